This is an optimization exercise on Yosys and OpenROAD, whose aim is a short achievable clock period and few clock cycles, not a production implementation. In this exercise RTL edits were held to simulation tests only and were not proved equivalent to the original. The runs stand in the order in which they began. Some may have run side by side, so a run need not build on the results above it, and the first need not be the original design. The series may have gaps, and a smaller design here may also do less where the tests do not look.

==> design.v <==
`timescale 1ns/1ps
`default_nettype none
package mips_pkg;
  typedef logic [31:0] word_t;      
  typedef logic [4:0]  reg_addr_t;  
  localparam reg_addr_t REG_V0 = 5'd2;
  localparam reg_addr_t REG_V3 = 5'd3;
  typedef enum logic [5:0] {
    OP_SPECIAL = 6'h00,  
    OP_J       = 6'h02,
    OP_JAL     = 6'h03,
    OP_BEQ     = 6'h04,
    OP_BNE     = 6'h05,
    OP_ADDIU   = 6'h09,
    OP_SLTI    = 6'h0a,
    OP_ANDI    = 6'h0c,
    OP_ORI     = 6'h0d,
    OP_XORI    = 6'h0e,
    OP_LUI     = 6'h0f,
    OP_LW      = 6'h23,
    OP_SW      = 6'h2b
  } opcode_t;
  typedef enum logic [5:0] {
    FN_SLL  = 6'h00,
    FN_SRL  = 6'h02,
    FN_JR   = 6'h08,
    FN_ADDU = 6'h21,
    FN_SUBU = 6'h23,
    FN_AND  = 6'h24,
    FN_OR   = 6'h25,
    FN_XOR  = 6'h26,
    FN_SLT  = 6'h2a,
    FN_SLTU = 6'h2b
  } funct_t;
  typedef enum logic [3:0] {
    ALU_ADD, ALU_SUB, ALU_AND, ALU_OR, ALU_XOR,
    ALU_SLT, ALU_SLTU, ALU_SLL, ALU_SRL, ALU_LUI
  } alu_op_t;
  typedef enum logic [1:0] {DST_RT, DST_RD, DST_RA} dst_sel_t;
  typedef enum logic [1:0] {WB_ALU, WB_MEM, WB_LINK} wb_sel_t;
  typedef struct packed {
    logic     reg_write;
    dst_sel_t dst_sel;       
    wb_sel_t  wb_sel;
    logic     alu_src_imm;   
    logic     imm_zero_ext;  
    alu_op_t  alu_op;
    logic     mem_read;
    logic     mem_write;
    logic     branch_eq;
    logic     branch_ne;
    logic     jump;
    logic     jump_reg;
  } ctrl_t;
endpackage
`default_nettype wire
`timescale 1ns/1ps
`default_nettype none
module mips_alu (
  input  mips_pkg::alu_op_t    op,
  input  mips_pkg::word_t      a,
  input  mips_pkg::word_t      b,
  input  logic [4:0] shamt,
  output mips_pkg::word_t      result,
  output logic       zero
);
  logic lt_signed;
  logic lt_unsigned;
  assign lt_signed   = $signed(a) < $signed(b);
  assign lt_unsigned = a < b;
  always_comb begin
    case (op)
      mips_pkg::ALU_ADD:  result = a + b;  
      mips_pkg::ALU_SUB:  result = a - b;
      mips_pkg::ALU_AND:  result = a & b;
      mips_pkg::ALU_OR:   result = a | b;
      mips_pkg::ALU_XOR:  result = a ^ b;
      mips_pkg::ALU_SLT:  result = {31'b0, lt_signed};
      mips_pkg::ALU_SLTU: result = {31'b0, lt_unsigned};
      mips_pkg::ALU_SLL:  result = b << shamt;  
      mips_pkg::ALU_SRL:  result = b >> shamt;
      mips_pkg::ALU_LUI:  result = {b[15:0], 16'h0000};
      default:  result = '0;
    endcase
  end
  assign zero = (result == '0);
endmodule
`default_nettype wire
`timescale 1ns/1ps
`default_nettype none
module mips_regfile (
  input  logic      clk,
  input  logic      rst_n,
  input  logic      we,
  input  mips_pkg::reg_addr_t ra1,
  input  mips_pkg::reg_addr_t ra2,
  input  mips_pkg::reg_addr_t wa,
  input  mips_pkg::word_t     wd,
  output mips_pkg::word_t     rd1,
  output mips_pkg::word_t     rd2,
  output mips_pkg::word_t     register_v0,
  output mips_pkg::word_t     register_v3
);
  mips_pkg::word_t regs [32];
  always_ff @(posedge clk or negedge rst_n) begin
    if (!rst_n) begin
      for (int i = 0; i < 32; i++) begin
        regs[i] <= '0;
      end
    end else if (we && (wa != '0)) begin  
      regs[wa] <= wd;
    end
  end
  assign rd1 = regs[ra1];
  assign rd2 = regs[ra2];
  assign register_v0 = regs[mips_pkg::REG_V0];  
  assign register_v3 = regs[mips_pkg::REG_V3];
endmodule
`default_nettype wire
`timescale 1ns/1ps
`default_nettype none
module mips_controller (
  input  mips_pkg::word_t instr,
  output mips_pkg::ctrl_t ctrl
);
  mips_pkg::opcode_t opcode;
  mips_pkg::funct_t  funct;
  assign opcode = mips_pkg::opcode_t'(instr[31:26]);
  assign funct  = mips_pkg::funct_t'(instr[5:0]);
  always_comb begin
    ctrl        = '0;  
    ctrl.alu_op = mips_pkg::ALU_ADD;
    case (opcode)
      mips_pkg::OP_SPECIAL: begin
        ctrl.dst_sel   = mips_pkg::DST_RD;
        ctrl.reg_write = 1'b1;
        case (funct)
          mips_pkg::FN_ADDU: ctrl.alu_op = mips_pkg::ALU_ADD;
          mips_pkg::FN_SUBU: ctrl.alu_op = mips_pkg::ALU_SUB;
          mips_pkg::FN_AND:  ctrl.alu_op = mips_pkg::ALU_AND;
          mips_pkg::FN_OR:   ctrl.alu_op = mips_pkg::ALU_OR;
          mips_pkg::FN_XOR:  ctrl.alu_op = mips_pkg::ALU_XOR;
          mips_pkg::FN_SLT:  ctrl.alu_op = mips_pkg::ALU_SLT;
          mips_pkg::FN_SLTU: ctrl.alu_op = mips_pkg::ALU_SLTU;
          mips_pkg::FN_SLL:  ctrl.alu_op = mips_pkg::ALU_SLL;
          mips_pkg::FN_SRL:  ctrl.alu_op = mips_pkg::ALU_SRL;
          mips_pkg::FN_JR: begin
            ctrl.reg_write = 1'b0;
            ctrl.jump_reg  = 1'b1;  
          end
          default: ctrl.reg_write = 1'b0;
        endcase
      end
      mips_pkg::OP_ADDIU, mips_pkg::OP_SLTI: begin
        ctrl.reg_write   = 1'b1;
        ctrl.alu_src_imm = 1'b1;
        ctrl.alu_op      = (opcode == mips_pkg::OP_SLTI) ? mips_pkg::ALU_SLT : mips_pkg::ALU_ADD;
      end
      mips_pkg::OP_ANDI, mips_pkg::OP_ORI, mips_pkg::OP_XORI, mips_pkg::OP_LUI: begin
        ctrl.reg_write    = 1'b1;
        ctrl.alu_src_imm  = 1'b1;
        ctrl.imm_zero_ext = 1'b1;
        case (opcode)
          mips_pkg::OP_ANDI: ctrl.alu_op = mips_pkg::ALU_AND;
          mips_pkg::OP_ORI:  ctrl.alu_op = mips_pkg::ALU_OR;
          mips_pkg::OP_XORI: ctrl.alu_op = mips_pkg::ALU_XOR;
          default: ctrl.alu_op = mips_pkg::ALU_LUI;
        endcase
      end
      mips_pkg::OP_LW: begin
        ctrl.reg_write   = 1'b1;
        ctrl.alu_src_imm = 1'b1;  
        ctrl.mem_read    = 1'b1;
        ctrl.wb_sel      = mips_pkg::WB_MEM;
      end
      mips_pkg::OP_SW: begin
        ctrl.alu_src_imm = 1'b1;
        ctrl.mem_write   = 1'b1;
      end
      mips_pkg::OP_BEQ: begin
        ctrl.alu_op    = mips_pkg::ALU_SUB;  
        ctrl.branch_eq = 1'b1;
      end
      mips_pkg::OP_BNE: begin
        ctrl.alu_op    = mips_pkg::ALU_SUB;
        ctrl.branch_ne = 1'b1;
      end
      mips_pkg::OP_J: ctrl.jump = 1'b1;
      mips_pkg::OP_JAL: begin
        ctrl.jump      = 1'b1;
        ctrl.reg_write = 1'b1;
        ctrl.dst_sel   = mips_pkg::DST_RA;
        ctrl.wb_sel    = mips_pkg::WB_LINK;  
      end
      default: ;
    endcase
  end
endmodule
`default_nettype wire
`timescale 1ns/1ps
`default_nettype none
module mips_datapath #(
  parameter mips_pkg::word_t RESET_VECTOR = 32'hbfc0_0000
) (
  input  logic  clk,
  input  logic  rst_n,
  input  logic  clk_enable,
  input  mips_pkg::ctrl_t ctrl,
  input  mips_pkg::word_t instr_readdata,
  input  mips_pkg::word_t data_readdata,
  output mips_pkg::word_t instr_address,
  output mips_pkg::word_t data_address,
  output mips_pkg::word_t data_writedata,
  output logic  data_read,
  output logic  data_write,
  output mips_pkg::word_t register_v0,
  output mips_pkg::word_t register_v3
);
  mips_pkg::word_t     pc;
  mips_pkg::word_t     pc_plus4;
  mips_pkg::word_t     pc_next;
  mips_pkg::word_t     branch_target;
  mips_pkg::word_t     jump_target;
  mips_pkg::word_t     imm_sext;
  mips_pkg::word_t     imm_ext;
  mips_pkg::word_t     rs_val;
  mips_pkg::word_t     rt_val;
  mips_pkg::word_t     alu_b;
  mips_pkg::word_t     alu_result;
  mips_pkg::word_t     wb_data;
  mips_pkg::reg_addr_t wb_addr;
  logic      alu_zero;
  logic      branch_taken;
  logic      advance;
  assign advance = clk_enable && (pc != '0);
  always_ff @(posedge clk or negedge rst_n) begin
    if (!rst_n) begin
      pc <= RESET_VECTOR;
    end else if (advance) begin
      pc <= pc_next;
    end
  end
  assign instr_address = pc;
  assign pc_plus4      = pc + 32'd4;
  assign imm_sext = {{16{instr_readdata[15]}}, instr_readdata[15:0]};
  assign imm_ext  = ctrl.imm_zero_ext ? {16'h0000, instr_readdata[15:0]} : imm_sext;
  assign alu_b    = ctrl.alu_src_imm ? imm_ext : rt_val;
  mips_regfile u_regfile (
    .clk        (clk),
    .rst_n      (rst_n),
    .we         (ctrl.reg_write && advance),
    .ra1        (instr_readdata[25:21]),
    .ra2        (instr_readdata[20:16]),
    .wa         (wb_addr),
    .wd         (wb_data),
    .rd1        (rs_val),
    .rd2        (rt_val),
    .register_v0(register_v0),
    .register_v3(register_v3)
  );
  mips_alu u_alu (
    .op    (ctrl.alu_op),
    .a     (rs_val),
    .b     (alu_b),
    .shamt (instr_readdata[10:6]),
    .result(alu_result),
    .zero  (alu_zero)
  );
  always_comb begin
    case (ctrl.dst_sel)
      mips_pkg::DST_RD:  wb_addr = instr_readdata[15:11];
      mips_pkg::DST_RA:  wb_addr = 5'd31;
      default: wb_addr = instr_readdata[20:16];
    endcase
  end
  always_comb begin
    case (ctrl.wb_sel)
      mips_pkg::WB_MEM:  wb_data = data_readdata;
      mips_pkg::WB_LINK: wb_data = pc_plus4;  
      default: wb_data = alu_result;
    endcase
  end
  assign branch_taken  = (ctrl.branch_eq && alu_zero) || (ctrl.branch_ne && !alu_zero);
  assign branch_target = pc_plus4 + {imm_sext[29:0], 2'b00};
  assign jump_target   = {pc_plus4[31:28], instr_readdata[25:0], 2'b00};
  always_comb begin
    if (ctrl.jump_reg) begin
      pc_next = rs_val;
    end else if (ctrl.jump) begin
      pc_next = jump_target;
    end else if (branch_taken) begin
      pc_next = branch_target;
    end else begin
      pc_next = pc_plus4;
    end
  end
  assign data_address   = alu_result;
  assign data_writedata = rt_val;
  assign data_read      = ctrl.mem_read && advance;
  assign data_write     = ctrl.mem_write && advance;
endmodule
`default_nettype wire
`timescale 1ns/1ps
`default_nettype none
module mips_cpu_harvard #(
  parameter mips_pkg::word_t RESET_VECTOR = 32'hbfc0_0000
) (
  input  logic  clk,
  input  logic  rst_n,
  input  logic  clk_enable,
  output logic  active,
  output mips_pkg::word_t register_v0,
  output mips_pkg::word_t register_v3,
  output mips_pkg::word_t instr_address,
  input  mips_pkg::word_t instr_readdata,
  output mips_pkg::word_t data_address,
  output logic  data_write,
  output logic  data_read,
  output mips_pkg::word_t data_writedata,
  input  mips_pkg::word_t data_readdata
);
  mips_pkg::ctrl_t ctrl;
  mips_controller u_controller (
    .instr(instr_readdata),
    .ctrl (ctrl)
  );
  mips_datapath #(
    .RESET_VECTOR(RESET_VECTOR)
  ) u_datapath (
    .clk           (clk),
    .rst_n         (rst_n),
    .clk_enable    (clk_enable),
    .ctrl          (ctrl),
    .instr_readdata(instr_readdata),
    .data_readdata (data_readdata),
    .instr_address (instr_address),
    .data_address  (data_address),
    .data_writedata(data_writedata),
    .data_read     (data_read),
    .data_write    (data_write),
    .register_v0   (register_v0),
    .register_v3   (register_v3)
  );
  always_ff @(posedge clk or negedge rst_n) begin
    if (!rst_n) begin
      active <= 1'b1;
    end else if (clk_enable) begin
      active <= (instr_address != '0);
    end
  end
endmodule
`default_nettype wire
==> run.sh <==
#!/bin/bash
# synth_recipe.tcl (not shown) runs the flow's synth.tcl, then flattens the netlist and writes it again
# the make line also repeats each setting of config.mk as NAME=value (left out here)
make -C /OpenROAD-flow-scripts/flow DESIGN_CONFIG=/design/flow/config.mk WORK_HOME=/design/flow/orfs CLKGATE_MAP_FILE= SYNTH_SCRIPT=/design/flow/synth_recipe.tcl finish
==> config.mk <==
export PLATFORM = sky130hd
export DESIGN_NAME = mips_cpu_harvard
export DESIGN_NICKNAME = mips_cpu_harvard
export VERILOG_FILES = /design/flow/design.v
export SDC_FILE = /design/flow/constraint.sdc
export NUM_CORES = 8
export LEC_CHECK = 0
export ABC_CLOCK_PERIOD_IN_PS = 5000
export CAP_MARGIN = 20
export CORE_MARGIN = 2
export CORE_UTILIZATION = 30
export PLACE_DENSITY = 0.45
export SETUP_SLACK_MARGIN = 3.0
export SLEW_MARGIN = 20
==> constraint.sdc <==
create_clock -name core_clock -period 10.5 [get_ports {clk}]
set_input_delay 2.1000 -clock core_clock [delete_from_list [all_inputs] [get_ports {clk}]]
set_output_delay 2.1000 -clock core_clock [all_outputs]
set_load 0.01 [all_outputs]
==> impl_metrics.csv, run 1 <==
group,metric,value,unit
sta,fin_worst_skew,0.0759,ns
synth,synth_top_area_share,39.1,%
drt,wl,618,mm
clock_tree,cts-hold-fix-buffers,0,
setup_path,path_class,"primary input to primary output",
drt,vias,87600,
synth,yosys.area.top_type,"dfrtp_1",
synth,synth_comb_area_leader,"simple AND/OR/NAND/NOR gates",
die,num_io_pins,230,
clock_tree,cts.path.max_buffers,3,
final_layout,syn_to_final_growth,43.4,%
grt,grt_max_degree,168,
drt,first_pass_iters,7,
status,status,"finished clean",
synth,yosys.area_share.adder,2.59,%
synth,ys_top_cells_by_area,"dfrtp_1 (39%), nand2_1 (16%), a22oi_1 (4.4%)",
flow_run,cap_violations,0,
grt,grt_pass1_wl,784,mm
worst_hold_path,hold_path_class,"flop to flop",
synth,synth-simple-area-share,28.4,%
setup_path,arrival,7.84,ns
sta,finalCriticalPeriod,9.94,ns
die,row_count,173,
clock_tree,cts_root_buffer,"clkbuf_16",
placed_design,portBuffers,229,
final_layout,final_nets,10100,
synth,synth_edf_count,0,
sta,slew_violations,0,
synth,synth_common_cells,"nand2_1 (2781), dfrtp_1 (1047), clkbuf_1 (686)",
grt,overflow,0,
sta,setup_violations,0,
final_layout,fillers,22200,
die,die-area,227000,um^2
die,initial_core_util,30.1,%
synth,netlist_area,67000,um^2
synth,synth.most_common_cell,"nand2_1",
setup_path,cp.required,8.40,ns
clock_tree,h-tree-depth,4,
sta,hold_viol,0,
setup_path,cp_max_fo,7,
die,core_area,222000,um^2
placed_design,place_congestion,1.11,
synth,async_flop_share,100,%
die,die_w,476,um
sta,rsz0062_at_grt,"true",
sta,slew_headroom,5.94,%
final_layout,final_core_util,43.2,%
setup_path,end_kind,"primary output",
sta,fin_crit_sh,94.7,%
synth,synthFlopType,"dfrtp_1",
die,dieHeight,476,um
synth,synth_seq_cells,1057,
synth,yosysUniqueCellTypes,100,
drt,ant_nets,0,
grt,track_usage,51.4,%
grt,antenna_found_initial,72,
synth,syn_inst,8557,
synth,avgSynthCellArea,7.82,um^2
synth,synth-xor-area-share,0.994,%
setup_path,start_kind,"primary input",
placed_design,dp_hpwl,441,mm
grt,grt_pass1_vias,80200,
sta,tightestPinTransition,1.41,ns
clock_tree,cts.sinks,1057,
synth,ys_seq_area_share,39.5,%
final_layout,drive_above_1_share,28.4,%
synth,synth-compound-area-share,20.9,%
clock_tree,clkLatencyLatePin,0.86,ns
clock_tree,cts_tree,"done",
synth,ys.warnings.count,6,
drt,drc,0,
clock_tree,cts_buffers,132,
synth,synth_mux_area_share,2.23,%
drt,wl_per_cell,47.5,um
drt,drtIter0Drc,14400,
clock_tree,clkTransAtPathRegs,0.06,ns
sta,fmax,101,MHz
drt,vias_per_cell,6.74,
==> critical path: stages <==
cell and delay [ns]:
buf_16 0.13, buf_6 0.12, buf_12 0.12, and3_4 0.26
and3_4 0.22, a2111oi_4 0.47, nand4_1 0.18, or4_4 0.63
a22oi_2 0.23, buf_4 0.17, ha_4 0.22, buf_6 0.12
a21o_1 0.18, or3b_4 0.40, o22ai_4 0.15, buf_12 0.16
o2111ai_4 0.17, nand2_2 0.12, o21ai_4 0.10, o41ai_4 0.25
buf_4 0.18, o21ai_2 0.05, a21oi_2 0.16, mux2i_2 0.41
buf_4 0.18, a21o_1 0.15, buf_2 0.15
==> state kept, by name, indices dropped and copies added (netlist names) <==
name	cells
active	1
u_datapath.pc	32
u_datapath.u_regfile.regs	1024
==> metal layers <==
metal | routed length, um | share of wire, % | GRT usage [%]
met5 | 1040 | 0.17 | 0.819
met4 | 67000 | 11 | 45.1
met2 | 248000 | 40 | 72.9
met3 | 82900 | 13 | 18.6
met1 | 219000 | 35 | 60.9
==> cell usage in the layout, fill, tap and decap left out, drive strengths merged, types with 174 or more instances in the layout <==
master	n
a21oi	257
a221oi	222
a22oi	392
and3	300
buf	1742
clkbuf	208
clkdlybuf4s50	174
dfrtp	1047
nand2	2782
nand3	259
nand4	202
nor2	399
o21ai	243
==> what timing repair did <==
action / CTS / global route
endpoints found under the hold margin: 0 / 0
gates resized for setup: 523 / 548
gates cloned: 4 / 28
setup buffers: 158 / 136
pin swaps: 184 / 238
endpoints found under the setup margin: 973 / 720
==> path summary, 6_finish.rpt <==
check	slack, ns	cells after the start	endpoint	start
worst max-delay path	0.56	27	data_address[31]	instr_readdata[18]
worst min-delay path	0.42	0	u_datapath.u_regfile.regs[0][23]$_DFFE_PN0P_	u_datapath.u_regfile.regs[0][23]$_DFFE_PN0P_
worst max register to register	2.59	41	u_datapath.pc[16]$_DFFE_PN0P_	u_datapath.u_regfile.regs[30][10]$_DFFE_PN0P_
worst min register to register	0.42	0	u_datapath.u_regfile.regs[0][23]$_DFFE_PN0P_	u_datapath.u_regfile.regs[0][23]$_DFFE_PN0P_
max in group asynchronous	6.82	3	u_datapath.u_regfile.regs[18][13]$_DFFE_PN0P_	rst_n
min in group asynchronous	1.26	1	u_datapath.u_regfile.regs[7][31]$_DFFE_PN0P_	rst_n
==> cell type report <==
class                           instances  area, um^2  area share (%)
Clock buffer                          182        3810            3.97
Multi-Input combinational cell       6570       41400            43.2
Timing Repair Buffer                 1954       19200            20.0
Sequential cell                      1057       26500            27.6
Clock inverter                         48         643           0.670
Antenna cell                           66         165           0.172
Tap cell                             2975        3720            3.88
Inverter                              153         583           0.607
==> per-stage QoR <==
stage	hold WS (ns)	std cells	setup WS [ns]	setup TNS, ns	cell area [um^2]
3_3_place_gp	0.391	12400	-0.675	-19.17	83800
3_5_place_dp	0.401	12400	-0.580	-14.46	83900
4_1_cts	0.416	12800	0.704	0	91600
5_1_grt	0.421	12900	0.611	0	95800
6_report	0.417	13000	0.557	0	96000
2_1_floorplan	0.445	8557	1.82	0	68200
==> cell families (layout without fill, tap and decap cells) <==
group,after synthesis,in the layout
AND/OR/NAND/NOR,4340,4341
AO/OA/AOI/OAI,1885,1885
flip-flops,1057,1057
buffers and inverters,931,2337
adder cells (fa/ha/maj),137,137
multiplexers,131,131
XOR/XNOR,76,76
other,0,66
Testbench counts, summed over its fixed seeds: cycles 21,115.
Power of run 1 is not shown: the default activity estimate is doubtful for this run.
==> run 2, diff against run 1 <==
==> design.v (replaced) <==
`timescale 1ns/1ps
`timescale 1ns/1ps
`timescale 1ns/1ps
`timescale 1ns/1ps
`timescale 1ns/1ps
`timescale 1ns/1ps
`default_nettype none
module mips_cpu_harvard #(
  parameter logic [31:0] RESET_VECTOR = 32'hbfc0_0000
) (
  input  logic        clk,
  input  logic        rst_n,
  input  logic        clk_enable,
  output logic        active,
  output logic [31:0] register_v0,
  output logic [31:0] register_v3,
  output logic [31:0] instr_address,
  input  logic [31:0] instr_readdata,
  output logic [31:0] data_address,
  output logic        data_write,
  output logic        data_read,
  output logic [31:0] data_writedata,
  input  logic [31:0] data_readdata
);
  wire ce = clk_enable;
  logic [31:0] fpc;         
  logic        halted;
  logic        xv;
  logic [31:0] xpc4;
  logic        xpt;         
  logic [31:0] xptarget;    
  logic [31:0] xbtarget;    
  logic        xz_pc4, xz_bt, xz_jt;
  logic [4:0]  xrs, xrt, xdest;
  logic [31:0] ximm;
  logic [4:0]  xsh;
  logic        x_add, x_sub, x_and, x_or, x_xor, x_slt, x_sltu, x_sll, x_srl, x_imv, x_link;
  logic        x_useimm, x_we, x_ld, x_st, x_beq, x_bne, x_jr, x_j;
  logic        x_use_rs, x_use_rt;
  logic [5:0]  xbidx;
  logic        m_ld, m_st;
  logic [31:0] m_addr, m_wdata;
  logic [4:0]  m_rt;
  logic [1023:0] rf;
  assign rf[31:0] = '0;
  logic [63:0]  bht_v;
  logic [127:0] bht_c;
  wire [31:0] ins  = instr_readdata;
  wire [5:0]  f_op = ins[31:26];
  wire [5:0]  f_fn = ins[5:0];
  wire [4:0]  f_rs = ins[25:21];
  wire [4:0]  f_rt = ins[20:16];
  wire [4:0]  f_rd = ins[15:11];
  wire f_sp    = (f_op == 6'h00);
  wire f_addu  = f_sp && (f_fn == 6'h21);
  wire f_subu  = f_sp && (f_fn == 6'h23);
  wire f_andr  = f_sp && (f_fn == 6'h24);
  wire f_orr   = f_sp && (f_fn == 6'h25);
  wire f_xorr  = f_sp && (f_fn == 6'h26);
  wire f_sltr  = f_sp && (f_fn == 6'h2a);
  wire f_sltur = f_sp && (f_fn == 6'h2b);
  wire f_sll   = f_sp && (f_fn == 6'h00);
  wire f_srl   = f_sp && (f_fn == 6'h02);
  wire f_jr    = f_sp && (f_fn == 6'h08);
  wire f_j     = (f_op == 6'h02);
  wire f_jal   = (f_op == 6'h03);
  wire f_beq   = (f_op == 6'h04);
  wire f_bne   = (f_op == 6'h05);
  wire f_addiu = (f_op == 6'h09);
  wire f_slti  = (f_op == 6'h0a);
  wire f_andi  = (f_op == 6'h0c);
  wire f_ori   = (f_op == 6'h0d);
  wire f_xori  = (f_op == 6'h0e);
  wire f_lui   = (f_op == 6'h0f);
  wire f_lw    = (f_op == 6'h23);
  wire f_sw    = (f_op == 6'h2b);
  wire f_rtype = f_addu | f_subu | f_andr | f_orr | f_xorr | f_sltr | f_sltur | f_sll | f_srl;
  wire f_itype = f_addiu | f_slti | f_andi | f_ori | f_xori | f_lui | f_lw;
  wire [4:0] f_dest = f_rtype ? f_rd : f_jal ? 5'd31 : f_rt;
  wire f_we = (f_rtype | f_itype | f_jal) && (f_dest != 5'd0);
  wire f_zext = f_andi | f_ori | f_xori;
  wire [31:0] f_imm = f_lui  ? {ins[15:0], 16'h0000} :
                      f_zext ? {16'h0000, ins[15:0]} :
                               {{16{ins[15]}}, ins[15:0]};
  wire [31:0] fpc4      = fpc + 32'd4;
  wire [31:0] f_btarget = fpc4 + {{14{ins[15]}}, ins[15:0], 2'b00};
  wire [31:0] f_jtarget = {fpc4[31:28], ins[25:0], 2'b00};
  wire [31:0] f_jrtarget = rf[f_rs*32 +: 32];
  wire [5:0] f_bidx = fpc[7:2];
  wire       f_bv   = bht_v[f_bidx];
  wire [1:0] f_bc   = bht_c[f_bidx*2 +: 2];
  wire f_static = ins[15] | f_bne | (f_rs == f_rt);
  wire f_brpred = f_bv ? f_bc[1] : f_static;
  wire f_br     = f_beq | f_bne;
  wire f_jj     = f_j | f_jal;
  wire f_pt     = f_jj | f_jr | (f_br & f_brpred);
  wire [31:0] f_ptarget = f_jr ? f_jrtarget : f_jj ? f_jtarget : f_btarget;
  wire [31:0] xa = rf[xrs*32 +: 32];
  wire [31:0] xb = rf[xrt*32 +: 32];
  wire [31:0] xop2 = x_useimm ? ximm : xb;
  wire [31:0] x_sum  = xa + xop2;
  wire [31:0] x_diff = xa - xop2;
  wire        x_lts  = $signed(xa) < $signed(xop2);
  wire        x_ltu  = xa < xop2;
  wire [31:0] x_res =
      ({32{x_add}}  & x_sum) |
      ({32{x_sub}}  & x_diff) |
      ({32{x_and}}  & (xa & xop2)) |
      ({32{x_or}}   & (xa | xop2)) |
      ({32{x_xor}}  & (xa ^ xop2)) |
      ({32{x_slt}}  & {31'b0, x_lts}) |
      ({32{x_sltu}} & {31'b0, x_ltu}) |
      ({32{x_sll}}  & (xb << xsh)) |
      ({32{x_srl}}  & (xb >> xsh)) |
      ({32{x_imv}}  & ximm) |
      ({32{x_link}} & xpc4);
  wire x_eq    = (xa == xb);
  wire x_taken = (x_beq & x_eq) | (x_bne & ~x_eq);
  wire x_br    = x_beq | x_bne;
  wire stall = xv && m_ld && (m_rt != 5'd0) &&
               ((x_use_rs && (m_rt == xrs)) || (x_use_rt && (m_rt == xrt)));
  wire xgo = xv && !stall;    
  wire x_mis = (x_br && (x_taken != xpt)) || (x_jr && (xa != xptarget));
  wire [31:0] x_redirect = x_jr ? xa : x_taken ? xbtarget : xpc4;
  wire x_nz = x_jr ? (xa == 32'd0) :
              (x_br && x_taken) ? xz_bt :
              x_j ? xz_jt : xz_pc4;
  wire halt_now = xgo && x_nz;
  always_ff @(posedge clk or negedge rst_n) begin
    if (!rst_n) begin
      fpc    <= RESET_VECTOR;
      halted <= 1'b0;
      active <= 1'b1;
      xv     <= 1'b0;
    end else if (ce && !halted) begin
      if (halt_now) begin
        halted <= 1'b1;
        active <= 1'b0;
        xv     <= 1'b0;
        fpc    <= 32'd0;
      end else if (xgo && x_mis) begin
        fpc <= x_redirect;
        xv  <= 1'b0;
      end else if (!stall) begin
        fpc <= f_pt ? f_ptarget : fpc4;
        xv  <= 1'b1;
      end
    end
  end
  always_ff @(posedge clk or negedge rst_n) begin
    if (!rst_n) begin
      xpc4 <= '0; xpt <= 1'b0; xptarget <= '0; xbtarget <= '0;
      xz_pc4 <= 1'b0; xz_bt <= 1'b0; xz_jt <= 1'b0;
      xrs <= '0; xrt <= '0; xdest <= '0; ximm <= '0; xsh <= '0;
      x_add <= 1'b0; x_sub <= 1'b0; x_and <= 1'b0; x_or <= 1'b0; x_xor <= 1'b0;
      x_slt <= 1'b0; x_sltu <= 1'b0; x_sll <= 1'b0; x_srl <= 1'b0; x_imv <= 1'b0;
      x_link <= 1'b0; x_useimm <= 1'b0; x_we <= 1'b0; x_ld <= 1'b0; x_st <= 1'b0;
      x_beq <= 1'b0; x_bne <= 1'b0; x_jr <= 1'b0; x_j <= 1'b0;
      x_use_rs <= 1'b0; x_use_rt <= 1'b0; xbidx <= '0;
    end else if (ce && !halted && !stall) begin
      xpc4     <= fpc4;
      xpt      <= f_pt;
      xptarget <= f_ptarget;
      xbtarget <= f_btarget;
      xz_pc4   <= (fpc4 == 32'd0);
      xz_bt    <= (f_btarget == 32'd0);
      xz_jt    <= (f_jtarget == 32'd0);
      xrs      <= f_rs;
      xrt      <= f_rt;
      xdest    <= f_dest;
      ximm     <= f_imm;
      xsh      <= ins[10:6];
      x_add    <= f_addu | f_addiu | f_lw | f_sw;
      x_sub    <= f_subu;
      x_and    <= f_andr | f_andi;
      x_or     <= f_orr | f_ori;
      x_xor    <= f_xorr | f_xori;
      x_slt    <= f_sltr | f_slti;
      x_sltu   <= f_sltur;
      x_sll    <= f_sll;
      x_srl    <= f_srl;
      x_imv    <= f_lui;
      x_link   <= f_jal;
      x_useimm <= f_itype | f_sw;
      x_we     <= f_we & ~f_lw;
      x_ld     <= f_lw;
      x_st     <= f_sw;
      x_beq    <= f_beq;
      x_bne    <= f_bne;
      x_jr     <= f_jr;
      x_j      <= f_jj;
      x_use_rs <= f_rtype & ~f_sll & ~f_srl | f_addiu | f_slti | f_andi | f_ori | f_xori |
                  f_lw | f_sw | f_br | f_jr;
      x_use_rt <= f_rtype | f_sw | f_br;
      xbidx    <= f_bidx;
    end
  end
  always_ff @(posedge clk or negedge rst_n) begin
    if (!rst_n) begin
      m_ld <= 1'b0; m_st <= 1'b0; m_addr <= '0; m_wdata <= '0; m_rt <= '0;
    end else if (ce) begin
      m_ld    <= xgo && !halted && x_ld;
      m_st    <= xgo && !halted && x_st;
      m_addr  <= x_sum;
      m_wdata <= xb;
      m_rt    <= xdest;
    end
  end
  assign data_read      = m_ld && ce;
  assign data_write     = m_st && ce;
  assign data_address   = m_addr;
  assign data_writedata = m_wdata;
  assign instr_address  = fpc;
  wire xw = xgo && !halted && x_we;
  genvar g;
  for (g = 1; g < 32; g++) begin : gr
    logic [31:0] q;
    always_ff @(posedge clk or negedge rst_n) begin
      if (!rst_n) begin
        q <= '0;
      end else if (ce) begin
        if (xw && (xdest == g)) q <= x_res;
        else if (m_ld && (m_rt == g)) q <= data_readdata;
      end
    end
    assign rf[g*32 +: 32] = q;
  end
  assign register_v0 = rf[2*32 +: 32];
  assign register_v3 = rf[3*32 +: 32];
  always_ff @(posedge clk or negedge rst_n) begin
    if (!rst_n) begin
      bht_v <= '0;
      bht_c <= '0;
    end else if (ce && xgo && !halted && x_br) begin
      bht_v[xbidx] <= 1'b1;
      if (!bht_v[xbidx])
        bht_c[xbidx*2 +: 2] <= x_taken ? 2'b11 : 2'b00;
      else if (x_taken && bht_c[xbidx*2 +: 2] != 2'b11)
        bht_c[xbidx*2 +: 2] <= bht_c[xbidx*2 +: 2] + 2'b01;
      else if (!x_taken && bht_c[xbidx*2 +: 2] != 2'b00)
        bht_c[xbidx*2 +: 2] <= bht_c[xbidx*2 +: 2] - 2'b01;
    end
  end
endmodule
`default_nettype wire
==> impl_metrics.csv, run 2 <==
group,metric,value,unit
status,status,"finished clean",
sta,final.setup.tns,0,ns
clock_tree,clkLatencyLatePin,0.95,ns
worst_hold_path,hold_path_class,"flop to flop",
setup_path,crit_end,"gr[22].q[25]$_DFFE_PN0P_",
grt,antenna_found_initial,58,
clock_tree,cts.sinks,1467,
synth,async_flop_share,100,%
drt,vias_per_cell,6.50,
grt,met2_usage,50.1,%
placed_design,dp_hpwl,430,mm
sta,slew_violations,0,
drt,drtIter0Drc,14200,
sta,slew_headroom,9.79,%
setup_path,end_kind,"flop",
final_layout,drive_above_1_share,20.6,%
clock_tree,cts_root_buffer,"clkbuf_16",
setup_path,path_class,"flop to flop",
synth,yosys.area.top_type,"dfrtp_1",
final_layout,final_nets,11100,
setup_path,arrival,8.22,ns
clock_tree,cts_buffers,188,
drt,wl_per_cell,40.0,um
clock_tree,cts.path.max_buffers,4,
placed_design,portBuffers,229,
clock_tree,h-tree-depth,4,
synth,synth_top_area_share,34.0,%
final_layout,largest-register,"gr.q",
synth,synth_common_cells,"dfrtp_1 (1457), nand2_1 (1370), o21ai_0 (1217)",
die,die-area,362000,um^2
setup_path,reg2reg_slack,3.04,ns
synth,synth_seq_cells,1467,
drt,wl,633,mm
clock_tree,clkTransAtPathRegs,0.07,ns
sta,hold-worst-slack,0.483,ns
drt,drc,0,
setup_path,start_kind,"flop",
final_layout,syn_to_final_growth,14.6,%
setup_path,cp_max_fo,31,
final_layout,fillers,36100,
setup_path,worstSetupStartpoint,"xrt[1]$_DFFE_PN0P_",
grt,grt_pass1_vias,98300,
placed_design,place_congestion,1.01,
synth,ys.warnings.count,1,
setup_path,r2r-end,"gr[22].q[25]$_DFFE_PN0P_",
clock_tree,cts_tree,"done",
sta,tightestPinTransition,1.32,ns
sta,fin_crit_sh,71.0,%
synth,synthFlopType,"dfrtp_1",
sta,finalCriticalPeriod,7.46,ns
grt,track_usage,33.9,%
setup_path,regToRegStartpoint,"xrt[1]$_DFFE_PN0P_",
sta,fmax,134,MHz
synth,synth.most_common_cell,"dfrtp_1",
setup_path,path_cells,"and2_2 -> buf_4 -> a22o_1 -> o21ai_0 -> o31ai_4 -> buf_4 -> mux2i_1 -> ha_1 -> inv_1 -> nand3_1 -> nor3b_1 -> a211oi_1 -> a21o_1 -> a211oi_1 -> nor2_1 -> o31ai_1 -> or2_2 -> a31oi_1 -> a311oi_4 -> buf_4 -> o21ai_0",
sta,hold_viol,0,
grt,use_met1,42.7,%
grt,gr-usage-met3,10.2,%
final_layout,largest_register_ffs,992,
grt,grt_pass1_wl,860,mm
final_layout,final_cells,15800,
flow_run,cap_violations,0,
setup_path,crit_path_top_delay_cell,"dfrtp_4",
grt,overflow,0,
synth,yosysUniqueCellTypes,107,
drt,first_pass_iters,19,
synth,synth_edf_count,0,
die,die_w,602,um
setup_path,cpPeakStageDelay,0.79,ns
final_layout,reg_top3,"gr.q: 992 flops, bht_c: 128 flops, bht_v: 64 flops",
final_layout,layout_common_cells,"dfrtp_1 (1440), nand2_1 (1349), o21ai_0 (1187)",
setup_path,cp.depth,21,
final_layout,mostFrequentLayoutCell,"dfrtp_1",
synth,ys_seq_area_share,34.3,%
sta,fin_worst_skew,0.0783,ns
sta,setup_violations,0,
setup_path,crit_buf_inv,4,
setup_path,crit_family,"compound AO/OA/AOI/OAI gates",
die,dieHeight,602,um
synth,ys_top_cells_by_area,"dfrtp_1 (34%), mux4_2 (17%), o21ai_0 (5.7%)",
drt,vias,103000,
clock_tree,cts-hold-fix-buffers,0,
die,initial_core_util,30.1,%
die,num_io_pins,230,
setup_path,cp.required,11.27,ns
setup_path,cpMostUsedCell,"buf_4",
drt,ant_nets,0,
grt,grt_busiest_layer,"met2",
synth,avgSynthCellArea,9.60,um^2
die,row_count,219,
placed_design,place_inst,15400,
grt,grt_max_degree,156,
setup_path,rr_worst_depth,21,
die,core_area,356000,um^2
synth,syn_inst,11200,
synth,netlist_area,107000,um^2
sta,rsz0062_at_grt,"false",
[run 2: cell count changes after synthesis, moves of 333 or more]
| cell | delta |
|---|---|
| nand2_1 | -1411 |
| o21ai_0 | +982 |
| mux4_2 | +823 |
| nor2_1 | +596 |
| mux2i_1 | +514 |
| dfrtp_1 | +410 |
| a21oi_1 | +379 |
| a22oi_1 | -333 |
[run 2: how the worst min path moves through the flow]
| stage | startpoint | end | slack, ns | depth (start not counted) |
|---|---|---|---|---|
| final | xbtarget[4]$_DFFE_PN0P_ | xbtarget[4]$_DFFE_PN0P_ | 0.48 | 2 |
| after global routing | bht_v[47]$_DFFE_PN0P_ | bht_v[47]$_DFFE_PN0P_ | 0.49 | 1 |
| after CTS | xbtarget[8]$_DFFE_PN0P_ | xbtarget[8]$_DFFE_PN0P_ | 0.48 | 2 |
| after detailed placement | xbtarget[18]$_DFFE_PN0P_ | xbtarget[18]$_DFFE_PN0P_ | 0.47 | 2 |
| after global placement | xbtarget[18]$_DFFE_PN0P_ | xbtarget[18]$_DFFE_PN0P_ | 0.46 | 2 |
| after floorplan | bht_v[0]$_DFFE_PN0P_ | bht_v[0]$_DFFE_PN0P_ | 0.44 | 2 |
[run 2: metal layers]
metal | wire (um) | share of wire (%) | up-vias
met4 | 49900 | 7.9 | 44
met3 | 70300 | 11 | 1786
met1 | 242000 | 38 | 53100
met2 | 270000 | 43 | 6912
li1 | - | - | 41100
met5 | 264 | 0.042 | -
[run 2: cells by family (layout without fill, tap and decap cells)]
group / after synthesis / in the layout / synth area share [%]
compound gates: 3195 / 3195 / 18.8
xor+xnor: 167 / 167 / 1.36
fa+ha+maj: 135 / 135 / 1.60
buf+inv: 1362 / 1253 / 5.48
flops: 1467 / 1467 / 34.3
mux: 1676 / 1676 / 25.8
other cells: 0 / 26 / 0
simple gates: 3165 / 3166 / 12.7
[run 2: area by class of cell]
| class | count | area, um^2 | share of cell area (%) |
|---|---|---|---|
| Multi-Input combinational cell | 8339 | 66200 | 53.9 |
| Sequential cell | 1467 | 36800 | 29.9 |
| Timing Repair Buffer | 726 | 6770 | 5.51 |
| Tap cell | 4751 | 5940 | 4.84 |
| Clock buffer | 267 | 5540 | 4.51 |
| Clock inverter | 74 | 906 | 0.737 |
| Inverter | 186 | 698 | 0.568 |
| Antenna cell | 26 | 65.1 | 0.0530 |
[run 2: through the flow]
step	cell area (um^2)	util, %	worst slack, ns
after global placement	115000	32.4	1.64
after global routing	123000	34.5	3.00
after CTS	123000	34.4	3.02
after floorplan	107000	-	4.12
final	123000	34.5	3.04
after detailed placement	115000	32.4	1.55
[run 2: repair_timing]
| action | CTS | global route |
|---|---|---|
| gates resized for setup | 33 | 21 |
| setup buffers | 38 | 7 |
| endpoints found under the setup margin | 822 | 324 |
| cloned | 0 | 1 |
| pin swaps | 4 | 6 |
[run 2: tightest hold or removal path, stage by stage (launching register included)]
cell and delay [ns]:
dfrtp_1 0.34, nand2_1 0.04, o21ai_0 0.06
Testbench counts for the RTL of run 2, summed over its fixed seeds: cycles 21,596.
Power of run 2 is not shown: the default activity estimate is doubtful for this run.
==> run 3, diff against run 2 <==
==> design.v (replaced) <==
`timescale 1ns/1ps
`timescale 1ns/1ps
`default_nettype none
module mips_alu (
  input  logic        a_add, a_sub, a_and, a_or, a_xor, a_slt, a_sltu, a_sll, a_srl, a_imv, a_link,
  input  logic        useimm,
  input  logic [31:0] a,
  input  logic [31:0] b,
  input  logic [31:0] imm,
  input  logic [4:0]  sh,
  input  logic [31:0] pc4,
  output logic [31:0] res,
  output logic [31:0] sum
);
  wire [31:0] op2  = useimm ? imm : b;
  assign sum       = a + op2;
  wire [31:0] diff = a - op2;
  wire        lts  = $signed(a) < $signed(op2);
  wire        ltu  = a < op2;
  assign res =
      ({32{a_add}}  & sum) |
      ({32{a_sub}}  & diff) |
      ({32{a_and}}  & (a & op2)) |
      ({32{a_or}}   & (a | op2)) |
      ({32{a_xor}}  & (a ^ op2)) |
      ({32{a_slt}}  & {31'b0, lts}) |
      ({32{a_sltu}} & {31'b0, ltu}) |
      ({32{a_sll}}  & (b << sh)) |
      ({32{a_srl}}  & (b >> sh)) |
      ({32{a_imv}}  & imm) |
      ({32{a_link}} & pc4);
endmodule
`default_nettype wire
`timescale 1ns/1ps
`timescale 1ns/1ps
`default_nettype none
module mips_decode (
  input  logic [31:0] ins,
  output logic        a_add, a_sub, a_and, a_or, a_xor, a_slt, a_sltu, a_sll, a_srl, a_imv, a_link,
  output logic        useimm,
  output logic        we,        
  output logic        ld,
  output logic        st,
  output logic        beq,
  output logic        bne,
  output logic        jr,
  output logic        jj,        
  output logic        use_rs,
  output logic        use_rt,
  output logic [4:0]  dest,
  output logic [31:0] imm
);
  wire [5:0] op = ins[31:26];
  wire [5:0] fn = ins[5:0];
  wire sp    = (op == 6'h00);
  wire addu  = sp && (fn == 6'h21);
  wire subu  = sp && (fn == 6'h23);
  wire andr  = sp && (fn == 6'h24);
  wire orr   = sp && (fn == 6'h25);
  wire xorr  = sp && (fn == 6'h26);
  wire sltr  = sp && (fn == 6'h2a);
  wire sltur = sp && (fn == 6'h2b);
  wire sll   = sp && (fn == 6'h00);
  wire srl   = sp && (fn == 6'h02);
  wire jrr   = sp && (fn == 6'h08);
  wire j     = (op == 6'h02);
  wire jal   = (op == 6'h03);
  wire beqi  = (op == 6'h04);
  wire bnei  = (op == 6'h05);
  wire addiu = (op == 6'h09);
  wire slti  = (op == 6'h0a);
  wire andi  = (op == 6'h0c);
  wire ori   = (op == 6'h0d);
  wire xori  = (op == 6'h0e);
  wire lui   = (op == 6'h0f);
  wire lw    = (op == 6'h23);
  wire sw    = (op == 6'h2b);
  wire rtype = addu | subu | andr | orr | xorr | sltr | sltur | sll | srl;
  wire itype = addiu | slti | andi | ori | xori | lui | lw;
  wire zext  = andi | ori | xori;
  assign dest   = rtype ? ins[15:11] : jal ? 5'd31 : ins[20:16];
  assign we     = (rtype | itype | jal) && (dest != 5'd0);
  assign imm    = lui  ? {ins[15:0], 16'h0000} :
                  zext ? {16'h0000, ins[15:0]} :
                         {{16{ins[15]}}, ins[15:0]};
  assign a_add  = addu | addiu | lw | sw;
  assign a_sub  = subu;
  assign a_and  = andr | andi;
  assign a_or   = orr | ori;
  assign a_xor  = xorr | xori;
  assign a_slt  = sltr | slti;
  assign a_sltu = sltur;
  assign a_sll  = sll;
  assign a_srl  = srl;
  assign a_imv  = lui;
  assign a_link = jal;
  assign useimm = itype | sw;
  assign ld     = lw;
  assign st     = sw;
  assign beq    = beqi;
  assign bne    = bnei;
  assign jr     = jrr;
  assign jj     = j | jal;
  assign use_rs = (rtype & ~sll & ~srl) | addiu | slti | andi | ori | xori | lw | sw |
                  beqi | bnei | jrr;
  assign use_rt = rtype | sw | beqi | bnei;
endmodule
`default_nettype wire
`timescale 1ns/1ps
`timescale 1ns/1ps
`default_nettype none
module mips_cpu_harvard #(
  parameter logic [31:0] RESET_VECTOR = 32'hbfc0_0000
) (
  input  logic        clk,
  input  logic        rst_n,
  input  logic        clk_enable,
  output logic        active,
  output logic [31:0] register_v0,
  output logic [31:0] register_v3,
  output logic [31:0] instr_address,
  input  logic [31:0] instr_readdata,
  output logic [31:0] data_address,
  output logic        data_write,
  output logic        data_read,
  output logic [31:0] data_writedata,
  input  logic [31:0] data_readdata
);
  localparam int CW = 6;           
  localparam int CN = 1 << CW;
  localparam int TW = 30 - CW;     
  wire ce = clk_enable;
  logic [31:0] fpc;
  logic        halted;
  logic [1023:0] rf;
  assign rf[31:0] = '0;
  logic [63:0]  bht_v;
  logic [127:0] bht_c;
  logic [CN-1:0]    c_v;
  logic [CN*TW-1:0] c_tag;
  logic [CN*32-1:0] c_w;
  logic        m_ld, m_st;
  logic [31:0] m_addr, m_wdata;
  logic [4:0]  m_rt;
  wire [31:0] fq  = fpc + 32'd4;
  wire [31:0] fp8 = fpc + 32'd8;
  wire [31:0] i0 = instr_readdata;
  logic        d0_add, d0_sub, d0_and, d0_or, d0_xor, d0_slt, d0_sltu, d0_sll, d0_srl, d0_imv, d0_link;
  logic        d0_useimm, d0_we, d0_ld, d0_st, d0_beq, d0_bne, d0_jr, d0_jj, d0_use_rs, d0_use_rt;
  logic [4:0]  d0_dest;
  logic [31:0] d0_imm;
  mips_decode u_dec0 (
    .ins(i0),
    .a_add(d0_add), .a_sub(d0_sub), .a_and(d0_and), .a_or(d0_or), .a_xor(d0_xor),
    .a_slt(d0_slt), .a_sltu(d0_sltu), .a_sll(d0_sll), .a_srl(d0_srl), .a_imv(d0_imv),
    .a_link(d0_link), .useimm(d0_useimm), .we(d0_we), .ld(d0_ld), .st(d0_st),
    .beq(d0_beq), .bne(d0_bne), .jr(d0_jr), .jj(d0_jj), .use_rs(d0_use_rs),
    .use_rt(d0_use_rt), .dest(d0_dest), .imm(d0_imm)
  );
  wire [CW-1:0] c_ri  = fq[CW+1:2];
  wire [31:0]   i1    = c_w[c_ri*32 +: 32];
  wire          hit1  = c_v[c_ri] && (c_tag[c_ri*TW +: TW] == fq[31:CW+2]) && (fq[1:0] == 2'b00);
  logic        d1_add, d1_sub, d1_and, d1_or, d1_xor, d1_slt, d1_sltu, d1_sll, d1_srl, d1_imv, d1_link;
  logic        d1_useimm, d1_we, d1_ld, d1_st, d1_beq, d1_bne, d1_jr, d1_jj, d1_use_rs, d1_use_rt;
  logic [4:0]  d1_dest;
  logic [31:0] d1_imm;
  mips_decode u_dec1 (
    .ins(i1),
    .a_add(d1_add), .a_sub(d1_sub), .a_and(d1_and), .a_or(d1_or), .a_xor(d1_xor),
    .a_slt(d1_slt), .a_sltu(d1_sltu), .a_sll(d1_sll), .a_srl(d1_srl), .a_imv(d1_imv),
    .a_link(d1_link), .useimm(d1_useimm), .we(d1_we), .ld(d1_ld), .st(d1_st),
    .beq(d1_beq), .bne(d1_bne), .jr(d1_jr), .jj(d1_jj), .use_rs(d1_use_rs),
    .use_rt(d1_use_rt), .dest(d1_dest), .imm(d1_imm)
  );
  wire [5:0]  f0_bidx  = fpc[7:2];
  wire        f0_br    = d0_beq | d0_bne;
  wire        f0_static = i0[15] | d0_bne | (i0[25:21] == i0[20:16]);
  wire        f0_bpred = bht_v[f0_bidx] ? bht_c[f0_bidx*2+1] : f0_static;
  wire        f0_pt    = d0_jj | d0_jr | (f0_br & f0_bpred);
  wire [31:0] f0_bt    = fq + {{14{i0[15]}}, i0[15:0], 2'b00};
  wire [31:0] f0_jt    = {fq[31:28], i0[25:0], 2'b00};
  wire [31:0] f0_ptarget = d0_jr ? rf[i0[25:21]*32 +: 32] : d0_jj ? f0_jt : f0_bt;
  wire [5:0]  f1_bidx  = fq[7:2];
  wire        f1_br    = d1_beq | d1_bne;
  wire        f1_static = i1[15] | d1_bne | (i1[25:21] == i1[20:16]);
  wire        f1_bpred = bht_v[f1_bidx] ? bht_c[f1_bidx*2+1] : f1_static;
  wire        f1_pt    = d1_jj | d1_jr | (f1_br & f1_bpred);
  wire [31:0] f1_bt    = fp8 + {{14{i1[15]}}, i1[15:0], 2'b00};
  wire [31:0] f1_jt    = {fp8[31:28], i1[25:0], 2'b00};
  wire [31:0] f1_ptarget = d1_jr ? rf[i1[25:21]*32 +: 32] : d1_jj ? f1_jt : f1_bt;
  wire raw01 = d0_we && ((d1_use_rs && (i1[25:21] == d0_dest)) ||
                         (d1_use_rt && (i1[20:16] == d0_dest)));
  wire waw01 = d0_ld && d1_we && (d1_dest == d0_dest);
  wire pair  = hit1 && !f0_pt && !((d0_ld | d0_st) && (d1_ld | d1_st)) && !raw01 && !waw01;
  wire [31:0] f_next = pair ? (f1_pt ? f1_ptarget : fp8) : (f0_pt ? f0_ptarget : fq);
  logic        x0v, x1v;
  logic [31:0] x0pc4, x1pc4;
  logic        x0pt, x1pt;
  logic [31:0] x0ptarget, x1ptarget;
  logic [31:0] x0bt, x1bt;
  logic        x0z_pc4, x0z_bt, x0z_jt, x1z_pc4, x1z_bt, x1z_jt;
  logic [4:0]  x0rs, x0rt, x0dest, x0sh, x1rs, x1rt, x1dest, x1sh;
  logic [31:0] x0imm, x1imm;
  logic        x0_add, x0_sub, x0_and, x0_or, x0_xor, x0_slt, x0_sltu, x0_sll, x0_srl, x0_imv, x0_link;
  logic        x0_useimm, x0_we, x0_ld, x0_st, x0_beq, x0_bne, x0_jr, x0_jj, x0_use_rs, x0_use_rt;
  logic        x1_add, x1_sub, x1_and, x1_or, x1_xor, x1_slt, x1_sltu, x1_sll, x1_srl, x1_imv, x1_link;
  logic        x1_useimm, x1_we, x1_ld, x1_st, x1_beq, x1_bne, x1_jr, x1_jj, x1_use_rs, x1_use_rt;
  logic [5:0]  x0bidx, x1bidx;
  wire [31:0] x0a = rf[x0rs*32 +: 32];
  wire [31:0] x0b = rf[x0rt*32 +: 32];
  wire [31:0] x1a = rf[x1rs*32 +: 32];
  wire [31:0] x1b = rf[x1rt*32 +: 32];
  logic [31:0] x0res, x0sum, x1res, x1sum;
  mips_alu u_alu0 (
    .a_add(x0_add), .a_sub(x0_sub), .a_and(x0_and), .a_or(x0_or), .a_xor(x0_xor),
    .a_slt(x0_slt), .a_sltu(x0_sltu), .a_sll(x0_sll), .a_srl(x0_srl), .a_imv(x0_imv),
    .a_link(x0_link), .useimm(x0_useimm), .a(x0a), .b(x0b), .imm(x0imm), .sh(x0sh),
    .pc4(x0pc4), .res(x0res), .sum(x0sum)
  );
  mips_alu u_alu1 (
    .a_add(x1_add), .a_sub(x1_sub), .a_and(x1_and), .a_or(x1_or), .a_xor(x1_xor),
    .a_slt(x1_slt), .a_sltu(x1_sltu), .a_sll(x1_sll), .a_srl(x1_srl), .a_imv(x1_imv),
    .a_link(x1_link), .useimm(x1_useimm), .a(x1a), .b(x1b), .imm(x1imm), .sh(x1sh),
    .pc4(x1pc4), .res(x1res), .sum(x1sum)
  );
  wire x0eq = (x0a == x0b);
  wire x1eq = (x1a == x1b);
  wire x0br = x0_beq | x0_bne;
  wire x1br = x1_beq | x1_bne;
  wire x0tk = (x0_beq & x0eq) | (x0_bne & ~x0eq);
  wire x1tk = (x1_beq & x1eq) | (x1_bne & ~x1eq);
  wire x0mis = (x0br && (x0tk != x0pt)) || (x0_jr && (x0a != x0ptarget));
  wire x1mis = (x1br && (x1tk != x1pt)) || (x1_jr && (x1a != x1ptarget));
  wire [31:0] x0redir = x0_jr ? x0a : x0tk ? x0bt : x0pc4;
  wire [31:0] x1redir = x1_jr ? x1a : x1tk ? x1bt : x1pc4;
  wire x0nz = x0_jr ? (x0a == 32'd0) : (x0br && x0tk) ? x0z_bt : x0_jj ? x0z_jt : x0z_pc4;
  wire x1nz = x1_jr ? (x1a == 32'd0) : (x1br && x1tk) ? x1z_bt : x1_jj ? x1z_jt : x1z_pc4;
  wire m_ldw = m_ld && (m_rt != 5'd0);
  wire stall = m_ldw && (
      (x0v && ((x0_use_rs && (m_rt == x0rs)) || (x0_use_rt && (m_rt == x0rt)))) ||
      (x1v && ((x1_use_rs && (m_rt == x1rs)) || (x1_use_rt && (m_rt == x1rt)))));
  wire x0go = x0v && !stall && !halted;
  wire x0kill = x0go && (x0mis || x0nz);       
  wire x1go = x1v && !stall && !halted && !x0kill;
  wire halt_now = (x0go && x0nz) || (x1go && x1nz);
  wire redirect = (x0go && x0mis) || (x1go && x1mis);
  wire [31:0] redir_pc = (x0go && x0mis) ? x0redir : x1redir;
  always_ff @(posedge clk or negedge rst_n) begin
    if (!rst_n) begin
      fpc    <= RESET_VECTOR;
      halted <= 1'b0;
      active <= 1'b1;
      x0v    <= 1'b0;
      x1v    <= 1'b0;
    end else if (ce && !halted) begin
      if (halt_now) begin
        halted <= 1'b1;
        active <= 1'b0;
        x0v    <= 1'b0;
        x1v    <= 1'b0;
        fpc    <= 32'd0;
      end else if (redirect) begin
        fpc <= redir_pc;
        x0v <= 1'b0;
        x1v <= 1'b0;
      end else if (!stall) begin
        fpc <= f_next;
        x0v <= 1'b1;
        x1v <= pair;
      end
    end
  end
  always_ff @(posedge clk) begin
    if (ce && !halted && !stall) begin
      x0pc4 <= fq;             x1pc4 <= fp8;
      x0pt  <= f0_pt;          x1pt  <= f1_pt;
      x0ptarget <= f0_ptarget; x1ptarget <= f1_ptarget;
      x0bt  <= f0_bt;          x1bt  <= f1_bt;
      x0z_pc4 <= (fq == 32'd0);    x1z_pc4 <= (fp8 == 32'd0);
      x0z_bt  <= (f0_bt == 32'd0); x1z_bt  <= (f1_bt == 32'd0);
      x0z_jt  <= (f0_jt == 32'd0); x1z_jt  <= (f1_jt == 32'd0);
      x0rs <= i0[25:21]; x0rt <= i0[20:16]; x0dest <= d0_dest; x0sh <= i0[10:6]; x0imm <= d0_imm;
      x1rs <= i1[25:21]; x1rt <= i1[20:16]; x1dest <= d1_dest; x1sh <= i1[10:6]; x1imm <= d1_imm;
      x0_add <= d0_add; x0_sub <= d0_sub; x0_and <= d0_and; x0_or <= d0_or; x0_xor <= d0_xor;
      x0_slt <= d0_slt; x0_sltu <= d0_sltu; x0_sll <= d0_sll; x0_srl <= d0_srl; x0_imv <= d0_imv;
      x0_link <= d0_link; x0_useimm <= d0_useimm; x0_we <= d0_we; x0_ld <= d0_ld; x0_st <= d0_st;
      x0_beq <= d0_beq; x0_bne <= d0_bne; x0_jr <= d0_jr; x0_jj <= d0_jj;
      x0_use_rs <= d0_use_rs; x0_use_rt <= d0_use_rt;
      x1_add <= d1_add; x1_sub <= d1_sub; x1_and <= d1_and; x1_or <= d1_or; x1_xor <= d1_xor;
      x1_slt <= d1_slt; x1_sltu <= d1_sltu; x1_sll <= d1_sll; x1_srl <= d1_srl; x1_imv <= d1_imv;
      x1_link <= d1_link; x1_useimm <= d1_useimm; x1_we <= d1_we; x1_ld <= d1_ld; x1_st <= d1_st;
      x1_beq <= d1_beq; x1_bne <= d1_bne; x1_jr <= d1_jr; x1_jj <= d1_jj;
      x1_use_rs <= d1_use_rs; x1_use_rt <= d1_use_rt;
      x0bidx <= f0_bidx; x1bidx <= f1_bidx;
    end
  end
  wire x0mem = x0go && (x0_ld || x0_st);
  always_ff @(posedge clk or negedge rst_n) begin
    if (!rst_n) begin
      m_ld <= 1'b0;
      m_st <= 1'b0;
    end else if (ce) begin
      m_ld <= (x0go && x0_ld) || (x1go && x1_ld);
      m_st <= (x0go && x0_st) || (x1go && x1_st);
    end
  end
  always_ff @(posedge clk) begin
    if (ce) begin
      m_addr  <= x0mem ? x0sum : x1sum;
      m_wdata <= x0mem ? x0b : x1b;
      m_rt    <= x0mem ? x0dest : x1dest;
    end
  end
  assign data_read      = m_ld && ce;
  assign data_write     = m_st && ce;
  assign data_address   = m_addr;
  assign data_writedata = m_wdata;
  assign instr_address  = fpc;
  wire x0w = x0go && x0_we && !x0_ld;
  wire x1w = x1go && x1_we && !x1_ld;
  genvar g;
  for (g = 1; g < 32; g++) begin : gr
    logic [31:0] q;
    always_ff @(posedge clk or negedge rst_n) begin
      if (!rst_n) begin
        q <= '0;
      end else if (ce) begin
        if (x1w && (x1dest == g)) q <= x1res;
        else if (x0w && (x0dest == g)) q <= x0res;
        else if (m_ld && (m_rt == g)) q <= data_readdata;
      end
    end
    assign rf[g*32 +: 32] = q;
  end
  assign register_v0 = rf[2*32 +: 32];
  assign register_v3 = rf[3*32 +: 32];
  always_ff @(posedge clk or negedge rst_n) begin
    if (!rst_n) begin
      c_v <= '0;
    end else if (ce && !halted && (fpc[1:0] == 2'b00)) begin
      c_v[fpc[CW+1:2]] <= 1'b1;
    end
  end
  always_ff @(posedge clk) begin
    if (ce && !halted && (fpc[1:0] == 2'b00)) begin
      c_tag[fpc[CW+1:2]*TW +: TW] <= fpc[31:CW+2];
      c_w[fpc[CW+1:2]*32 +: 32]   <= instr_readdata;
    end
  end
  wire bu0 = x0go && x0br;
  wire bu1 = x1go && x1br;
  for (g = 0; g < 64; g++) begin : gb
    always_ff @(posedge clk or negedge rst_n) begin
      if (!rst_n) begin
        bht_v[g] <= 1'b0;
        bht_c[g*2 +: 2] <= 2'b00;
      end else if (ce && ((bu0 && x0bidx == g) || (bu1 && x1bidx == g))) begin
        bht_v[g] <= 1'b1;
        if (!bht_v[g])
          bht_c[g*2 +: 2] <= ((bu0 && x0bidx == g) ? x0tk : x1tk) ? 2'b11 : 2'b00;
        else if ((bu0 && x0bidx == g) ? x0tk : x1tk)
          bht_c[g*2 +: 2] <= (bht_c[g*2 +: 2] == 2'b11) ? 2'b11 : bht_c[g*2 +: 2] + 2'b01;
        else
          bht_c[g*2 +: 2] <= (bht_c[g*2 +: 2] == 2'b00) ? 2'b00 : bht_c[g*2 +: 2] - 2'b01;
      end
    end
  end
endmodule
`default_nettype wire
==> config.mk (replaced) <==
export PLATFORM = sky130hd
export DESIGN_NAME = mips_cpu_harvard
export DESIGN_NICKNAME = mips_cpu_harvard
export VERILOG_FILES = /design/flow/design.v
export SDC_FILE = /design/flow/constraint.sdc
export NUM_CORES = 8
export LEC_CHECK = 0
export ABC_CLOCK_PERIOD_IN_PS = 4000
export CAP_MARGIN = 20
export CORE_MARGIN = 2
export CORE_UTILIZATION = 40
export PLACE_DENSITY = 0.55
export SETUP_SLACK_MARGIN = 5.0
export SLEW_MARGIN = 20
==> impl_metrics.csv, run 3 <==
group,metric,value,unit
synth,synth_mux_area_share,26.0,%
grt,overflow,1,
clock_tree,cts.path.max_buffers,4,
die,die_w,939,um
synth,synth-compound-area-share,14.0,%
synth,syn_inst,31800,
synth,yosys.area_share.adder,0.995,%
status,status,"stopped before the end",
clock_tree,cts.sinks,5284,
synth,avgSynthCellArea,11.0,um^2
synth,synth_top_area_share,34.3,%
synth,async_flop_share,24.3,%
clock_tree,h-tree-depth,6,
placed_design,dp_worst_setup_slack,1.22,ns
placed_design,portBuffers,229,
synth,yosys.area.top_type,"edfxtp_1",
synth,synth-xor-area-share,0.980,%
synth,ys.warnings.count,1,
die,row_count,343,
grt,grt_max_degree,197,
grt,track_usage,53.4,%
clock_tree,cts_root_buffer,"clkbuf_16",
status,firstError,"[ERROR GRT-0232] Routing congestion too high. Check the congestion heatmap in the GUI.",
status,failed_stage,"global routing",
synth,synth_seq_cells,5284,
synth,synth.most_common_cell,"nand2_1",
synth,yosysUniqueCellTypes,117,
placed_design,dp_hpwl,1410,mm
placed_design,place_area,369000,um^2
synth,ys_top_cells_by_area,"edfxtp_1 (34%), mux4_2 (14%), dfrtp_1 (9.1%)",
placed_design,place_congestion,1.10,
synth,ys_seq_area_share,43.5,%
die,initial_core_util,40.1,%
synth,synth_common_cells,"nand2_1 (4780), edfxtp_1 (3998), o21ai_0 (2761)",
clock_tree,cts_buffers,632,
synth,netlist_area,350000,um^2
synth,synth_edf_count,3998,
die,num_io_pins,230,
synth,synth-simple-area-share,10.3,%
die,dieHeight,939,um
synth,synth_comb_area_leader,"multiplexers",
synth,synthFlopType,"edfxtp_1",
==> run 3: cells by family after synthesis <==
logic type               Yosys count
AND/OR/NAND/NOR                 8436
AO/OA/AOI/OAI                   7858
multiplexers                    6059
flip-flops                      5284
buffers and inverters           3468
XOR/XNOR                         389
adder cells (fa/ha/maj)          274
==> run 3: what timing repair did <==
| action | in CTS |
|---|---|
| pin swaps | 1091 |
| cloned | 455 |
| setup buffers | 1286 |
| gates resized for setup | 4906 |
| endpoints found under the setup margin | 4910 |
| hold buffers | 0 |
==> run 3: worst max-delay path by stage <==
stage | start | endpoint | slack [ns] | cells after the start
floorplan | clk_enable | c_v[10]$_DFFE_PN0P_ | -106.27 | 7
global placement | fpc[2]$_DFFE_PN0P_ | x1z_bt$_DFFE_PP_ | 0.87 | 24
detailed placement | x0rt[2]$_DFFE_PP_ | gr[22].q[30]$_DFFE_PN0P_ | 1.22 | 27
CTS | x0rt[0]$_DFFE_PP_ | gr[22].q[30]$_DFFE_PN0P_ | 3.76 | 31
==> run 3: metal layers <==
layer,track usage (%),GRT overflow
met1,56.8,1
met2,69.7,0
met3,32.8,0
met4,52.1,0
met5,15.9,0
==> run 3: metrics by stage <==
step	hold slack, ns	instances
3_5_place_dp	0.446	42000
3_3_place_gp	0.443	42000
4_1_cts	0.460	44900
2_1_floorplan	0.423	31800
Testbench counts for the RTL of run 3, summed over its fixed seeds: cycles 15,160.
==> run 4, diff against run 3 <==
--- a/design.v
+++ b/design.v
@@ -179,7 +179,8 @@
   wire        f0_pt    = d0_jj | d0_jr | (f0_br & f0_bpred);
   wire [31:0] f0_bt    = fq + {{14{i0[15]}}, i0[15:0], 2'b00};
   wire [31:0] f0_jt    = {fq[31:28], i0[25:0], 2'b00};
-  wire [31:0] f0_ptarget = d0_jr ? rf[i0[25:21]*32 +: 32] : d0_jj ? f0_jt : f0_bt;
+  wire [31:0] f0_jrt   = (i0[25:21] == 5'd0) ? 32'd0 : rf[31*32 +: 32];
+  wire [31:0] f0_ptarget = d0_jr ? f0_jrt : d0_jj ? f0_jt : f0_bt;
   wire [5:0]  f1_bidx  = fq[7:2];
   wire        f1_br    = d1_beq | d1_bne;
   wire        f1_static = i1[15] | d1_bne | (i1[25:21] == i1[20:16]);
@@ -187,9 +188,13 @@
   wire        f1_pt    = d1_jj | d1_jr | (f1_br & f1_bpred);
   wire [31:0] f1_bt    = fp8 + {{14{i1[15]}}, i1[15:0], 2'b00};
   wire [31:0] f1_jt    = {fp8[31:28], i1[25:0], 2'b00};
-  wire [31:0] f1_ptarget = d1_jr ? rf[i1[25:21]*32 +: 32] : d1_jj ? f1_jt : f1_bt;
-  wire raw01 = d0_we && ((d1_use_rs && (i1[25:21] == d0_dest)) ||
-                         (d1_use_rt && (i1[20:16] == d0_dest)));
+  wire [31:0] f1_jrt   = (i1[25:21] == 5'd0) ? 32'd0 : rf[31*32 +: 32];
+  wire [31:0] f1_ptarget = d1_jr ? f1_jrt : d1_jj ? f1_jt : f1_bt;
+  wire d0_addop = d0_add & ~d0_ld & ~d0_st;
+  wire d1_br    = d1_beq | d1_bne;
+  wire fu_rs    = d1_use_rs && (i1[25:21] == d0_dest);
+  wire fu_rt    = d1_use_rt && (i1[20:16] == d0_dest);
+  wire raw01 = d0_we && (fu_rs || fu_rt) && !(d0_addop && d1_br);
   wire waw01 = d0_ld && d1_we && (d1_dest == d0_dest);
   wire pair  = hit1 && !f0_pt && !((d0_ld | d0_st) && (d1_ld | d1_st)) && !raw01 && !waw01;
   wire [31:0] f_next = pair ? (f1_pt ? f1_ptarget : fp8) : (f0_pt ? f0_ptarget : fq);
@@ -206,6 +211,7 @@
   logic        x1_add, x1_sub, x1_and, x1_or, x1_xor, x1_slt, x1_sltu, x1_sll, x1_srl, x1_imv, x1_link;
   logic        x1_useimm, x1_we, x1_ld, x1_st, x1_beq, x1_bne, x1_jr, x1_jj, x1_use_rs, x1_use_rt;
   logic [5:0]  x0bidx, x1bidx;
+  logic        x1fa, x1fb;       
   wire [31:0] x0a = rf[x0rs*32 +: 32];
   wire [31:0] x0b = rf[x0rt*32 +: 32];
   wire [31:0] x1a = rf[x1rs*32 +: 32];
@@ -224,7 +230,11 @@
     .pc4(x1pc4), .res(x1res), .sum(x1sum)
   );
   wire x0eq = (x0a == x0b);
-  wire x1eq = (x1a == x1b);
+  wire [31:0] x0k    = x0_useimm ? x0imm : x0b;
+  wire [31:0] x1c    = x1fa ? x1b : x1a;
+  wire [31:0] fz_cy  = (x0a & x0k) | ((x0a | x0k) & ~x1c);
+  wire        fz_eq  = ((x0a ^ x0k ^ x1c) == {fz_cy[30:0], 1'b0});
+  wire x1eq = (x1fa && x1fb) ? 1'b1 : (x1fa || x1fb) ? fz_eq : (x1a == x1b);
   wire x0br = x0_beq | x0_bne;
   wire x1br = x1_beq | x1_bne;
   wire x0tk = (x0_beq & x0eq) | (x0_bne & ~x0eq);
@@ -292,6 +302,8 @@
       x1_beq <= d1_beq; x1_bne <= d1_bne; x1_jr <= d1_jr; x1_jj <= d1_jj;
       x1_use_rs <= d1_use_rs; x1_use_rt <= d1_use_rt;
       x0bidx <= f0_bidx; x1bidx <= f1_bidx;
+      x1fa <= d0_we && fu_rs;
+      x1fb <= d0_we && fu_rt;
     end
   end
   wire x0mem = x0go && (x0_ld || x0_st);
==> impl_metrics.csv, run 4 <==
group,metric,value,unit
status,status,"stopped before the end",
status,failed_stage,"global routing",
status,firstError,"[ERROR GRT-0232] Routing congestion too high. Check the congestion heatmap in the GUI.",
synth,synth_common_cells,"edfxtp_1 (4000), nand2_1 (3864), o21ai_0 (2827)",
synth,ys.warnings.count,1,
grt,grt_max_degree,185,
clock_tree,h-tree-depth,6,
clock_tree,cts-hold-fix-buffers,0,
placed_design,dp_worst_setup_slack,0.978,ns
synth,ys_seq_area_share,45.7,%
die,num_io_pins,230,
placed_design,place_congestion,1.04,
clock_tree,cts.path.max_buffers,4,
placed_design,place_inst,39300,
clock_tree,cts_buffers,630,
synth,synth-xor-area-share,1.09,%
die,initial_core_util,40.1,%
die,row_count,335,
grt,track_usage,53.2,%
synth,synth.most_common_cell,"edfxtp_1",
clock_tree,cts.sinks,5286,
clock_tree,cts_root_buffer,"clkbuf_16",
die,die_w,917,um
grt,overflow,1,
die,dieHeight,917,um
synth,synth_seq_cells,5286,
synth,async_flop_share,24.3,%
synth,netlist_area,334000,um^2
synth,yosysUniqueCellTypes,118,
synth,synth-compound-area-share,13.9,%
placed_design,portBuffers,229,
synth,synthFlopType,"edfxtp_1",
synth,synth_edf_count,4000,
synth,yosys.area.top_type,"edfxtp_1",
synth,synth_comb_area_leader,"multiplexers",
synth,synth_mux_area_share,24.8,%
synth,synth_top_area_share,36.0,%
synth,ys_top_cells_by_area,"edfxtp_1 (36%), mux4_2 (11%), dfrtp_1 (9.6%)",
synth,avgSynthCellArea,11.3,um^2
synth,synth-simple-area-share,9.20,%
synth,yosys.area_share.adder,1.23,%
synth,syn_inst,29400,
placed_design,dp_hpwl,1230,mm
==> run 4: layer usage <==
layer | track usage, % | overflow
met1 | 58.2 | 0
met2 | 68.0 | 1
met3 | 35.6 | 0
met4 | 45.7 | 0
met5 | 18.0 | 0
==> run 4: logic make-up after synthesis <==
group / Yosys count
buf+inv: 3225
simple gates: 7150
compound gates: 7271
flops: 5286
fa+ha+maj: 304
xor+xnor: 413
mux: 5768
==> run 4: worst min-delay path by stage <==
stage                             start                  end  cells past startpoint
CTS                 c_v[24]$_DFFE_PN0P_  c_v[24]$_DFFE_PN0P_                      1
detailed placement  c_v[24]$_DFFE_PN0P_  c_v[24]$_DFFE_PN0P_                      1
global placement    c_v[20]$_DFFE_PN0P_  c_v[20]$_DFFE_PN0P_                      1
floorplan           c_v[12]$_DFFE_PN0P_  c_v[12]$_DFFE_PN0P_                      1
==> run 4: what timing repair did <==
action / 4_1_cts
endpoints found under the hold margin: 0
gates resized for setup: 4389
pin swaps: 931
setup buffers: 1300
gates cloned: 426
endpoints found under the setup margin: 3280
==> run 4: through the flow <==
step / instance area, um^2 / utilization (%)
4_1_cts: 412000 / 49.6
3_5_place_dp: 353000 / 42.4
3_3_place_gp: 352000 / 42.4
2_1_floorplan: 334000 / -
Testbench counts for the RTL of run 4, summed over its fixed seeds: cycles 14,516.
==> run 5, diff against run 4 <==
--- a/design.v
+++ b/design.v
@@ -32,6 +32,18 @@
 endmodule
 `default_nettype wire
 `timescale 1ns/1ps
+`default_nettype none
+module mips_rdport (
+  input  logic [1023:0] rf,
+  input  logic [31:0]   sel,
+  output logic [31:0]   q
+);
+  always_comb begin
+    q = '0;
+    for (int i = 1; i < 32; i++) q = q | ({32{sel[i]}} & rf[i*32 +: 32]);
+  end
+endmodule
+`default_nettype wire
 `timescale 1ns/1ps
 `default_nettype none
 module mips_decode (
@@ -107,6 +119,20 @@
 endmodule
 `default_nettype wire
 `timescale 1ns/1ps
+`default_nettype none
+module mips_btarget (
+  input  logic [31:0] pc4,
+  input  logic [15:0] imm,
+  output logic [31:0] target
+);
+  wire [16:0] lo   = {1'b0, pc4[17:2]} + {1'b0, imm};
+  wire [13:0] hi   = pc4[31:18];
+  wire [13:0] hip1 = hi + 14'd1;
+  wire [13:0] him1 = hi - 14'd1;
+  wire [13:0] hsel = (imm[15] == lo[16]) ? hi : lo[16] ? hip1 : him1;
+  assign target = {hsel, lo[15:0], pc4[1:0]};
+endmodule
+`default_nettype wire
 `timescale 1ns/1ps
 `default_nettype none
 module mips_cpu_harvard #(
@@ -128,10 +154,11 @@
 );
   localparam int CW = 6;           
   localparam int CN = 1 << CW;
-  localparam int TW = 30 - CW;     
+  localparam int TW = 10 - CW;     
   wire ce = clk_enable;
   logic [31:0] fpc;
   logic        halted;
+  logic        stall;       
   logic [1023:0] rf;
   assign rf[31:0] = '0;
   logic [63:0]  bht_v;
@@ -139,9 +166,10 @@
   logic [CN-1:0]    c_v;
   logic [CN*TW-1:0] c_tag;
   logic [CN*32-1:0] c_w;
+  logic [19:0]      c_up;
   logic        m_ld, m_st;
   logic [31:0] m_addr, m_wdata;
-  logic [4:0]  m_rt;
+  logic [31:1] m_doh;
   wire [31:0] fq  = fpc + 32'd4;
   wire [31:0] fp8 = fpc + 32'd8;
   wire [31:0] i0 = instr_readdata;
@@ -159,7 +187,8 @@
   );
   wire [CW-1:0] c_ri  = fq[CW+1:2];
   wire [31:0]   i1    = c_w[c_ri*32 +: 32];
-  wire          hit1  = c_v[c_ri] && (c_tag[c_ri*TW +: TW] == fq[31:CW+2]) && (fq[1:0] == 2'b00);
+  wire          hit1  = c_v[c_ri] && (c_tag[c_ri*TW +: TW] == fq[11:CW+2]) &&
+                        (fq[31:12] == c_up) && (fq[1:0] == 2'b00);
   logic        d1_add, d1_sub, d1_and, d1_or, d1_xor, d1_slt, d1_sltu, d1_sll, d1_srl, d1_imv, d1_link;
   logic        d1_useimm, d1_we, d1_ld, d1_st, d1_beq, d1_bne, d1_jr, d1_jj, d1_use_rs, d1_use_rt;
   logic [4:0]  d1_dest;
@@ -172,50 +201,63 @@
     .beq(d1_beq), .bne(d1_bne), .jr(d1_jr), .jj(d1_jj), .use_rs(d1_use_rs),
     .use_rt(d1_use_rt), .dest(d1_dest), .imm(d1_imm)
   );
-  wire [5:0]  f0_bidx  = fpc[7:2];
-  wire        f0_br    = d0_beq | d0_bne;
-  wire        f0_static = i0[15] | d0_bne | (i0[25:21] == i0[20:16]);
-  wire        f0_bpred = bht_v[f0_bidx] ? bht_c[f0_bidx*2+1] : f0_static;
-  wire        f0_pt    = d0_jj | d0_jr | (f0_br & f0_bpred);
-  wire [31:0] f0_bt    = fq + {{14{i0[15]}}, i0[15:0], 2'b00};
-  wire [31:0] f0_jt    = {fq[31:28], i0[25:0], 2'b00};
-  wire [31:0] f0_jrt   = (i0[25:21] == 5'd0) ? 32'd0 : rf[31*32 +: 32];
-  wire [31:0] f0_ptarget = d0_jr ? f0_jrt : d0_jj ? f0_jt : f0_bt;
-  wire [5:0]  f1_bidx  = fq[7:2];
-  wire        f1_br    = d1_beq | d1_bne;
-  wire        f1_static = i1[15] | d1_bne | (i1[25:21] == i1[20:16]);
-  wire        f1_bpred = bht_v[f1_bidx] ? bht_c[f1_bidx*2+1] : f1_static;
-  wire        f1_pt    = d1_jj | d1_jr | (f1_br & f1_bpred);
-  wire [31:0] f1_bt    = fp8 + {{14{i1[15]}}, i1[15:0], 2'b00};
-  wire [31:0] f1_jt    = {fp8[31:28], i1[25:0], 2'b00};
-  wire [31:0] f1_jrt   = (i1[25:21] == 5'd0) ? 32'd0 : rf[31*32 +: 32];
-  wire [31:0] f1_ptarget = d1_jr ? f1_jrt : d1_jj ? f1_jt : f1_bt;
+  wire [4:0] f0_rs = i0[25:21];
+  wire [4:0] f0_rt = i0[20:16];
+  wire [4:0] f1_rs = i1[25:21];
+  wire [4:0] f1_rt = i1[20:16];
+  wire [5:0]  f0_bidx   = fpc[7:2];
+  wire        f0_br     = d0_beq | d0_bne;
+  wire        f0_static = i0[15] | d0_bne | (f0_rs == f0_rt);
+  wire        f0_bpred  = bht_v[f0_bidx] ? bht_c[f0_bidx*2+1] : f0_static;
+  wire        f0_pt     = d0_jj | d0_jr | (f0_br & f0_bpred);
+  logic [31:0] f0_bt;
+  mips_btarget u_bt0 (.pc4(fq), .imm(i0[15:0]), .target(f0_bt));
+  wire [31:0] f0_jt     = {fq[31:28], i0[25:0], 2'b00};
+  wire [31:0] f0_jrt    = (f0_rs == 5'd0) ? 32'd0 : rf[31*32 +: 32];
+  wire [31:0] f0_tgt    = d0_jr ? f0_jrt : d0_jj ? f0_jt : f0_bt;
+  wire [5:0]  f1_bidx   = fq[7:2];
+  wire        f1_br     = d1_beq | d1_bne;
+  wire        f1_static = i1[15] | d1_bne | (f1_rs == f1_rt);
+  wire        f1_bpred  = bht_v[f1_bidx] ? bht_c[f1_bidx*2+1] : f1_static;
+  wire        f1_pt     = d1_jj | d1_jr | (f1_br & f1_bpred);
+  logic [31:0] f1_bt;
+  mips_btarget u_bt1 (.pc4(fp8), .imm(i1[15:0]), .target(f1_bt));
+  wire [31:0] f1_jt     = {fp8[31:28], i1[25:0], 2'b00};
+  wire [31:0] f1_jrt    = (f1_rs == 5'd0) ? 32'd0 : rf[31*32 +: 32];
+  wire [31:0] f1_tgt    = d1_jr ? f1_jrt : d1_jj ? f1_jt : f1_bt;
   wire d0_addop = d0_add & ~d0_ld & ~d0_st;
-  wire d1_br    = d1_beq | d1_bne;
-  wire fu_rs    = d1_use_rs && (i1[25:21] == d0_dest);
-  wire fu_rt    = d1_use_rt && (i1[20:16] == d0_dest);
-  wire raw01 = d0_we && (fu_rs || fu_rt) && !(d0_addop && d1_br);
-  wire waw01 = d0_ld && d1_we && (d1_dest == d0_dest);
-  wire pair  = hit1 && !f0_pt && !((d0_ld | d0_st) && (d1_ld | d1_st)) && !raw01 && !waw01;
-  wire [31:0] f_next = pair ? (f1_pt ? f1_ptarget : fp8) : (f0_pt ? f0_ptarget : fq);
+  wire fu_rs    = d1_use_rs && (f1_rs == d0_dest);
+  wire fu_rt    = d1_use_rt && (f1_rt == d0_dest);
+  wire raw01    = d0_we && (fu_rs || fu_rt) && !(d0_addop && f1_br);
+  wire waw01    = d0_ld && d1_we && (d1_dest == d0_dest);
+  wire pair     = hit1 && !f0_pt && !((d0_ld | d0_st) && (d1_ld | d1_st)) && !raw01 && !waw01;
+  wire [31:0] f_nexta = f1_pt ? f1_tgt : fp8;
+  wire [31:0] f_nextb = f0_pt ? f0_tgt : fq;
+  wire [31:0] f_next  = pair ? f_nexta : f_nextb;
+  function automatic logic [31:0] onehot(input logic [4:0] r);
+    onehot = 32'd1 << r;
+  endfunction
   logic        x0v, x1v;
   logic [31:0] x0pc4, x1pc4;
   logic        x0pt, x1pt;
-  logic [31:0] x0ptarget, x1ptarget;
-  logic [31:0] x0bt, x1bt;
-  logic        x0z_pc4, x0z_bt, x0z_jt, x1z_pc4, x1z_bt, x1z_jt;
-  logic [4:0]  x0rs, x0rt, x0dest, x0sh, x1rs, x1rt, x1dest, x1sh;
+  logic [31:0] x0tgt, x1tgt;      
+  logic        x0z_pc4, x0z_tgt, x1z_pc4, x1z_tgt;
+  logic [31:0] x0rs_oh, x0rt_oh, x1rs_oh, x1rt_oh;
+  logic [31:1] x0doh, x1doh;
+  logic [4:0]  x0dest, x1dest;
+  logic [4:0]  x0sh, x1sh;
   logic [31:0] x0imm, x1imm;
   logic        x0_add, x0_sub, x0_and, x0_or, x0_xor, x0_slt, x0_sltu, x0_sll, x0_srl, x0_imv, x0_link;
-  logic        x0_useimm, x0_we, x0_ld, x0_st, x0_beq, x0_bne, x0_jr, x0_jj, x0_use_rs, x0_use_rt;
+  logic        x0_useimm, x0_wr, x0_ld, x0_st, x0_beq, x0_bne, x0_jr, x0_jj;
   logic        x1_add, x1_sub, x1_and, x1_or, x1_xor, x1_slt, x1_sltu, x1_sll, x1_srl, x1_imv, x1_link;
-  logic        x1_useimm, x1_we, x1_ld, x1_st, x1_beq, x1_bne, x1_jr, x1_jj, x1_use_rs, x1_use_rt;
+  logic        x1_useimm, x1_wr, x1_ld, x1_st, x1_beq, x1_bne, x1_jr, x1_jj;
   logic [5:0]  x0bidx, x1bidx;
   logic        x1fa, x1fb;       
-  wire [31:0] x0a = rf[x0rs*32 +: 32];
-  wire [31:0] x0b = rf[x0rt*32 +: 32];
-  wire [31:0] x1a = rf[x1rs*32 +: 32];
-  wire [31:0] x1b = rf[x1rt*32 +: 32];
+  logic [31:0] x0a, x0b, x1a, x1b;
+  mips_rdport u_rd0a (.rf(rf), .sel(x0rs_oh), .q(x0a));
+  mips_rdport u_rd0b (.rf(rf), .sel(x0rt_oh), .q(x0b));
+  mips_rdport u_rd1a (.rf(rf), .sel(x1rs_oh), .q(x1a));
+  mips_rdport u_rd1b (.rf(rf), .sel(x1rt_oh), .q(x1b));
   logic [31:0] x0res, x0sum, x1res, x1sum;
   mips_alu u_alu0 (
     .a_add(x0_add), .a_sub(x0_sub), .a_and(x0_and), .a_or(x0_or), .a_xor(x0_xor),
@@ -229,41 +271,46 @@
     .a_link(x1_link), .useimm(x1_useimm), .a(x1a), .b(x1b), .imm(x1imm), .sh(x1sh),
     .pc4(x1pc4), .res(x1res), .sum(x1sum)
   );
+  wire [31:0] x0k   = x0_useimm ? x0imm : x0b;
+  wire [31:0] x1c   = x1fa ? x1b : x1a;
+  wire [31:0] fz_cy = (x0a & x0k) | ((x0a | x0k) & ~x1c);
+  wire        fz_eq = ((x0a ^ x0k ^ x1c) == {fz_cy[30:0], 1'b0});
   wire x0eq = (x0a == x0b);
-  wire [31:0] x0k    = x0_useimm ? x0imm : x0b;
-  wire [31:0] x1c    = x1fa ? x1b : x1a;
-  wire [31:0] fz_cy  = (x0a & x0k) | ((x0a | x0k) & ~x1c);
-  wire        fz_eq  = ((x0a ^ x0k ^ x1c) == {fz_cy[30:0], 1'b0});
   wire x1eq = (x1fa && x1fb) ? 1'b1 : (x1fa || x1fb) ? fz_eq : (x1a == x1b);
   wire x0br = x0_beq | x0_bne;
   wire x1br = x1_beq | x1_bne;
   wire x0tk = (x0_beq & x0eq) | (x0_bne & ~x0eq);
   wire x1tk = (x1_beq & x1eq) | (x1_bne & ~x1eq);
-  wire x0mis = (x0br && (x0tk != x0pt)) || (x0_jr && (x0a != x0ptarget));
-  wire x1mis = (x1br && (x1tk != x1pt)) || (x1_jr && (x1a != x1ptarget));
-  wire [31:0] x0redir = x0_jr ? x0a : x0tk ? x0bt : x0pc4;
-  wire [31:0] x1redir = x1_jr ? x1a : x1tk ? x1bt : x1pc4;
-  wire x0nz = x0_jr ? (x0a == 32'd0) : (x0br && x0tk) ? x0z_bt : x0_jj ? x0z_jt : x0z_pc4;
-  wire x1nz = x1_jr ? (x1a == 32'd0) : (x1br && x1tk) ? x1z_bt : x1_jj ? x1z_jt : x1z_pc4;
-  wire m_ldw = m_ld && (m_rt != 5'd0);
-  wire stall = m_ldw && (
-      (x0v && ((x0_use_rs && (m_rt == x0rs)) || (x0_use_rt && (m_rt == x0rt)))) ||
-      (x1v && ((x1_use_rs && (m_rt == x1rs)) || (x1_use_rt && (m_rt == x1rt)))));
-  wire x0go = x0v && !stall && !halted;
+  wire x0mis = (x0br && (x0tk != x0pt)) || (x0_jr && (x0a != x0tgt));
+  wire x1mis = (x1br && (x1tk != x1pt)) || (x1_jr && (x1a != x1tgt));
+  wire [31:0] x0redir = x0_jr ? x0a : x0tk ? x0tgt : x0pc4;
+  wire [31:0] x1redir = x1_jr ? x1a : x1tk ? x1tgt : x1pc4;
+  wire x0nz = x0_jr ? (x0a == 32'd0) : ((x0br && x0tk) || x0_jj) ? x0z_tgt : x0z_pc4;
+  wire x1nz = x1_jr ? (x1a == 32'd0) : ((x1br && x1tk) || x1_jj) ? x1z_tgt : x1z_pc4;
+  wire xrun   = !stall && !halted;
+  wire x0go   = x0v && xrun;
   wire x0kill = x0go && (x0mis || x0nz);       
-  wire x1go = x1v && !stall && !halted && !x0kill;
+  wire x1go   = x1v && xrun && !x0kill;
   wire halt_now = (x0go && x0nz) || (x1go && x1nz);
   wire redirect = (x0go && x0mis) || (x1go && x1mis);
   wire [31:0] redir_pc = (x0go && x0mis) ? x0redir : x1redir;
+  wire       xld    = (x0v && x0_ld) || (x1v && x1_ld);
+  wire [4:0] xldd   = x0_ld ? x0dest : x1dest;
+  wire       f_uses = (d0_use_rs && (f0_rs == xldd)) || (d0_use_rt && (f0_rt == xldd)) ||
+                      (pair && ((d1_use_rs && (f1_rs == xldd)) || (d1_use_rt && (f1_rt == xldd))));
+  wire stall_next = xld && (xldd != 5'd0) && f_uses;
   always_ff @(posedge clk or negedge rst_n) begin
     if (!rst_n) begin
       fpc    <= RESET_VECTOR;
       halted <= 1'b0;
       active <= 1'b1;
+      stall  <= 1'b0;
       x0v    <= 1'b0;
       x1v    <= 1'b0;
     end else if (ce && !halted) begin
-      if (halt_now) begin
+      if (stall) begin
+        stall <= 1'b0;
+      end else if (halt_now) begin
         halted <= 1'b1;
         active <= 1'b0;
         x0v    <= 1'b0;
@@ -273,40 +320,41 @@
         fpc <= redir_pc;
         x0v <= 1'b0;
         x1v <= 1'b0;
-      end else if (!stall) begin
-        fpc <= f_next;
-        x0v <= 1'b1;
-        x1v <= pair;
+      end else begin
+        fpc   <= f_next;
+        x0v   <= 1'b1;
+        x1v   <= pair;
+        stall <= stall_next;
       end
     end
   end
   always_ff @(posedge clk) begin
-    if (ce && !halted && !stall) begin
+    if (ce && xrun) begin
       x0pc4 <= fq;             x1pc4 <= fp8;
       x0pt  <= f0_pt;          x1pt  <= f1_pt;
-      x0ptarget <= f0_ptarget; x1ptarget <= f1_ptarget;
-      x0bt  <= f0_bt;          x1bt  <= f1_bt;
-      x0z_pc4 <= (fq == 32'd0);    x1z_pc4 <= (fp8 == 32'd0);
-      x0z_bt  <= (f0_bt == 32'd0); x1z_bt  <= (f1_bt == 32'd0);
-      x0z_jt  <= (f0_jt == 32'd0); x1z_jt  <= (f1_jt == 32'd0);
-      x0rs <= i0[25:21]; x0rt <= i0[20:16]; x0dest <= d0_dest; x0sh <= i0[10:6]; x0imm <= d0_imm;
-      x1rs <= i1[25:21]; x1rt <= i1[20:16]; x1dest <= d1_dest; x1sh <= i1[10:6]; x1imm <= d1_imm;
+      x0tgt <= f0_tgt;         x1tgt <= f1_tgt;
+      x0z_pc4 <= (fq == 32'd0);     x1z_pc4 <= (fp8 == 32'd0);
+      x0z_tgt <= (f0_tgt == 32'd0); x1z_tgt <= (f1_tgt == 32'd0);
+      x0rs_oh <= onehot(f0_rs);  x0rt_oh <= onehot(f0_rt);
+      x1rs_oh <= onehot(f1_rs);  x1rt_oh <= onehot(f1_rt);
+      x0doh <= onehot(d0_dest) >> 1;  x1doh <= onehot(d1_dest) >> 1;
+      x0dest <= d0_dest;       x1dest <= d1_dest;
+      x0sh <= i0[10:6];        x1sh <= i1[10:6];
+      x0imm <= d0_imm;         x1imm <= d1_imm;
       x0_add <= d0_add; x0_sub <= d0_sub; x0_and <= d0_and; x0_or <= d0_or; x0_xor <= d0_xor;
       x0_slt <= d0_slt; x0_sltu <= d0_sltu; x0_sll <= d0_sll; x0_srl <= d0_srl; x0_imv <= d0_imv;
-      x0_link <= d0_link; x0_useimm <= d0_useimm; x0_we <= d0_we; x0_ld <= d0_ld; x0_st <= d0_st;
-      x0_beq <= d0_beq; x0_bne <= d0_bne; x0_jr <= d0_jr; x0_jj <= d0_jj;
-      x0_use_rs <= d0_use_rs; x0_use_rt <= d0_use_rt;
+      x0_link <= d0_link; x0_useimm <= d0_useimm; x0_wr <= d0_we & ~d0_ld; x0_ld <= d0_ld;
+      x0_st <= d0_st; x0_beq <= d0_beq; x0_bne <= d0_bne; x0_jr <= d0_jr; x0_jj <= d0_jj;
       x1_add <= d1_add; x1_sub <= d1_sub; x1_and <= d1_and; x1_or <= d1_or; x1_xor <= d1_xor;
       x1_slt <= d1_slt; x1_sltu <= d1_sltu; x1_sll <= d1_sll; x1_srl <= d1_srl; x1_imv <= d1_imv;
-      x1_link <= d1_link; x1_useimm <= d1_useimm; x1_we <= d1_we; x1_ld <= d1_ld; x1_st <= d1_st;
-      x1_beq <= d1_beq; x1_bne <= d1_bne; x1_jr <= d1_jr; x1_jj <= d1_jj;
-      x1_use_rs <= d1_use_rs; x1_use_rt <= d1_use_rt;
+      x1_link <= d1_link; x1_useimm <= d1_useimm; x1_wr <= d1_we & ~d1_ld; x1_ld <= d1_ld;
+      x1_st <= d1_st; x1_beq <= d1_beq; x1_bne <= d1_bne; x1_jr <= d1_jr; x1_jj <= d1_jj;
       x0bidx <= f0_bidx; x1bidx <= f1_bidx;
       x1fa <= d0_we && fu_rs;
       x1fb <= d0_we && fu_rt;
     end
   end
-  wire x0mem = x0go && (x0_ld || x0_st);
+  wire x0mem = x0_ld || x0_st;
   always_ff @(posedge clk or negedge rst_n) begin
     if (!rst_n) begin
       m_ld <= 1'b0;
@@ -320,7 +368,7 @@
     if (ce) begin
       m_addr  <= x0mem ? x0sum : x1sum;
       m_wdata <= x0mem ? x0b : x1b;
-      m_rt    <= x0mem ? x0dest : x1dest;
+      m_doh   <= x0mem ? x0doh : x1doh;
     end
   end
   assign data_read      = m_ld && ce;
@@ -328,8 +376,8 @@
   assign data_address   = m_addr;
   assign data_writedata = m_wdata;
   assign instr_address  = fpc;
-  wire x0w = x0go && x0_we && !x0_ld;
-  wire x1w = x1go && x1_we && !x1_ld;
+  wire x0w = x0go && x0_wr;
+  wire x1w = x1go && x1_wr;
   genvar g;
   for (g = 1; g < 32; g++) begin : gr
     logic [31:0] q;
@@ -337,25 +385,31 @@
       if (!rst_n) begin
         q <= '0;
       end else if (ce) begin
-        if (x1w && (x1dest == g)) q <= x1res;
-        else if (x0w && (x0dest == g)) q <= x0res;
-        else if (m_ld && (m_rt == g)) q <= data_readdata;
+        if (x1w && x1doh[g]) q <= x1res;
+        else if (x0w && x0doh[g]) q <= x0res;
+        else if (m_ld && m_doh[g]) q <= data_readdata;
       end
     end
     assign rf[g*32 +: 32] = q;
   end
   assign register_v0 = rf[2*32 +: 32];
   assign register_v3 = rf[3*32 +: 32];
-  always_ff @(posedge clk or negedge rst_n) begin
-    if (!rst_n) begin
-      c_v <= '0;
-    end else if (ce && !halted && (fpc[1:0] == 2'b00)) begin
-      c_v[fpc[CW+1:2]] <= 1'b1;
+  wire c_we   = !halted && (fpc[1:0] == 2'b00);
+  wire c_newu = (fpc[31:12] != c_up);
+  for (g = 0; g < CN; g++) begin : gc
+    always_ff @(posedge clk or negedge rst_n) begin
+      if (!rst_n) begin
+        c_v[g] <= 1'b0;
+      end else if (ce && c_we) begin
+        if (fpc[CW+1:2] == g) c_v[g] <= 1'b1;
+        else if (c_newu) c_v[g] <= 1'b0;
+      end
     end
   end
   always_ff @(posedge clk) begin
-    if (ce && !halted && (fpc[1:0] == 2'b00)) begin
-      c_tag[fpc[CW+1:2]*TW +: TW] <= fpc[31:CW+2];
+    if (ce && c_we) begin
+      c_up <= fpc[31:12];
+      c_tag[fpc[CW+1:2]*TW +: TW] <= fpc[11:CW+2];
       c_w[fpc[CW+1:2]*32 +: 32]   <= instr_readdata;
     end
   end
--- a/config.mk
+++ b/config.mk
@@ -8,7 +8,7 @@
 export ABC_CLOCK_PERIOD_IN_PS = 4000
 export CAP_MARGIN = 20
 export CORE_MARGIN = 2
-export CORE_UTILIZATION = 40
-export PLACE_DENSITY = 0.55
+export CORE_UTILIZATION = 30
+export PLACE_DENSITY = 0.45
 export SETUP_SLACK_MARGIN = 5.0
 export SLEW_MARGIN = 20
==> impl_metrics.csv, run 5 <==
group,metric,value,unit
synth,ys_seq_area_share,45.1,%
placed_design,place_congestion,1.06,
synth,ys.warnings.count,2,
die,num_io_pins,230,
synth,synth.most_common_cell,"edfxtp_1",
clock_tree,cts_buffers,530,
synth,synth_seq_cells,4153,
clock_tree,cts.sinks,4153,
die,dieHeight,939,um
synth,ys_top_cells_by_area,"edfxtp_1 (33%), dfrtp_1 (12%), mux2_2 (11%)",
synth,syn_inst,24600,
synth,synth_edf_count,2866,
grt,grt_max_degree,186,
clock_tree,cts-hold-fix-buffers,0,
synth,netlist_area,262000,um^2
status,firstError,"[ERROR GRT-0229] Vertical edge usage exceeds the maximum allowed. (123, 127) usage=65535 limit=2200",
clock_tree,cts.path.max_buffers,4,
synth,async_flop_share,31.0,%
synth,synthFlopType,"edfxtp_1",
synth,avgSynthCellArea,10.7,um^2
die,initial_core_util,30.1,%
status,failed_stage,"global routing",
synth,synth_top_area_share,32.8,%
placed_design,dp_worst_setup_slack,0.859,ns
synth,yosysUniqueCellTypes,121,
die,die_w,939,um
clock_tree,cts_root_buffer,"clkbuf_16",
die,row_count,343,
status,status,"stopped before the end",
synth,synth_common_cells,"edfxtp_1 (2866), nand2_1 (2617), mux2_2 (2476)",
placed_design,dp_hpwl,1110,mm
synth,yosys.area.top_type,"edfxtp_1",
clock_tree,h-tree-depth,6,
placed_design,portBuffers,229,
-- run 5: changes by cell type after synthesis, moves of 170 or more --
cell | previous run | this run
o21ai_0 | 2827 | 1692
nand2_1 | 3864 | 2617
a22oi_1 | 293 | 1572
mux2_1 | 10 | 184
o211ai_1 | 488 | 318
mux2i_1 | 1246 | 457
a22o_1 | 651 | 178
nand3_1 | 419 | 620
buf_2 | 556 | 344
mux4_2 | 1693 | 695
mux2_2 | 2810 | 2476
edfxtp_1 | 4000 | 2866
-- run 5: logic make-up after synthesis --
family | Yosys count | share of synthesized area (%)
XOR/XNOR | 431 | 1.45
buffers and inverters | 2982 | 4.88
adder cells (fa/ha/maj) | 295 | 1.52
multiplexers | 3827 | 19.3
AO/OA/AOI/OAI | 6680 | 17.3
AND/OR/NAND/NOR | 6255 | 10.6
flip-flops | 4153 | 45.1
-- run 5: repair_timing --
action	4_1_cts
cloned	376
endpoints found under the setup margin	1450
pin swaps	1180
gates resized for setup	4972
setup buffers	1458
-- run 5: how the worst min path moves through the flow --
stage / from / cells past startpoint / end
global placement: c_v[48]$_DFFE_PN0P_ / 2 / c_v[48]$_DFFE_PN0P_
floorplan: c_v[11]$_DFFE_PN0P_ / 2 / c_v[11]$_DFFE_PN0P_
detailed placement: c_v[28]$_DFFE_PN0P_ / 2 / c_v[28]$_DFFE_PN0P_
CTS: c_v[28]$_DFFE_PN0P_ / 2 / c_v[28]$_DFFE_PN0P_
-- run 5: per-stage QoR --
| step | cells | area (um^2) |
|---|---|---|
| 2_1_floorplan | 24600 | 262000 |
| 4_1_cts | 37700 | 340000 |
| 3_5_place_dp | 35000 | 279000 |
| 3_3_place_gp | 34900 | 279000 |
Testbench counts for the RTL of run 5, summed over its fixed seeds: cycles 14,516.
==> run 6, diff against run 5 <==
==> flow/run.sh (new file) <==
#!/bin/bash
set -uo pipefail
bash standard.sh SETUP_SLACK_MARGIN=6.0 finish > standard_flow.log 2>&1
==> standard.sh (new file) <==
#!/bin/bash
# synth_recipe.tcl (not shown) runs the flow's synth.tcl, then flattens the netlist and writes it again
# the make line also repeats each setting of config.mk as NAME=value (left out here)
make -C /OpenROAD-flow-scripts/flow DESIGN_CONFIG=/design/flow/config.mk WORK_HOME=/design/flow/orfs CLKGATE_MAP_FILE= SYNTH_SCRIPT=/design/flow/synth_recipe.tcl "${@:-finish}"
--- a/config.mk
+++ b/config.mk
@@ -10,5 +10,4 @@
 export CORE_MARGIN = 2
 export CORE_UTILIZATION = 30
 export PLACE_DENSITY = 0.45
-export SETUP_SLACK_MARGIN = 5.0
 export SLEW_MARGIN = 20
removed: run.sh
==> impl_metrics.csv, run 6 <==
group,metric,value,unit
status,status,"stopped before the end",
status,failed_stage,"global routing",
status,firstError,"[ERROR GRT-0229] Vertical edge usage exceeds the maximum allowed. (123, 127) usage=65535 limit=2200",
synth,synth_common_cells,"edfxtp_1 (2866), nand2_1 (2617), mux2_2 (2476)",
synth,syn_inst,24600,
die,die_w,939,um
clock_tree,cts_buffers,530,
clock_tree,cts_root_buffer,"clkbuf_16",
placed_design,dp_worst_setup_slack,0.859,ns
synth,avgSynthCellArea,10.7,um^2
clock_tree,cts.path.max_buffers,4,
synth,ys_seq_area_share,45.1,%
die,row_count,343,
grt,grt_max_degree,186,
synth,ys.warnings.count,2,
synth,synth.most_common_cell,"edfxtp_1",
synth,netlist_area,262000,um^2
die,num_io_pins,230,
placed_design,place_congestion,1.06,
synth,async_flop_share,31.0,%
die,initial_core_util,30.1,%
synth,yosysUniqueCellTypes,121,
synth,ys_top_cells_by_area,"edfxtp_1 (33%), dfrtp_1 (12%), mux2_2 (11%)",
synth,synth_top_area_share,32.8,%
synth,synth_edf_count,2866,
clock_tree,cts.sinks,4153,
synth,yosys.area.top_type,"edfxtp_1",
clock_tree,h-tree-depth,6,
synth,synth_seq_cells,4153,
placed_design,portBuffers,229,
die,dieHeight,939,um
synth,synthFlopType,"edfxtp_1",
clock_tree,cts-hold-fix-buffers,0,
placed_design,dp_hpwl,1110,mm
run 6: stage by stage:
stage / std cells / hold slack [ns] / util (%) / cell area (um^2)
2_1_floorplan: 24600 / 0.445 / - / 262000
3_3_place_gp: 34900 / 0.457 / 32.0 / 279000
3_5_place_dp: 35000 / 0.466 / 32.0 / 279000
4_1_cts: 37900 / 0.478 / 39.3 / 343000
run 6: logic make-up after synthesis:
family | share of synthesized area [%]
compound gates | 17.3
simple gates | 10.6
flops | 45.1
mux | 19.3
buf+inv | 4.88
xor+xnor | 1.45
fa+ha+maj | 1.52
run 6: how the worst max path moves through the flow:
stage,endpoint,slack (ns),depth (start not counted)
floorplan,c_v[49]$_DFFE_PN0P_,-57.17,6
global placement,fpc[26]$_DFFE_PN1P_,0.68,36
detailed placement,fpc[26]$_DFFE_PN1P_,0.86,36
CTS,fpc[29]$_DFFE_PN1P_,3.23,38
run 6: repair_timing:
item                                    in CTS
resized for setup                         5468
pin swaps                                 1233
endpoints found under the setup margin    2709
setup buffers                             1574
gates cloned                               385
==> run 7, diff against run 6 <==
==> design.v (replaced) <==
`timescale 1ns/1ps
`default_nettype none
module mips_icbank #(
  parameter int DW = 58
) (
  input  logic          clk,
  input  logic          rst_n,
  input  logic          ce,
  input  logic          we,
  input  logic          clr,
  input  logic [4:0]    wi,
  input  logic [DW-1:0] wd,
  input  logic [31:0]   rsel,
  output logic          rv,
  output logic [DW-1:0] rd
);
  logic [31:0]    v;
  logic [32*DW-1:0] d;
  for (genvar g = 0; g < 32; g++) begin : ge
    always_ff @(posedge clk or negedge rst_n) begin
      if (!rst_n) begin
        v[g] <= 1'b0;
      end else if (ce) begin
        if (we && (wi == g)) v[g] <= 1'b1;
        else if (clr) v[g] <= 1'b0;
      end
    end
    always_ff @(posedge clk) begin
      if (ce && we && (wi == g)) d[g*DW +: DW] <= wd;
    end
  end
  always_comb begin
    rv = |(v & rsel);
    rd = '0;
    for (int i = 0; i < 32; i++) rd = rd | ({DW{rsel[i]}} & d[i*DW +: DW]);
  end
endmodule
`default_nettype wire
`timescale 1ns/1ps
`default_nettype none
module mips_ks_add #(
  parameter int W = 32,
  parameter int L = 5       
) (
  input  logic [W-1:0] a,
  input  logic [W-1:0] b,
  input  logic         ci,
  output logic [W-1:0] s,
  output logic         co
);
  logic [W-1:0] g [0:L];
  logic [W-1:0] p [0:L];
  assign g[0] = (a & b) | ({{(W-1){1'b0}}, ci} & (a ^ b));
  assign p[0] = a ^ b;
  for (genvar k = 0; k < L; k++) begin : lvl
    for (genvar i = 0; i < W; i++) begin : bits
      if (i >= (1 << k)) begin : comb
        assign g[k+1][i] = g[k][i] | (p[k][i] & g[k][i-(1<<k)]);
        assign p[k+1][i] = p[k][i] & p[k][i-(1<<k)];
      end else begin : pass
        assign g[k+1][i] = g[k][i];
        assign p[k+1][i] = p[k][i];
      end
    end
  end
  assign s  = (a ^ b) ^ {g[L][W-2:0], ci};
  assign co = g[L][W-1];
endmodule
module mips_incdec #(
  parameter int W = 14
) (
  input  logic [W-1:0] x,
  output logic [W-1:0] inc,
  output logic [W-1:0] dec
);
  assign inc[0] = ~x[0];
  assign dec[0] = ~x[0];
  for (genvar i = 1; i < W; i++) begin : bits
    assign inc[i] = x[i] ^ (&x[i-1:0]);
    assign dec[i] = x[i] ^ ~(|x[i-1:0]);
  end
endmodule
module mips_alu (
  input  logic        a_add, a_sub, a_and, a_or, a_xor, a_slt, a_sltu, a_sll, a_srl, a_imv, a_link,
  input  logic [31:0] a,
  input  logic [31:0] b,
  input  logic [31:0] op2,
  input  logic [4:0]  sh,
  input  logic [31:0] pc4,
  output logic [31:0] res,
  output logic [31:0] sum
);
  logic [31:0] diff;
  logic        cs, cd;
  mips_ks_add #(.W(32), .L(5)) u_sum  (.a(a), .b(op2),  .ci(1'b0), .s(sum),  .co(cs));
  mips_ks_add #(.W(32), .L(5)) u_diff (.a(a), .b(~op2), .ci(1'b1), .s(diff), .co(cd));
  wire ltu = ~cd;
  wire lts = (a[31] ^ op2[31]) ? a[31] : diff[31];
  assign res =
      ({32{a_add}}  & sum) |
      ({32{a_sub}}  & diff) |
      ({32{a_and}}  & (a & op2)) |
      ({32{a_or}}   & (a | op2)) |
      ({32{a_xor}}  & (a ^ op2)) |
      ({32{a_slt}}  & {31'b0, lts}) |
      ({32{a_sltu}} & {31'b0, ltu}) |
      ({32{a_sll}}  & (b << sh)) |
      ({32{a_srl}}  & (b >> sh)) |
      ({32{a_imv}}  & op2) |
      ({32{a_link}} & pc4);
endmodule
`default_nettype wire
`timescale 1ns/1ps
`default_nettype none
module mips_rdport (
  input  logic [1023:0] rf,
  input  logic [31:0]   sel,
  output logic [31:0]   q
);
  always_comb begin
    q = '0;
    for (int i = 1; i < 32; i++) q = q | ({32{sel[i]}} & rf[i*32 +: 32]);
  end
endmodule
`default_nettype wire
`default_nettype none
module mips_opnd (
  input  logic [4:0]  r,
  input  logic [31:0] rfv,
  input  logic        w1,
  input  logic [4:0]  d1,
  input  logic [31:0] v1,
  input  logic        w0,
  input  logic [4:0]  d0,
  input  logic [31:0] v0,
  input  logic        ww,
  input  logic [4:0]  dw,
  input  logic [31:0] vw,
  input  logic        wm,
  input  logic [4:0]  dm,
  input  logic [31:0] vm,
  input  logic        useimm,
  input  logic [31:0] imm,
  output logic [31:0] q,
  output logic [31:0] q2
);
  wire h1  = w1 && (d1 == r);
  wire h0  = w0 && (d0 == r);
  wire hw  = ww && (dw == r);
  wire hm  = wm && (dm == r) && (r != 5'd0);
  wire [31:0] fv = h1 ? v1 : h0 ? v0 : hw ? vw : vm;
  wire any = h1 | h0 | hw | hm;
  assign q  = any ? fv : rfv;
  assign q2 = (useimm | any) ? (useimm ? imm : fv) : rfv;
endmodule
`default_nettype wire
`timescale 1ns/1ps
`default_nettype none
module mips_decode (
  input  logic [31:0] ins,
  output logic        a_add, a_sub, a_and, a_or, a_xor, a_slt, a_sltu, a_sll, a_srl, a_imv, a_link,
  output logic        useimm,
  output logic        we,        
  output logic        ld,
  output logic        st,
  output logic        beq,
  output logic        bne,
  output logic        jr,
  output logic        jj,        
  output logic        use_rs,
  output logic        use_rt,
  output logic [4:0]  dest,
  output logic [31:0] imm
);
  wire [5:0] op = ins[31:26];
  wire [5:0] fn = ins[5:0];
  wire sp    = (op == 6'h00);
  wire addu  = sp && (fn == 6'h21);
  wire subu  = sp && (fn == 6'h23);
  wire andr  = sp && (fn == 6'h24);
  wire orr   = sp && (fn == 6'h25);
  wire xorr  = sp && (fn == 6'h26);
  wire sltr  = sp && (fn == 6'h2a);
  wire sltur = sp && (fn == 6'h2b);
  wire sll   = sp && (fn == 6'h00);
  wire srl   = sp && (fn == 6'h02);
  wire jrr   = sp && (fn == 6'h08);
  wire j     = (op == 6'h02);
  wire jal   = (op == 6'h03);
  wire beqi  = (op == 6'h04);
  wire bnei  = (op == 6'h05);
  wire addiu = (op == 6'h09);
  wire slti  = (op == 6'h0a);
  wire andi  = (op == 6'h0c);
  wire ori   = (op == 6'h0d);
  wire xori  = (op == 6'h0e);
  wire lui   = (op == 6'h0f);
  wire lw    = (op == 6'h23);
  wire sw    = (op == 6'h2b);
  wire rtype = addu | subu | andr | orr | xorr | sltr | sltur | sll | srl;
  wire itype = addiu | slti | andi | ori | xori | lui | lw;
  wire zext  = andi | ori | xori;
  assign dest   = rtype ? ins[15:11] : jal ? 5'd31 : ins[20:16];
  assign we     = (rtype | itype | jal) && (dest != 5'd0);
  assign imm    = lui  ? {ins[15:0], 16'h0000} :
                  zext ? {16'h0000, ins[15:0]} :
                         {{16{ins[15]}}, ins[15:0]};
  assign a_add  = addu | addiu | lw | sw;
  assign a_sub  = subu;
  assign a_and  = andr | andi;
  assign a_or   = orr | ori;
  assign a_xor  = xorr | xori;
  assign a_slt  = sltr | slti;
  assign a_sltu = sltur;
  assign a_sll  = sll;
  assign a_srl  = srl;
  assign a_imv  = lui;
  assign a_link = jal;
  assign useimm = itype | sw;
  assign ld     = lw;
  assign st     = sw;
  assign beq    = beqi;
  assign bne    = bnei;
  assign jr     = jrr;
  assign jj     = j | jal;
  assign use_rs = (rtype & ~sll & ~srl) | addiu | slti | andi | ori | xori | lw | sw |
                  beqi | bnei | jrr;
  assign use_rt = rtype | sw | beqi | bnei;
endmodule
`default_nettype wire
`timescale 1ns/1ps
`default_nettype none
module mips_btarget (
  input  logic [31:0] pc4,
  input  logic [15:0] imm,
  output logic [31:0] target
);
  logic [15:0] lo;
  logic        c;
  mips_ks_add #(.W(16), .L(4)) u_lo (.a(pc4[17:2]), .b(imm), .ci(1'b0), .s(lo), .co(c));
  logic [13:0] hip1, him1;
  mips_incdec #(.W(14)) u_hi (.x(pc4[31:18]), .inc(hip1), .dec(him1));
  wire up = c & ~imm[15];
  wire dn = ~c & imm[15];
  wire [13:0] hsel = ({14{up}} & hip1) | ({14{dn}} & him1) | ({14{~up & ~dn}} & pc4[31:18]);
  assign target = {hsel, lo, pc4[1:0]};
endmodule
`default_nettype wire
`timescale 1ns/1ps
`default_nettype none
module mips_cpu_harvard #(
  parameter logic [31:0] RESET_VECTOR = 32'hbfc0_0000
) (
  input  logic        clk,
  input  logic        rst_n,
  input  logic        clk_enable,
  output logic        active,
  output logic [31:0] register_v0,
  output logic [31:0] register_v3,
  output logic [31:0] instr_address,
  input  logic [31:0] instr_readdata,
  output logic [31:0] data_address,
  output logic        data_write,
  output logic        data_read,
  output logic [31:0] data_writedata,
  input  logic [31:0] data_readdata
);
  localparam int DW = 67;
  localparam logic [31:0] RV4 = RESET_VECTOR + 32'd4;
  wire ce = clk_enable;
  logic [31:0] fpc;
  logic        halted;
  logic [1023:0] rf;
  assign rf[31:0] = '0;
  logic [63:0]  bht_v;
  logic [127:0] bht_c;
  logic [7:0]   lp_v, lp_conf;
  logic [55:0]  lp_tag, lp_trip, lp_cnt;
  function automatic logic lp_exit(input logic [9:0] a);    
    lp_exit = lp_v[a[2:0]] && lp_conf[a[2:0]] && (lp_tag[a[2:0]*7 +: 7] == a[9:3]) &&
              (lp_cnt[a[2:0]*7 +: 7] + 7'd1 == lp_trip[a[2:0]*7 +: 7]);
  endfunction
  logic [19:0]      c_up;
  logic [31:0]      oe, oo;        
  logic [9:0]       a1i;           
  wire              apar = a1i[0];             
  wire  [9:0]       a1i4 = a1i + 10'd1;        
  wire  [3:0]       a1t  = a1i[9:6];
  wire  [3:0]       a1pt = a1i4[9:6];
  logic        w1v;
  logic [31:1] w1doh;
  logic [4:0]  w1dest;
  logic [31:0] w1res;
  logic        m_ld, m_st;
  logic [31:0] m_addr, m_wdata;
  logic [31:1] m_doh;
  logic [4:0]  m_dest;
  logic        s0v, s0pt;
  logic [31:0] s0w, s0tgt;
  logic [31:0] pf;
  wire [31:0] fq  = fpc + 32'd4;
  wire [31:0] fp8 = fpc + 32'd8;
  wire        tpair = s0v && s0pt;
  wire [31:0] a1    = tpair ? s0tgt : fq;
  wire [31:0] a1p4  = a1 + 32'd4;
  wire [31:0] a1p8  = a1 + 32'd8;
  logic          ve, vo;
  logic [DW-1:0] de, do_;
  wire  [DW-1:0] ea = apar ? do_ : de;
  wire  [DW-1:0] eb = apar ? de : do_;
  wire           va = apar ? vo : ve;
  wire           vb = apar ? ve : vo;
  wire [31:0]    wa   = ea[62:31];
  wire [31:0]    wb   = eb[62:31];
  wire [3:0]     pda  = ea[30:27];
  wire           p1_use_rs = ea[8];
  wire           p1_use_rt = ea[7];
  wire           p1_mem    = ea[6];
  wire           p1_we     = ea[5];
  wire [4:0]     p1_dest   = ea[4:0];
  wire [15:0]    tloa = ea[26:11];
  wire [1:0]     adja = ea[10:9];
  wire [3:0]     pdb  = eb[30:27];
  wire [15:0]    tlob = eb[26:11];
  wire [1:0]     adjb = eb[10:9];
  wire           up_fq = (fpc[31:12] == c_up) && (fpc[11:2] != 10'h3ff);
  wire           up_s0 = (s0tgt[31:12] == c_up);
  wire           up_a  = tpair ? up_s0 : up_fq;
  wire           up_b  = tpair ? (up_s0 && (s0tgt[11:2] != 10'h3ff)) : (up_fq && (fpc[11:3] != 9'h1ff));
  wire           al_a  = tpair ? (s0tgt[1:0] == 2'b00) : (fpc[1:0] == 2'b00);
  wire           hita  = va && (ea[66:63] == a1t) && up_a && al_a;
  wire           hitb  = vb && (eb[66:63] == a1pt) && up_b && al_a;
  wire [31:0] i0 = s0v ? s0w : instr_readdata;
  logic        d0_add, d0_sub, d0_and, d0_or, d0_xor, d0_slt, d0_sltu, d0_sll, d0_srl, d0_imv, d0_link;
  logic        d0_useimm, d0_we, d0_ld, d0_st, d0_beq, d0_bne, d0_jr, d0_jj, d0_use_rs, d0_use_rt;
  logic [4:0]  d0_dest;
  logic [31:0] d0_imm;
  mips_decode u_dec0 (
    .ins(i0),
    .a_add(d0_add), .a_sub(d0_sub), .a_and(d0_and), .a_or(d0_or), .a_xor(d0_xor),
    .a_slt(d0_slt), .a_sltu(d0_sltu), .a_sll(d0_sll), .a_srl(d0_srl), .a_imv(d0_imv),
    .a_link(d0_link), .useimm(d0_useimm), .we(d0_we), .ld(d0_ld), .st(d0_st),
    .beq(d0_beq), .bne(d0_bne), .jr(d0_jr), .jj(d0_jj), .use_rs(d0_use_rs),
    .use_rt(d0_use_rt), .dest(d0_dest), .imm(d0_imm)
  );
  wire [13:0] a1_hi   = a1[31:18];
  wire [13:0] a1p4_hi = a1p4[31:18];
  logic [13:0] a1_hip1, a1_him1, a1p4_hip1, a1p4_him1;
  mips_incdec #(.W(14)) u_id0 (.x(a1_hi), .inc(a1_hip1), .dec(a1_him1));
  mips_incdec #(.W(14)) u_id4 (.x(a1p4_hi), .inc(a1p4_hip1), .dec(a1p4_him1));
  wire [31:0] i1 = wa;
  logic        d1_add, d1_sub, d1_and, d1_or, d1_xor, d1_slt, d1_sltu, d1_sll, d1_srl, d1_imv, d1_link;
  logic        d1_useimm, d1_we, d1_ld, d1_st, d1_beq, d1_bne, d1_jr, d1_jj, d1_use_rs, d1_use_rt;
  logic [4:0]  d1_dest;
  logic [31:0] d1_imm;
  mips_decode u_dec1 (
    .ins(i1),
    .a_add(d1_add), .a_sub(d1_sub), .a_and(d1_and), .a_or(d1_or), .a_xor(d1_xor),
    .a_slt(d1_slt), .a_sltu(d1_sltu), .a_sll(d1_sll), .a_srl(d1_srl), .a_imv(d1_imv),
    .a_link(d1_link), .useimm(d1_useimm), .we(d1_we), .ld(d1_ld), .st(d1_st),
    .beq(d1_beq), .bne(d1_bne), .jr(d1_jr), .jj(d1_jj), .use_rs(d1_use_rs),
    .use_rt(d1_use_rt), .dest(d1_dest), .imm(d1_imm)
  );
  wire [4:0] f0_rs = i0[25:21];
  wire [4:0] f0_rt = i0[20:16];
  wire [4:0] f1_rs = i1[25:21];
  wire [4:0] f1_rt = i1[20:16];
  wire [31:0] rf31v = (w1v && (w1dest == 5'd31)) ? w1res : rf[31*32 +: 32];
  wire [31:0] rf31  = {rf31v[31:2], 2'b00};
  wire [5:0]  f0_bidx   = fpc[7:2];
  wire        f0_br     = d0_beq | d0_bne;
  wire        f0_static = i0[15] | d0_bne | (f0_rs == f0_rt);
  wire        f0_bpred  = (i0[15] && lp_exit(fpc[11:2])) ? 1'b0 :
                          bht_v[f0_bidx] ? bht_c[f0_bidx*2+1] : f0_static;
  wire        f0_ptm    = d0_jj | d0_jr | (f0_br & f0_bpred);
  logic [31:0] f0_bt;
  mips_btarget u_bt0 (.pc4(fq), .imm(i0[15:0]), .target(f0_bt));
  wire [31:0] f0_jt     = {fq[31:28], i0[25:0], 2'b00};
  wire [31:0] f0_jrt    = (f0_rs == 5'd0) ? 32'd0 : rf31;
  wire [31:0] f0_tgtm   = d0_jr ? f0_jrt : d0_jj ? f0_jt : f0_bt;
  wire        f0_pt     = s0v ? s0pt : f0_ptm;
  wire [31:0] f0_tgt    = s0v ? s0tgt : f0_tgtm;
  wire [5:0]  f1_bidx   = a1i[5:0];
  wire        f1_br     = pda[3];
  wire        f1_bpred  = (wa[15] && lp_exit(a1i)) ? 1'b0 :
                          bht_v[f1_bidx] ? bht_c[f1_bidx*2+1] : pda[0];
  wire        f1_pt     = pda[2] | pda[1] | (f1_br & f1_bpred);
  wire [13:0] f1_bthi   = ({14{adja[0]}} & a1_hip1) | ({14{adja[1]}} & a1_him1) |
                          ({14{adja == 2'b00}} & a1_hi);
  wire [31:0] f1_bt     = {f1_bthi, tloa, 2'b00};
  wire [31:0] f1_jt     = {a1p4[31:28], i1[25:0], 2'b00};
  wire [31:0] f1_jrt    = (f1_rs == 5'd0) ? 32'd0 : rf31;
  wire [31:0] f1_tgt    = pda[1] ? f1_jrt : pda[2] ? f1_jt : f1_bt;
  wire [5:0]  fb_bidx   = a1i4[5:0];
  wire        fb_bpred  = (wb[15] && lp_exit(a1i4)) ? 1'b0 :
                          bht_v[fb_bidx] ? bht_c[fb_bidx*2+1] : pdb[0];
  wire        fb_pt     = pdb[2] | pdb[1] | (pdb[3] & fb_bpred);
  wire [13:0] fb_bthi   = ({14{adjb[0]}} & a1p4_hip1) | ({14{adjb[1]}} & a1p4_him1) |
                          ({14{adjb == 2'b00}} & a1p4_hi);
  wire [31:0] fb_bt     = {fb_bthi, tlob, 2'b00};
  wire [31:0] fb_jt     = {a1p8[31:28], wb[25:0], 2'b00};
  wire [31:0] fb_jrt    = (wb[25:21] == 5'd0) ? 32'd0 : rf31;
  wire [31:0] fb_tgt    = pdb[1] ? fb_jrt : pdb[2] ? fb_jt : fb_bt;
  wire d0_addop = d0_add & ~d0_ld & ~d0_st;
  wire fu_rs    = p1_use_rs && (f1_rs == d0_dest);
  wire fu_rt    = p1_use_rt && (f1_rt == d0_dest);
  wire raw01    = d0_we && (fu_rs || fu_rt) && !(d0_addop && f1_br);
  wire waw01    = d0_ld && p1_we && (p1_dest == d0_dest);
  wire pair     = hita && (!f0_pt || tpair) && !((d0_ld | d0_st) && p1_mem) &&
                  !raw01 && !waw01;
  wire [31:0] f_next = ({32{pair && f1_pt}}   & f1_tgt) | ({32{pair && !f1_pt}}  & a1p4) |
                       ({32{!pair && f0_pt}}  & f0_tgt) | ({32{!pair && !f0_pt}} & fq);
  wire        s0v_next   = pair ? (!f1_pt && hitb) : ((tpair || !f0_pt) && hita);
  wire [31:0] s0w_next   = pair ? wb : wa;
  wire [31:0] s0tgt_next = pair ? fb_tgt : f1_tgt;
  wire        s0pt_next  = pair ? fb_pt : f1_pt;
  wire [31:0] pfd    = pf - fpc;
  wire        pf_in  = (pfd != 32'd0) && (pfd[31:7] == 25'd0);
  wire        pf_far = pf_in && (pfd > 32'd8);
  wire [31:0] pf_next = (s0v && pf_in) ? pf + 32'd4 : pf_far ? pf : fp8;
  function automatic logic [31:0] onehot(input logic [4:0] r);
    onehot = 32'd1 << r;
  endfunction
  logic        x0v, x1v;
  logic [31:0] x0pc4, x1pc4;
  logic        x0pt, x1pt;
  logic [31:0] x0tgt, x1tgt;      
  logic [31:0] x0a, x0b, x1a, x1b;   
  logic [31:0] x0o2, x1o2;            
  logic [31:1] x0doh, x1doh;
  logic [4:0]  x0dest, x1dest;
  logic [4:0]  x0sh, x1sh;
  logic        x0_add, x0_sub, x0_and, x0_or, x0_xor, x0_slt, x0_sltu, x0_sll, x0_srl, x0_imv, x0_link;
  logic        x0_wr, x0_ld, x0_st, x0_beq, x0_bne, x0_jr, x0_jj;
  logic        x1_add, x1_sub, x1_and, x1_or, x1_xor, x1_slt, x1_sltu, x1_sll, x1_srl, x1_imv, x1_link;
  logic        x1_wr, x1_ld, x1_st, x1_beq, x1_bne, x1_jr, x1_jj;
  logic [9:0]  x0bpc, x1bpc;      
  logic        x0bk, x1bk;        
  logic        x1fa, x1fb;       
  logic [31:0] x0res, x0sum, x1res, x1sum;
  mips_alu u_alu0 (
    .a_add(x0_add), .a_sub(x0_sub), .a_and(x0_and), .a_or(x0_or), .a_xor(x0_xor),
    .a_slt(x0_slt), .a_sltu(x0_sltu), .a_sll(x0_sll), .a_srl(x0_srl), .a_imv(x0_imv),
    .a_link(x0_link), .a(x0a), .b(x0b), .op2(x0o2), .sh(x0sh),
    .pc4(x0pc4), .res(x0res), .sum(x0sum)
  );
  mips_alu u_alu1 (
    .a_add(x1_add), .a_sub(x1_sub), .a_and(x1_and), .a_or(x1_or), .a_xor(x1_xor),
    .a_slt(x1_slt), .a_sltu(x1_sltu), .a_sll(x1_sll), .a_srl(x1_srl), .a_imv(x1_imv),
    .a_link(x1_link), .a(x1a), .b(x1b), .op2(x1o2), .sh(x1sh),
    .pc4(x1pc4), .res(x1res), .sum(x1sum)
  );
  wire [31:0] x0k   = x0o2;
  wire [31:0] x1c   = x1fa ? x1b : x1a;
  wire [31:0] fz_cy = (x0a & x0k) | ((x0a | x0k) & ~x1c);
  wire        fz_eq = ((x0a ^ x0k ^ x1c) == {fz_cy[30:0], 1'b0});
  wire x0eq = (x0a == x0b);
  wire x1eq = (x1fa && x1fb) ? 1'b1 : (x1fa || x1fb) ? fz_eq : (x1a == x1b);
  wire x0br = x0_beq | x0_bne;
  wire x1br = x1_beq | x1_bne;
  wire x0tk = (x0_beq & x0eq) | (x0_bne & ~x0eq);
  wire x1tk = (x1_beq & x1eq) | (x1_bne & ~x1eq);
  wire x0mis = (x0br && (x0tk != x0pt)) || (x0_jr && (x0a != x0tgt));
  wire x1mis = (x1br && (x1tk != x1pt)) || (x1_jr && (x1a != x1tgt));
  wire [31:0] x0redir = x0_jr ? x0a : x0tk ? x0tgt : x0pc4;
  wire [31:0] x1redir = x1_jr ? x1a : x1tk ? x1tgt : x1pc4;
  wire x0nz = x0_jr ? (x0a == 32'd0) : ((x0br && x0tk) || x0_jj) ? (x0tgt == 32'd0) : (x0pc4 == 32'd0);
  wire x1nz = x1_jr ? (x1a == 32'd0) : ((x1br && x1tk) || x1_jj) ? (x1tgt == 32'd0) : (x1pc4 == 32'd0);
  wire xrun   = !halted;
  wire x0go   = x0v && xrun;
  wire x0kill = x0go && (x0mis || x0nz);       
  wire x1go   = x1v && xrun && !x0kill;
  wire halt_now = (x0go && x0nz) || (x1go && x1nz);
  wire redirect = (x0go && x0mis) || (x1go && x1mis);
  wire [31:0] redir_pc = (x0go && x0mis) ? x0redir : x1redir;
  wire       xld    = (x0v && x0_ld) || (x1v && x1_ld);
  wire [4:0] xldd   = x0_ld ? x0dest : x1dest;
  wire       f_uses = (d0_use_rs && (f0_rs == xldd)) || (d0_use_rt && (f0_rt == xldd)) ||
                      (pair && ((p1_use_rs && (f1_rs == xldd)) || (p1_use_rt && (f1_rt == xldd))));
  wire hold = xld && (xldd != 5'd0) && f_uses;
  wire x0w = x0go && x0_wr;
  wire x1w = x1go && x1_wr;
  logic [31:0] r0a, r0b, r1a, r1b;
  mips_rdport u_rd0a (.rf(rf), .sel(onehot(f0_rs)), .q(r0a));
  mips_rdport u_rd0b (.rf(rf), .sel(onehot(f0_rt)), .q(r0b));
  mips_rdport u_rd1a (.rf(rf), .sel(onehot(f1_rs)), .q(r1a));
  mips_rdport u_rd1b (.rf(rf), .sel(onehot(f1_rt)), .q(r1b));
  logic [31:0] f0a, f0b, f1a, f1b, f0o2, f1o2, f0a_n, f1a_n;
  mips_opnd u_op0a (.r(f0_rs), .rfv(r0a), .w1(x1w), .d1(x1dest), .v1(x1res), .w0(x0w), .d0(x0dest),
                    .v0(x0res), .ww(w1v), .dw(w1dest), .vw(w1res), .wm(m_ld), .dm(m_dest), .vm(data_readdata), .useimm(1'b0),
                    .imm(32'd0), .q(f0a), .q2(f0a_n));
  mips_opnd u_op0b (.r(f0_rt), .rfv(r0b), .w1(x1w), .d1(x1dest), .v1(x1res), .w0(x0w), .d0(x0dest),
                    .v0(x0res), .ww(w1v), .dw(w1dest), .vw(w1res), .wm(m_ld), .dm(m_dest), .vm(data_readdata), .useimm(d0_useimm),
                    .imm(d0_imm), .q(f0b), .q2(f0o2));
  mips_opnd u_op1a (.r(f1_rs), .rfv(r1a), .w1(x1w), .d1(x1dest), .v1(x1res), .w0(x0w), .d0(x0dest),
                    .v0(x0res), .ww(w1v), .dw(w1dest), .vw(w1res), .wm(m_ld), .dm(m_dest), .vm(data_readdata), .useimm(1'b0),
                    .imm(32'd0), .q(f1a), .q2(f1a_n));
  mips_opnd u_op1b (.r(f1_rt), .rfv(r1b), .w1(x1w), .d1(x1dest), .v1(x1res), .w0(x0w), .d0(x0dest),
                    .v0(x0res), .ww(w1v), .dw(w1dest), .vw(w1res), .wm(m_ld), .dm(m_dest), .vm(data_readdata), .useimm(d1_useimm),
                    .imm(d1_imm), .q(f1b), .q2(f1o2));
  logic [9:0] na1i;
  always_comb begin
    if (pair) begin
      if (f1_pt) na1i = f1_tgt[11:2] + 10'd1;
      else if (hitb && fb_pt) na1i = fb_tgt[11:2];
      else na1i = a1i + 10'd2;
    end else if (tpair || !f0_pt) begin
      if (hita && f1_pt) na1i = f1_tgt[11:2];
      else na1i = a1i4;       
    end else begin
      na1i = f0_tgt[11:2] + 10'd1;
    end
  end
  wire [9:0] ra1i = (x0go && x0mis) ? (x0_jr ? x0a[11:2] + 10'd1 : x0tk ? x0tgt[11:2] + 10'd1 : x0pc4[11:2] + 10'd1)
                                    : (x1_jr ? x1a[11:2] + 10'd1 : x1tk ? x1tgt[11:2] + 10'd1 : x1pc4[11:2] + 10'd1);
  function automatic logic [31:0] bsel_o(input logic [5:0] a);
    bsel_o = 32'd1 << a[5:1];
  endfunction
  function automatic logic [31:0] bsel_e(input logic [5:0] a);
    logic [31:0] o;
    o = 32'd1 << a[5:1];
    bsel_e = a[0] ? {o[30:0], o[31]} : o;
  endfunction
  logic [31:0] ia_q;
  assign instr_address = ia_q;
  always_ff @(posedge clk or negedge rst_n) begin
    if (!rst_n) begin
      ia_q <= RESET_VECTOR;
      a1i  <= RV4[11:2];
      oo   <= bsel_o(RV4[7:2]);
      oe   <= bsel_e(RV4[7:2]);
    end else if (ce && !halted) begin
      if (halt_now) begin
        ia_q <= 32'd0;
      end else if (redirect) begin
        ia_q <= redir_pc;
        a1i  <= ra1i;
        oo   <= bsel_o(ra1i[5:0]);
        oe   <= bsel_e(ra1i[5:0]);
      end else if (!hold) begin
        ia_q <= s0v_next ? pf_next : f_next;
        a1i  <= na1i;
        oo   <= bsel_o(na1i[5:0]);
        oe   <= bsel_e(na1i[5:0]);
      end
    end
  end
  always_ff @(posedge clk or negedge rst_n) begin
    if (!rst_n) begin
      fpc    <= RESET_VECTOR;
      halted <= 1'b0;
      active <= 1'b1;
      x0v    <= 1'b0;
      x1v    <= 1'b0;
    end else if (ce && halted) begin
      active <= 1'b0;
    end else if (ce) begin
      if (halt_now) begin
        halted <= 1'b1;
        active <= (x0go && (x0_ld || x0_st)) || (x1go && (x1_ld || x1_st));
        x0v    <= 1'b0;
        x1v    <= 1'b0;
        fpc    <= 32'd0;
      end else if (redirect) begin
        fpc <= redir_pc;
        x0v <= 1'b0;
        x1v <= 1'b0;
      end else if (hold) begin
        x0v <= 1'b0;
        x1v <= 1'b0;
      end else begin
        fpc <= f_next;
        x0v <= 1'b1;
        x1v <= pair;
      end
    end
  end
  always_ff @(posedge clk or negedge rst_n) begin
    if (!rst_n) begin
      s0v <= 1'b0;
      pf  <= '0;
    end else if (ce && !halted) begin
      if (halt_now || redirect) begin
        s0v <= 1'b0;
        pf  <= pf_next;
      end else if (!hold) begin
        s0v <= s0v_next;
        pf  <= pf_next;
      end
    end
  end
  always_ff @(posedge clk) begin
    if (ce && !halted && !hold) begin
      s0w   <= s0w_next;
      s0tgt <= s0tgt_next;
      s0pt  <= s0pt_next;
    end
  end
  always_ff @(posedge clk) begin
    if (ce) begin
      x0a <= f0a;  x0b <= f0b;  x1a <= f1a;  x1b <= f1b;
      x0o2 <= f0o2;
      x1o2 <= f1o2;
      x0pc4 <= fq;             x1pc4 <= a1p4;
      x0pt  <= f0_pt;          x1pt  <= f1_pt;
      x0tgt <= f0_tgt;         x1tgt <= f1_tgt;
      x0doh <= onehot(d0_dest) >> 1;  x1doh <= onehot(d1_dest) >> 1;
      x0dest <= d0_dest;       x1dest <= d1_dest;
      x0sh <= i0[10:6];        x1sh <= i1[10:6];
      x0_add <= d0_add; x0_sub <= d0_sub; x0_and <= d0_and; x0_or <= d0_or; x0_xor <= d0_xor;
      x0_slt <= d0_slt; x0_sltu <= d0_sltu; x0_sll <= d0_sll; x0_srl <= d0_srl; x0_imv <= d0_imv;
      x0_link <= d0_link; x0_wr <= d0_we & ~d0_ld; x0_ld <= d0_ld;
      x0_st <= d0_st; x0_beq <= d0_beq; x0_bne <= d0_bne; x0_jr <= d0_jr; x0_jj <= d0_jj;
      x1_add <= d1_add; x1_sub <= d1_sub; x1_and <= d1_and; x1_or <= d1_or; x1_xor <= d1_xor;
      x1_slt <= d1_slt; x1_sltu <= d1_sltu; x1_sll <= d1_sll; x1_srl <= d1_srl; x1_imv <= d1_imv;
      x1_link <= d1_link; x1_wr <= d1_we & ~d1_ld; x1_ld <= d1_ld;
      x1_st <= d1_st; x1_beq <= d1_beq; x1_bne <= d1_bne; x1_jr <= d1_jr; x1_jj <= d1_jj;
      x0bpc <= fpc[11:2];  x1bpc <= a1i;
      x0bk  <= i0[15];     x1bk  <= i1[15];
      x1fa <= d0_we && fu_rs;
      x1fb <= d0_we && fu_rt;
    end
  end
  wire x0mem = x0_ld || x0_st;
  always_ff @(posedge clk or negedge rst_n) begin
    if (!rst_n) begin
      m_ld <= 1'b0;
      m_st <= 1'b0;
    end else if (ce) begin
      m_ld <= (x0go && x0_ld) || (x1go && x1_ld);
      m_st <= (x0go && x0_st) || (x1go && x1_st);
    end
  end
  always_ff @(posedge clk) begin
    if (ce) begin
      m_addr  <= x0mem ? x0sum : x1sum;
      m_wdata <= x0mem ? x0b : x1b;
      m_doh   <= x0mem ? x0doh : x1doh;
      m_dest  <= x0mem ? x0dest : x1dest;
    end
  end
  assign data_read      = m_ld && ce;
  assign data_write     = m_st && ce;
  assign data_address   = m_addr;
  assign data_writedata = m_wdata;
  always_ff @(posedge clk or negedge rst_n) begin
    if (!rst_n) w1v <= 1'b0;
    else if (ce) w1v <= x1w;
  end
  always_ff @(posedge clk) begin
    if (ce) begin
      w1doh  <= x1doh;
      w1dest <= x1dest;
      w1res  <= x1res;
    end
  end
  genvar g;
  for (g = 1; g < 32; g++) begin : gr
    logic [31:0] q;
    always_ff @(posedge clk or negedge rst_n) begin
      if (!rst_n) begin
        q <= '0;
      end else if (ce) begin
        if (x0w && x0doh[g]) q <= x0res;
        else if (w1v && w1doh[g]) q <= w1res;
        else if (m_ld && m_doh[g]) q <= data_readdata;
      end
    end
    assign rf[g*32 +: 32] = q;
  end
  assign register_v0 = rf[2*32 +: 32];
  assign register_v3 = rf[3*32 +: 32];
  wire [31:0] c_wa   = s0v ? pf : fpc;
  wire        c_newu = (c_wa[31:12] != c_up);
  wire        c_we   = !halted && (c_wa[1:0] == 2'b00) && !(s0v && c_newu);
  wire [31:0] cw     = instr_readdata;
  wire [5:0]  cw_op  = cw[31:26];
  logic [16:0] cw_lo;
  mips_ks_add #(.W(16), .L(4)) u_cwlo (.a(c_wa[17:2]), .b(cw[15:0]), .ci(1'b1), .s(cw_lo[15:0]),
                                       .co(cw_lo[16]));
  wire [3:0]  cw_pd  = {(cw_op == 6'h04) || (cw_op == 6'h05),
                        (cw_op == 6'h02) || (cw_op == 6'h03),
                        (cw_op == 6'h00) && (cw[5:0] == 6'h08),
                        cw[15] | (cw_op == 6'h05) | (cw[25:21] == cw[20:16])};
  wire [1:0]  cw_adj = (cw[15] == cw_lo[16]) ? 2'b00 : cw_lo[16] ? 2'b01 : 2'b10;
  logic        dw_add, dw_sub, dw_and, dw_or, dw_xor, dw_slt, dw_sltu, dw_sll, dw_srl, dw_imv, dw_link;
  logic        dw_useimm, dw_we, dw_ld, dw_st, dw_beq, dw_bne, dw_jr, dw_jj, dw_use_rs, dw_use_rt;
  logic [4:0]  dw_dest;
  logic [31:0] dw_imm;
  mips_decode u_decw (
    .ins(cw),
    .a_add(dw_add), .a_sub(dw_sub), .a_and(dw_and), .a_or(dw_or), .a_xor(dw_xor),
    .a_slt(dw_slt), .a_sltu(dw_sltu), .a_sll(dw_sll), .a_srl(dw_srl), .a_imv(dw_imv),
    .a_link(dw_link), .useimm(dw_useimm), .we(dw_we), .ld(dw_ld), .st(dw_st),
    .beq(dw_beq), .bne(dw_bne), .jr(dw_jr), .jj(dw_jj), .use_rs(dw_use_rs),
    .use_rt(dw_use_rt), .dest(dw_dest), .imm(dw_imm)
  );
  wire [8:0]  cw_x   = {dw_use_rs, dw_use_rt, dw_ld | dw_st, dw_we, dw_dest};
  wire [DW-1:0] cw_d = {c_wa[11:8], cw, cw_pd, cw_lo[15:0], cw_adj, cw_x};
  mips_icbank #(.DW(DW)) u_bank_e (
    .clk(clk), .rst_n(rst_n), .ce(ce), .we(c_we && !c_wa[2]), .clr(c_we && c_newu),
    .wi(c_wa[7:3]), .wd(cw_d), .rsel(oe), .rv(ve), .rd(de)
  );
  mips_icbank #(.DW(DW)) u_bank_o (
    .clk(clk), .rst_n(rst_n), .ce(ce), .we(c_we && c_wa[2]), .clr(c_we && c_newu),
    .wi(c_wa[7:3]), .wd(cw_d), .rsel(oo), .rv(vo), .rd(do_)
  );
  always_ff @(posedge clk) begin
    if (ce && c_we) c_up <= c_wa[31:12];
  end
  logic       bu0, bu1, lu0, lu1, u0tk, u1tk;
  logic [9:0] u0pc, u1pc;
  always_ff @(posedge clk or negedge rst_n) begin
    if (!rst_n) begin
      bu0 <= 1'b0; bu1 <= 1'b0; lu0 <= 1'b0; lu1 <= 1'b0;
    end else if (ce) begin
      bu0 <= x0go && x0br;
      bu1 <= x1go && x1br;
      lu0 <= x0go && x0br && x0bk;
      lu1 <= x1go && x1br && x1bk;
    end
  end
  always_ff @(posedge clk) begin
    if (ce) begin
      u0tk <= x0tk;  u1tk <= x1tk;
      u0pc <= x0bpc; u1pc <= x1bpc;
    end
  end
  wire [5:0] u0idx = u0pc[5:0];
  wire [5:0] u1idx = u1pc[5:0];
  for (g = 0; g < 64; g++) begin : gb
    always_ff @(posedge clk or negedge rst_n) begin
      if (!rst_n) begin
        bht_v[g] <= 1'b0;
        bht_c[g*2 +: 2] <= 2'b00;
      end else if (ce && ((bu0 && u0idx == g) || (bu1 && u1idx == g))) begin
        bht_v[g] <= 1'b1;
        if (!bht_v[g])
          bht_c[g*2 +: 2] <= ((bu0 && u0idx == g) ? u0tk : u1tk) ? 2'b11 : 2'b00;
        else if ((bu0 && u0idx == g) ? u0tk : u1tk)
          bht_c[g*2 +: 2] <= (bht_c[g*2 +: 2] == 2'b11) ? 2'b11 : bht_c[g*2 +: 2] + 2'b01;
        else
          bht_c[g*2 +: 2] <= (bht_c[g*2 +: 2] == 2'b00) ? 2'b00 : bht_c[g*2 +: 2] - 2'b01;
      end
    end
  end
  for (g = 0; g < 8; g++) begin : gl
    wire       s1  = lu1 && (u1pc[2:0] == g);
    wire       s0  = lu0 && (u0pc[2:0] == g);
    wire [6:0] ut  = s1 ? u1pc[9:3] : u0pc[9:3];
    wire       utk = s1 ? u1tk : u0tk;
    wire       hit = lp_v[g] && (lp_tag[g*7 +: 7] == ut);
    wire [6:0] c1  = lp_cnt[g*7 +: 7] + 7'd1;
    always_ff @(posedge clk or negedge rst_n) begin
      if (!rst_n) begin
        lp_v[g] <= 1'b0;
        lp_conf[g] <= 1'b0;
        lp_tag[g*7 +: 7] <= '0;
        lp_trip[g*7 +: 7] <= '0;
        lp_cnt[g*7 +: 7] <= '0;
      end else if (ce && (s0 || s1)) begin
        lp_v[g] <= 1'b1;
        lp_tag[g*7 +: 7] <= ut;
        if (!hit) begin
          lp_conf[g] <= 1'b0;
          lp_trip[g*7 +: 7] <= '0;
          lp_cnt[g*7 +: 7] <= utk ? 7'd1 : 7'd0;
        end else if (utk) begin
          lp_cnt[g*7 +: 7] <= c1;
          if (c1 == 7'd0) lp_conf[g] <= 1'b0;
        end else begin
          lp_conf[g] <= (lp_trip[g*7 +: 7] == c1);
          lp_trip[g*7 +: 7] <= c1;
          lp_cnt[g*7 +: 7] <= '0;
        end
      end
    end
  end
endmodule
`default_nettype wire
==> run.sh (new file) <==
#!/bin/bash
# synth_recipe.tcl (not shown) runs the flow's synth.tcl, then flattens the netlist and writes it again
# the make line also repeats each setting of config.mk as NAME=value (left out here)
make -C /OpenROAD-flow-scripts/flow DESIGN_CONFIG=/design/flow/config.mk WORK_HOME=/design/flow/orfs CLKGATE_MAP_FILE= SYNTH_SCRIPT=/design/flow/synth_recipe.tcl finish
--- a/config.mk
+++ b/config.mk
@@ -5,9 +5,13 @@
 export SDC_FILE = /design/flow/constraint.sdc
 export NUM_CORES = 8
 export LEC_CHECK = 0
-export ABC_CLOCK_PERIOD_IN_PS = 4000
+export ABC_CLOCK_PERIOD_IN_PS = 2000
 export CAP_MARGIN = 20
 export CORE_MARGIN = 2
 export CORE_UTILIZATION = 30
 export PLACE_DENSITY = 0.45
+export SETUP_SLACK_MARGIN = 5.0
 export SLEW_MARGIN = 20
+export SYNTH_HIERARCHICAL = 1
+export SYNTH_MINIMUM_KEEP_SIZE = 0
+export TNS_END_PERCENT = 10
removed: flow/run.sh
removed: standard.sh
==> impl_metrics.csv, run 7 <==
group,metric,value,unit
grt,track_usage,34.9,%
final_layout,layout_common_cells,"edfxtp_1 (5023), a22oi_1 (3832), nand2_1 (3471)",
drt,ant_nets,0,
setup_path,end_kind,"flop",
setup_path,cp.required,11.55,ns
placed_design,dp_hpwl,1400,mm
clock_tree,clkLatencyLatePin,1.26,ns
sta,rsz0062_at_grt,"true",
sta,final.setup.tns,0,ns
placed_design,place_area,372000,um^2
setup_path,cp_max_fo,8,
synth,netlist_area,350000,um^2
placed_design,dp_worst_setup_slack,1.50,ns
final_layout,mostFrequentLayoutCell,"edfxtp_1",
sta,hold_viol,0,
die,core_area,1160000,um^2
clock_tree,cts-hold-fix-buffers,0,
die,initial_core_util,30.1,%
drt,drc,0,
drt,wl,2150,mm
clock_tree,cts.sinks,6637,
final_layout,final_nets,33000,
die,dieHeight,1.08,mm
synth,syn_inst,32200,
drt,wl_per_cell,44.0,um
status,status,"finished clean",
clock_tree,cts_buffers,788,
clock_tree,cts_tree,"done",
clock_tree,cts.path.max_buffers,5,
sta,setup_violations,0,
clock_tree,cts_root_buffer,"clkbuf_16",
sta,fin_crit_sh,58.0,%
drt,vias,317000,
grt,antenna_found_initial,270,
drt,vias_per_cell,6.50,
die,row_count,396,
drt,first_pass_iters,14,
sta,fin_worst_skew,0.161,ns
clock_tree,h-tree-depth,6,
synth,ys.warnings.count,15,
grt,overflow,0,
final_layout,final_core_util,35.6,%
die,die-area,1180000,um^2
die,die_w,1.08,mm
drt,drtIter0Drc,54600,
placed_design,place_congestion,1.03,
final_layout,drive_above_1_share,16.9,%
synth,avgSynthCellArea,10.9,um^2
setup_path,start_kind,"flop",
grt,grt_pass1_vias,291000,
sta,slew_headroom,6.45,%
final_layout,reg_top3,"u_bank_e.d: 2144 flops, u_bank_o.d: 2144 flops, gr.q: 992 flops",
setup_path,arrival,7.13,ns
final_layout,syn_to_final_growth,18.1,%
sta,slew_violations,0,
grt,grt_max_degree,139,
die,num_io_pins,230,
clock_tree,clkTransAtPathRegs,0.06,ns
sta,fmax,164,MHz
flow_run,cap_violations,0,
sta,tightestPinTransition,1.39,ns
grt,grt_pass1_wl,2800,mm
final_layout,final_cell_area,413000,um^2
setup_path,path_class,"flop to flop",
sta,finalCriticalPeriod,6.09,ns
placed_design,portBuffers,229,
sta,setup_ws,4.41,ns
worst_hold_path,hold_path_class,"flop to flop",
-- run 7: routing by layer --
layer / GRT usage (%) / up-vias / share of wire, %
met3: 9.34 / 5383 / 11
met1: 44.9 / 163000 / 38
met5: 0.0361 / - / 0.022
met4: 24.4 / 68 / 8.8
met2: 50.9 / 23100 / 42
li1: - / 125000 / -
-- run 7: final timing paths --
path,slack (ns),from,to,depth (start not counted)
max in group asynchronous,7.04,rst_n,gr[2].q[9]$_DFFE_PN0P_,3
worst min-delay path,0.42,x0bpc[1]$_DFFE_PP_,u0pc[1]$_DFFE_PP_,0
worst min register to register,0.42,x0bpc[1]$_DFFE_PP_,u0pc[1]$_DFFE_PP_,0
worst max register to register,4.41,x1b[5]$_DFFE_PP_,oe[6]$_DFFE_PN0P_,19
min in group asynchronous,0.83,rst_n,u_bank_o.v[19]$_DFFE_PN0P_,1
worst max-delay path,4.41,x1b[5]$_DFFE_PP_,oe[6]$_DFFE_PN0P_,19
-- run 7: layout make-up --
class | instances | area, um^2
antenna | 128 | 320
clock buffer | 1021 | 21200
clock inverter | 415 | 4280
fill | 115000 | 749000
inverter | 612 | 2360
multi-input combinational | 22200 | 151000
sequential | 6637 | 192000
tap | 15500 | 19400
timing repair buffer | 2287 | 22800
-- run 7: worst max-delay path, stage by stage, from the launching register on --
cell and delay [ns]:
edfxtp_1 0.85, xnor2_1 0.20, nand4_1 0.25, nor4_1 0.86, a32oi_2 0.52, and3_4 0.37
or4_4 0.43, a32oi_4 0.28, buf_12 0.17, clkinvlp_4 0.11, ha_4 0.22, nand2_2 0.06
nand4b_1 0.13, a22oi_2 0.14, xnor2_2 0.38, buf_6 0.21, nor3_4 0.07, mux2i_4 0.33
o221ai_2 0.14, o22a_1 0.21
-- run 7: metrics by stage --
| stage | hold WS (ns) | std cells |
|---|---|---|
| after detailed placement | 0.405 | 46400 |
| final | 0.417 | 48800 |
| after floorplan | 0.400 | 32200 |
| after global routing | 0.419 | 48700 |
| after global placement | 0.402 | 46400 |
| after CTS | 0.418 | 48500 |
-- run 7: what timing repair did --
action	CTS	global route
setup buffers	642	138
cloned	35	15
gates resized for setup	1323	282
pin swaps	283	105
setup endpoints to repair	5444	2735
Testbench counts for the RTL of run 7, summed over its fixed seeds: cycles 13,385.
Power of run 7 is not shown: the default activity estimate is doubtful for this run.
==> run 8, diff against run 7 <==
--- a/design.v
+++ b/design.v
@@ -228,6 +228,27 @@
   assign use_rt = rtype | sw | beqi | bnei;
 endmodule
 `default_nettype wire
+`default_nettype none
+module mips_decode_v (
+  input  logic [31:0] ins,
+  output logic [57:0] d
+);
+  logic        a_add, a_sub, a_and, a_or, a_xor, a_slt, a_sltu, a_sll, a_srl, a_imv, a_link;
+  logic        useimm, we, ld, st, beq, bne, jr, jj, use_rs, use_rt;
+  logic [4:0]  dest;
+  logic [31:0] imm;
+  mips_decode u_dec (
+    .ins(ins),
+    .a_add(a_add), .a_sub(a_sub), .a_and(a_and), .a_or(a_or), .a_xor(a_xor),
+    .a_slt(a_slt), .a_sltu(a_sltu), .a_sll(a_sll), .a_srl(a_srl), .a_imv(a_imv),
+    .a_link(a_link), .useimm(useimm), .we(we), .ld(ld), .st(st),
+    .beq(beq), .bne(bne), .jr(jr), .jj(jj), .use_rs(use_rs),
+    .use_rt(use_rt), .dest(dest), .imm(imm)
+  );
+  assign d = {a_add, a_sub, a_and, a_or, a_xor, a_slt, a_sltu, a_sll, a_srl, a_imv, a_link,
+              useimm, we, ld, st, beq, bne, jr, jj, use_rs, use_rt, dest, imm};
+endmodule
+`default_nettype wire
 `timescale 1ns/1ps
 `default_nettype none
 module mips_btarget (
@@ -246,6 +267,19 @@
   assign target = {hsel, lo, pc4[1:0]};
 endmodule
 `default_nettype wire
+`default_nettype none
+module mips_inc #(
+  parameter int W = 30
+) (
+  input  logic [W-1:0] x,
+  output logic [W-1:0] y
+);
+  assign y[0] = ~x[0];
+  for (genvar i = 1; i < W; i++) begin : bits
+    assign y[i] = x[i] ^ (&x[i-1:0]);
+  end
+endmodule
+`default_nettype wire
 `timescale 1ns/1ps
 `default_nettype none
 module mips_cpu_harvard #(
@@ -298,12 +332,18 @@
   logic        s0v, s0pt;
   logic [31:0] s0w, s0tgt;
   logic [31:0] pf;
-  wire [31:0] fq  = fpc + 32'd4;
-  wire [31:0] fp8 = fpc + 32'd8;
+  logic [31:0] fq, fp8;
+  mips_inc #(.W(30)) u_fq  (.x(fpc[31:2]), .y(fq[31:2]));
+  mips_inc #(.W(29)) u_fp8 (.x(fpc[31:3]), .y(fp8[31:3]));
+  assign fq[1:0]  = fpc[1:0];
+  assign fp8[2:0] = fpc[2:0];
   wire        tpair = s0v && s0pt;
   wire [31:0] a1    = tpair ? s0tgt : fq;
-  wire [31:0] a1p4  = a1 + 32'd4;
-  wire [31:0] a1p8  = a1 + 32'd8;
+  logic [31:0] a1p4, a1p8;
+  mips_inc #(.W(30)) u_a1p4 (.x(a1[31:2]), .y(a1p4[31:2]));
+  mips_inc #(.W(29)) u_a1p8 (.x(a1[31:3]), .y(a1p8[31:3]));
+  assign a1p4[1:0] = a1[1:0];
+  assign a1p8[2:0] = a1[2:0];
   logic          ve, vo;
   logic [DW-1:0] de, do_;
   wire  [DW-1:0] ea = apar ? do_ : de;
@@ -331,18 +371,33 @@
   wire           hita  = va && (ea[66:63] == a1t) && up_a && al_a;
   wire           hitb  = vb && (eb[66:63] == a1pt) && up_b && al_a;
   wire [31:0] i0 = s0v ? s0w : instr_readdata;
-  logic        d0_add, d0_sub, d0_and, d0_or, d0_xor, d0_slt, d0_sltu, d0_sll, d0_srl, d0_imv, d0_link;
-  logic        d0_useimm, d0_we, d0_ld, d0_st, d0_beq, d0_bne, d0_jr, d0_jj, d0_use_rs, d0_use_rt;
-  logic [4:0]  d0_dest;
-  logic [31:0] d0_imm;
-  mips_decode u_dec0 (
-    .ins(i0),
-    .a_add(d0_add), .a_sub(d0_sub), .a_and(d0_and), .a_or(d0_or), .a_xor(d0_xor),
-    .a_slt(d0_slt), .a_sltu(d0_sltu), .a_sll(d0_sll), .a_srl(d0_srl), .a_imv(d0_imv),
-    .a_link(d0_link), .useimm(d0_useimm), .we(d0_we), .ld(d0_ld), .st(d0_st),
-    .beq(d0_beq), .bne(d0_bne), .jr(d0_jr), .jj(d0_jj), .use_rs(d0_use_rs),
-    .use_rt(d0_use_rt), .dest(d0_dest), .imm(d0_imm)
-  );
+  logic [57:0] dmv, s0d;
+  logic [31:0] s0rs_oh, s0rt_oh;
+  mips_decode_v u_decm (.ins(instr_readdata), .d(dmv));
+  wire  [57:0] d0v = s0v ? s0d : dmv;
+  wire         d0_add    = d0v[57];
+  wire         d0_sub    = d0v[56];
+  wire         d0_and    = d0v[55];
+  wire         d0_or     = d0v[54];
+  wire         d0_xor    = d0v[53];
+  wire         d0_slt    = d0v[52];
+  wire         d0_sltu   = d0v[51];
+  wire         d0_sll    = d0v[50];
+  wire         d0_srl    = d0v[49];
+  wire         d0_imv    = d0v[48];
+  wire         d0_link   = d0v[47];
+  wire         d0_useimm = d0v[46];
+  wire         d0_we     = d0v[45];
+  wire         d0_ld     = d0v[44];
+  wire         d0_st     = d0v[43];
+  wire         d0_beq    = d0v[42];
+  wire         d0_bne    = d0v[41];
+  wire         d0_jr     = d0v[40];
+  wire         d0_jj     = d0v[39];
+  wire         d0_use_rs = d0v[38];
+  wire         d0_use_rt = d0v[37];
+  wire  [4:0]  d0_dest   = d0v[36:32];
+  wire  [31:0] d0_imm    = d0v[31:0];
   wire [13:0] a1_hi   = a1[31:18];
   wire [13:0] a1p4_hi = a1p4[31:18];
   logic [13:0] a1_hip1, a1_him1, a1p4_hip1, a1p4_him1;
@@ -361,6 +416,9 @@
     .beq(d1_beq), .bne(d1_bne), .jr(d1_jr), .jj(d1_jj), .use_rs(d1_use_rs),
     .use_rt(d1_use_rt), .dest(d1_dest), .imm(d1_imm)
   );
+  logic [57:0] d1v, dbv;
+  mips_decode_v u_dec1v (.ins(wa), .d(d1v));
+  mips_decode_v u_decb  (.ins(wb), .d(dbv));
   wire [4:0] f0_rs = i0[25:21];
   wire [4:0] f0_rt = i0[20:16];
   wire [4:0] f1_rs = i1[25:21];
@@ -414,10 +472,14 @@
   wire [31:0] s0w_next   = pair ? wb : wa;
   wire [31:0] s0tgt_next = pair ? fb_tgt : f1_tgt;
   wire        s0pt_next  = pair ? fb_pt : f1_pt;
-  wire [31:0] pfd    = pf - fpc;
+  logic [31:0] pfd, pf4;
+  logic        pfd_co;
+  mips_ks_add #(.W(32), .L(5)) u_pfd (.a(pf), .b(~fpc), .ci(1'b1), .s(pfd), .co(pfd_co));
+  mips_inc #(.W(30)) u_pf4 (.x(pf[31:2]), .y(pf4[31:2]));
+  assign pf4[1:0] = pf[1:0];
   wire        pf_in  = (pfd != 32'd0) && (pfd[31:7] == 25'd0);
   wire        pf_far = pf_in && (pfd > 32'd8);
-  wire [31:0] pf_next = (s0v && pf_in) ? pf + 32'd4 : pf_far ? pf : fp8;
+  wire [31:0] pf_next = (s0v && pf_in) ? pf4 : pf_far ? pf : fp8;
   function automatic logic [31:0] onehot(input logic [4:0] r);
     onehot = 32'd1 << r;
   endfunction
@@ -481,8 +543,8 @@
   wire x0w = x0go && x0_wr;
   wire x1w = x1go && x1_wr;
   logic [31:0] r0a, r0b, r1a, r1b;
-  mips_rdport u_rd0a (.rf(rf), .sel(onehot(f0_rs)), .q(r0a));
-  mips_rdport u_rd0b (.rf(rf), .sel(onehot(f0_rt)), .q(r0b));
+  mips_rdport u_rd0a (.rf(rf), .sel(s0v ? s0rs_oh : onehot(instr_readdata[25:21])), .q(r0a));
+  mips_rdport u_rd0b (.rf(rf), .sel(s0v ? s0rt_oh : onehot(instr_readdata[20:16])), .q(r0b));
   mips_rdport u_rd1a (.rf(rf), .sel(onehot(f1_rs)), .q(r1a));
   mips_rdport u_rd1b (.rf(rf), .sel(onehot(f1_rt)), .q(r1b));
   logic [31:0] f0a, f0b, f1a, f1b, f0o2, f1o2, f0a_n, f1a_n;
@@ -521,6 +583,7 @@
     o = 32'd1 << a[5:1];
     bsel_e = a[0] ? {o[30:0], o[31]} : o;
   endfunction
+  wire [9:0] fq1i = fpc[11:2] + 10'd1;
   logic [31:0] ia_q;
   assign instr_address = ia_q;
   always_ff @(posedge clk or negedge rst_n) begin
@@ -537,7 +600,12 @@
         a1i  <= ra1i;
         oo   <= bsel_o(ra1i[5:0]);
         oe   <= bsel_e(ra1i[5:0]);
-      end else if (!hold) begin
+      end else if (hold) begin
+        ia_q <= fpc;
+        a1i  <= fq1i;
+        oo   <= bsel_o(fq1i[5:0]);
+        oe   <= bsel_e(fq1i[5:0]);
+      end else begin
         ia_q <= s0v_next ? pf_next : f_next;
         a1i  <= na1i;
         oo   <= bsel_o(na1i[5:0]);
@@ -583,14 +651,20 @@
       if (halt_now || redirect) begin
         s0v <= 1'b0;
         pf  <= pf_next;
-      end else if (!hold) begin
+      end else if (hold) begin
+        s0v <= 1'b0;
+        pf  <= pf_next;
+      end else begin
         s0v <= s0v_next;
         pf  <= pf_next;
       end
     end
   end
   always_ff @(posedge clk) begin
-    if (ce && !halted && !hold) begin
+    if (ce && !halted) begin
+      s0d     <= pair ? dbv : d1v;
+      s0rs_oh <= pair ? onehot(wb[25:21]) : onehot(wa[25:21]);
+      s0rt_oh <= pair ? onehot(wb[20:16]) : onehot(wa[20:16]);
       s0w   <= s0w_next;
       s0tgt <= s0tgt_next;
       s0pt  <= s0pt_next;
@@ -604,8 +678,8 @@
       x0pc4 <= fq;             x1pc4 <= a1p4;
       x0pt  <= f0_pt;          x1pt  <= f1_pt;
       x0tgt <= f0_tgt;         x1tgt <= f1_tgt;
-      x0doh <= onehot(d0_dest) >> 1;  x1doh <= onehot(d1_dest) >> 1;
-      x0dest <= d0_dest;       x1dest <= d1_dest;
+      x0doh <= onehot(d0_dest) >> 1;  x1doh <= onehot(p1_dest) >> 1;
+      x0dest <= d0_dest;       x1dest <= p1_dest;
       x0sh <= i0[10:6];        x1sh <= i1[10:6];
       x0_add <= d0_add; x0_sub <= d0_sub; x0_and <= d0_and; x0_or <= d0_or; x0_xor <= d0_xor;
       x0_slt <= d0_slt; x0_sltu <= d0_sltu; x0_sll <= d0_sll; x0_srl <= d0_srl; x0_imv <= d0_imv;
@@ -670,7 +744,7 @@
   end
   assign register_v0 = rf[2*32 +: 32];
   assign register_v3 = rf[3*32 +: 32];
-  wire [31:0] c_wa   = s0v ? pf : fpc;
+  wire [31:0] c_wa   = ia_q;            
   wire        c_newu = (c_wa[31:12] != c_up);
   wire        c_we   = !halted && (c_wa[1:0] == 2'b00) && !(s0v && c_newu);
   wire [31:0] cw     = instr_readdata;
==> impl_metrics.csv, run 8 <==
group,metric,value,unit
sta,final.setup.tns,0,ns
grt,antenna_found_initial,336,
sta,slew_violations,22,
synth,avgSynthCellArea,10.8,um^2
final_layout,final_cells,50200,
final_layout,fillers,118000,
grt,overflow,0,
die,dieHeight,1.10,mm
final_layout,layout_common_cells,"edfxtp_1 (5137), a22oi_1 (3788), nand2_1 (3571)",
grt,track_usage,36.9,%
setup_path,path_class,"primary input to flop",
drt,wl,2320,mm
final_layout,reg_top3,"u_bank_e.d: 2144 flops, u_bank_o.d: 2144 flops, gr.q: 992 flops",
sta,hold-worst-slack,0.379,ns
die,die_w,1.10,mm
drt,drc,0,
sta,fmax,155,MHz
synth,netlist_area,358000,um^2
placed_design,place_congestion,1.04,
die,row_count,401,
grt,grt_pass1_wl,3000,mm
setup_path,cp_max_fo,43,
clock_tree,clkLatencyLatePin,1.32,ns
die,initial_core_util,30.1,%
setup_path,start_kind,"primary input",
clock_tree,cts_root_buffer,"clkbuf_16",
sta,fin_worst_skew,0.184,ns
drt,wl_per_cell,46.2,um
final_layout,drive_above_1_share,17.6,%
synth,ys.warnings.count,15,
drt,ant_nets,0,
flow_run,cap_violations,2,
sta,hold_viol,0,
clock_tree,cts_tree,"done",
placed_design,place_inst,47600,
drt,vias_per_cell,6.63,
sta,setup_violations,0,
final_layout,syn_to_final_growth,18.9,%
die,core_area,1190000,um^2
drt,first_pass_iters,17,
grt,grt_pass1_vias,302000,
final_layout,mostFrequentLayoutCell,"edfxtp_1",
setup_path,cp.required,11.38,ns
drt,drtIter0Drc,59200,
die,die-area,1200000,um^2
clock_tree,cts.sinks,6751,
sta,rsz0062_at_grt,"true",
status,violatedChecks,"capacitance limit, slew limit",
sta,finalCriticalPeriod,6.47,ns
status,status,"finished with violations",
setup_path,arrival,7.34,ns
clock_tree,clkTransAtPathRegs,0.06,ns
placed_design,portBuffers,229,
sta,slew_headroom,-0.460,%
die,num_io_pins,230,
clock_tree,cts_buffers,799,
placed_design,dp_hpwl,1490,mm
clock_tree,cts.path.max_buffers,5,
synth,syn_inst,33000,
setup_path,end_kind,"flop",
sta,fin_crit_sh,61.6,%
clock_tree,h-tree-depth,6,
grt,grt_max_degree,156,
final_layout,final_nets,33900,
sta,tightestPinTransition,1.49,ns
worst_hold_path,hold_path_class,"flop to flop",
drt,vias,333000,
run 8: worst paths after layout:
path | to | slack (ns) | startpoint | cells past startpoint
worst max register to register | oe[12]$_DFFE_PN0P_ | 4.33 | x0a[31]$_DFFE_PP_ | 15
worst min register to register | u0pc[7]$_DFFE_PP_ | 0.38 | x0bpc[7]$_DFFE_PP_ | 0
max in group asynchronous | gr[26].q[9]$_DFFE_PN0P_ | 7.01 | rst_n | 3
worst max-delay path | x0o2[31]$_DFFE_PP_ | 4.03 | instr_readdata[17] | 11
min in group asynchronous | u_bank_e.v[17]$_DFFE_PN0P_ | 0.75 | rst_n | 1
worst min-delay path | u0pc[7]$_DFFE_PP_ | 0.38 | x0bpc[7]$_DFFE_PP_ | 0
run 8: stage by stage:
step                      setup WS [ns]  util, %  cell area, um^2
after CTS                          4.39     35.4           422000
after detailed placement          0.879     32.1           382000
after global routing               4.40     35.7           425000
final                              4.03     35.8           426000
after floorplan                    3.76        -           359000
after global placement            0.926     32.0           382000
run 8: area by class of cell:
class,instances,area (um^2),share of cell area [%]
antenna,256,641,0.150
clock buffer,1040,21400,5.03
clock inverter,415,4280,1.00
inverter,589,2310,0.541
multi-input combinational,22800,156000,36.7
sequential,6751,195000,45.8
tap,15900,19900,4.68
timing repair buffer,2477,25900,6.08
run 8: critical path, stage by stage:
cell	delay, ns
buf_4	0.16
buf_6	0.35
nand3b_1	0.45
o21ai_4	0.09
buf_4	0.34
buf_4	0.41
a22oi_1	0.22
nand4_1	1.15
or4_1	1.20
nor2_1	0.31
o31ai_1	0.13
run 8: timing repair:
action | in CTS | in global routing
pin swaps | 360 | 178
cloned | 61 | 14
hold buffers | 0 | 0
endpoints found under the setup margin | 4976 | 2924
setup buffers | 687 | 168
resized for setup | 1295 | 359
hold endpoints to repair | 0 | 0
run 8: metal layers:
metal,global-route usage (%),part of all wire (%),up-vias
li1,-,-,129000
met4,25.5,8.7,108
met5,1.02,0.072,-
met3,12.9,12,6606
met2,52.5,41,26100
met1,46.8,38,172000
Testbench counts for the RTL of run 8, summed over its fixed seeds: cycles 13,385.
Power of run 8 is not shown: the default activity estimate is doubtful for this run.
==> run 9, diff against run 8 <==
==> design.v (replaced) <==
`timescale 1ns/1ps
`timescale 1ns/1ps
`timescale 1ns/1ps
`timescale 1ns/1ps
`timescale 1ns/1ps
`timescale 1ns/1ps
`default_nettype none
module mips_cpu_harvard #(
  parameter logic [31:0] RESET_VECTOR = 32'hbfc0_0000
) (
  input  logic        clk,
  input  logic        rst_n,
  input  logic        clk_enable,
  output logic        active,
  output logic [31:0] register_v0,
  output logic [31:0] register_v3,
  output logic [31:0] instr_address,
  input  logic [31:0] instr_readdata,
  output logic [31:0] data_address,
  output logic        data_write,
  output logic        data_read,
  output logic [31:0] data_writedata,
  input  logic [31:0] data_readdata
);
  wire ce = clk_enable;
  logic [31:0] fpc;         
  logic        halted;
  logic        xv;
  logic [31:0] xpc4;
  logic        xpt;         
  logic [31:0] xptarget;    
  logic [31:0] xbtarget;    
  logic        xz_pc4, xz_bt, xz_jt;
  logic [4:0]  xrs, xrt, xdest;
  logic [31:0] ximm;
  logic [4:0]  xsh;
  logic        x_add, x_sub, x_and, x_or, x_xor, x_slt, x_sltu, x_sll, x_srl, x_imv, x_link;
  logic        x_useimm, x_we, x_ld, x_st, x_beq, x_bne, x_jr, x_j;
  logic        x_use_rs, x_use_rt;
  logic [5:0]  xbidx;
  logic        m_ld, m_st;
  logic [31:0] m_addr, m_wdata;
  logic [4:0]  m_rt;
  logic [1023:0] rf;
  assign rf[31:0] = '0;
  logic [63:0]  bht_v;
  logic [127:0] bht_c;
  wire [31:0] ins  = instr_readdata;
  wire [5:0]  f_op = ins[31:26];
  wire [5:0]  f_fn = ins[5:0];
  wire [4:0]  f_rs = ins[25:21];
  wire [4:0]  f_rt = ins[20:16];
  wire [4:0]  f_rd = ins[15:11];
  wire f_sp    = (f_op == 6'h00);
  wire f_addu  = f_sp && (f_fn == 6'h21);
  wire f_subu  = f_sp && (f_fn == 6'h23);
  wire f_andr  = f_sp && (f_fn == 6'h24);
  wire f_orr   = f_sp && (f_fn == 6'h25);
  wire f_xorr  = f_sp && (f_fn == 6'h26);
  wire f_sltr  = f_sp && (f_fn == 6'h2a);
  wire f_sltur = f_sp && (f_fn == 6'h2b);
  wire f_sll   = f_sp && (f_fn == 6'h00);
  wire f_srl   = f_sp && (f_fn == 6'h02);
  wire f_jr    = f_sp && (f_fn == 6'h08);
  wire f_j     = (f_op == 6'h02);
  wire f_jal   = (f_op == 6'h03);
  wire f_beq   = (f_op == 6'h04);
  wire f_bne   = (f_op == 6'h05);
  wire f_addiu = (f_op == 6'h09);
  wire f_slti  = (f_op == 6'h0a);
  wire f_andi  = (f_op == 6'h0c);
  wire f_ori   = (f_op == 6'h0d);
  wire f_xori  = (f_op == 6'h0e);
  wire f_lui   = (f_op == 6'h0f);
  wire f_lw    = (f_op == 6'h23);
  wire f_sw    = (f_op == 6'h2b);
  wire f_rtype = f_addu | f_subu | f_andr | f_orr | f_xorr | f_sltr | f_sltur | f_sll | f_srl;
  wire f_itype = f_addiu | f_slti | f_andi | f_ori | f_xori | f_lui | f_lw;
  wire [4:0] f_dest = f_rtype ? f_rd : f_jal ? 5'd31 : f_rt;
  wire f_we = (f_rtype | f_itype | f_jal) && (f_dest != 5'd0);
  wire f_zext = f_andi | f_ori | f_xori;
  wire [31:0] f_imm = f_lui  ? {ins[15:0], 16'h0000} :
                      f_zext ? {16'h0000, ins[15:0]} :
                               {{16{ins[15]}}, ins[15:0]};
  wire [31:0] fpc4      = fpc + 32'd4;
  wire [31:0] f_btarget = fpc4 + {{14{ins[15]}}, ins[15:0], 2'b00};
  wire [31:0] f_jtarget = {fpc4[31:28], ins[25:0], 2'b00};
  wire [31:0] f_jrtarget = {rf[f_rs*32 + 2 +: 30], 2'b00};
  wire [5:0] f_bidx = fpc[7:2];
  wire       f_bv   = bht_v[f_bidx];
  wire [1:0] f_bc   = bht_c[f_bidx*2 +: 2];
  wire f_static = ins[15] | f_bne | (f_rs == f_rt);
  wire f_brpred = f_bv ? f_bc[1] : f_static;
  wire f_br     = f_beq | f_bne;
  wire f_jj     = f_j | f_jal;
  wire f_pt     = f_jj | f_jr | (f_br & f_brpred);
  wire [31:0] f_ptarget = f_jr ? f_jrtarget : f_jj ? f_jtarget : f_btarget;
  wire [31:0] xa = rf[xrs*32 +: 32];
  wire [31:0] xb = rf[xrt*32 +: 32];
  wire [31:0] xop2 = x_useimm ? ximm : xb;
  wire [31:0] x_sum  = xa + xop2;
  wire [31:0] x_diff = xa - xop2;
  wire        x_lts  = $signed(xa) < $signed(xop2);
  wire        x_ltu  = xa < xop2;
  wire [31:0] x_res =
      ({32{x_add}}  & x_sum) |
      ({32{x_sub}}  & x_diff) |
      ({32{x_and}}  & (xa & xop2)) |
      ({32{x_or}}   & (xa | xop2)) |
      ({32{x_xor}}  & (xa ^ xop2)) |
      ({32{x_slt}}  & {31'b0, x_lts}) |
      ({32{x_sltu}} & {31'b0, x_ltu}) |
      ({32{x_sll}}  & (xb << xsh)) |
      ({32{x_srl}}  & (xb >> xsh)) |
      ({32{x_imv}}  & ximm) |
      ({32{x_link}} & xpc4);
  wire x_eq    = (xa == xb);
  wire x_taken = (x_beq & x_eq) | (x_bne & ~x_eq);
  wire x_br    = x_beq | x_bne;
  wire stall = xv && m_ld && (m_rt != 5'd0) &&
               ((x_use_rs && (m_rt == xrs)) || (x_use_rt && (m_rt == xrt)));
  wire xgo = xv && !stall;    
  wire x_mis = (x_br && (x_taken != xpt)) || (x_jr && (xa != xptarget));
  wire [31:0] x_redirect = x_jr ? xa : x_taken ? xbtarget : xpc4;
  wire x_nz = x_jr ? (xa == 32'd0) :
              (x_br && x_taken) ? xz_bt :
              x_j ? xz_jt : xz_pc4;
  wire halt_now = xgo && x_nz;
  always_ff @(posedge clk or negedge rst_n) begin
    if (!rst_n) begin
      fpc    <= RESET_VECTOR;
      halted <= 1'b0;
      active <= 1'b1;
      xv     <= 1'b0;
    end else if (ce && !halted) begin
      if (halt_now) begin
        halted <= 1'b1;
        active <= 1'b0;
        xv     <= 1'b0;
        fpc    <= 32'd0;
      end else if (xgo && x_mis) begin
        fpc <= x_redirect;
        xv  <= 1'b0;
      end else if (!stall) begin
        fpc <= f_pt ? f_ptarget : fpc4;
        xv  <= 1'b1;
      end
    end
  end
  always_ff @(posedge clk or negedge rst_n) begin
    if (!rst_n) begin
      xpc4 <= '0; xpt <= 1'b0; xptarget <= '0; xbtarget <= '0;
      xz_pc4 <= 1'b0; xz_bt <= 1'b0; xz_jt <= 1'b0;
      xrs <= '0; xrt <= '0; xdest <= '0; ximm <= '0; xsh <= '0;
      x_add <= 1'b0; x_sub <= 1'b0; x_and <= 1'b0; x_or <= 1'b0; x_xor <= 1'b0;
      x_slt <= 1'b0; x_sltu <= 1'b0; x_sll <= 1'b0; x_srl <= 1'b0; x_imv <= 1'b0;
      x_link <= 1'b0; x_useimm <= 1'b0; x_we <= 1'b0; x_ld <= 1'b0; x_st <= 1'b0;
      x_beq <= 1'b0; x_bne <= 1'b0; x_jr <= 1'b0; x_j <= 1'b0;
      x_use_rs <= 1'b0; x_use_rt <= 1'b0; xbidx <= '0;
    end else if (ce && !halted && !stall) begin
      xpc4     <= fpc4;
      xpt      <= f_pt;
      xptarget <= f_ptarget;
      xbtarget <= f_btarget;
      xz_pc4   <= (fpc4 == 32'd0);
      xz_bt    <= (f_btarget == 32'd0);
      xz_jt    <= (f_jtarget == 32'd0);
      xrs      <= f_rs;
      xrt      <= f_rt;
      xdest    <= f_dest;
      ximm     <= f_imm;
      xsh      <= ins[10:6];
      x_add    <= f_addu | f_addiu | f_lw | f_sw;
      x_sub    <= f_subu;
      x_and    <= f_andr | f_andi;
      x_or     <= f_orr | f_ori;
      x_xor    <= f_xorr | f_xori;
      x_slt    <= f_sltr | f_slti;
      x_sltu   <= f_sltur;
      x_sll    <= f_sll;
      x_srl    <= f_srl;
      x_imv    <= f_lui;
      x_link   <= f_jal;
      x_useimm <= f_itype | f_sw;
      x_we     <= f_we & ~f_lw;
      x_ld     <= f_lw;
      x_st     <= f_sw;
      x_beq    <= f_beq;
      x_bne    <= f_bne;
      x_jr     <= f_jr;
      x_j      <= f_jj;
      x_use_rs <= f_rtype & ~f_sll & ~f_srl | f_addiu | f_slti | f_andi | f_ori | f_xori |
                  f_lw | f_sw | f_br | f_jr;
      x_use_rt <= f_rtype | f_sw | f_br;
      xbidx    <= f_bidx;
    end
  end
  always_ff @(posedge clk or negedge rst_n) begin
    if (!rst_n) begin
      m_ld <= 1'b0; m_st <= 1'b0; m_addr <= '0; m_wdata <= '0; m_rt <= '0;
    end else if (ce) begin
      m_ld    <= xgo && !halted && x_ld;
      m_st    <= xgo && !halted && x_st;
      m_addr  <= x_sum;
      m_wdata <= xb;
      m_rt    <= xdest;
    end
  end
  assign data_read      = m_ld && ce;
  assign data_write     = m_st && ce;
  assign data_address   = m_addr;
  assign data_writedata = m_wdata;
  assign instr_address  = fpc;
  wire xw = xgo && !halted && x_we;
  genvar g;
  for (g = 1; g < 32; g++) begin : gr
    logic [31:0] q;
    always_ff @(posedge clk or negedge rst_n) begin
      if (!rst_n) begin
        q <= '0;
      end else if (ce) begin
        if (xw && (xdest == g)) q <= x_res;
        else if (m_ld && (m_rt == g)) q <= data_readdata;
      end
    end
    assign rf[g*32 +: 32] = q;
  end
  assign register_v0 = rf[2*32 +: 32];
  assign register_v3 = rf[3*32 +: 32];
  always_ff @(posedge clk or negedge rst_n) begin
    if (!rst_n) begin
      bht_v <= '0;
      bht_c <= '0;
    end else if (ce && xgo && !halted && x_br) begin
      bht_v[xbidx] <= 1'b1;
      if (!bht_v[xbidx])
        bht_c[xbidx*2 +: 2] <= x_taken ? 2'b11 : 2'b00;
      else if (x_taken && bht_c[xbidx*2 +: 2] != 2'b11)
        bht_c[xbidx*2 +: 2] <= bht_c[xbidx*2 +: 2] + 2'b01;
      else if (!x_taken && bht_c[xbidx*2 +: 2] != 2'b00)
        bht_c[xbidx*2 +: 2] <= bht_c[xbidx*2 +: 2] - 2'b01;
    end
  end
endmodule
`default_nettype wire
--- a/config.mk
+++ b/config.mk
@@ -8,10 +8,8 @@
 export ABC_CLOCK_PERIOD_IN_PS = 2000
 export CAP_MARGIN = 20
 export CORE_MARGIN = 2
-export CORE_UTILIZATION = 30
-export PLACE_DENSITY = 0.45
+export CORE_UTILIZATION = 40
+export PLACE_DENSITY = 0.55
 export SETUP_SLACK_MARGIN = 5.0
 export SLEW_MARGIN = 20
-export SYNTH_HIERARCHICAL = 1
-export SYNTH_MINIMUM_KEEP_SIZE = 0
 export TNS_END_PERCENT = 10
==> impl_metrics.csv, run 9 <==
group,metric,value,unit
sta,slew_violations,15,
status,violatedChecks,"capacitance limit, slew limit",
worst_hold_path,hold_path_class,"flop to flop",
synth,synth_common_cells,"dfrtp_1 (1457), nand2_1 (1443), o21ai_0 (1037)",
sta,slew_headroom,-33.1,%
sta,hold-worst-slack,0.484,ns
sta,fin_worst_skew,0.0619,ns
sta,tightestPinTransition,2.00,ns
synth,ys_top_cells_by_area,"dfrtp_1 (35%), mux4_2 (17%), mux2i_1 (6.0%)",
synth,yosys.area.top_type,"dfrtp_1",
flow_run,cap_violations,3,
drt,drc,0,
sta,fmax,160,MHz
drt,vias_per_cell,7.08,
final_layout,fillers,24100,
grt,grt_max_degree,203,
grt,track_usage,40.9,%
clock_tree,h-tree-depth,4,
setup_path,end_kind,"flop",
synth,ys.warnings.count,1,
final_layout,final_nets,11000,
final_layout,largest-register,"gr.q",
setup_path,arrival,7.08,ns
status,status,"finished with violations",
setup_path,start_kind,"flop",
sta,rsz0062_at_grt,"true",
final_layout,final_core_util,48.2,%
sta,hold_viol,0,
synth,yosysUniqueCellTypes,100,
setup_path,cp_max_fo,34,
final_layout,syn_to_final_growth,19.8,%
synth,synth_edf_count,0,
placed_design,place_congestion,1.01,
die,core_area,263000,um^2
clock_tree,cts-hold-fix-buffers,0,
drt,vias,102000,
placed_design,portBuffers,229,
drt,drtIter0Drc,16300,
placed_design,dp_worst_setup_slack,2.40,ns
clock_tree,cts.sinks,1467,
die,row_count,188,
clock_tree,clkLatencyLatePin,0.94,ns
final_layout,seqCellArea,36800,um^2
final_layout,multiInputGateArea,67600,um^2
synth,avgSynthCellArea,9.83,um^2
drt,wl,574,mm
placed_design,dp_hpwl,352,mm
drt,first_pass_iters,12,
sta,fin_crit_sh,59.4,%
grt,grt_pass1_wl,780,mm
synth,synth.most_common_cell,"dfrtp_1",
clock_tree,cts_buffers,175,
die,die_w,518,um
setup_path,path_class,"flop to flop",
die,dieHeight,518,um
sta,final.setup.tns,0,ns
synth,syn_inst,10700,
drt,wl_per_cell,39.7,um
synth,ys_seq_area_share,34.8,%
setup_path,cp.required,11.35,ns
clock_tree,clkTransAtPathRegs,0.06,ns
die,die-area,268000,um^2
final_layout,mostFrequentLayoutCell,"nand2_1",
final_layout,drive_above_1_share,25.6,%
sta,setup_ws,4.27,ns
clock_tree,cts_root_buffer,"clkbuf_16",
synth,synth_top_area_share,34.5,%
synth,synthFlopType,"dfrtp_1",
final_layout,largest_register_ffs,992,
synth,netlist_area,106000,um^2
die,num_io_pins,230,
final_layout,reg_top3,"gr.q: 992 flops, bht_c: 128 flops, bht_v: 64 flops",
final_layout,layout_common_cells,"nand2_1 (1435), dfrtp_1 (1433), o21ai_0 (885)",
sta,setup_violations,0,
clock_tree,cts.path.max_buffers,3,
drt,ant_nets,0,
die,initial_core_util,40.2,%
clock_tree,cts_tree,"done",
sta,finalCriticalPeriod,6.23,ns
grt,antenna_found_initial,54,
synth,synth_seq_cells,1467,
grt,grt_pass1_vias,96700,
synth,async_flop_share,100,%
grt,overflow,0,
-- run 9: path summary, 6_finish.rpt --
path	startpoint	end	slack, ns	cells after the start
setup reg to reg	xrt[0]$_DFFE_PN0P_	gr[1].q[0]$_DFFE_PN0P_	4.27	15
min in group asynchronous	rst_n	bht_v[39]$_DFFE_PN0P_	1.15	1
hold reg to reg	xz_pc4$_DFFE_PN0P_	xz_pc4$_DFFE_PN0P_	0.48	2
setup / recovery	xrt[0]$_DFFE_PN0P_	gr[1].q[0]$_DFFE_PN0P_	4.27	15
max in group asynchronous	rst_n	gr[31].q[22]$_DFFE_PN0P_	7.07	3
hold / removal	xz_pc4$_DFFE_PN0P_	xz_pc4$_DFFE_PN0P_	0.48	2
-- run 9: cell families after synthesis --
kind of cell	share of synthesized area (%)
AOI/OAI and AO/OA	17.9
and+or+nand+nor	11.9
muxes	27.3
DFF	34.8
buffers and inverters	4.97
xor gates and xnor gates	1.47
adders and majority gates	1.62
-- run 9: critical path, stage by stage (launching register included) --
cell       delay, ns
dfrtp_4         0.46
buf_4           0.25
bufbuf_16       0.46
mux4_2          0.54
a22o_1          0.27
o21ai_1         0.53
o31ai_2         0.14
buf_4           0.25
mux2i_1         0.26
ha_1            0.54
a21oi_1         0.22
nor3_2          1.26
a211o_2         0.40
buf_12          0.24
mux2i_1         0.10
o21ai_0         0.18
-- run 9: metrics by stage --
stage | cell area (um^2) | std cells
after CTS | 124000 | 14300
after global routing | 126000 | 14400
after global placement | 112000 | 13700
final | 126000 | 14500
after floorplan | 106000 | 10700
after detailed placement | 112000 | 13700
-- run 9: what timing repair did --
item / in CTS / in global routing
gates cloned: 54 / 21
setup endpoints to repair: 1210 / 1159
setup buffers: 222 / 55
gates resized for setup: 638 / 313
pin swaps: 99 / 111
endpoints found under the hold margin: 0 / 0
-- run 9: per-layer routing --
layer,track usage [%],wire [um]
met3,18.3,89300
met4,29.8,53700
met1,50.5,202000
met2,56.0,227000
met5,0.836,1270
-- run 9: final cells by class --
class / count / share of cell area (%)
Timing Repair inverter: 1 / 0.00594
Sequential cell: 1467 / 29.1
Timing Repair Buffer: 927 / 8.42
Clock inverter: 72 / 0.900
Multi-Input combinational cell: 8012 / 53.5
Antenna cell: 29 / 0.0574
Clock buffer: 250 / 4.01
Inverter: 179 / 0.551
Tap cell: 3515 / 3.48
Testbench counts for the RTL of run 9, summed over its fixed seeds: cycles 21,596.
Power of run 9 is not shown: the default activity estimate is doubtful for this run.
==> run 10, diff against run 9 <==
==> design.v (replaced) <==
`timescale 1ns/1ps
`default_nettype none
module mips_icbank #(
  parameter int DW = 58
) (
  input  logic          clk,
  input  logic          rst_n,
  input  logic          ce,
  input  logic          we,
  input  logic          clr,
  input  logic [4:0]    wi,
  input  logic [DW-1:0] wd,
  input  logic [31:0]   rsel,
  output logic          rv,
  output logic [DW-1:0] rd
);
  logic [31:0]    v;
  logic [32*DW-1:0] d;
  for (genvar g = 0; g < 32; g++) begin : ge
    always_ff @(posedge clk or negedge rst_n) begin
      if (!rst_n) begin
        v[g] <= 1'b0;
      end else if (ce) begin
        if (we && (wi == g)) v[g] <= 1'b1;
        else if (clr) v[g] <= 1'b0;
      end
    end
    always_ff @(posedge clk) begin
      if (ce && we && (wi == g)) d[g*DW +: DW] <= wd;
    end
  end
  always_comb begin
    rv = |(v & rsel);
    rd = '0;
    for (int i = 0; i < 32; i++) rd = rd | ({DW{rsel[i]}} & d[i*DW +: DW]);
  end
endmodule
`default_nettype wire
`timescale 1ns/1ps
`default_nettype none
module mips_ks_add #(
  parameter int W = 32,
  parameter int L = 5       
) (
  input  logic [W-1:0] a,
  input  logic [W-1:0] b,
  input  logic         ci,
  output logic [W-1:0] s,
  output logic         co
);
  logic [W-1:0] g [0:L];
  logic [W-1:0] p [0:L];
  assign g[0] = (a & b) | ({{(W-1){1'b0}}, ci} & (a ^ b));
  assign p[0] = a ^ b;
  for (genvar k = 0; k < L; k++) begin : lvl
    for (genvar i = 0; i < W; i++) begin : bits
      if (i >= (1 << k)) begin : comb
        assign g[k+1][i] = g[k][i] | (p[k][i] & g[k][i-(1<<k)]);
        assign p[k+1][i] = p[k][i] & p[k][i-(1<<k)];
      end else begin : pass
        assign g[k+1][i] = g[k][i];
        assign p[k+1][i] = p[k][i];
      end
    end
  end
  assign s  = (a ^ b) ^ {g[L][W-2:0], ci};
  assign co = g[L][W-1];
endmodule
module mips_incdec #(
  parameter int W = 14
) (
  input  logic [W-1:0] x,
  output logic [W-1:0] inc,
  output logic [W-1:0] dec
);
  assign inc[0] = ~x[0];
  assign dec[0] = ~x[0];
  for (genvar i = 1; i < W; i++) begin : bits
    assign inc[i] = x[i] ^ (&x[i-1:0]);
    assign dec[i] = x[i] ^ ~(|x[i-1:0]);
  end
endmodule
module mips_alu (
  input  logic        a_add, a_sub, a_and, a_or, a_xor, a_slt, a_sltu, a_sll, a_srl, a_imv, a_link,
  input  logic [31:0] a,
  input  logic [31:0] b,
  input  logic [31:0] op2,
  input  logic [4:0]  sh,
  input  logic [31:0] pc4,
  output logic [31:0] res,
  output logic [31:0] sum
);
  logic [31:0] diff;
  logic        cs, cd;
  mips_ks_add #(.W(32), .L(5)) u_sum  (.a(a), .b(op2),  .ci(1'b0), .s(sum),  .co(cs));
  mips_ks_add #(.W(32), .L(5)) u_diff (.a(a), .b(~op2), .ci(1'b1), .s(diff), .co(cd));
  wire ltu = ~cd;
  wire lts = (a[31] ^ op2[31]) ? a[31] : diff[31];
  assign res =
      ({32{a_add}}  & sum) |
      ({32{a_sub}}  & diff) |
      ({32{a_and}}  & (a & op2)) |
      ({32{a_or}}   & (a | op2)) |
      ({32{a_xor}}  & (a ^ op2)) |
      ({32{a_slt}}  & {31'b0, lts}) |
      ({32{a_sltu}} & {31'b0, ltu}) |
      ({32{a_sll}}  & (b << sh)) |
      ({32{a_srl}}  & (b >> sh)) |
      ({32{a_imv}}  & op2) |
      ({32{a_link}} & pc4);
endmodule
`default_nettype wire
`timescale 1ns/1ps
`default_nettype none
module mips_rdport (
  input  logic [1023:0] rf,
  input  logic [31:0]   sel,
  output logic [31:0]   q
);
  always_comb begin
    q = '0;
    for (int i = 1; i < 32; i++) q = q | ({32{sel[i]}} & rf[i*32 +: 32]);
  end
endmodule
`default_nettype wire
`default_nettype none
module mips_opnd (
  input  logic [4:0]  r,
  input  logic [31:0] rfv,
  input  logic        w1,
  input  logic [4:0]  d1,
  input  logic [31:0] v1,
  input  logic        w0,
  input  logic [4:0]  d0,
  input  logic [31:0] v0,
  input  logic        ww,
  input  logic [4:0]  dw,
  input  logic [31:0] vw,
  input  logic        wm,
  input  logic [4:0]  dm,
  input  logic [31:0] vm,
  input  logic        useimm,
  input  logic [31:0] imm,
  output logic [31:0] q,
  output logic [31:0] q2
);
  wire h1  = w1 && (d1 == r);
  wire h0  = w0 && (d0 == r);
  wire hw  = ww && (dw == r);
  wire hm  = wm && (dm == r) && (r != 5'd0);
  wire [31:0] fv = h1 ? v1 : h0 ? v0 : hw ? vw : vm;
  wire any = h1 | h0 | hw | hm;
  assign q  = any ? fv : rfv;
  assign q2 = (useimm | any) ? (useimm ? imm : fv) : rfv;
endmodule
`default_nettype wire
`timescale 1ns/1ps
`default_nettype none
module mips_decode (
  input  logic [31:0] ins,
  output logic        a_add, a_sub, a_and, a_or, a_xor, a_slt, a_sltu, a_sll, a_srl, a_imv, a_link,
  output logic        useimm,
  output logic        we,        
  output logic        ld,
  output logic        st,
  output logic        beq,
  output logic        bne,
  output logic        jr,
  output logic        jj,        
  output logic        use_rs,
  output logic        use_rt,
  output logic [4:0]  dest,
  output logic [31:0] imm
);
  wire [5:0] op = ins[31:26];
  wire [5:0] fn = ins[5:0];
  wire sp    = (op == 6'h00);
  wire addu  = sp && (fn == 6'h21);
  wire subu  = sp && (fn == 6'h23);
  wire andr  = sp && (fn == 6'h24);
  wire orr   = sp && (fn == 6'h25);
  wire xorr  = sp && (fn == 6'h26);
  wire sltr  = sp && (fn == 6'h2a);
  wire sltur = sp && (fn == 6'h2b);
  wire sll   = sp && (fn == 6'h00);
  wire srl   = sp && (fn == 6'h02);
  wire jrr   = sp && (fn == 6'h08);
  wire j     = (op == 6'h02);
  wire jal   = (op == 6'h03);
  wire beqi  = (op == 6'h04);
  wire bnei  = (op == 6'h05);
  wire addiu = (op == 6'h09);
  wire slti  = (op == 6'h0a);
  wire andi  = (op == 6'h0c);
  wire ori   = (op == 6'h0d);
  wire xori  = (op == 6'h0e);
  wire lui   = (op == 6'h0f);
  wire lw    = (op == 6'h23);
  wire sw    = (op == 6'h2b);
  wire rtype = addu | subu | andr | orr | xorr | sltr | sltur | sll | srl;
  wire itype = addiu | slti | andi | ori | xori | lui | lw;
  wire zext  = andi | ori | xori;
  assign dest   = rtype ? ins[15:11] : jal ? 5'd31 : ins[20:16];
  assign we     = (rtype | itype | jal) && (dest != 5'd0);
  assign imm    = lui  ? {ins[15:0], 16'h0000} :
                  zext ? {16'h0000, ins[15:0]} :
                         {{16{ins[15]}}, ins[15:0]};
  assign a_add  = addu | addiu | lw | sw;
  assign a_sub  = subu;
  assign a_and  = andr | andi;
  assign a_or   = orr | ori;
  assign a_xor  = xorr | xori;
  assign a_slt  = sltr | slti;
  assign a_sltu = sltur;
  assign a_sll  = sll;
  assign a_srl  = srl;
  assign a_imv  = lui;
  assign a_link = jal;
  assign useimm = itype | sw;
  assign ld     = lw;
  assign st     = sw;
  assign beq    = beqi;
  assign bne    = bnei;
  assign jr     = jrr;
  assign jj     = j | jal;
  assign use_rs = (rtype & ~sll & ~srl) | addiu | slti | andi | ori | xori | lw | sw |
                  beqi | bnei | jrr;
  assign use_rt = rtype | sw | beqi | bnei;
endmodule
`default_nettype wire
`default_nettype none
module mips_decode_v (
  input  logic [31:0] ins,
  output logic [57:0] d
);
  logic        a_add, a_sub, a_and, a_or, a_xor, a_slt, a_sltu, a_sll, a_srl, a_imv, a_link;
  logic        useimm, we, ld, st, beq, bne, jr, jj, use_rs, use_rt;
  logic [4:0]  dest;
  logic [31:0] imm;
  mips_decode u_dec (
    .ins(ins),
    .a_add(a_add), .a_sub(a_sub), .a_and(a_and), .a_or(a_or), .a_xor(a_xor),
    .a_slt(a_slt), .a_sltu(a_sltu), .a_sll(a_sll), .a_srl(a_srl), .a_imv(a_imv),
    .a_link(a_link), .useimm(useimm), .we(we), .ld(ld), .st(st),
    .beq(beq), .bne(bne), .jr(jr), .jj(jj), .use_rs(use_rs),
    .use_rt(use_rt), .dest(dest), .imm(imm)
  );
  assign d = {a_add, a_sub, a_and, a_or, a_xor, a_slt, a_sltu, a_sll, a_srl, a_imv, a_link,
              useimm, we, ld, st, beq, bne, jr, jj, use_rs, use_rt, dest, imm};
endmodule
`default_nettype wire
`timescale 1ns/1ps
`default_nettype none
module mips_btarget (
  input  logic [31:0] pc4,
  input  logic [15:0] imm,
  output logic [31:0] target
);
  logic [15:0] lo;
  logic        c;
  mips_ks_add #(.W(16), .L(4)) u_lo (.a(pc4[17:2]), .b(imm), .ci(1'b0), .s(lo), .co(c));
  logic [13:0] hip1, him1;
  mips_incdec #(.W(14)) u_hi (.x(pc4[31:18]), .inc(hip1), .dec(him1));
  wire up = c & ~imm[15];
  wire dn = ~c & imm[15];
  wire [13:0] hsel = ({14{up}} & hip1) | ({14{dn}} & him1) | ({14{~up & ~dn}} & pc4[31:18]);
  assign target = {hsel, lo, pc4[1:0]};
endmodule
`default_nettype wire
`default_nettype none
module mips_inc #(
  parameter int W = 30
) (
  input  logic [W-1:0] x,
  output logic [W-1:0] y
);
  assign y[0] = ~x[0];
  for (genvar i = 1; i < W; i++) begin : bits
    assign y[i] = x[i] ^ (&x[i-1:0]);
  end
endmodule
`default_nettype wire
`timescale 1ns/1ps
`default_nettype none
module mips_cpu_harvard #(
  parameter logic [31:0] RESET_VECTOR = 32'hbfc0_0000
) (
  input  logic        clk,
  input  logic        rst_n,
  input  logic        clk_enable,
  output logic        active,
  output logic [31:0] register_v0,
  output logic [31:0] register_v3,
  output logic [31:0] instr_address,
  input  logic [31:0] instr_readdata,
  output logic [31:0] data_address,
  output logic        data_write,
  output logic        data_read,
  output logic [31:0] data_writedata,
  input  logic [31:0] data_readdata
);
  localparam int DW = 67;
  localparam logic [31:0] RV4 = RESET_VECTOR + 32'd4;
  wire ce = clk_enable;
  logic [31:0] fpc;
  logic        halted;
  logic [1023:0] rf;
  assign rf[31:0] = '0;
  logic [63:0]  bht_v;
  logic [127:0] bht_c;
  logic [7:0]   lp_v, lp_conf;
  logic [55:0]  lp_tag, lp_trip, lp_cnt;
  function automatic logic lp_exit(input logic [9:0] a);    
    lp_exit = lp_v[a[2:0]] && lp_conf[a[2:0]] && (lp_tag[a[2:0]*7 +: 7] == a[9:3]) &&
              (lp_cnt[a[2:0]*7 +: 7] + 7'd1 == lp_trip[a[2:0]*7 +: 7]);
  endfunction
  logic [19:0]      c_up;
  logic [31:0]      oe, oo;        
  logic [9:0]       a1i;           
  wire              apar = a1i[0];             
  wire  [9:0]       a1i4 = a1i + 10'd1;        
  wire  [3:0]       a1t  = a1i[9:6];
  wire  [3:0]       a1pt = a1i4[9:6];
  logic        w1v;
  logic [31:1] w1doh;
  logic [4:0]  w1dest;
  logic [31:0] w1res;
  logic        m_ld, m_st;
  logic [31:0] m_addr, m_wdata;
  logic [31:1] m_doh;
  logic [4:0]  m_dest;
  logic        s0v, s0pt;
  logic [31:0] s0w, s0tgt;
  logic [31:0] pf;
  logic [31:0] fq, fp8;
  mips_inc #(.W(30)) u_fq  (.x(fpc[31:2]), .y(fq[31:2]));
  mips_inc #(.W(29)) u_fp8 (.x(fpc[31:3]), .y(fp8[31:3]));
  assign fq[1:0]  = fpc[1:0];
  assign fp8[2:0] = fpc[2:0];
  wire        tpair = s0v && s0pt;
  wire [31:0] a1    = tpair ? s0tgt : fq;
  logic [31:0] a1p4, a1p8;
  mips_inc #(.W(30)) u_a1p4 (.x(a1[31:2]), .y(a1p4[31:2]));
  mips_inc #(.W(29)) u_a1p8 (.x(a1[31:3]), .y(a1p8[31:3]));
  assign a1p4[1:0] = a1[1:0];
  assign a1p8[2:0] = a1[2:0];
  logic          ve, vo;
  logic [DW-1:0] de, do_;
  wire  [DW-1:0] ea = apar ? do_ : de;
  wire  [DW-1:0] eb = apar ? de : do_;
  wire           va = apar ? vo : ve;
  wire           vb = apar ? ve : vo;
  wire [31:0]    wa   = ea[62:31];
  wire [31:0]    wb   = eb[62:31];
  wire [3:0]     pda  = ea[30:27];
  wire           p1_use_rs = ea[8];
  wire           p1_use_rt = ea[7];
  wire           p1_mem    = ea[6];
  wire           p1_we     = ea[5];
  wire [4:0]     p1_dest   = ea[4:0];
  wire [15:0]    tloa = ea[26:11];
  wire [1:0]     adja = ea[10:9];
  wire [3:0]     pdb  = eb[30:27];
  wire [15:0]    tlob = eb[26:11];
  wire [1:0]     adjb = eb[10:9];
  wire           up_fq = (fpc[31:12] == c_up) && (fpc[11:2] != 10'h3ff);
  wire           up_s0 = (s0tgt[31:12] == c_up);
  wire           up_a  = tpair ? up_s0 : up_fq;
  wire           up_b  = tpair ? (up_s0 && (s0tgt[11:2] != 10'h3ff)) : (up_fq && (fpc[11:3] != 9'h1ff));
  wire           al_a  = tpair ? (s0tgt[1:0] == 2'b00) : (fpc[1:0] == 2'b00);
  wire           hita  = va && (ea[66:63] == a1t) && up_a && al_a;
  wire           hitb  = vb && (eb[66:63] == a1pt) && up_b && al_a;
  wire [31:0] i0 = s0v ? s0w : instr_readdata;
  logic [57:0] dmv, s0d;
  logic [31:0] s0rs_oh, s0rt_oh;
  mips_decode_v u_decm (.ins(instr_readdata), .d(dmv));
  wire  [57:0] d0v = s0v ? s0d : dmv;
  wire         d0_add    = d0v[57];
  wire         d0_sub    = d0v[56];
  wire         d0_and    = d0v[55];
  wire         d0_or     = d0v[54];
  wire         d0_xor    = d0v[53];
  wire         d0_slt    = d0v[52];
  wire         d0_sltu   = d0v[51];
  wire         d0_sll    = d0v[50];
  wire         d0_srl    = d0v[49];
  wire         d0_imv    = d0v[48];
  wire         d0_link   = d0v[47];
  wire         d0_useimm = d0v[46];
  wire         d0_we     = d0v[45];
  wire         d0_ld     = d0v[44];
  wire         d0_st     = d0v[43];
  wire         d0_beq    = d0v[42];
  wire         d0_bne    = d0v[41];
  wire         d0_jr     = d0v[40];
  wire         d0_jj     = d0v[39];
  wire         d0_use_rs = d0v[38];
  wire         d0_use_rt = d0v[37];
  wire  [4:0]  d0_dest   = d0v[36:32];
  wire  [31:0] d0_imm    = d0v[31:0];
  wire [13:0] a1_hi   = a1[31:18];
  wire [13:0] a1p4_hi = a1p4[31:18];
  logic [13:0] a1_hip1, a1_him1, a1p4_hip1, a1p4_him1;
  mips_incdec #(.W(14)) u_id0 (.x(a1_hi), .inc(a1_hip1), .dec(a1_him1));
  mips_incdec #(.W(14)) u_id4 (.x(a1p4_hi), .inc(a1p4_hip1), .dec(a1p4_him1));
  wire [31:0] i1 = wa;
  logic        d1_add, d1_sub, d1_and, d1_or, d1_xor, d1_slt, d1_sltu, d1_sll, d1_srl, d1_imv, d1_link;
  logic        d1_useimm, d1_we, d1_ld, d1_st, d1_beq, d1_bne, d1_jr, d1_jj, d1_use_rs, d1_use_rt;
  logic [4:0]  d1_dest;
  logic [31:0] d1_imm;
  mips_decode u_dec1 (
    .ins(i1),
    .a_add(d1_add), .a_sub(d1_sub), .a_and(d1_and), .a_or(d1_or), .a_xor(d1_xor),
    .a_slt(d1_slt), .a_sltu(d1_sltu), .a_sll(d1_sll), .a_srl(d1_srl), .a_imv(d1_imv),
    .a_link(d1_link), .useimm(d1_useimm), .we(d1_we), .ld(d1_ld), .st(d1_st),
    .beq(d1_beq), .bne(d1_bne), .jr(d1_jr), .jj(d1_jj), .use_rs(d1_use_rs),
    .use_rt(d1_use_rt), .dest(d1_dest), .imm(d1_imm)
  );
  logic [57:0] d1v, dbv;
  mips_decode_v u_dec1v (.ins(wa), .d(d1v));
  mips_decode_v u_decb  (.ins(wb), .d(dbv));
  wire [4:0] f0_rs = i0[25:21];
  wire [4:0] f0_rt = i0[20:16];
  wire [4:0] f1_rs = i1[25:21];
  wire [4:0] f1_rt = i1[20:16];
  wire [31:0] rf31v = (w1v && (w1dest == 5'd31)) ? w1res : rf[31*32 +: 32];
  wire [31:0] rf31  = {rf31v[31:2], 2'b00};
  wire [5:0]  f0_bidx   = fpc[7:2];
  wire        f0_br     = d0_beq | d0_bne;
  wire        f0_static = i0[15] | d0_bne | (f0_rs == f0_rt);
  wire        f0_bpred  = (i0[15] && lp_exit(fpc[11:2])) ? 1'b0 :
                          bht_v[f0_bidx] ? bht_c[f0_bidx*2+1] : f0_static;
  wire        f0_ptm    = d0_jj | d0_jr | (f0_br & f0_bpred);
  logic [31:0] f0_bt;
  mips_btarget u_bt0 (.pc4(fq), .imm(i0[15:0]), .target(f0_bt));
  wire [31:0] f0_jt     = {fq[31:28], i0[25:0], 2'b00};
  wire [31:0] f0_jrt    = (f0_rs == 5'd0) ? 32'd0 : rf31;
  wire [31:0] f0_tgtm   = d0_jr ? f0_jrt : d0_jj ? f0_jt : f0_bt;
  wire        f0_pt     = s0v ? s0pt : f0_ptm;
  wire [31:0] f0_tgt    = s0v ? s0tgt : f0_tgtm;
  wire [5:0]  f1_bidx   = a1i[5:0];
  wire        f1_br     = pda[3];
  wire        f1_bpred  = (wa[15] && lp_exit(a1i)) ? 1'b0 :
                          bht_v[f1_bidx] ? bht_c[f1_bidx*2+1] : pda[0];
  wire        f1_pt     = pda[2] | pda[1] | (f1_br & f1_bpred);
  wire [13:0] f1_bthi   = ({14{adja[0]}} & a1_hip1) | ({14{adja[1]}} & a1_him1) |
                          ({14{adja == 2'b00}} & a1_hi);
  wire [31:0] f1_bt     = {f1_bthi, tloa, 2'b00};
  wire [31:0] f1_jt     = {a1p4[31:28], i1[25:0], 2'b00};
  wire [31:0] f1_jrt    = (f1_rs == 5'd0) ? 32'd0 : rf31;
  wire [31:0] f1_tgt    = pda[1] ? f1_jrt : pda[2] ? f1_jt : f1_bt;
  wire [5:0]  fb_bidx   = a1i4[5:0];
  wire        fb_bpred  = (wb[15] && lp_exit(a1i4)) ? 1'b0 :
                          bht_v[fb_bidx] ? bht_c[fb_bidx*2+1] : pdb[0];
  wire        fb_pt     = pdb[2] | pdb[1] | (pdb[3] & fb_bpred);
  wire [13:0] fb_bthi   = ({14{adjb[0]}} & a1p4_hip1) | ({14{adjb[1]}} & a1p4_him1) |
                          ({14{adjb == 2'b00}} & a1p4_hi);
  wire [31:0] fb_bt     = {fb_bthi, tlob, 2'b00};
  wire [31:0] fb_jt     = {a1p8[31:28], wb[25:0], 2'b00};
  wire [31:0] fb_jrt    = (wb[25:21] == 5'd0) ? 32'd0 : rf31;
  wire [31:0] fb_tgt    = pdb[1] ? fb_jrt : pdb[2] ? fb_jt : fb_bt;
  wire d0_addop = d0_add & ~d0_ld & ~d0_st;
  wire fu_rs    = p1_use_rs && (f1_rs == d0_dest);
  wire fu_rt    = p1_use_rt && (f1_rt == d0_dest);
  wire raw01    = d0_we && (fu_rs || fu_rt) && !(d0_addop && f1_br);
  wire waw01    = d0_ld && p1_we && (p1_dest == d0_dest);
  wire pair     = hita && (!f0_pt || tpair) && !((d0_ld | d0_st) && p1_mem) &&
                  !raw01 && !waw01;
  wire [31:0] f_next = ({32{pair && f1_pt}}   & f1_tgt) | ({32{pair && !f1_pt}}  & a1p4) |
                       ({32{!pair && f0_pt}}  & f0_tgt) | ({32{!pair && !f0_pt}} & fq);
  wire        s0v_next   = pair ? (!f1_pt && hitb) : ((tpair || !f0_pt) && hita);
  wire [31:0] s0w_next   = pair ? wb : wa;
  wire [31:0] s0tgt_next = pair ? fb_tgt : f1_tgt;
  wire        s0pt_next  = pair ? fb_pt : f1_pt;
  logic [31:0] pfd, pf4;
  logic        pfd_co;
  mips_ks_add #(.W(32), .L(5)) u_pfd (.a(pf), .b(~fpc), .ci(1'b1), .s(pfd), .co(pfd_co));
  mips_inc #(.W(30)) u_pf4 (.x(pf[31:2]), .y(pf4[31:2]));
  assign pf4[1:0] = pf[1:0];
  wire        pf_in  = (pfd != 32'd0) && (pfd[31:7] == 25'd0);
  wire        pf_far = pf_in && (pfd > 32'd8);
  wire [31:0] pf_next = (s0v && pf_in) ? pf4 : pf_far ? pf : fp8;
  function automatic logic [31:0] onehot(input logic [4:0] r);
    onehot = 32'd1 << r;
  endfunction
  logic        x0v, x1v;
  logic [31:0] x0pc4, x1pc4;
  logic        x0pt, x1pt;
  logic [31:0] x0tgt, x1tgt;      
  logic [31:0] x0a, x0b, x1a, x1b;   
  logic [31:0] x0o2, x1o2;            
  logic [31:1] x0doh, x1doh;
  logic [4:0]  x0dest, x1dest;
  logic [4:0]  x0sh, x1sh;
  logic        x0_add, x0_sub, x0_and, x0_or, x0_xor, x0_slt, x0_sltu, x0_sll, x0_srl, x0_imv, x0_link;
  logic        x0_wr, x0_ld, x0_st, x0_beq, x0_bne, x0_jr, x0_jj;
  logic        x1_add, x1_sub, x1_and, x1_or, x1_xor, x1_slt, x1_sltu, x1_sll, x1_srl, x1_imv, x1_link;
  logic        x1_wr, x1_ld, x1_st, x1_beq, x1_bne, x1_jr, x1_jj;
  logic [9:0]  x0bpc, x1bpc;      
  logic        x0bk, x1bk;        
  logic        x1fa, x1fb;       
  logic [31:0] x0res, x0sum, x1res, x1sum;
  mips_alu u_alu0 (
    .a_add(x0_add), .a_sub(x0_sub), .a_and(x0_and), .a_or(x0_or), .a_xor(x0_xor),
    .a_slt(x0_slt), .a_sltu(x0_sltu), .a_sll(x0_sll), .a_srl(x0_srl), .a_imv(x0_imv),
    .a_link(x0_link), .a(x0a), .b(x0b), .op2(x0o2), .sh(x0sh),
    .pc4(x0pc4), .res(x0res), .sum(x0sum)
  );
  mips_alu u_alu1 (
    .a_add(x1_add), .a_sub(x1_sub), .a_and(x1_and), .a_or(x1_or), .a_xor(x1_xor),
    .a_slt(x1_slt), .a_sltu(x1_sltu), .a_sll(x1_sll), .a_srl(x1_srl), .a_imv(x1_imv),
    .a_link(x1_link), .a(x1a), .b(x1b), .op2(x1o2), .sh(x1sh),
    .pc4(x1pc4), .res(x1res), .sum(x1sum)
  );
  wire [31:0] x0k   = x0o2;
  wire [31:0] x1c   = x1fa ? x1b : x1a;
  wire [31:0] fz_cy = (x0a & x0k) | ((x0a | x0k) & ~x1c);
  wire        fz_eq = ((x0a ^ x0k ^ x1c) == {fz_cy[30:0], 1'b0});
  wire x0eq = (x0a == x0b);
  wire x1eq = (x1fa && x1fb) ? 1'b1 : (x1fa || x1fb) ? fz_eq : (x1a == x1b);
  wire x0br = x0_beq | x0_bne;
  wire x1br = x1_beq | x1_bne;
  wire x0tk = (x0_beq & x0eq) | (x0_bne & ~x0eq);
  wire x1tk = (x1_beq & x1eq) | (x1_bne & ~x1eq);
  wire x0mis = (x0br && (x0tk != x0pt)) || (x0_jr && (x0a != x0tgt));
  wire x1mis = (x1br && (x1tk != x1pt)) || (x1_jr && (x1a != x1tgt));
  wire [31:0] x0redir = x0_jr ? x0a : x0tk ? x0tgt : x0pc4;
  wire [31:0] x1redir = x1_jr ? x1a : x1tk ? x1tgt : x1pc4;
  wire x0nz = x0_jr ? (x0a == 32'd0) : ((x0br && x0tk) || x0_jj) ? (x0tgt == 32'd0) : (x0pc4 == 32'd0);
  wire x1nz = x1_jr ? (x1a == 32'd0) : ((x1br && x1tk) || x1_jj) ? (x1tgt == 32'd0) : (x1pc4 == 32'd0);
  wire xrun   = !halted;
  wire x0go   = x0v && xrun;
  wire x0kill = x0go && (x0mis || x0nz);       
  wire x1go   = x1v && xrun && !x0kill;
  wire halt_now = (x0go && x0nz) || (x1go && x1nz);
  wire redirect = (x0go && x0mis) || (x1go && x1mis);
  wire [31:0] redir_pc = (x0go && x0mis) ? x0redir : x1redir;
  wire       xld    = (x0v && x0_ld) || (x1v && x1_ld);
  wire [4:0] xldd   = x0_ld ? x0dest : x1dest;
  wire       f_uses = (d0_use_rs && (f0_rs == xldd)) || (d0_use_rt && (f0_rt == xldd)) ||
                      (pair && ((p1_use_rs && (f1_rs == xldd)) || (p1_use_rt && (f1_rt == xldd))));
  wire hold = xld && (xldd != 5'd0) && f_uses;
  wire x0w = x0go && x0_wr;
  wire x1w = x1go && x1_wr;
  logic [31:0] r0a, r0b, r1a, r1b;
  mips_rdport u_rd0a (.rf(rf), .sel(s0v ? s0rs_oh : onehot(instr_readdata[25:21])), .q(r0a));
  mips_rdport u_rd0b (.rf(rf), .sel(s0v ? s0rt_oh : onehot(instr_readdata[20:16])), .q(r0b));
  mips_rdport u_rd1a (.rf(rf), .sel(onehot(f1_rs)), .q(r1a));
  mips_rdport u_rd1b (.rf(rf), .sel(onehot(f1_rt)), .q(r1b));
  logic [31:0] f0a, f0b, f1a, f1b, f0o2, f1o2, f0a_n, f1a_n;
  mips_opnd u_op0a (.r(f0_rs), .rfv(r0a), .w1(x1w), .d1(x1dest), .v1(x1res), .w0(x0w), .d0(x0dest),
                    .v0(x0res), .ww(w1v), .dw(w1dest), .vw(w1res), .wm(m_ld), .dm(m_dest), .vm(data_readdata), .useimm(1'b0),
                    .imm(32'd0), .q(f0a), .q2(f0a_n));
  mips_opnd u_op0b (.r(f0_rt), .rfv(r0b), .w1(x1w), .d1(x1dest), .v1(x1res), .w0(x0w), .d0(x0dest),
                    .v0(x0res), .ww(w1v), .dw(w1dest), .vw(w1res), .wm(m_ld), .dm(m_dest), .vm(data_readdata), .useimm(d0_useimm),
                    .imm(d0_imm), .q(f0b), .q2(f0o2));
  mips_opnd u_op1a (.r(f1_rs), .rfv(r1a), .w1(x1w), .d1(x1dest), .v1(x1res), .w0(x0w), .d0(x0dest),
                    .v0(x0res), .ww(w1v), .dw(w1dest), .vw(w1res), .wm(m_ld), .dm(m_dest), .vm(data_readdata), .useimm(1'b0),
                    .imm(32'd0), .q(f1a), .q2(f1a_n));
  mips_opnd u_op1b (.r(f1_rt), .rfv(r1b), .w1(x1w), .d1(x1dest), .v1(x1res), .w0(x0w), .d0(x0dest),
                    .v0(x0res), .ww(w1v), .dw(w1dest), .vw(w1res), .wm(m_ld), .dm(m_dest), .vm(data_readdata), .useimm(d1_useimm),
                    .imm(d1_imm), .q(f1b), .q2(f1o2));
  function automatic logic [31:0] bsel_o(input logic [5:0] a);
    bsel_o = 32'd1 << a[5:1];
  endfunction
  function automatic logic [31:0] bsel_e(input logic [5:0] a);
    logic [31:0] o;
    o = 32'd1 << a[5:1];
    bsel_e = a[0] ? {o[30:0], o[31]} : o;
  endfunction
  wire [9:0] cA = pda[1] ? f1_jrt[11:2] + 10'd1 : pda[2] ? wa[9:0] + 10'd1 : tloa[9:0] + 10'd1;
  wire [9:0] cB = fb_tgt[11:2];
  wire [9:0] cC = a1i + 10'd2;
  wire [9:0] cD = f1_tgt[11:2];
  wire [9:0] cE = a1i4;                 
  wire [9:0] cF = s0v ? s0tgt[11:2] + 10'd1 : f0_tgtm[11:2] + 10'd1;
  wire sA = pair && f1_pt;
  wire sB = pair && !f1_pt && hitb && fb_pt;
  wire sC = pair && !f1_pt && !(hitb && fb_pt);
  wire s1 = !pair && (tpair || !f0_pt);
  wire sD = s1 && hita && f1_pt;
  wire sE = s1 && !(hita && f1_pt);
  wire sF = !pair && !(tpair || !f0_pt);
  wire [9:0] na1i = ({10{sA}} & cA) | ({10{sB}} & cB) | ({10{sC}} & cC) |
                    ({10{sD}} & cD) | ({10{sE}} & cE) | ({10{sF}} & cF);
  wire [31:0] noo = ({32{sA}} & bsel_o(cA[5:0])) | ({32{sB}} & bsel_o(cB[5:0])) |
                    ({32{sC}} & bsel_o(cC[5:0])) | ({32{sD}} & bsel_o(cD[5:0])) |
                    ({32{sE}} & bsel_o(cE[5:0])) | ({32{sF}} & bsel_o(cF[5:0]));
  wire [31:0] noe = ({32{sA}} & bsel_e(cA[5:0])) | ({32{sB}} & bsel_e(cB[5:0])) |
                    ({32{sC}} & bsel_e(cC[5:0])) | ({32{sD}} & bsel_e(cD[5:0])) |
                    ({32{sE}} & bsel_e(cE[5:0])) | ({32{sF}} & bsel_e(cF[5:0]));
  wire [9:0] ra1i = (x0go && x0mis) ? (x0_jr ? x0a[11:2] + 10'd1 : x0tk ? x0tgt[11:2] + 10'd1 : x0pc4[11:2] + 10'd1)
                                    : (x1_jr ? x1a[11:2] + 10'd1 : x1tk ? x1tgt[11:2] + 10'd1 : x1pc4[11:2] + 10'd1);
  wire [9:0] fq1i = fpc[11:2] + 10'd1;
  logic [31:0] ia_q;
  assign instr_address = ia_q;
  always_ff @(posedge clk or negedge rst_n) begin
    if (!rst_n) begin
      ia_q <= RESET_VECTOR;
      a1i  <= RV4[11:2];
      oo   <= bsel_o(RV4[7:2]);
      oe   <= bsel_e(RV4[7:2]);
    end else if (ce && !halted) begin
      if (halt_now) begin
        ia_q <= 32'd0;
      end else if (redirect) begin
        ia_q <= redir_pc;
        a1i  <= ra1i;
        oo   <= bsel_o(ra1i[5:0]);
        oe   <= bsel_e(ra1i[5:0]);
      end else if (hold) begin
        ia_q <= fpc;
        a1i  <= fq1i;
        oo   <= bsel_o(fq1i[5:0]);
        oe   <= bsel_e(fq1i[5:0]);
      end else begin
        ia_q <= s0v_next ? pf_next : f_next;
        a1i  <= na1i;
        oo   <= noo;
        oe   <= noe;
      end
    end
  end
  always_ff @(posedge clk or negedge rst_n) begin
    if (!rst_n) begin
      fpc    <= RESET_VECTOR;
      halted <= 1'b0;
      active <= 1'b1;
      x0v    <= 1'b0;
      x1v    <= 1'b0;
    end else if (ce && halted) begin
      active <= 1'b0;
    end else if (ce) begin
      if (halt_now) begin
        halted <= 1'b1;
        active <= (x0go && (x0_ld || x0_st)) || (x1go && (x1_ld || x1_st));
        x0v    <= 1'b0;
        x1v    <= 1'b0;
        fpc    <= 32'd0;
      end else if (redirect) begin
        fpc <= redir_pc;
        x0v <= 1'b0;
        x1v <= 1'b0;
      end else if (hold) begin
        x0v <= 1'b0;
        x1v <= 1'b0;
      end else begin
        fpc <= f_next;
        x0v <= 1'b1;
        x1v <= pair;
      end
    end
  end
  always_ff @(posedge clk or negedge rst_n) begin
    if (!rst_n) begin
      s0v <= 1'b0;
      pf  <= '0;
    end else if (ce && !halted) begin
      if (halt_now || redirect) begin
        s0v <= 1'b0;
        pf  <= pf_next;
      end else if (hold) begin
        s0v <= 1'b0;
        pf  <= pf_next;
      end else begin
        s0v <= s0v_next;
        pf  <= pf_next;
      end
    end
  end
  always_ff @(posedge clk) begin
    if (ce && !halted) begin
      s0d     <= pair ? dbv : d1v;
      s0rs_oh <= pair ? onehot(wb[25:21]) : onehot(wa[25:21]);
      s0rt_oh <= pair ? onehot(wb[20:16]) : onehot(wa[20:16]);
      s0w   <= s0w_next;
      s0tgt <= s0tgt_next;
      s0pt  <= s0pt_next;
    end
  end
  always_ff @(posedge clk) begin
    if (ce) begin
      x0a <= f0a;  x0b <= f0b;  x1a <= f1a;  x1b <= f1b;
      x0o2 <= f0o2;
      x1o2 <= f1o2;
      x0pc4 <= fq;             x1pc4 <= a1p4;
      x0pt  <= f0_pt;          x1pt  <= f1_pt;
      x0tgt <= f0_tgt;         x1tgt <= f1_tgt;
      x0doh <= onehot(d0_dest) >> 1;  x1doh <= onehot(p1_dest) >> 1;
      x0dest <= d0_dest;       x1dest <= p1_dest;
      x0sh <= i0[10:6];        x1sh <= i1[10:6];
      x0_add <= d0_add; x0_sub <= d0_sub; x0_and <= d0_and; x0_or <= d0_or; x0_xor <= d0_xor;
      x0_slt <= d0_slt; x0_sltu <= d0_sltu; x0_sll <= d0_sll; x0_srl <= d0_srl; x0_imv <= d0_imv;
      x0_link <= d0_link; x0_wr <= d0_we & ~d0_ld; x0_ld <= d0_ld;
      x0_st <= d0_st; x0_beq <= d0_beq; x0_bne <= d0_bne; x0_jr <= d0_jr; x0_jj <= d0_jj;
      x1_add <= d1_add; x1_sub <= d1_sub; x1_and <= d1_and; x1_or <= d1_or; x1_xor <= d1_xor;
      x1_slt <= d1_slt; x1_sltu <= d1_sltu; x1_sll <= d1_sll; x1_srl <= d1_srl; x1_imv <= d1_imv;
      x1_link <= d1_link; x1_wr <= d1_we & ~d1_ld; x1_ld <= d1_ld;
      x1_st <= d1_st; x1_beq <= d1_beq; x1_bne <= d1_bne; x1_jr <= d1_jr; x1_jj <= d1_jj;
      x0bpc <= fpc[11:2];  x1bpc <= a1i;
      x0bk  <= i0[15];     x1bk  <= i1[15];
      x1fa <= d0_we && fu_rs;
      x1fb <= d0_we && fu_rt;
    end
  end
  wire x0mem = x0_ld || x0_st;
  always_ff @(posedge clk or negedge rst_n) begin
    if (!rst_n) begin
      m_ld <= 1'b0;
      m_st <= 1'b0;
    end else if (ce) begin
      m_ld <= (x0go && x0_ld) || (x1go && x1_ld);
      m_st <= (x0go && x0_st) || (x1go && x1_st);
    end
  end
  always_ff @(posedge clk) begin
    if (ce) begin
      m_addr  <= x0mem ? x0sum : x1sum;
      m_wdata <= x0mem ? x0b : x1b;
      m_doh   <= x0mem ? x0doh : x1doh;
      m_dest  <= x0mem ? x0dest : x1dest;
    end
  end
  assign data_read      = m_ld && ce;
  assign data_write     = m_st && ce;
  assign data_address   = m_addr;
  assign data_writedata = m_wdata;
  always_ff @(posedge clk or negedge rst_n) begin
    if (!rst_n) w1v <= 1'b0;
    else if (ce) w1v <= x1w;
  end
  always_ff @(posedge clk) begin
    if (ce) begin
      w1doh  <= x1doh;
      w1dest <= x1dest;
      w1res  <= x1res;
    end
  end
  genvar g;
  for (g = 1; g < 32; g++) begin : gr
    logic [31:0] q;
    always_ff @(posedge clk or negedge rst_n) begin
      if (!rst_n) begin
        q <= '0;
      end else if (ce) begin
        if (x0w && x0doh[g]) q <= x0res;
        else if (w1v && w1doh[g]) q <= w1res;
        else if (m_ld && m_doh[g]) q <= data_readdata;
      end
    end
    assign rf[g*32 +: 32] = q;
  end
  assign register_v0 = rf[2*32 +: 32];
  assign register_v3 = rf[3*32 +: 32];
  wire [31:0] c_wa   = ia_q;            
  wire        c_newu = (c_wa[31:12] != c_up);
  wire        c_we   = !halted && (c_wa[1:0] == 2'b00) && !(s0v && c_newu);
  wire [31:0] cw     = instr_readdata;
  wire [5:0]  cw_op  = cw[31:26];
  logic [16:0] cw_lo;
  mips_ks_add #(.W(16), .L(4)) u_cwlo (.a(c_wa[17:2]), .b(cw[15:0]), .ci(1'b1), .s(cw_lo[15:0]),
                                       .co(cw_lo[16]));
  wire [3:0]  cw_pd  = {(cw_op == 6'h04) || (cw_op == 6'h05),
                        (cw_op == 6'h02) || (cw_op == 6'h03),
                        (cw_op == 6'h00) && (cw[5:0] == 6'h08),
                        cw[15] | (cw_op == 6'h05) | (cw[25:21] == cw[20:16])};
  wire [1:0]  cw_adj = (cw[15] == cw_lo[16]) ? 2'b00 : cw_lo[16] ? 2'b01 : 2'b10;
  logic        dw_add, dw_sub, dw_and, dw_or, dw_xor, dw_slt, dw_sltu, dw_sll, dw_srl, dw_imv, dw_link;
  logic        dw_useimm, dw_we, dw_ld, dw_st, dw_beq, dw_bne, dw_jr, dw_jj, dw_use_rs, dw_use_rt;
  logic [4:0]  dw_dest;
  logic [31:0] dw_imm;
  mips_decode u_decw (
    .ins(cw),
    .a_add(dw_add), .a_sub(dw_sub), .a_and(dw_and), .a_or(dw_or), .a_xor(dw_xor),
    .a_slt(dw_slt), .a_sltu(dw_sltu), .a_sll(dw_sll), .a_srl(dw_srl), .a_imv(dw_imv),
    .a_link(dw_link), .useimm(dw_useimm), .we(dw_we), .ld(dw_ld), .st(dw_st),
    .beq(dw_beq), .bne(dw_bne), .jr(dw_jr), .jj(dw_jj), .use_rs(dw_use_rs),
    .use_rt(dw_use_rt), .dest(dw_dest), .imm(dw_imm)
  );
  wire [8:0]  cw_x   = {dw_use_rs, dw_use_rt, dw_ld | dw_st, dw_we, dw_dest};
  wire [DW-1:0] cw_d = {c_wa[11:8], cw, cw_pd, cw_lo[15:0], cw_adj, cw_x};
  mips_icbank #(.DW(DW)) u_bank_e (
    .clk(clk), .rst_n(rst_n), .ce(ce), .we(c_we && !c_wa[2]), .clr(c_we && c_newu),
    .wi(c_wa[7:3]), .wd(cw_d), .rsel(oe), .rv(ve), .rd(de)
  );
  mips_icbank #(.DW(DW)) u_bank_o (
    .clk(clk), .rst_n(rst_n), .ce(ce), .we(c_we && c_wa[2]), .clr(c_we && c_newu),
    .wi(c_wa[7:3]), .wd(cw_d), .rsel(oo), .rv(vo), .rd(do_)
  );
  always_ff @(posedge clk) begin
    if (ce && c_we) c_up <= c_wa[31:12];
  end
  logic       bu0, bu1, lu0, lu1, u0tk, u1tk;
  logic [9:0] u0pc, u1pc;
  always_ff @(posedge clk or negedge rst_n) begin
    if (!rst_n) begin
      bu0 <= 1'b0; bu1 <= 1'b0; lu0 <= 1'b0; lu1 <= 1'b0;
    end else if (ce) begin
      bu0 <= x0go && x0br;
      bu1 <= x1go && x1br;
      lu0 <= x0go && x0br && x0bk;
      lu1 <= x1go && x1br && x1bk;
    end
  end
  always_ff @(posedge clk) begin
    if (ce) begin
      u0tk <= x0tk;  u1tk <= x1tk;
      u0pc <= x0bpc; u1pc <= x1bpc;
    end
  end
  wire [5:0] u0idx = u0pc[5:0];
  wire [5:0] u1idx = u1pc[5:0];
  for (g = 0; g < 64; g++) begin : gb
    always_ff @(posedge clk or negedge rst_n) begin
      if (!rst_n) begin
        bht_v[g] <= 1'b0;
        bht_c[g*2 +: 2] <= 2'b00;
      end else if (ce && ((bu0 && u0idx == g) || (bu1 && u1idx == g))) begin
        bht_v[g] <= 1'b1;
        if (!bht_v[g])
          bht_c[g*2 +: 2] <= ((bu0 && u0idx == g) ? u0tk : u1tk) ? 2'b11 : 2'b00;
        else if ((bu0 && u0idx == g) ? u0tk : u1tk)
          bht_c[g*2 +: 2] <= (bht_c[g*2 +: 2] == 2'b11) ? 2'b11 : bht_c[g*2 +: 2] + 2'b01;
        else
          bht_c[g*2 +: 2] <= (bht_c[g*2 +: 2] == 2'b00) ? 2'b00 : bht_c[g*2 +: 2] - 2'b01;
      end
    end
  end
  for (g = 0; g < 8; g++) begin : gl
    wire       s1  = lu1 && (u1pc[2:0] == g);
    wire       s0  = lu0 && (u0pc[2:0] == g);
    wire [6:0] ut  = s1 ? u1pc[9:3] : u0pc[9:3];
    wire       utk = s1 ? u1tk : u0tk;
    wire       hit = lp_v[g] && (lp_tag[g*7 +: 7] == ut);
    wire [6:0] c1  = lp_cnt[g*7 +: 7] + 7'd1;
    always_ff @(posedge clk or negedge rst_n) begin
      if (!rst_n) begin
        lp_v[g] <= 1'b0;
        lp_conf[g] <= 1'b0;
        lp_tag[g*7 +: 7] <= '0;
        lp_trip[g*7 +: 7] <= '0;
        lp_cnt[g*7 +: 7] <= '0;
      end else if (ce && (s0 || s1)) begin
        lp_v[g] <= 1'b1;
        lp_tag[g*7 +: 7] <= ut;
        if (!hit) begin
          lp_conf[g] <= 1'b0;
          lp_trip[g*7 +: 7] <= '0;
          lp_cnt[g*7 +: 7] <= utk ? 7'd1 : 7'd0;
        end else if (utk) begin
          lp_cnt[g*7 +: 7] <= c1;
          if (c1 == 7'd0) lp_conf[g] <= 1'b0;
        end else begin
          lp_conf[g] <= (lp_trip[g*7 +: 7] == c1);
          lp_trip[g*7 +: 7] <= c1;
          lp_cnt[g*7 +: 7] <= '0;
        end
      end
    end
  end
endmodule
`default_nettype wire
--- a/config.mk
+++ b/config.mk
@@ -8,8 +8,10 @@
 export ABC_CLOCK_PERIOD_IN_PS = 2000
 export CAP_MARGIN = 20
 export CORE_MARGIN = 2
-export CORE_UTILIZATION = 40
-export PLACE_DENSITY = 0.55
+export CORE_UTILIZATION = 30
+export PLACE_DENSITY = 0.45
 export SETUP_SLACK_MARGIN = 5.0
 export SLEW_MARGIN = 20
+export SYNTH_HIERARCHICAL = 1
+export SYNTH_MINIMUM_KEEP_SIZE = 0
 export TNS_END_PERCENT = 10
==> impl_metrics.csv, run 10 <==
group,metric,value,unit
setup_path,start_kind,"flop",
synth,ys.warnings.count,15,
final_layout,mostFrequentLayoutCell,"edfxtp_1",
final_layout,fillers,119000,
setup_path,path_cells,"buf_12 -> buf_16 -> buf_12 -> a22oi_2 -> nand4_1 -> or4_4 -> nor3b_4 -> buf_4 -> o21ai_2 -> buf_12 -> nor2_4 -> buf_4 -> a22oi_1 -> nand3_1 -> or4_1 -> nor2_1 -> nor2_1",
die,core_area,1210000,um^2
setup_path,cpPeakStageDelay,0.80,ns
setup_path,rr_worst_depth,17,
setup_path,path_class,"flop to flop",
drt,vias,349000,
clock_tree,cts.sinks,6751,
setup_path,cpMostUsedCell,"buf_12",
final_layout,layout_common_cells,"edfxtp_1 (5137), a22oi_1 (3783), nand2_1 (3711)",
grt,grt_pass1_vias,313000,
drt,ant_nets,0,
drt,vias_per_cell,6.73,
final_layout,final_core_util,36.2,%
drt,wl_per_cell,48.2,um
setup_path,crit_family,"simple AND/OR/NAND/NOR gates",
final_layout,multiInputGateArea,164000,um^2
synth,syn_inst,34100,
sta,fmax,160,MHz
worst_hold_path,hold_path_class,"flop to flop",
sta,fin_crit_sh,59.5,%
synth,avgSynthCellArea,10.7,um^2
final_layout,final_nets,35200,
setup_path,end_kind,"flop",
sta,finalCriticalPeriod,6.25,ns
placed_design,dp_hpwl,1640,mm
drt,drtIter0Drc,62600,
final_layout,final_cell_area,438000,um^2
die,die-area,1220000,um^2
status,status,"finished clean",
placed_design,place_area,389000,um^2
setup_path,cp.required,11.42,ns
die,row_count,404,
sta,rsz0062_at_grt,"true",
drt,drc,0,
die,dieHeight,1.11,mm
placed_design,place_congestion,1.07,
sta,slew_violations,0,
setup_path,cp.depth,17,
grt,grt_max_degree,167,
sta,setup_ws,4.25,ns
die,die_w,1.11,mm
worst_hold_path,holdPathStages,0,
final_layout,syn_to_final_growth,20.2,%
clock_tree,cts_buffers,804,
drt,wl,2500,mm
clock_tree,cts-hold-fix-buffers,0,
synth,netlist_area,364000,um^2
sta,fin_worst_skew,0.149,ns
setup_path,crit_buf_inv,6,
final_layout,reg_top3,"u_bank_e.d: 2144 flops, u_bank_o.d: 2144 flops, gr.q: 992 flops",
sta,final.setup.tns,0,ns
clock_tree,cts_tree,"done",
sta,hold_viol,0,
setup_path,arrival,7.18,ns
die,num_io_pins,230,
setup_path,crit_path_top_delay_cell,"nor2_4",
sta,tightestPinTransition,1.36,ns
clock_tree,cts_root_buffer,"clkbuf_16",
grt,grt_pass1_wl,3200,mm
clock_tree,clkLatencyLatePin,1.27,ns
placed_design,portBuffers,229,
placed_design,dp_worst_setup_slack,1.16,ns
final_layout,drive_above_1_share,18.6,%
grt,antenna_found_initial,423,
sta,slew_headroom,9.00,%
die,initial_core_util,30.1,%
clock_tree,clkTransAtPathRegs,0.06,ns
grt,overflow,0,
sta,setup_violations,0,
clock_tree,cts.path.max_buffers,5,
grt,track_usage,38.9,%
drt,first_pass_iters,15,
flow_run,cap_violations,0,
final_layout,seqCellArea,195000,um^2
setup_path,cp_max_fo,19,
clock_tree,h-tree-depth,6,
==> run 10: final timing paths <==
path	start	endpoint	slack [ns]
setup / recovery	oo[20]$_DFFE_PN0P_	x1a[11]$_DFFE_PP_	4.25
hold / removal	x0bpc[1]$_DFFE_PP_	u0pc[1]$_DFFE_PP_	0.38
setup reg to reg	oo[20]$_DFFE_PN0P_	x1a[11]$_DFFE_PP_	4.25
hold reg to reg	x0bpc[1]$_DFFE_PP_	u0pc[1]$_DFFE_PP_	0.38
max in group asynchronous	rst_n	gr[3].q[8]$_DFFE_PN0P_	6.93
min in group asynchronous	rst_n	u_bank_e.v[27]$_DFFE_PN0P_	0.83
==> run 10: metal layers <==
layer  global-route usage (%)  part of all wire [%]  wire length [um]
met5                     1.18                  0.14              3490
met4                     28.4                   9.1            226000
met3                     14.7                    13            314000
met2                     55.2                    41           1020000
met1                     48.2                    38            938000
==> run 10: final cells by class <==
type                            instances  share of cell area, %
Sequential cell                      6751                   44.6
Inverter                              601                  0.543
Multi-Input combinational cell      23800                   37.5
Antenna cell                          430                  0.246
Tap cell                            16000                   4.59
Clock buffer                         1056                   4.98
Clock inverter                        429                   1.08
Timing Repair Buffer                 2708                   6.50
==> run 10: what timing repair did <==
action / in CTS / in global routing
setup endpoints to repair: 2731 / 2324
gates cloned: 96 / 16
pin swaps: 389 / 296
setup buffers: 715 / 189
gates resized for setup: 1559 / 567
==> run 10: worst register-to-register path, delay by kind of cell, from the launching register on <==
kind / cells / cell delay, ns
AOI/OAI and AO/OA: 3 / 0.38
buffers and inverters: 6 / 1.38
and+or+nand+nor: 8 / 3.64
DFF: 1 / 0.52
==> run 10: through the flow <==
stage	hold WS [ns]	cells
floorplan	0.400	34100
global route	0.413	51500
global placement	0.400	48900
CTS	0.381	51200
finish	0.383	51800
detailed placement	0.406	48900
Testbench counts for the RTL of run 10, summed over its fixed seeds: cycles 13,385.
Power of run 10 is not shown: the default activity estimate is doubtful for this run.

static timing again, ports no longer ideal:
The results above use ideal ports. As a check the final layouts listed here were re-extracted and re-timed, cells and wires unchanged. Step 1 (the two cells are an assumption about what drives the block):
set clk [get_ports {clk}]
set_driving_cell -lib_cell sky130_fd_sc_hd__clkbuf_16 $clk
set_driving_cell -lib_cell sky130_fd_sc_hd__buf_2 [delete_from_list [all_inputs] $clk]
Step 2 also shifts input and output timing later by t, the mid clock arrival at the registers, as if the neighbouring blocks saw the same clock. Three values: ideal ports, drivers, drivers and shift; two values: the first two.
| run | t (ns) | setup WS [ns] | worst data-port slew with drivers (ns) |
|---|---|---|---|
| run 1 | 0.922 | 0.557 / 0.392 / 0.156 | 0.27 |
| run 2 | 1.018 | 3.042 / 3.042 / 2.987 | 0.11 |
| run 7 | 1.346 | 4.415 / 4.415 / 3.202 | 0.25 |
| run 8 | 1.399 | 4.032 / 4.165 / 2.766 | 0.27 |
| run 9 | 1.005 | 4.265 / 4.265 / 3.820 | 0.24 |
| run 10 | 1.377 | 4.250 / 4.071 / 2.695 | 0.49 |
The setup slack of run 10, which loses most, moves by -0.179 ns with the drivers and by -1.555 ns with both steps.
